What follows belongs to an exercise in optimizing a design on an open flow for small area; a production flow would make more cautious choices.
Where RTL was checked, it was by simulation tests only, not by an equivalence proof against the original.
The runs stand in the order in which they began. Some may have run side by side, so a run need not build on the results above it, and the first need not be the original design.
The series may have gaps, and a smaller design here may also do less where the tests do not look.
The RTL of runs 2, 5 to 8 and 16 to 18 was laid out without a check of its function.

$ cat flow/constraint.sdc
create_clock -name core_clock -period 4.5 [get_ports {clock}]
set_input_delay 0.9000 -clock core_clock [delete_from_list [all_inputs] [get_ports {clock}]]
set_output_delay 0.9000 -clock core_clock [all_outputs]
set_load 0.01 [all_outputs]
$ cat flow/design.v
module pe_dot_accum_4xpack #(
    parameter int DOT_SIZE          = 8,
    parameter int MULT_OUTPUT_WIDTH = 9,
    parameter int MULT_LATENCY      = 3,
    parameter int ACCUM_WIDTH       = 12
) (
    input  logic                                                   clock,
    input  logic                                                   reset,
    input  logic                                                   i_valid,
    input  logic                                                   i_first,
    input  logic                                                   i_last,
    input  logic [1:0][1:0][DOT_SIZE-1:0][MULT_OUTPUT_WIDTH-1:0] i_mult_output,
    input  logic                                                   i_ready,
    output logic                                                   o_valid,
    output logic [1:0][1:0][ACCUM_WIDTH-1:0]                       o_result,
    output logic                                                   o_overflow
);
    localparam int MW = MULT_OUTPUT_WIDTH;
    localparam int AW = ACCUM_WIDTH;
    logic [MULT_LATENCY-1:0] r_dv, r_df, r_dl;
    logic r_a_vld, r_a_first, r_a_last, r_b_vld, r_b_first, r_b_last;
    logic [1:0][1:0][DOT_SIZE-1:0][AW-1:0] w_a, r_a;
    logic [1:0][1:0][AW-1:0] w_b, r_b, r_acc, w_acc_next;
    logic w_load;
    always_ff @(posedge clock) begin
        if (reset) begin
            r_dv <= '0;
            r_df <= '0;
            r_dl <= '0;
        end else begin
            r_dv[0] <= i_valid;
            r_df[0] <= i_first;
            r_dl[0] <= i_last;
            for (int i = 1; i < MULT_LATENCY; i++) begin
                r_dv[i] <= r_dv[i-1];
                r_df[i] <= r_df[i-1];
                r_dl[i] <= r_dl[i-1];
            end
        end
    end
    always_comb begin
        w_a = '0;
        for (int f = 0; f < 2; f++)
            for (int k = 0; k < 2; k++)
                for (int i = 0; i < DOT_SIZE; i++)
                    w_a[f][k][i] = i_mult_output[f][k][i][MW-1] ? AW'(0) - AW'(i_mult_output[f][k][i][MW-2:0])
                                                                 : AW'(i_mult_output[f][k][i][MW-2:0]);
    end
    always_comb begin
        w_b = '0;
        for (int f = 0; f < 2; f++)
            for (int k = 0; k < 2; k++)
                for (int i = 0; i < DOT_SIZE; i++)
                    w_b[f][k] = w_b[f][k] + r_a[f][k][i];
    end
    always_ff @(posedge clock) begin
        r_a <= w_a;
        r_b <= w_b;
    end
    always_ff @(posedge clock) begin
        if (reset) begin
            r_a_vld   <= 1'b0;
            r_a_first <= 1'b0;
            r_a_last  <= 1'b0;
            r_b_vld   <= 1'b0;
            r_b_first <= 1'b0;
            r_b_last  <= 1'b0;
        end else begin
            r_a_vld   <= r_dv[MULT_LATENCY-1];
            r_a_first <= r_df[MULT_LATENCY-1];
            r_a_last  <= r_dl[MULT_LATENCY-1];
            r_b_vld   <= r_a_vld;
            r_b_first <= r_a_first;
            r_b_last  <= r_a_last;
        end
    end
    logic [1:0][1:0] r_sat, w_sat_next;
    logic [AW:0] w_wide;
    always_comb begin
        w_acc_next = r_acc;
        w_sat_next = r_sat;
        w_wide     = '0;
        for (int f = 0; f < 2; f++)
            for (int k = 0; k < 2; k++) begin
                w_wide = {r_acc[f][k][AW-1], r_acc[f][k]} + {r_b[f][k][AW-1], r_b[f][k]};
                if (r_b_first) begin
                    w_acc_next[f][k] = r_b[f][k];
                    w_sat_next[f][k] = 1'b0;
                end else if (!r_sat[f][k]) begin
                    w_sat_next[f][k] = w_wide[AW] != w_wide[AW-1];
                    w_acc_next[f][k] = (w_wide[AW] == w_wide[AW-1]) ? w_wide[AW-1:0] :
                                       w_wide[AW] ? {1'b1, {(AW-1){1'b0}}} : {1'b0, {(AW-1){1'b1}}};
                end
            end
    end
    always_ff @(posedge clock) begin
        if (reset)
            r_sat <= '0;
        else if (r_b_vld)
            r_sat <= w_sat_next;
    end
    always_ff @(posedge clock) begin
        if (reset)
            r_acc <= '0;
        else if (r_b_vld)
            r_acc <= w_acc_next;
    end
    assign w_load = r_b_vld & r_b_last;
    always_ff @(posedge clock) begin
        if (reset) begin
            o_valid    <= 1'b0;
            o_result   <= '0;
            o_overflow <= 1'b0;
        end else if (w_load && (!o_valid || i_ready)) begin
            o_valid  <= 1'b1;
            o_result <= w_acc_next;
        end else if (w_load) begin
            o_overflow <= 1'b1;
        end else if (i_ready) begin
            o_valid <= 1'b0;
        end
    end
endmodule
$ cat flow/run.sh
#!/bin/bash
# synth_recipe.tcl (not shown) runs the flow's synth.tcl, then flattens the netlist and writes it again
# the make line also repeats each setting of config.mk as NAME=value (left out here)
make -C /OpenROAD-flow-scripts/flow DESIGN_CONFIG=/design/flow/config.mk WORK_HOME=/design/flow/orfs CLKGATE_MAP_FILE= SYNTH_SCRIPT=/design/flow/synth_recipe.tcl finish
$ cat flow/config.mk
export PLATFORM = sky130hd
export DESIGN_NAME = pe_dot_accum_4xpack
export DESIGN_NICKNAME = pe_dot_accum_4xpack
export VERILOG_FILES = /design/flow/design.v
export SDC_FILE = /design/flow/constraint.sdc
export NUM_CORES = 4
export LEC_CHECK = 0
export CAP_MARGIN = 20
export CORE_MARGIN = 2
export CORE_UTILIZATION = 40
export SLEW_MARGIN = 20
==> results of run 1 <==
worst paths after layout:
path / start / depth (start not counted) / end / slack [ns]
min: r_a_vld / 1 / r_b_vld / 0.43
max reg2reg: r_a[291] / 15 / r_b[47] / 0.21
max: r_a[291] / 15 / r_b[47] / 0.21
min reg2reg: r_a_vld / 1 / r_b_vld / 0.43
critical path, delay by kind of cell (launching register included):
family                     cells  cell delay, ns
DFF                            1            0.31
xor gates and xnor gates       1            0.13
adders and majority gates      5            2.50
buffers and inverters          2            0.12
AOI/OAI and AO/OA              7            1.16
flip-flops by register name, summed over array words and instances (netlist names):
signal / cells
r_b_last: 1
r_a_first: 1
r_a_last: 1
o_valid: 1
r_b_vld: 1
r_dv: 3
r_b_first: 1
o_result: 48
r_a_vld: 1
r_sat: 4
r_dl: 3
r_df: 3
o_overflow: 1
r_b: 48
r_acc: 48
r_a: 288
cells in the final DEF (no fill, tap or decap), drive strengths merged, types with 7 or more instances in the layout:
cell type      Yosys  layout
o22ai             10      10
xnor2            240     240
inv              583     583
a221oi             7       7
a21o              18      18
nor2             130     130
o221ai            13      13
o21ai            118     118
nor3              45      45
a211oi            41      41
clkbuf            80      75
maj3              16      16
nor2b             25      25
or3               43      43
nand2b            65      65
a311oi            10      10
nand2            269     269
fa               232     232
nand3b             9       9
and3              13      13
buf               11      14
mux2i              8       8
xor2              19      19
a21oi            105     105
ha               128     128
nand3             16      16
clkdlybuf4s50      0     342
a31oi             12      12
o21a              12      12
o31ai             65      65
o31a              39      39
clkinv             1       9
o32ai             13      13
dfxtp            453     453
routing by layer:
metal  share of wire [%]  vias up  track usage (%)
met3                 5.1      118             3.84
met5                   0        -                0
met2                  48      409             33.2
li1                    -     9993                -
met1                  44     9639             25.3
met4                 3.1        0             6.50
through the flow:
stage	TNS (ns)	utilization (%)	instances
after CTS	0	49.2	4150
after floorplan	0	-	2925
after detailed placement	0	46.6	4060
final	0	49.3	4153
after global placement	0	46.6	4060
after global routing	-0.0699	49.3	4153
what timing repair did:
item,in CTS,in global routing
endpoints found under the setup margin,0,8
resized for setup,0,23
setup buffers,0,3
endpoints found under the hold margin,0,0
kinds of logic (layout without fill, tap and decap cells):
group | count (synthesis) | in the layout | share of synthesized area [%]
buffers and inverters | 675 | 1030 | 9.54
and+or+nand+nor | 641 | 641 | 11.0
AOI/OAI and AO/OA | 512 | 512 | 13.0
DFF | 453 | 453 | 33.7
adders and majority gates | 376 | 376 | 23.9
xor gates and xnor gates | 259 | 259 | 8.44
muxes | 9 | 9 | 0.340
area by class of cell:
| type | instances | share of cell area, % |
|---|---|---|
| Tap cell | 873 | 3.32 |
| Inverter | 584 | 6.66 |
| Timing Repair Buffer | 356 | 10.8 |
| Multi-Input combinational cell | 1797 | 46.5 |
| Clock buffer | 75 | 4.59 |
| Sequential cell | 453 | 27.6 |
| Clock inverter | 15 | 0.624 |
==> impl_metrics.env, run 1 <==
export IMPL_status="complete, no violations"
export IMPL_number_of_hold_violations_in_the_final_report=0
export IMPL_pre_cts_slack_ns=0.0240
export IMPL_layout_area_overhead_vs_synth_pct=22.5
export IMPL_syn_area_per_cell_um2=9.19
export IMPL_post_route_period_util_pct=95.2
export IMPL_grt_util_all_layers_pct=19.7
export IMPL_grt_overflow=0
export IMPL_dr_first_iter_drc_count=1029
export IMPL_synth_top_cells_by_area="sky130_fd_sc_hd__dfxtp_1, sky130_fd_sc_hd__fa_1, sky130_fd_sc_hd__inv_1, sky130_fd_sc_hd__xnor2_1, sky130_fd_sc_hd__ha_1"
export IMPL_cts_max_path_buffers=3
export IMPL_most_numerous_cell_in_the_yosys_netlist="sky130_fd_sc_hd__inv_1"
export IMPL_antenna_left=0
export IMPL_fp_coreArea_mm2=0.0668
export IMPL_crit_arrival_ns=4.81
export IMPL_fp_row_count=95
export IMPL_synth_warnings=1
export IMPL_share_of_post_route_cells_with_drive_strength_above_1_pct=4.30
export IMPL_worstPathRequired_ns=5.03
export IMPL_tritoncts_num_buffers=50
export IMPL_die_h_um=263
export IMPL_cp_max_fo=2
export IMPL_synthesis_area_mm2=0.0269
export IMPL_cpMostUsedCell="sky130_fd_sc_hd__fa_1"
export IMPL_synth_async_reset_ratio_pct=0
export IMPL_final_critical_path_setup_slack_ns=0.214
export IMPL_tightestPinTransition_ns=1.02
export IMPL_worst_path_max_delay_cell="sky130_fd_sc_hd__fa_1"
export IMPL_post_synth_most_frequent_cells="sky130_fd_sc_hd__inv_1, sky130_fd_sc_hd__dfxtp_1, sky130_fd_sc_hd__nand2_1"
export IMPL_placedInstanceArea_mm2=0.0311
export IMPL_place_gp_congestion=0.901
export IMPL_drc=0
export IMPL_worst_hold_path_type="reg2reg"
export IMPL_clk_pin_slew_worst_paths_ns=0.06
export IMPL_dominantRegCellSynth="sky130_fd_sc_hd__dfxtp_1"
export IMPL_timing_critical_path_from_type="flop"
export IMPL_register_area_share_after_synthesis_pct=33.7
export IMPL_critical_path_max_stage_delay_ns=0.60
export IMPL_antenna_found_initial=0
export IMPL_layout_filler_cells=6217
export IMPL_synth_seq_cells=453
export IMPL_tritoncts="done"
export IMPL_worst_skew_pair_late_latency_ns=0.60
export IMPL_grt_first_pass_wirelength_um=110000
export IMPL_grt_pass1_vias=21175
export IMPL_portBuffers=343
export IMPL_synth_top_cell_area_share_pct=33.7
export IMPL_cts_num_sinks=453
export IMPL_dpl_hpwl_um=53800
export IMPL_drt_wl_total_um=67700
export IMPL_worst_clock_skew_ns=0.0222
export IMPL_via_per_inst=4.85
export IMPL_hold_buf_count_cts=0
export IMPL_diodes=0
export IMPL_maximum_frequency_from_static_timing_analysis_mhz=233
export IMPL_synth_top_cell_by_area="sky130_fd_sc_hd__dfxtp_1"
export IMPL_clock_tree_root_cell="sky130_fd_sc_hd__clkbuf_16"
export IMPL_drt_wirelength_per_cell_um=16.3
export IMPL_maxCapViolCount=0
export IMPL_setup_violations=0
export IMPL_dieWidth_um=263
export IMPL_crit_path_kind="reg2reg"
export IMPL_timing_critical_path_cells="fa_1 -> inv_1 -> fa_1 -> fa_1 -> fa_1 -> inv_1 -> ha_1 -> a21o_1 -> a21oi_1 -> o21ai_0 -> a21oi_2 -> o21ai_1 -> a21o_1 -> a21oi_1 -> xnor2_1"
export IMPL_grt_start_max_net_pins=95
export IMPL_start_util_pct=40.2
export IMPL_synth_cells=2925
export IMPL_timing_hold_ws_ns=0.434
export IMPL_detailedRoute_firstPassIterationCount=6
export IMPL_cts_htree_levels=2
export IMPL_synth_lib_cells_used_distinct=83
export IMPL_synth_enable_flop_cells=0
export IMPL_post_route_min_period_ns=4.29
export IMPL_max_slew_margin_rel_pct=31.8
export IMPL_regArea_mm2=0.00907
export IMPL_top_level_ports=344
export IMPL_crit_path_end_kind="flop"
export IMPL_nets=3896
export IMPL_rsz0062_at_grt="yes"
export IMPL_multiInputGateArea_mm2=0.0153
export IMPL_drv_slew=0
export IMPL_die_area_mm2=0.0693
export IMPL_stdcell_area_mm2=0.0329
export IMPL_vias=20159
Power of run 1 is not shown: the default activity estimate is doubtful for this run.
==> run 2: changes to the inputs <==
==> flow/design.v (replaced) <==
module pe_dot_lane (
    input  logic [71:0] p,
    output logic [11:0] dot
);
    wire t1 = p[0] ^ p[8];
    wire t2 = p[1] ^ p[8];
    wire t3 = p[2] ^ p[8];
    wire t4 = p[3] ^ p[8];
    wire t5 = p[4] ^ p[8];
    wire t6 = p[5] ^ p[8];
    wire t7 = p[6] ^ p[8];
    wire t8 = p[7] ^ p[8];
    wire t9 = p[9] ^ p[17];
    wire t10 = p[10] ^ p[17];
    wire t11 = p[11] ^ p[17];
    wire t12 = p[12] ^ p[17];
    wire t13 = p[13] ^ p[17];
    wire t14 = p[14] ^ p[17];
    wire t15 = p[15] ^ p[17];
    wire t16 = p[16] ^ p[17];
    wire t17 = p[18] ^ p[26];
    wire t18 = p[19] ^ p[26];
    wire t19 = p[20] ^ p[26];
    wire t20 = p[21] ^ p[26];
    wire t21 = p[22] ^ p[26];
    wire t22 = p[23] ^ p[26];
    wire t23 = p[24] ^ p[26];
    wire t24 = p[25] ^ p[26];
    wire t25 = p[27] ^ p[35];
    wire t26 = p[28] ^ p[35];
    wire t27 = p[29] ^ p[35];
    wire t28 = p[30] ^ p[35];
    wire t29 = p[31] ^ p[35];
    wire t30 = p[32] ^ p[35];
    wire t31 = p[33] ^ p[35];
    wire t32 = p[34] ^ p[35];
    wire t33 = p[36] ^ p[44];
    wire t34 = p[37] ^ p[44];
    wire t35 = p[38] ^ p[44];
    wire t36 = p[39] ^ p[44];
    wire t37 = p[40] ^ p[44];
    wire t38 = p[41] ^ p[44];
    wire t39 = p[42] ^ p[44];
    wire t40 = p[43] ^ p[44];
    wire t41 = p[45] ^ p[53];
    wire t42 = p[46] ^ p[53];
    wire t43 = p[47] ^ p[53];
    wire t44 = p[48] ^ p[53];
    wire t45 = p[49] ^ p[53];
    wire t46 = p[50] ^ p[53];
    wire t47 = p[51] ^ p[53];
    wire t48 = p[52] ^ p[53];
    wire t49 = p[54] ^ p[62];
    wire t50 = p[55] ^ p[62];
    wire t51 = p[56] ^ p[62];
    wire t52 = p[57] ^ p[62];
    wire t53 = p[58] ^ p[62];
    wire t54 = p[59] ^ p[62];
    wire t55 = p[60] ^ p[62];
    wire t56 = p[61] ^ p[62];
    wire t57 = p[63] ^ p[71];
    wire t58 = p[64] ^ p[71];
    wire t59 = p[65] ^ p[71];
    wire t60 = p[66] ^ p[71];
    wire t61 = p[67] ^ p[71];
    wire t62 = p[68] ^ p[71];
    wire t63 = p[69] ^ p[71];
    wire t64 = p[70] ^ p[71];
    wire t65, t66;
    pe_fa u_t65 (.a(p[8]), .b(p[17]), .c(p[26]), .s(t65), .co(t66));
    wire t67, t68;
    pe_fa u_t67 (.a(p[35]), .b(p[44]), .c(p[53]), .s(t67), .co(t68));
    wire t69, t70;
    pe_fa u_t69 (.a(p[62]), .b(p[71]), .c(t65), .s(t69), .co(t70));
    wire t71, t72;
    pe_ha u_t71 (.a(t67), .b(t69), .s(t71), .co(t72));
    wire t73, t74;
    pe_fa u_t73 (.a(t66), .b(t68), .c(t70), .s(t73), .co(t74));
    wire t75, t76;
    pe_ha u_t75 (.a(t72), .b(t73), .s(t75), .co(t76));
    wire t77, t78;
    pe_ha u_t77 (.a(t74), .b(t76), .s(t77), .co(t78));
    wire t79 = t75 ^ t71;
    wire t80 = t77 ^ (t75 | t71);
    wire t81 = t78 ^ (t77 | t75 | t71);
    wire t82, t83;
    pe_fa u_t82 (.a(t1), .b(t9), .c(t17), .s(t82), .co(t83));
    wire t84, t85;
    pe_fa u_t84 (.a(t25), .b(t33), .c(t41), .s(t84), .co(t85));
    wire t86, t87;
    pe_fa u_t86 (.a(t49), .b(t57), .c(t82), .s(t86), .co(t87));
    wire t88, t89;
    pe_ha u_t88 (.a(t84), .b(t86), .s(t88), .co(t89));
    wire t90, t91;
    pe_fa u_t90 (.a(t2), .b(t10), .c(t18), .s(t90), .co(t91));
    wire t92, t93;
    pe_fa u_t92 (.a(t26), .b(t34), .c(t42), .s(t92), .co(t93));
    wire t94, t95;
    pe_fa u_t94 (.a(t50), .b(t58), .c(t83), .s(t94), .co(t95));
    wire t96, t97;
    pe_fa u_t96 (.a(t85), .b(t90), .c(t92), .s(t96), .co(t97));
    wire t98, t99;
    pe_fa u_t98 (.a(t94), .b(t87), .c(t96), .s(t98), .co(t99));
    wire t100, t101;
    pe_ha u_t100 (.a(t89), .b(t98), .s(t100), .co(t101));
    wire t102, t103;
    pe_fa u_t102 (.a(t3), .b(t11), .c(t19), .s(t102), .co(t103));
    wire t104, t105;
    pe_fa u_t104 (.a(t27), .b(t35), .c(t43), .s(t104), .co(t105));
    wire t106, t107;
    pe_fa u_t106 (.a(t51), .b(t59), .c(t91), .s(t106), .co(t107));
    wire t108, t109;
    pe_fa u_t108 (.a(t93), .b(t102), .c(t104), .s(t108), .co(t109));
    wire t110, t111;
    pe_fa u_t110 (.a(t95), .b(t106), .c(t97), .s(t110), .co(t111));
    wire t112, t113;
    pe_fa u_t112 (.a(t108), .b(t99), .c(t110), .s(t112), .co(t113));
    wire t114, t115;
    pe_ha u_t114 (.a(t101), .b(t77), .s(t114), .co(t115));
    wire t116, t117;
    pe_fa u_t116 (.a(t4), .b(t12), .c(t20), .s(t116), .co(t117));
    wire t118, t119;
    pe_fa u_t118 (.a(t28), .b(t36), .c(t44), .s(t118), .co(t119));
    wire t120, t121;
    pe_fa u_t120 (.a(t52), .b(t60), .c(t103), .s(t120), .co(t121));
    wire t122, t123;
    pe_fa u_t122 (.a(t105), .b(t116), .c(t118), .s(t122), .co(t123));
    wire t124, t125;
    pe_fa u_t124 (.a(t107), .b(t120), .c(t109), .s(t124), .co(t125));
    wire t126, t127;
    pe_fa u_t126 (.a(t122), .b(t111), .c(t124), .s(t126), .co(t127));
    wire t128, t129;
    pe_fa u_t128 (.a(t78), .b(t113), .c(t126), .s(t128), .co(t129));
    wire t130, t131;
    pe_fa u_t130 (.a(t5), .b(t13), .c(t21), .s(t130), .co(t131));
    wire t132, t133;
    pe_fa u_t132 (.a(t29), .b(t37), .c(t45), .s(t132), .co(t133));
    wire t134, t135;
    pe_fa u_t134 (.a(t53), .b(t61), .c(t117), .s(t134), .co(t135));
    wire t136, t137;
    pe_fa u_t136 (.a(t119), .b(t130), .c(t132), .s(t136), .co(t137));
    wire t138, t139;
    pe_fa u_t138 (.a(t121), .b(t134), .c(t123), .s(t138), .co(t139));
    wire t140, t141;
    pe_fa u_t140 (.a(t136), .b(t125), .c(t138), .s(t140), .co(t141));
    wire t142, t143;
    pe_ha u_t142 (.a(t127), .b(t140), .s(t142), .co(t143));
    wire t144, t145;
    pe_fa u_t144 (.a(t6), .b(t14), .c(t22), .s(t144), .co(t145));
    wire t146, t147;
    pe_fa u_t146 (.a(t30), .b(t38), .c(t46), .s(t146), .co(t147));
    wire t148, t149;
    pe_fa u_t148 (.a(t54), .b(t62), .c(t131), .s(t148), .co(t149));
    wire t150, t151;
    pe_fa u_t150 (.a(t133), .b(t144), .c(t146), .s(t150), .co(t151));
    wire t152, t153;
    pe_fa u_t152 (.a(t135), .b(t148), .c(t137), .s(t152), .co(t153));
    wire t154, t155;
    pe_fa u_t154 (.a(t150), .b(t139), .c(t152), .s(t154), .co(t155));
    wire t156, t157;
    pe_ha u_t156 (.a(t141), .b(t154), .s(t156), .co(t157));
    wire t158, t159;
    pe_fa u_t158 (.a(t7), .b(t15), .c(t23), .s(t158), .co(t159));
    wire t160, t161;
    pe_fa u_t160 (.a(t31), .b(t39), .c(t47), .s(t160), .co(t161));
    wire t162, t163;
    pe_fa u_t162 (.a(t55), .b(t63), .c(t145), .s(t162), .co(t163));
    wire t164, t165;
    pe_fa u_t164 (.a(t147), .b(t158), .c(t160), .s(t164), .co(t165));
    wire t166, t167;
    pe_fa u_t166 (.a(t149), .b(t162), .c(t151), .s(t166), .co(t167));
    wire t168, t169;
    pe_fa u_t168 (.a(t164), .b(t153), .c(t166), .s(t168), .co(t169));
    wire t170, t171;
    pe_ha u_t170 (.a(t155), .b(t168), .s(t170), .co(t171));
    wire t172, t173;
    pe_fa u_t172 (.a(t8), .b(t16), .c(t24), .s(t172), .co(t173));
    wire t174, t175;
    pe_fa u_t174 (.a(t32), .b(t40), .c(t48), .s(t174), .co(t175));
    wire t176, t177;
    pe_fa u_t176 (.a(t56), .b(t64), .c(t159), .s(t176), .co(t177));
    wire t178, t179;
    pe_fa u_t178 (.a(t161), .b(t172), .c(t174), .s(t178), .co(t179));
    wire t180, t181;
    pe_fa u_t180 (.a(t163), .b(t176), .c(t165), .s(t180), .co(t181));
    wire t182, t183;
    pe_fa u_t182 (.a(t178), .b(t167), .c(t180), .s(t182), .co(t183));
    wire t184, t185;
    pe_ha u_t184 (.a(t169), .b(t182), .s(t184), .co(t185));
    wire t186, t187;
    pe_fa u_t186 (.a(t173), .b(t175), .c(t177), .s(t186), .co(t187));
    wire t188, t189;
    pe_fa u_t188 (.a(t179), .b(t71), .c(t181), .s(t188), .co(t189));
    wire t190, t191;
    pe_fa u_t190 (.a(t186), .b(t183), .c(t188), .s(t190), .co(t191));
    wire t192, t193;
    pe_fa u_t192 (.a(t187), .b(t189), .c(t79), .s(t192), .co(t193));
    assign dot = {t81, t80, t191, t185, t171, t157, t143, t129, t115, t112, t75, t71} + {1'b0, t193, t192, t190, t184, t170, t156, t142, t128, t114, t100, t88};
endmodule
module pe_dot_accum_4xpack #(
    parameter int DOT_SIZE          = 8,
    parameter int MULT_OUTPUT_WIDTH = 9,
    parameter int MULT_LATENCY      = 3,
    parameter int ACCUM_WIDTH       = 12
) (
    input  logic                                                   clock,
    input  logic                                                   reset,
    input  logic                                                   i_valid,
    input  logic                                                   i_first,
    input  logic                                                   i_last,
    input  logic [1:0][1:0][DOT_SIZE-1:0][MULT_OUTPUT_WIDTH-1:0] i_mult_output,
    input  logic                                                   i_ready,
    output logic                                                   o_valid,
    output logic [1:0][1:0][ACCUM_WIDTH-1:0]                       o_result,
    output logic                                                   o_overflow
);
    logic [3:0] r_v, r_f, r_l;
    logic       r_ld, r_empty;
    always_ff @(posedge clock) begin
        r_f <= {r_f[2:0], i_first};
        r_l <= {r_l[2:0], i_last};
        if (reset) begin
            r_v  <= '0;
            r_ld <= 1'b0;
        end else begin
            r_v  <= {r_v[2:0], i_valid};
            r_ld <= r_v[3] & r_l[3];
        end
    end
    always_ff @(posedge clock) begin
        if (reset)
            r_empty <= 1'b1;
        else if (r_v[3])
            r_empty <= 1'b0;
    end
    logic w_start;
    assign w_start = r_f[3] | r_empty;
    logic [3:0][11:0] w_dot, r_dot;
    logic [3:0][12:0] r_acc;
    logic [3:0][11:0] w_res;
    for (genvar n = 0; n < 4; n++) begin : g_lane
        logic w_clip;
        pe_dot_lane u_dot (.p(i_mult_output[n/2][n%2]), .dot(w_dot[n]));
        always_ff @(posedge clock)
            r_dot[n] <= w_dot[n];
        assign w_clip = r_acc[n][12] ^ r_acc[n][11];
        always_ff @(posedge clock)
            if (r_v[3] && (w_start || !w_clip))
                r_acc[n] <= (w_start ? 13'd0 : r_acc[n]) + {r_dot[n][11], r_dot[n]};
        assign w_res[n] = w_clip ? {r_acc[n][12], {11{~r_acc[n][12]}}} : r_acc[n][11:0];
    end
    always_ff @(posedge clock) begin
        if (!o_valid || i_ready)
            o_result <= w_res;
        if (reset) begin
            o_valid    <= 1'b0;
            o_overflow <= 1'b0;
        end else if (r_ld) begin
            if (o_valid && !i_ready)
                o_overflow <= 1'b1;
            else
                o_valid <= 1'b1;
        end else if (i_ready) begin
            o_valid <= 1'b0;
        end
    end
endmodule
module pe_fa (
    input  logic a, b, c,
    output logic s, co
);
    assign s  = a ^ b ^ c;
    assign co = (a & b) | (a & c) | (b & c);
endmodule
module pe_ha (
    input  logic a, b,
    output logic s, co
);
    assign s  = a ^ b;
    assign co = a & b;
endmodule
--- a/flow/config.mk
+++ b/flow/config.mk
@@ -10,2 +10,4 @@
 export CORE_UTILIZATION = 40
 export SLEW_MARGIN = 20
+export SYNTH_HIERARCHICAL = 1
+export SYNTH_MINIMUM_KEEP_SIZE = 0
==> impl_metrics.env, run 2 <==
export IMPL_top_level_ports=344
export IMPL_portBuffers=343
export IMPL_drc=0
export IMPL_cts_num_sinks=164
export IMPL_grt_pass1_vias=12959
export IMPL_grt_first_pass_wirelength_um=65500
export IMPL_diodes=0
export IMPL_synth_lib_cells_used_distinct=51
export IMPL_synth_top_cells_by_area="sky130_fd_sc_hd__fa_1, sky130_fd_sc_hd__edfxtp_1, sky130_fd_sc_hd__xor2_1, sky130_fd_sc_hd__ha_1, sky130_fd_sc_hd__dfxtp_1"
export IMPL_placedInstanceArea_mm2=0.0220
export IMPL_dieWidth_um=208
export IMPL_fp_coreArea_mm2=0.0410
export IMPL_post_route_period_util_pct=100
export IMPL_synthesis_area_mm2=0.0167
export IMPL_worstPathRequired_ns=4.87
export IMPL_worstHoldStart="r_l[2]"
export IMPL_grt_util_all_layers_pct=18.7
export IMPL_dominantRegCellSynth="sky130_fd_sc_hd__edfxtp_1"
export IMPL_fp_row_count=74
export IMPL_cp_max_fo=6
export IMPL_status="complete, but fails checks"
export IMPL_worst_clock_skew_ns=0.0116
export IMPL_final_critical_path_setup_slack_ns=-0.00793
export IMPL_tightestPinTransition_ns=0.856
export IMPL_antenna_found_initial=1
export IMPL_dpl_hpwl_um=33400
export IMPL_syn_area_per_cell_um2=11.8
export IMPL_cts_htree_levels=4
export IMPL_drv_slew=0
export IMPL_max_slew_margin_rel_pct=42.9
export IMPL_grt_start_max_net_pins=49
export IMPL_stdcell_area_mm2=0.0240
export IMPL_layout_cells_most_common_list="sky130_fd_sc_hd__clkdlybuf4s50_1, sky130_fd_sc_hd__xor2_1, sky130_fd_sc_hd__buf_4"
export IMPL_crit_arrival_ns=4.87
export IMPL_start_util_pct=40.8
export IMPL_most_numerous_cell_in_the_yosys_netlist="sky130_fd_sc_hd__xor2_1"
export IMPL_dr_first_iter_drc_count=494
export IMPL_synth_top_cell_area_share_pct=26.3
export IMPL_worst_skew_pair_late_latency_ns=0.43
export IMPL_maximum_frequency_from_static_timing_analysis_mhz=222
export IMPL_via_per_inst=4.86
export IMPL_timing_critical_path_from_type="input pin"
export IMPL_synth_seq_cells=164
export IMPL_layout_area_overhead_vs_synth_pct=43.7
export IMPL_vias=11826
export IMPL_hold_buf_count_cts=0
export IMPL_die_area_mm2=0.0435
export IMPL_worst_hold_path_type="reg2reg"
export IMPL_maxCapViolCount=0
export IMPL_drt_wl_total_um=39900
export IMPL_tritoncts_num_buffers=17
export IMPL_timing_rr_start="r_empty"
export IMPL_layout_top_registers="r_acc: 52 flops, o_result: 48 flops, r_dot: 48 flops"
export IMPL_setup_violations=1
export IMPL_pre_cts_slack_ns=-1.02
export IMPL_final_common_cell="sky130_fd_sc_hd__clkdlybuf4s50_1"
export IMPL_post_route_util_pct=58.6
export IMPL_share_of_post_route_cells_with_drive_strength_above_1_pct=28.1
export IMPL_crit_path_end_kind="flop"
export IMPL_post_synth_most_frequent_cells="sky130_fd_sc_hd__xor2_1, sky130_fd_sc_hd__fa_1, sky130_fd_sc_hd__ha_1"
export IMPL_synth_async_reset_ratio_pct=0
export IMPL_largest_register_ff_count=52
export IMPL_grt_overflow=0
export IMPL_failed_checks="negative setup slack"
export IMPL_register_area_share_after_synthesis_pct=25.6
export IMPL_clk_pin_slew_worst_paths_ns=0.07
export IMPL_rsz0062_at_grt="yes"
export IMPL_antenna_left=0
export IMPL_synth_warnings=7
export IMPL_clock_tree_root_cell="sky130_fd_sc_hd__clkbuf_16"
export IMPL_drt_wirelength_per_cell_um=16.4
export IMPL_largest_register="r_acc"
export IMPL_post_route_min_period_ns=4.51
export IMPL_synth_cells=1421
export IMPL_number_of_hold_violations_in_the_final_report=0
export IMPL_timing_hold_ws_ns=0.324
export IMPL_nets=2547
export IMPL_cts_max_path_buffers=2
export IMPL_crit_path_kind="in2reg"
export IMPL_synth_top_cell_by_area="sky130_fd_sc_hd__fa_1"
export IMPL_place_gp_congestion=0.904
export IMPL_detailedRoute_firstPassIterationCount=5
export IMPL_synth_enable_flop_cells=100
export IMPL_tritoncts="done"
export IMPL_startpoint="i_mult_output[197]"
export IMPL_die_h_um=208
run 2: cell count changes after synthesis, sizes merged, moves of 47 or more:
cell,delta
nand2,-241
xor2,+260
a21o,+47
inv,-561
o21ai,-95
nand2b,-64
dfxtp,-389
o31ai,-61
nor2,-71
edfxtp,+100
xnor2,-179
run 2: worst max-delay path: stages:
cell and delay [ns]:
sky130_fd_sc_hd__buf_2 0.18, sky130_fd_sc_hd__buf_6 0.17, sky130_fd_sc_hd__xor2_1 0.22, sky130_fd_sc_hd__fa_1 0.46, sky130_fd_sc_hd__fa_2 0.38, sky130_fd_sc_hd__fa_1 0.50, sky130_fd_sc_hd__fa_1 0.57, sky130_fd_sc_hd__ha_4 0.22
sky130_fd_sc_hd__ha_4 0.25, sky130_fd_sc_hd__and2_1 0.16, sky130_fd_sc_hd__a2111oi_4 0.40, sky130_fd_sc_hd__a21oi_2 0.15, sky130_fd_sc_hd__a41oi_2 0.17, sky130_fd_sc_hd__xnor2_1 0.13
run 2: cells by family (layout without fill, tap and decap cells):
group / after synthesis / after routing / synth area share [%]
adders and majority gates: 364 / 364 / 37.1
xor gates and xnor gates: 340 / 340 / 17.8
and+or+nand+nor: 246 / 246 / 7.65
AOI/OAI and AO/OA: 230 / 230 / 10.0
DFF: 164 / 164 / 25.6
buffers and inverters: 75 / 556 / 1.68
muxes: 2 / 2 / 0.120
run 2: metrics by stage:
stage                TNS, ns  std cells
floorplan              -4.85       1421
global placement      -26.06       2385
detailed placement    -27.46       2386
CTS                  -0.0117       2427
global route          -0.474       2434
finish              -0.00793       2434
run 2: Yosys stat by module, one instance, submodules excluded:
module,cells,flops+latches,copies in the design
pe_dot_lane,136,0,4
pe_dot_accum_4xpack,625,164,1
pe_ha,1,0,40
pe_fa,1,0,212
run 2: repair_timing:
| item | CTS | global route |
|---|---|---|
| endpoints found under the setup margin | 28 | 22 |
| resized for setup | 448 | 175 |
| pin swaps | 174 | 121 |
| setup buffers | 9 | 6 |
| cloned | 0 | 0 |
run 2: layer usage:
layer / part of all wire, % / GRT usage [%] / up-vias
met5: 0.033 / 0 / -
met4: 1.1 / 3.27 / 2
met3: 4.0 / 2.49 / 29
met2: 52 / 32.9 / 249
met1: 43 / 24.9 / 5819
li1: - / - / 5727
run 2: area by class of cell:
| class | count | area (um^2) |
|---|---|---|
| Clock buffer | 17 | 425 |
| Clock inverter | 15 | 184 |
| Fill cell | 3442 | 17000 |
| Inverter | 22 | 83.8 |
| Multi-Input combinational cell | 1182 | 13800 |
| Sequential cell | 164 | 4280 |
| Tap cell | 532 | 666 |
| Timing Repair Buffer | 502 | 4630 |
run 2: worst paths after layout:
check,to,cells past startpoint,slack [ns]
worst max-delay path,r_dot[35],14,-0.008
worst min-delay path,r_l[3],0,0.32
worst max register to register,r_acc[9],10,1.39
worst min register to register,r_l[3],0,0.32
Power of run 2 is not shown: the default activity estimate is doubtful for this run.
==> run 3: changes to the inputs <==
==> flow/design.v (replaced) <==
module pe_dot_lane (
    input  logic [71:0]  p,
    output logic [2:0]  lo,
    output logic         ck,
    output logic [9:0]  ra,
    output logic [9:0]  rb
);
    wire t1 = p[0] ^ p[8];
    wire t2 = p[1] ^ p[8];
    wire t3 = p[2] ^ p[8];
    wire t4 = p[3] ^ p[8];
    wire t5 = p[4] ^ p[8];
    wire t6 = p[5] ^ p[8];
    wire t7 = p[6] ^ p[8];
    wire t8 = p[7] ^ p[8];
    wire t9 = p[9] ^ p[17];
    wire t10 = p[10] ^ p[17];
    wire t11 = p[11] ^ p[17];
    wire t12 = p[12] ^ p[17];
    wire t13 = p[13] ^ p[17];
    wire t14 = p[14] ^ p[17];
    wire t15 = p[15] ^ p[17];
    wire t16 = p[16] ^ p[17];
    wire t17 = p[18] ^ p[26];
    wire t18 = p[19] ^ p[26];
    wire t19 = p[20] ^ p[26];
    wire t20 = p[21] ^ p[26];
    wire t21 = p[22] ^ p[26];
    wire t22 = p[23] ^ p[26];
    wire t23 = p[24] ^ p[26];
    wire t24 = p[25] ^ p[26];
    wire t25 = p[27] ^ p[35];
    wire t26 = p[28] ^ p[35];
    wire t27 = p[29] ^ p[35];
    wire t28 = p[30] ^ p[35];
    wire t29 = p[31] ^ p[35];
    wire t30 = p[32] ^ p[35];
    wire t31 = p[33] ^ p[35];
    wire t32 = p[34] ^ p[35];
    wire t33 = p[36] ^ p[44];
    wire t34 = p[37] ^ p[44];
    wire t35 = p[38] ^ p[44];
    wire t36 = p[39] ^ p[44];
    wire t37 = p[40] ^ p[44];
    wire t38 = p[41] ^ p[44];
    wire t39 = p[42] ^ p[44];
    wire t40 = p[43] ^ p[44];
    wire t41 = p[45] ^ p[53];
    wire t42 = p[46] ^ p[53];
    wire t43 = p[47] ^ p[53];
    wire t44 = p[48] ^ p[53];
    wire t45 = p[49] ^ p[53];
    wire t46 = p[50] ^ p[53];
    wire t47 = p[51] ^ p[53];
    wire t48 = p[52] ^ p[53];
    wire t49 = p[54] ^ p[62];
    wire t50 = p[55] ^ p[62];
    wire t51 = p[56] ^ p[62];
    wire t52 = p[57] ^ p[62];
    wire t53 = p[58] ^ p[62];
    wire t54 = p[59] ^ p[62];
    wire t55 = p[60] ^ p[62];
    wire t56 = p[61] ^ p[62];
    wire t57 = p[63] ^ p[71];
    wire t58 = p[64] ^ p[71];
    wire t59 = p[65] ^ p[71];
    wire t60 = p[66] ^ p[71];
    wire t61 = p[67] ^ p[71];
    wire t62 = p[68] ^ p[71];
    wire t63 = p[69] ^ p[71];
    wire t64 = p[70] ^ p[71];
    wire t65, t66;
    pe_fa u_t65 (.a(p[8]), .b(p[17]), .c(p[26]), .s(t65), .co(t66));
    wire t67, t68;
    pe_fa u_t67 (.a(p[35]), .b(p[44]), .c(p[53]), .s(t67), .co(t68));
    wire t69, t70;
    pe_fa u_t69 (.a(p[62]), .b(p[71]), .c(t65), .s(t69), .co(t70));
    wire t71, t72;
    pe_ha u_t71 (.a(t67), .b(t69), .s(t71), .co(t72));
    wire t73, t74;
    pe_fa u_t73 (.a(t66), .b(t68), .c(t70), .s(t73), .co(t74));
    wire t75, t76;
    pe_ha u_t75 (.a(t72), .b(t73), .s(t75), .co(t76));
    wire t77, t78;
    pe_ha u_t77 (.a(t74), .b(t76), .s(t77), .co(t78));
    wire t79 = t75 | t71;
    wire t80 = t77 | t79;
    wire t81 = t78 | t80;
    wire t82 = t75 ^ t71;
    wire t83 = t77 ^ t79;
    wire t84 = t78 ^ t80;
    wire t85, t86;
    pe_fa u_t85 (.a(t1), .b(t9), .c(t17), .s(t85), .co(t86));
    wire t87, t88;
    pe_fa u_t87 (.a(t25), .b(t33), .c(t41), .s(t87), .co(t88));
    wire t89, t90;
    pe_fa u_t89 (.a(t49), .b(t57), .c(t85), .s(t89), .co(t90));
    wire t91, t92;
    pe_ha u_t91 (.a(t87), .b(t89), .s(t91), .co(t92));
    wire t93, t94;
    pe_fa u_t93 (.a(t2), .b(t10), .c(t18), .s(t93), .co(t94));
    wire t95, t96;
    pe_fa u_t95 (.a(t26), .b(t34), .c(t42), .s(t95), .co(t96));
    wire t97, t98;
    pe_fa u_t97 (.a(t50), .b(t58), .c(t86), .s(t97), .co(t98));
    wire t99, t100;
    pe_fa u_t99 (.a(t88), .b(t93), .c(t95), .s(t99), .co(t100));
    wire t101, t102;
    pe_fa u_t101 (.a(t90), .b(t97), .c(t99), .s(t101), .co(t102));
    wire t103, t104;
    pe_ha u_t103 (.a(t92), .b(t75), .s(t103), .co(t104));
    wire t105, t106;
    pe_fa u_t105 (.a(t3), .b(t11), .c(t19), .s(t105), .co(t106));
    wire t107, t108;
    pe_fa u_t107 (.a(t27), .b(t35), .c(t43), .s(t107), .co(t108));
    wire t109, t110;
    pe_fa u_t109 (.a(t51), .b(t59), .c(t94), .s(t109), .co(t110));
    wire t111, t112;
    pe_fa u_t111 (.a(t96), .b(t105), .c(t107), .s(t111), .co(t112));
    wire t113, t114;
    pe_fa u_t113 (.a(t98), .b(t100), .c(t109), .s(t113), .co(t114));
    wire t115, t116;
    pe_fa u_t115 (.a(t111), .b(t102), .c(t113), .s(t115), .co(t116));
    wire t117, t118;
    pe_ha u_t117 (.a(t77), .b(t104), .s(t117), .co(t118));
    wire t119, t120;
    pe_fa u_t119 (.a(t4), .b(t12), .c(t20), .s(t119), .co(t120));
    wire t121, t122;
    pe_fa u_t121 (.a(t28), .b(t36), .c(t44), .s(t121), .co(t122));
    wire t123, t124;
    pe_fa u_t123 (.a(t52), .b(t60), .c(t106), .s(t123), .co(t124));
    wire t125, t126;
    pe_fa u_t125 (.a(t108), .b(t119), .c(t121), .s(t125), .co(t126));
    wire t127, t128;
    pe_fa u_t127 (.a(t110), .b(t112), .c(t123), .s(t127), .co(t128));
    wire t129, t130;
    pe_fa u_t129 (.a(t125), .b(t114), .c(t127), .s(t129), .co(t130));
    wire t131, t132;
    pe_fa u_t131 (.a(t78), .b(t116), .c(t129), .s(t131), .co(t132));
    wire t133, t134;
    pe_fa u_t133 (.a(t5), .b(t13), .c(t21), .s(t133), .co(t134));
    wire t135, t136;
    pe_fa u_t135 (.a(t29), .b(t37), .c(t45), .s(t135), .co(t136));
    wire t137, t138;
    pe_fa u_t137 (.a(t53), .b(t61), .c(t120), .s(t137), .co(t138));
    wire t139, t140;
    pe_fa u_t139 (.a(t122), .b(t133), .c(t135), .s(t139), .co(t140));
    wire t141, t142;
    pe_fa u_t141 (.a(t124), .b(t126), .c(t137), .s(t141), .co(t142));
    wire t143, t144;
    pe_fa u_t143 (.a(t139), .b(t128), .c(t141), .s(t143), .co(t144));
    wire t145, t146;
    pe_ha u_t145 (.a(t130), .b(t143), .s(t145), .co(t146));
    wire t147, t148;
    pe_fa u_t147 (.a(t6), .b(t14), .c(t22), .s(t147), .co(t148));
    wire t149, t150;
    pe_fa u_t149 (.a(t30), .b(t38), .c(t46), .s(t149), .co(t150));
    wire t151, t152;
    pe_fa u_t151 (.a(t54), .b(t62), .c(t134), .s(t151), .co(t152));
    wire t153, t154;
    pe_fa u_t153 (.a(t136), .b(t147), .c(t149), .s(t153), .co(t154));
    wire t155, t156;
    pe_fa u_t155 (.a(t138), .b(t140), .c(t151), .s(t155), .co(t156));
    wire t157, t158;
    pe_fa u_t157 (.a(t153), .b(t142), .c(t155), .s(t157), .co(t158));
    wire t159, t160;
    pe_ha u_t159 (.a(t144), .b(t157), .s(t159), .co(t160));
    wire t161, t162;
    pe_fa u_t161 (.a(t7), .b(t15), .c(t23), .s(t161), .co(t162));
    wire t163, t164;
    pe_fa u_t163 (.a(t31), .b(t39), .c(t47), .s(t163), .co(t164));
    wire t165, t166;
    pe_fa u_t165 (.a(t55), .b(t63), .c(t148), .s(t165), .co(t166));
    wire t167, t168;
    pe_fa u_t167 (.a(t150), .b(t161), .c(t163), .s(t167), .co(t168));
    wire t169, t170;
    pe_fa u_t169 (.a(t152), .b(t154), .c(t165), .s(t169), .co(t170));
    wire t171, t172;
    pe_fa u_t171 (.a(t167), .b(t156), .c(t169), .s(t171), .co(t172));
    wire t173, t174;
    pe_ha u_t173 (.a(t158), .b(t171), .s(t173), .co(t174));
    wire t175, t176;
    pe_fa u_t175 (.a(t8), .b(t16), .c(t24), .s(t175), .co(t176));
    wire t177, t178;
    pe_fa u_t177 (.a(t32), .b(t40), .c(t48), .s(t177), .co(t178));
    wire t179, t180;
    pe_fa u_t179 (.a(t56), .b(t64), .c(t162), .s(t179), .co(t180));
    wire t181, t182;
    pe_fa u_t181 (.a(t164), .b(t175), .c(t177), .s(t181), .co(t182));
    wire t183, t184;
    pe_fa u_t183 (.a(t166), .b(t168), .c(t179), .s(t183), .co(t184));
    wire t185, t186;
    pe_fa u_t185 (.a(t181), .b(t170), .c(t183), .s(t185), .co(t186));
    wire t187, t188;
    pe_ha u_t187 (.a(t172), .b(t185), .s(t187), .co(t188));
    wire t189, t190;
    pe_fa u_t189 (.a(t176), .b(t178), .c(t180), .s(t189), .co(t190));
    wire t191, t192;
    pe_fa u_t191 (.a(t182), .b(t71), .c(t184), .s(t191), .co(t192));
    wire t193, t194;
    pe_fa u_t193 (.a(t189), .b(t186), .c(t191), .s(t193), .co(t194));
    wire t195, t196;
    pe_fa u_t195 (.a(t190), .b(t192), .c(t82), .s(t195), .co(t196));
    wire t197, t198;
    pe_ha u_t197 (.a(t71), .b(t91), .s(t197), .co(t198));
    wire t199, t200;
    pe_fa u_t199 (.a(t101), .b(t103), .c(t198), .s(t199), .co(t200));
    wire t201, t202;
    pe_fa u_t201 (.a(t115), .b(t117), .c(t200), .s(t201), .co(t202));
    assign lo[0] = t197;
    assign lo[1] = t199;
    assign lo[2] = t201;
    assign ck = t202;
    assign ra[0] = t118;
    assign rb[0] = t131;
    assign ra[1] = t132;
    assign rb[1] = t145;
    assign ra[2] = t146;
    assign rb[2] = t159;
    assign ra[3] = t160;
    assign rb[3] = t173;
    assign ra[4] = t174;
    assign rb[4] = t187;
    assign ra[5] = t188;
    assign rb[5] = t193;
    assign ra[6] = t194;
    assign rb[6] = t195;
    assign ra[7] = t83;
    assign rb[7] = t196;
    assign ra[8] = t84;
    assign rb[8] = 1'b0;
    assign ra[9] = t81;
    assign rb[9] = 1'b0;
endmodule
module pe_dot_accum_4xpack #(
    parameter int DOT_SIZE          = 8,
    parameter int MULT_OUTPUT_WIDTH = 9,
    parameter int MULT_LATENCY      = 3,
    parameter int ACCUM_WIDTH       = 12
) (
    input  logic                                                   clock,
    input  logic                                                   reset,
    input  logic                                                   i_valid,
    input  logic                                                   i_first,
    input  logic                                                   i_last,
    input  logic [1:0][1:0][DOT_SIZE-1:0][MULT_OUTPUT_WIDTH-1:0] i_mult_output,
    input  logic                                                   i_ready,
    output logic                                                   o_valid,
    output logic [1:0][1:0][ACCUM_WIDTH-1:0]                       o_result,
    output logic                                                   o_overflow
);
    logic [3:0] r_v, r_f, r_l;
    logic       r_ld, r_empty;
    always_ff @(posedge clock) begin
        r_f <= {r_f[2:0], i_first};
        r_l <= {r_l[2:0], i_last};
        if (reset) begin
            r_v  <= '0;
            r_ld <= 1'b0;
        end else begin
            r_v  <= {r_v[2:0], i_valid};
            r_ld <= r_v[3] & r_l[3];
        end
    end
    always_ff @(posedge clock) begin
        if (reset)
            r_empty <= 1'b1;
        else if (r_v[3])
            r_empty <= 1'b0;
    end
    logic w_start;
    assign w_start = r_f[3] | r_empty;
    logic [3:0][12:0] r_acc;
    logic [3:0][11:0] w_res;
    for (genvar n = 0; n < 4; n++) begin : g_lane
        logic [2:0] w_lo, r_lo;
        logic        w_ck, r_ck;
        logic [9:0] w_ra, w_rb, r_ra, r_rb;
        logic [12:0] w_base, w_x, w_y;
        logic [12:3] w_s, w_c;
        logic        w_clip;
        pe_dot_lane u_dot (.p(i_mult_output[n/2][n%2]), .lo(w_lo), .ck(w_ck), .ra(w_ra), .rb(w_rb));
        always_ff @(posedge clock) begin
            r_lo <= w_lo;
            r_ck <= w_ck;
            r_ra <= w_ra;
            r_rb <= w_rb;
        end
        assign w_base = w_start ? 13'd0 : r_acc[n];
        for (genvar j = 3; j < 12; j++) begin : g_row
            pe_fa u_fa (.a(w_base[j]), .b(r_ra[j-3]), .c(r_rb[j-3]), .s(w_s[j]), .co(w_c[j+1]));
        end
        assign w_s[12] = w_base[12] ^ r_ra[12-3] ^ r_rb[12-3];
        assign w_c[3] = r_ck;
        assign w_x = {w_s, w_base[2:0]};
        assign w_y = {w_c, r_lo};
        assign w_clip = r_acc[n][12] ^ r_acc[n][11];
        always_ff @(posedge clock)
            if (r_v[3] && (w_start || !w_clip))
                r_acc[n] <= w_x + w_y;
        assign w_res[n] = w_clip ? {r_acc[n][12], {11{~r_acc[n][12]}}} : r_acc[n][11:0];
    end
    always_ff @(posedge clock) begin
        if (!o_valid || i_ready)
            o_result <= w_res;
        if (reset) begin
            o_valid    <= 1'b0;
            o_overflow <= 1'b0;
        end else if (r_ld) begin
            if (o_valid && !i_ready)
                o_overflow <= 1'b1;
            else
                o_valid <= 1'b1;
        end else if (i_ready) begin
            o_valid <= 1'b0;
        end
    end
endmodule
module pe_fa (
    input  logic a, b, c,
    output logic s, co
);
    assign s  = a ^ b ^ c;
    assign co = (a & b) | (a & c) | (b & c);
endmodule
module pe_ha (
    input  logic a, b,
    output logic s, co
);
    assign s  = a ^ b;
    assign co = a & b;
endmodule
==> impl_metrics.env, run 3 <==
export IMPL_grt_start_max_net_pins=49
export IMPL_synth_top_cell_area_share_pct=29.4
export IMPL_post_route_period_util_pct=85.3
export IMPL_tritoncts_num_buffers=25
export IMPL_grt_overflow=0
export IMPL_rsz0062_at_grt="no"
export IMPL_layout_top_registers="r_acc: 52 flops, o_result: 48 flops"
export IMPL_cts_htree_levels=1
export IMPL_dr_first_iter_drc_count=328
export IMPL_timing_critical_path_cells="clkdlybuf4s50_1 -> buf_4 -> xor2_1 -> fa_1 -> fa_1 -> fa_1 -> fa_1 -> fa_1"
export IMPL_drc=0
export IMPL_setup_violations=0
export IMPL_final_common_cell="sky130_fd_sc_hd__clkdlybuf4s50_1"
export IMPL_hold_path_end="r_f[2]"
export IMPL_top_level_ports=344
export IMPL_fp_row_count=77
export IMPL_cts_num_sinks=212
export IMPL_portBuffers=343
export IMPL_totalNegativeSetupSlack_ns=0
export IMPL_die_h_um=214
export IMPL_tritoncts="done"
export IMPL_cts_resized_gates=0
export IMPL_antenna_left=0
export IMPL_synth_warnings=7
export IMPL_crit_path_kind="in2reg"
export IMPL_layout_area_overhead_vs_synth_pct=24.0
export IMPL_die_area_mm2=0.0459
export IMPL_clock_tree_root_cell="sky130_fd_sc_hd__clkbuf_16"
export IMPL_synth_top_cell_by_area="sky130_fd_sc_hd__fa_1"
export IMPL_number_of_hold_violations_in_the_final_report=0
export IMPL_tightestPinTransition_ns=1.03
export IMPL_largest_register_ff_count=52
export IMPL_post_route_util_pct=49.9
export IMPL_diodes=0
export IMPL_dominantRegCellSynth="sky130_fd_sc_hd__dfxtp_1"
export IMPL_post_route_min_period_ns=3.84
export IMPL_grt_pass1_vias=11852
export IMPL_antenna_found_initial=1
export IMPL_synth_enable_flop_cells=100
export IMPL_crit_path_end_kind="flop"
export IMPL_numPlacedInstances=2226
export IMPL_dpl_hpwl_um=31400
export IMPL_dieWidth_um=214
export IMPL_grt_util_all_layers_pct=16.2
export IMPL_layout_cells_most_common_list="sky130_fd_sc_hd__clkdlybuf4s50_1, sky130_fd_sc_hd__xor2_1, sky130_fd_sc_hd__fa_1"
export IMPL_cp_max_fo=8
export IMPL_vias=10399
export IMPL_synth_lib_cells_used_distinct=45
export IMPL_via_per_inst=4.57
export IMPL_drt_wl_total_um=36100
export IMPL_synth_cells=1392
export IMPL_synth_top_cells_by_area="sky130_fd_sc_hd__fa_1, sky130_fd_sc_hd__edfxtp_1, sky130_fd_sc_hd__xor2_1, sky130_fd_sc_hd__dfxtp_1, sky130_fd_sc_hd__ha_1"
export IMPL_synth_seq_cells=212
export IMPL_worstPathRequired_ns=4.89
export IMPL_hold_buf_count_cts=0
export IMPL_largest_register="r_acc"
export IMPL_detailedRoute_firstPassIterationCount=4
export IMPL_share_of_post_route_cells_with_drive_strength_above_1_pct=5.47
export IMPL_most_numerous_cell_in_the_yosys_netlist="sky130_fd_sc_hd__xor2_1"
export IMPL_worst_skew_pair_late_latency_ns=0.52
export IMPL_fp_coreArea_mm2=0.0439
export IMPL_drt_wirelength_per_cell_um=15.9
export IMPL_nets=2329
export IMPL_synthesis_area_mm2=0.0177
export IMPL_place_gp_congestion=0.871
export IMPL_timing_rr_start="r_f[3]"
export IMPL_maximum_frequency_from_static_timing_analysis_mhz=261
export IMPL_cts_max_path_buffers=3
export IMPL_worst_clock_skew_ns=0.00649
export IMPL_worst_r2r_cell_count=10
export IMPL_cts_setup_buffers=0
export IMPL_syn_area_per_cell_um2=12.7
export IMPL_clk_pin_slew_worst_paths_ns=0.06
export IMPL_whs_path_depth=0
export IMPL_synth_async_reset_ratio_pct=0
export IMPL_start_util_pct=40.3
export IMPL_register_area_share_after_synthesis_pct=29.7
export IMPL_worstHoldStart="r_f[1]"
export IMPL_max_slew_margin_rel_pct=31.0
export IMPL_critical_path_max_stage_delay_ns=0.54
export IMPL_post_synth_most_frequent_cells="sky130_fd_sc_hd__xor2_1, sky130_fd_sc_hd__fa_1, sky130_fd_sc_hd__dfxtp_1, sky130_fd_sc_hd__ha_1, sky130_fd_sc_hd__edfxtp_1"
export IMPL_timing_critical_path_from_type="input pin"
export IMPL_crit_reg_reg_endpoint="r_acc[51]"
export IMPL_grt_first_pass_wirelength_um=60300
export IMPL_crit_arrival_ns=4.23
export IMPL_cpMostUsedCell="sky130_fd_sc_hd__fa_1"
export IMPL_status="complete, no violations"
export IMPL_drv_slew=0
export IMPL_instances_no_fill=2274
export IMPL_worst_hold_path_type="reg2reg"
export IMPL_worst_path_max_delay_cell="sky130_fd_sc_hd__fa_1"
export IMPL_worst_reg2reg_setup_slack_ns=1.15
export IMPL_maxCapViolCount=0
## run 3: modules after synthesis (local to each module, per instance)
module,flip-flops and latches,copies in the design,cell area (um^2)
pe_dot_accum_4xpack,212,1,8480
pe_dot_lane,0,4,883
pe_fa,0,256,20.0
pe_ha,0,44,12.5
## run 3: worst max path at each step
stage	cells past startpoint	from	to
final	8	i_mult_output[17]	g_lane[0].r_lo[2]
after global routing	8	i_mult_output[224]	g_lane[3].r_lo[2]
after CTS	8	i_mult_output[224]	g_lane[3].r_lo[2]
after detailed placement	8	i_mult_output[224]	g_lane[3].r_lo[2]
after global placement	8	i_mult_output[80]	g_lane[1].r_lo[2]
after floorplan	8	i_mult_output[8]	g_lane[0].r_lo[2]
## run 3: layer usage
metal	part of all wire [%]	GRT usage [%]	vias up
li1	-	-	5041
met1	43	20.6	5098
met2	52	29.2	211
met3	3.6	2.07	47
met4	2.0	3.70	2
met5	0.036	0	-
## run 3: cell type report
class	count	area, um^2
inverter	34	128
fill	3964	22000
clock buffer	37	786
tap	592	741
clock inverter	9	76.3
sequential	212	5250
timing repair buffer	379	3740
multi-input combinational	1011	11200
## run 3: stage by stage
stage	area (um^2)	hold WS, ns	setup slack (ns)
detailed placement	21000	0.315	0.120
global placement	21000	0.316	0.187
CTS	21900	0.329	0.675
floorplan	17700	0.310	0.656
global route	21900	0.337	0.510
finish	21900	0.329	0.662
## run 3: cell families after synthesis
kind of cell	count (synthesis)	synth area share, %
adders and majority gates	372	37.4
xor gates and xnor gates	301	14.9
DFF	212	29.7
and+or+nand+nor	187	5.27
buffers and inverters	173	7.02
AOI/OAI and AO/OA	141	5.60
other	4	0.0849
muxes	2	0.113
## run 3: worst max-delay path, delay by kind of cell
family / cells / cell delay, ns
xor+xnor: 1 / 0.22
fa+ha+maj: 5 / 2.38
buf+inv: 2 / 0.74
Power of run 3 is not shown: the default activity estimate is doubtful for this run.
==> run 4: changes to the inputs <==
==> flow/flow/run.sh (new file) <==
#!/bin/bash
# Standard layout, with the smallest buffer as the port buffer.
set -euo pipefail
bash standard.sh BUFFER_PORTS_ARGS="-buffer_cell sky130_fd_sc_hd__buf_1" finish > standard_flow.log 2>&1
==> flow/standard.sh (new file) <==
#!/bin/bash
# synth_recipe.tcl (not shown) runs the flow's synth.tcl, then flattens the netlist and writes it again
# the make line also repeats each setting of config.mk as NAME=value (left out here)
make -C /OpenROAD-flow-scripts/flow DESIGN_CONFIG=/design/flow/config.mk WORK_HOME=/design/flow/orfs CLKGATE_MAP_FILE= SYNTH_SCRIPT=/design/flow/synth_recipe.tcl "${@:-finish}"
removed: flow/run.sh
==> impl_metrics.env, run 4 <==
export IMPL_worst_path_max_delay_cell="sky130_fd_sc_hd__fa_1"
export IMPL_largest_register="r_acc"
export IMPL_cp_max_fo=9
export IMPL_dpl_hpwl_um=29200
export IMPL_crit_arrival_ns=4.07
export IMPL_final_common_cell="sky130_fd_sc_hd__buf_1"
export IMPL_place_gp_congestion=0.897
export IMPL_layout_area_overhead_vs_synth_pct=10.5
export IMPL_dieWidth_um=214
export IMPL_dr_first_iter_drc_count=302
export IMPL_cpMostUsedCell="sky130_fd_sc_hd__fa_1"
export IMPL_synth_enable_flop_cells=100
export IMPL_timing_critical_path_cells="buf_1 -> xor2_1 -> fa_1 -> fa_1 -> fa_1 -> fa_1 -> fa_1"
export IMPL_worst_skew_pair_late_latency_ns=0.51
export IMPL_portBuffers=343
export IMPL_worstPathRequired_ns=4.88
export IMPL_nets=2313
export IMPL_grt_pass1_vias=11626
export IMPL_post_route_min_period_ns=3.69
export IMPL_clock_tree_root_cell="sky130_fd_sc_hd__clkbuf_16"
export IMPL_dominantRegCellSynth="sky130_fd_sc_hd__dfxtp_1"
export IMPL_placedInstanceArea_mm2=0.0188
export IMPL_start_util_pct=40.3
export IMPL_cts_htree_levels=1
export IMPL_crit_path_kind="in2reg"
export IMPL_grt_overflow=0
export IMPL_vias=10390
export IMPL_share_of_post_route_cells_with_drive_strength_above_1_pct=4.20
export IMPL_syn_area_per_cell_um2=12.7
export IMPL_clk_pin_slew_worst_paths_ns=0.06
export IMPL_die_h_um=214
export IMPL_maxCapViolCount=0
export IMPL_largest_register_ff_count=52
export IMPL_synth_seq_cells=212
export IMPL_totalNegativeSetupSlack_ns=0
export IMPL_synth_lib_cells_used_distinct=45
export IMPL_cts_max_path_buffers=3
export IMPL_drc=0
export IMPL_grt_first_pass_wirelength_um=57200
export IMPL_number_of_hold_violations_in_the_final_report=0
export IMPL_via_per_inst=4.60
export IMPL_critical_path_max_stage_delay_ns=0.59
export IMPL_numPlacedInstances=2211
export IMPL_tritoncts="done"
export IMPL_timing_critical_path_from_type="input pin"
export IMPL_fp_coreArea_mm2=0.0439
export IMPL_synth_top_cell_area_share_pct=29.4
export IMPL_multiInputGateArea_mm2=0.0112
export IMPL_fp_row_count=77
export IMPL_most_numerous_cell_in_the_yosys_netlist="sky130_fd_sc_hd__xor2_1"
export IMPL_synth_cells=1392
export IMPL_tightestPinTransition_ns=0.993
export IMPL_die_area_mm2=0.0459
export IMPL_instances_no_fill=2258
export IMPL_antenna_found_initial=0
export IMPL_worst_hold_path_type="reg2reg"
export IMPL_top_level_ports=344
export IMPL_post_route_period_util_pct=82.0
export IMPL_register_area_share_after_synthesis_pct=29.7
export IMPL_max_slew_margin_rel_pct=33.5
export IMPL_crit_path_end_kind="flop"
export IMPL_worst_clock_skew_ns=0.0103
export IMPL_maximum_frequency_from_static_timing_analysis_mhz=271
export IMPL_post_synth_most_frequent_cells="sky130_fd_sc_hd__xor2_1, sky130_fd_sc_hd__fa_1, sky130_fd_sc_hd__dfxtp_1, sky130_fd_sc_hd__ha_1, sky130_fd_sc_hd__edfxtp_1"
export IMPL_detailedRoute_firstPassIterationCount=4
export IMPL_grt_start_max_net_pins=49
export IMPL_worst_reg2reg_setup_slack_ns=1.22
export IMPL_synth_top_cell_by_area="sky130_fd_sc_hd__fa_1"
export IMPL_setup_violations=0
export IMPL_synthesis_area_mm2=0.0177
export IMPL_cts_setup_buffers=0
export IMPL_layout_filler_cells=4168
export IMPL_drt_wirelength_per_cell_um=15.2
export IMPL_rsz0062_at_grt="no"
export IMPL_layout_top_registers="r_acc: 52 flops, o_result: 48 flops"
export IMPL_drt_wl_total_um=34300
export IMPL_stdcell_area_mm2=0.0195
export IMPL_cts_resized_gates=0
export IMPL_status="complete, no violations"
export IMPL_drv_slew=0
export IMPL_grt_util_all_layers_pct=15.2
export IMPL_cts_num_sinks=212
export IMPL_synth_top_cells_by_area="sky130_fd_sc_hd__fa_1, sky130_fd_sc_hd__edfxtp_1, sky130_fd_sc_hd__xor2_1, sky130_fd_sc_hd__dfxtp_1, sky130_fd_sc_hd__ha_1"
export IMPL_hold_buf_count_cts=0
export IMPL_tritoncts_num_buffers=25
export IMPL_antenna_left=0
export IMPL_synth_async_reset_ratio_pct=0
export IMPL_synth_warnings=7
export IMPL_regArea_mm2=0.00525
export IMPL_layout_cells_most_common_list="sky130_fd_sc_hd__buf_1, sky130_fd_sc_hd__xor2_1, sky130_fd_sc_hd__fa_1"
[run 4: Yosys stat by module, one instance, submodules excluded]
module	flops+latches	times used	cells inside	area (um^2)
pe_dot_lane	0	4	104	883
pe_fa	0	256	1	20.0
pe_dot_accum_4xpack	212	1	676	8480
pe_ha	0	44	1	12.5
[run 4: per-layer routing]
| metal | share of wire [%] | track usage [%] | wire, um | up-vias |
|---|---|---|---|---|
| met5 | 0 | 0 | 0 | - |
| met4 | 2.0 | 3.45 | 685 | 0 |
| met3 | 4.0 | 1.74 | 1360 | 46 |
| met2 | 50 | 26.9 | 17100 | 217 |
| met1 | 44 | 20.1 | 15100 | 5126 |
| li1 | - | - | - | 5001 |
[run 4: final cells by class]
cell class                      count  share of cell area (%)
Tap cell                          592                    3.79
Sequential cell                   212                    26.8
Inverter                           34                   0.659
Multi-Input combinational cell   1011                    57.4
Antenna cell                        1                  0.0128
Clock buffer                       37                    3.69
Timing Repair Buffer              363                    7.36
Clock inverter                      8                   0.218
[run 4: final timing paths]
path                                     endpoint               from  cells after the start
worst max-delay path            g_lane[0].r_lo[2]  i_mult_output[35]                      7
worst min register to register             r_l[3]             r_l[2]                      0
worst min-delay path                       r_l[3]             r_l[2]                      0
worst max register to register           r_acc[9]            r_empty                     10
[run 4: through the flow]
step	hold slack (ns)	worst slack [ns]	utilization (%)
after global routing	0.338	0.683	44.5
after global placement	0.315	0.362	42.7
after floorplan	0.310	0.656	-
after detailed placement	0.312	0.271	42.7
final	0.323	0.811	44.5
after CTS	0.324	0.813	44.5
[run 4: logic make-up after synthesis]
| family | synth area share (%) |
|---|---|
| adder cells (fa/ha/maj) | 37.4 |
| other | 0.0849 |
| AO/OA/AOI/OAI | 5.60 |
| flip-flops | 29.7 |
| multiplexers | 0.113 |
| buffers and inverters | 7.02 |
| AND/OR/NAND/NOR | 5.27 |
| XOR/XNOR | 14.9 |
[run 4: worst max-delay path: cells and delay by family]
kind | cells | cell delay [ns]
fa+ha+maj | 5 | 2.39
buf+inv | 1 | 0.57
xor+xnor | 1 | 0.20
Power of run 4 is not shown: the default activity estimate is doubtful for this run.
==> run 5: changes to the inputs <==
--- a/flow/design.v
+++ b/flow/design.v
@@ -1,8 +1,5 @@
 module pe_dot_lane (
     input  logic [71:0]  p,
-    output logic [2:0]  lo,
-    output logic         ck,
-    output logic [9:0]  ra,
-    output logic [9:0]  rb
+    output logic [18:0]  d
 );
     wire t1 = p[0] ^ p[8];
@@ -97,5 +94,5 @@
     pe_fa u_t89 (.a(t49), .b(t57), .c(t85), .s(t89), .co(t90));
     wire t91, t92;
-    pe_ha u_t91 (.a(t87), .b(t89), .s(t91), .co(t92));
+    pe_fa u_t91 (.a(t87), .b(t89), .c(t71), .s(t91), .co(t92));
     wire t93, t94;
     pe_fa u_t93 (.a(t2), .b(t10), .c(t18), .s(t93), .co(t94));
@@ -109,5 +106,5 @@
     pe_fa u_t101 (.a(t90), .b(t97), .c(t99), .s(t101), .co(t102));
     wire t103, t104;
-    pe_ha u_t103 (.a(t92), .b(t75), .s(t103), .co(t104));
+    pe_fa u_t103 (.a(t75), .b(t92), .c(t101), .s(t103), .co(t104));
     wire t105, t106;
     pe_fa u_t105 (.a(t3), .b(t11), .c(t19), .s(t105), .co(t106));
@@ -123,5 +120,5 @@
     pe_fa u_t115 (.a(t111), .b(t102), .c(t113), .s(t115), .co(t116));
     wire t117, t118;
-    pe_ha u_t117 (.a(t77), .b(t104), .s(t117), .co(t118));
+    pe_fa u_t117 (.a(t77), .b(t104), .c(t115), .s(t117), .co(t118));
     wire t119, t120;
     pe_fa u_t119 (.a(t4), .b(t12), .c(t20), .s(t119), .co(t120));
@@ -151,5 +148,5 @@
     pe_fa u_t143 (.a(t139), .b(t128), .c(t141), .s(t143), .co(t144));
     wire t145, t146;
-    pe_ha u_t145 (.a(t130), .b(t143), .s(t145), .co(t146));
+    pe_fa u_t145 (.a(t130), .b(t143), .c(t132), .s(t145), .co(t146));
     wire t147, t148;
     pe_fa u_t147 (.a(t6), .b(t14), .c(t22), .s(t147), .co(t148));
@@ -179,5 +176,5 @@
     pe_fa u_t171 (.a(t167), .b(t156), .c(t169), .s(t171), .co(t172));
     wire t173, t174;
-    pe_ha u_t173 (.a(t158), .b(t171), .s(t173), .co(t174));
+    pe_fa u_t173 (.a(t158), .b(t171), .c(t160), .s(t173), .co(t174));
     wire t175, t176;
     pe_fa u_t175 (.a(t8), .b(t16), .c(t24), .s(t175), .co(t176));
@@ -202,34 +199,49 @@
     wire t195, t196;
     pe_fa u_t195 (.a(t190), .b(t192), .c(t82), .s(t195), .co(t196));
-    wire t197, t198;
-    pe_ha u_t197 (.a(t71), .b(t91), .s(t197), .co(t198));
-    wire t199, t200;
-    pe_fa u_t199 (.a(t101), .b(t103), .c(t198), .s(t199), .co(t200));
-    wire t201, t202;
-    pe_fa u_t201 (.a(t115), .b(t117), .c(t200), .s(t201), .co(t202));
-    assign lo[0] = t197;
-    assign lo[1] = t199;
-    assign lo[2] = t201;
-    assign ck = t202;
-    assign ra[0] = t118;
-    assign rb[0] = t131;
-    assign ra[1] = t132;
-    assign rb[1] = t145;
-    assign ra[2] = t146;
-    assign rb[2] = t159;
-    assign ra[3] = t160;
-    assign rb[3] = t173;
-    assign ra[4] = t174;
-    assign rb[4] = t187;
-    assign ra[5] = t188;
-    assign rb[5] = t193;
-    assign ra[6] = t194;
-    assign rb[6] = t195;
-    assign ra[7] = t83;
-    assign rb[7] = t196;
-    assign ra[8] = t84;
-    assign rb[8] = 1'b0;
-    assign ra[9] = t81;
-    assign rb[9] = 1'b0;
+    assign d[0] = t91;
+    assign d[1] = t103;
+    assign d[2] = t117;
+    assign d[3] = t118;
+    assign d[4] = t131;
+    assign d[5] = t145;
+    assign d[6] = t146;
+    assign d[7] = t159;
+    assign d[8] = t173;
+    assign d[9] = t174;
+    assign d[10] = t187;
+    assign d[11] = t188;
+    assign d[12] = t193;
+    assign d[13] = t194;
+    assign d[14] = t195;
+    assign d[15] = t83;
+    assign d[16] = t196;
+    assign d[17] = t84;
+    assign d[18] = t81;
+endmodule
+module pe_acc_add (
+    input  logic [12:0]  base,
+    input  logic [18:0]  d,
+    output logic [12:0]  sum
+);
+    wire t1, t2;
+    pe_fa u_t1 (.a(base[3]), .b(d[3]), .c(d[4]), .s(t1), .co(t2));
+    wire t3, t4;
+    pe_ha u_t3 (.a(base[4]), .b(d[5]), .s(t3), .co(t4));
+    wire t5, t6;
+    pe_fa u_t5 (.a(base[5]), .b(d[6]), .c(d[7]), .s(t5), .co(t6));
+    wire t7, t8;
+    pe_ha u_t7 (.a(base[6]), .b(d[8]), .s(t7), .co(t8));
+    wire t9, t10;
+    pe_fa u_t9 (.a(base[7]), .b(d[9]), .c(d[10]), .s(t9), .co(t10));
+    wire t11, t12;
+    pe_fa u_t11 (.a(base[8]), .b(d[11]), .c(d[12]), .s(t11), .co(t12));
+    wire t13, t14;
+    pe_fa u_t13 (.a(base[9]), .b(d[13]), .c(d[14]), .s(t13), .co(t14));
+    wire t15, t16;
+    pe_fa u_t15 (.a(base[10]), .b(d[15]), .c(d[16]), .s(t15), .co(t16));
+    wire t17, t18;
+    pe_ha u_t17 (.a(base[11]), .b(d[17]), .s(t17), .co(t18));
+    wire t19 = t18 ^ base[12] ^ d[18];
+    assign sum = {t19, t16, t14, t12, t10, t8, t6, t4, t2, t1, base[2], base[1], base[0]} + {1'b0, t17, t15, t13, t11, t9, t7, t5, t3, 1'b0, d[2], d[1], d[0]};
 endmodule
 module pe_dot_accum_4xpack #(
@@ -274,29 +286,15 @@
     logic [3:0][11:0] w_res;
     for (genvar n = 0; n < 4; n++) begin : g_lane
-        logic [2:0] w_lo, r_lo;
-        logic        w_ck, r_ck;
-        logic [9:0] w_ra, w_rb, r_ra, r_rb;
-        logic [12:0] w_base, w_x, w_y;
-        logic [12:3] w_s, w_c;
+        logic [18:0] w_d, r_d;
+        logic [12:0] w_sum;
         logic        w_clip;
-        pe_dot_lane u_dot (.p(i_mult_output[n/2][n%2]), .lo(w_lo), .ck(w_ck), .ra(w_ra), .rb(w_rb));
-        always_ff @(posedge clock) begin
-            r_lo <= w_lo;
-            r_ck <= w_ck;
-            r_ra <= w_ra;
-            r_rb <= w_rb;
-        end
-        assign w_base = w_start ? 13'd0 : r_acc[n];
-        for (genvar j = 3; j < 12; j++) begin : g_row
-            pe_fa u_fa (.a(w_base[j]), .b(r_ra[j-3]), .c(r_rb[j-3]), .s(w_s[j]), .co(w_c[j+1]));
-        end
-        assign w_s[12] = w_base[12] ^ r_ra[12-3] ^ r_rb[12-3];
-        assign w_c[3] = r_ck;
-        assign w_x = {w_s, w_base[2:0]};
-        assign w_y = {w_c, r_lo};
+        pe_dot_lane u_dot (.p(i_mult_output[n/2][n%2]), .d(w_d));
+        always_ff @(posedge clock)
+            r_d <= w_d;
+        pe_acc_add u_add (.base(w_start ? 13'd0 : r_acc[n]), .d(r_d), .sum(w_sum));
         assign w_clip = r_acc[n][12] ^ r_acc[n][11];
         always_ff @(posedge clock)
             if (r_v[3] && (w_start || !w_clip))
-                r_acc[n] <= w_x + w_y;
+                r_acc[n] <= w_sum;
         assign w_res[n] = w_clip ? {r_acc[n][12], {11{~r_acc[n][12]}}} : r_acc[n][11:0];
     end
==> impl_metrics.env, run 5 <==
export IMPL_synth_async_reset_ratio_pct=0
export IMPL_die_h_um=209
export IMPL_clock_tree_root_cell="sky130_fd_sc_hd__clkbuf_16"
export IMPL_fp_coreArea_mm2=0.0411
export IMPL_grt_util_all_layers_pct=15.4
export IMPL_tritoncts_num_buffers=17
export IMPL_grt_pass1_vias=10970
export IMPL_maxCapViolCount=0
export IMPL_cts_setup_buffers=0
export IMPL_layout_top_registers="g_lane.r_d: 76 flops, r_acc: 52 flops, o_result: 48 flops"
export IMPL_dpl_hpwl_um=28200
export IMPL_synth_enable_flop_cells=100
export IMPL_start_util_pct=40.8
export IMPL_dr_first_iter_drc_count=334
export IMPL_synthesis_area_mm2=0.0168
export IMPL_vias=9860
export IMPL_layout_filler_cells=3829
export IMPL_post_synth_most_frequent_cells="sky130_fd_sc_hd__xor2_1, sky130_fd_sc_hd__fa_1, sky130_fd_sc_hd__edfxtp_1"
export IMPL_drc=0
export IMPL_synth_cells=1309
export IMPL_antenna_left=0
export IMPL_detailedRoute_firstPassIterationCount=4
export IMPL_top_level_ports=344
export IMPL_synth_seq_cells=192
export IMPL_largest_register="g_lane.r_d"
export IMPL_grt_overflow=0
export IMPL_setup_violations=0
export IMPL_totalNegativeSetupSlack_ns=0
export IMPL_portBuffers=343
export IMPL_diodes=0
export IMPL_crit_path_kind="in2reg"
export IMPL_grt_first_pass_wirelength_um=53200
export IMPL_cp_max_fo=6
export IMPL_layout_area_overhead_vs_synth_pct=10.6
export IMPL_syn_area_per_cell_um2=12.8
export IMPL_worstPathRequired_ns=4.82
export IMPL_number_of_hold_violations_in_the_final_report=0
export IMPL_cts_max_path_buffers=2
export IMPL_drt_wirelength_per_cell_um=15.1
export IMPL_cts_num_sinks=192
export IMPL_rsz0062_at_grt="no"
export IMPL_antenna_found_initial=0
export IMPL_final_common_cell="sky130_fd_sc_hd__buf_1"
export IMPL_drt_wl_total_um=32200
export IMPL_dominantRegCellSynth="sky130_fd_sc_hd__edfxtp_1"
export IMPL_synth_lib_cells_used_distinct=34
export IMPL_worst_skew_pair_late_latency_ns=0.45
export IMPL_synth_top_cells_by_area="sky130_fd_sc_hd__fa_1, sky130_fd_sc_hd__edfxtp_1, sky130_fd_sc_hd__xor2_1, sky130_fd_sc_hd__dfxtp_1, sky130_fd_sc_hd__ha_1"
export IMPL_synth_top_cell_by_area="sky130_fd_sc_hd__fa_1"
export IMPL_grt_start_max_net_pins=41
export IMPL_cts_resized_gates=0
export IMPL_via_per_inst=4.63
export IMPL_crit_arrival_ns=4.10
export IMPL_worst_clock_skew_ns=0.0104
export IMPL_nets=2235
export IMPL_place_gp_congestion=0.842
export IMPL_tightestPinTransition_ns=1.03
export IMPL_register_area_share_after_synthesis_pct=28.9
export IMPL_post_route_min_period_ns=3.78
export IMPL_die_area_mm2=0.0436
export IMPL_clk_pin_slew_worst_paths_ns=0.07
export IMPL_layout_cells_most_common_list="sky130_fd_sc_hd__buf_1, sky130_fd_sc_hd__xor2_1, sky130_fd_sc_hd__fa_1"
export IMPL_status="complete, no violations"
export IMPL_post_route_period_util_pct=84.1
export IMPL_fp_row_count=74
export IMPL_max_slew_margin_rel_pct=30.9
export IMPL_tritoncts="done"
export IMPL_dieWidth_um=209
export IMPL_timing_critical_path_from_type="input pin"
export IMPL_maximum_frequency_from_static_timing_analysis_mhz=264
export IMPL_share_of_post_route_cells_with_drive_strength_above_1_pct=4.82
export IMPL_worst_hold_path_type="reg2reg"
export IMPL_synth_warnings=7
export IMPL_crit_path_end_kind="flop"
export IMPL_most_numerous_cell_in_the_yosys_netlist="sky130_fd_sc_hd__xor2_1"
export IMPL_cts_htree_levels=4
export IMPL_largest_register_ff_count=76
export IMPL_hold_buf_count_cts=0
export IMPL_drv_slew=0
export IMPL_synth_top_cell_area_share_pct=31.1
[run 5: path summary, 6_finish.rpt]
check	start	end	slack, ns	cells after the start
setup reg to reg	r_empty	r_acc[12]	1.41	9
setup / recovery	i_mult_output[233]	g_lane[3].r_d[5]	0.72	8
hold reg to reg	r_f[2]	r_f[3]	0.32	0
hold / removal	r_f[2]	r_f[3]	0.32	0
[run 5: layer usage]
layer  vias to the layer above  track usage (%)  share of wire [%]
li1                       4773                -                  -
met1                      4888             19.7                 44
met2                       176             27.1                 51
met3                        23             2.58                3.1
met4                         0             4.16                1.3
met5                         -                0                  0
[run 5: logic make-up (layout without fill, tap and decap cells)]
family | count (synthesis) | count (layout) | share of synthesized area [%]
compound gates | 119 | 119 | 4.58
xor+xnor | 304 | 304 | 15.9
fa+ha+maj | 356 | 356 | 38.2
buf+inv | 165 | 454 | 7.10
flops | 192 | 192 | 28.9
simple gates | 173 | 173 | 5.31
[run 5: per-stage QoR]
| stage | instance area [um^2] | setup slack [ns] | std cells | util, % | hold slack (ns) |
|---|---|---|---|---|---|
| CTS | 18500 | 0.740 | 2130 | 45.1 | 0.326 |
| finish | 18500 | 0.717 | 2130 | 45.1 | 0.323 |
| global placement | 18000 | 0.280 | 2098 | 43.7 | 0.313 |
| global route | 18500 | 0.590 | 2130 | 45.1 | 0.341 |
| floorplan | 16800 | 0.398 | 1309 | - | 0.310 |
| detailed placement | 18000 | 0.242 | 2098 | 43.7 | 0.313 |
[run 5: layout make-up]
cell class | instances | area, um^2 | share of cell area, %
Multi-Input combinational cell | 952 | 10700 | 57.9
Sequential cell | 192 | 4840 | 26.1
Timing Repair Buffer | 381 | 1570 | 8.48
Tap cell | 532 | 666 | 3.59
Clock buffer | 20 | 437 | 2.35
Inverter | 41 | 154 | 0.830
Clock inverter | 12 | 139 | 0.749
[run 5: critical path, stage by stage]
cell and delay (ns):
sky130_fd_sc_hd__buf_1 0.30, sky130_fd_sc_hd__xor2_1 0.23, sky130_fd_sc_hd__fa_1 0.47, sky130_fd_sc_hd__fa_1 0.43, sky130_fd_sc_hd__fa_1 0.53, sky130_fd_sc_hd__fa_1 0.43, sky130_fd_sc_hd__fa_1 0.39, sky130_fd_sc_hd__fa_1 0.43
[run 5: per-module statistics from Yosys (local to each module, per instance)]
| module | cells inside | cell area, um^2 |
|---|---|---|
| pe_acc_add | 67 | 490 |
| pe_dot_accum_4xpack | 357 | 5880 |
| pe_dot_lane | 99 | 850 |
| pe_fa | 1 | 20.0 |
| pe_ha | 1 | 12.5 |
Power of run 5 is not shown: the default activity estimate is doubtful for this run.
==> run 6: changes to the inputs <==
--- a/flow/config.mk
+++ b/flow/config.mk
@@ -8,5 +8,5 @@
 export CAP_MARGIN = 20
 export CORE_MARGIN = 2
-export CORE_UTILIZATION = 40
+export CORE_UTILIZATION = 65
 export SLEW_MARGIN = 20
 export SYNTH_HIERARCHICAL = 1
==> impl_metrics.env, run 6 <==
export IMPL_cts_num_sinks=192
export IMPL_drv_slew=0
export IMPL_regArea_mm2=0.00484
export IMPL_tightestPinTransition_ns=1.01
export IMPL_post_synth_most_frequent_cells="sky130_fd_sc_hd__xor2_1, sky130_fd_sc_hd__fa_1, sky130_fd_sc_hd__edfxtp_1"
export IMPL_antenna_left=0
export IMPL_share_of_post_route_cells_with_drive_strength_above_1_pct=4.90
export IMPL_crit_path_end_kind="flop"
export IMPL_clk_pin_slew_worst_paths_ns=0.08
export IMPL_place_gp_congestion=0.880
export IMPL_cts_setup_buffers=0
export IMPL_dpl_hpwl_um=26300
export IMPL_number_of_hold_violations_in_the_final_report=0
export IMPL_top_level_ports=344
export IMPL_register_area_share_after_synthesis_pct=28.9
export IMPL_crit_arrival_ns=4.12
export IMPL_syn_area_per_cell_um2=12.8
export IMPL_synth_lib_cells_used_distinct=34
export IMPL_layout_cells_most_common_list="sky130_fd_sc_hd__buf_1, sky130_fd_sc_hd__xor2_1, sky130_fd_sc_hd__fa_1"
export IMPL_grt_pass1_vias=10861
export IMPL_synth_top_cell_by_area="sky130_fd_sc_hd__fa_1"
export IMPL_synth_cells=1309
export IMPL_layout_top_registers="g_lane.r_d: 76 flops, r_acc: 52 flops, o_result: 48 flops"
export IMPL_layout_filler_cells=1862
export IMPL_tritoncts_num_buffers=17
export IMPL_synthesis_area_mm2=0.0168
export IMPL_synth_enable_flop_cells=100
export IMPL_maxCapViolCount=0
export IMPL_stdcell_area_mm2=0.0183
export IMPL_synth_top_cells_by_area="sky130_fd_sc_hd__fa_1, sky130_fd_sc_hd__edfxtp_1, sky130_fd_sc_hd__xor2_1, sky130_fd_sc_hd__dfxtp_1, sky130_fd_sc_hd__ha_1"
export IMPL_portBuffers=343
export IMPL_tritoncts="done"
export IMPL_largest_register="g_lane.r_d"
export IMPL_largest_register_ff_count=76
export IMPL_final_common_cell="sky130_fd_sc_hd__buf_1"
export IMPL_fp_row_count=58
export IMPL_critical_path_max_stage_delay_ns=0.55
export IMPL_totalNegativeSetupSlack_ns=0
export IMPL_grt_first_pass_wirelength_um=50400
export IMPL_diodes=0
export IMPL_maximum_frequency_from_static_timing_analysis_mhz=263
export IMPL_synth_seq_cells=192
export IMPL_dr_first_iter_drc_count=450
export IMPL_rsz0062_at_grt="no"
export IMPL_hold_buf_count_cts=0
export IMPL_most_numerous_cell_in_the_yosys_netlist="sky130_fd_sc_hd__xor2_1"
export IMPL_synth_async_reset_ratio_pct=0
export IMPL_detailedRoute_firstPassIterationCount=5
export IMPL_fp_coreArea_mm2=0.0253
export IMPL_post_route_period_util_pct=84.6
export IMPL_grt_overflow=0
export IMPL_cts_max_path_buffers=2
export IMPL_max_slew_margin_rel_pct=32.5
export IMPL_post_route_min_period_ns=3.81
export IMPL_multiInputGateArea_mm2=0.0107
export IMPL_cp_max_fo=4
export IMPL_placedInstanceArea_mm2=0.0177
export IMPL_synth_top_cell_area_share_pct=31.1
export IMPL_setup_violations=0
export IMPL_crit_path_kind="in2reg"
export IMPL_die_area_mm2=0.0271
export IMPL_cts_htree_levels=4
export IMPL_cpMostUsedCell="sky130_fd_sc_hd__fa_1"
export IMPL_timing_critical_path_from_type="input pin"
export IMPL_grt_start_max_net_pins=39
export IMPL_worst_clock_skew_ns=0.0113
export IMPL_grt_util_all_layers_pct=23.9
export IMPL_worst_hold_path_type="reg2reg"
export IMPL_die_h_um=165
export IMPL_antenna_found_initial=0
export IMPL_worstPathRequired_ns=4.81
export IMPL_dominantRegCellSynth="sky130_fd_sc_hd__edfxtp_1"
export IMPL_cts_resized_gates=0
export IMPL_worst_skew_pair_late_latency_ns=0.44
export IMPL_via_per_inst=5.23
export IMPL_drt_wirelength_per_cell_um=16.0
export IMPL_layout_area_overhead_vs_synth_pct=9.14
export IMPL_vias=10054
export IMPL_drt_wl_total_um=30700
export IMPL_worst_path_max_delay_cell="sky130_fd_sc_hd__fa_1"
export IMPL_synth_warnings=7
export IMPL_timing_critical_path_cells="buf_1 -> xor2_1 -> fa_1 -> fa_1 -> fa_1 -> fa_1 -> fa_1 -> fa_1"
export IMPL_dieWidth_um=165
export IMPL_clock_tree_root_cell="sky130_fd_sc_hd__clkbuf_16"
export IMPL_drc=0
export IMPL_start_util_pct=66.4
export IMPL_status="complete, no violations"
export IMPL_nets=2230
[run 6: critical path: cells and delay by family]
kind | cells | cell delay (ns)
buf+inv | 1 | 0.26
xor+xnor | 1 | 0.24
fa+ha+maj | 6 | 2.73
[run 6: per-layer routing]
metal / global-route usage (%) / wire length, um / vias up
met5: 0 / 0 / -
met4: 5.73 / 551 / 0
met3: 3.29 / 1170 / 44
met2: 41.4 / 15900 / 247
met1: 32.2 / 13100 / 4988
li1: - / - / 4775
[run 6: worst paths after layout]
check	start	to	slack, ns	cells past startpoint
worst min-delay path	r_f[2]	r_f[3]	0.33	0
worst max-delay path	i_mult_output[17]	g_lane[0].r_d[5]	0.69	8
worst min register to register	r_f[2]	r_f[3]	0.33	0
worst max register to register	r_empty	r_acc[25]	1.15	9
[run 6: final cells by class]
class | instances | area share, %
Tap cell | 330 | 2.26
Clock buffer | 17 | 2.33
Multi-Input combinational cell | 952 | 58.7
Sequential cell | 192 | 26.5
Timing Repair Buffer | 376 | 8.39
Clock inverter | 15 | 1.01
Inverter | 41 | 0.841
[run 6: modules after synthesis, one instance, submodules excluded]
module | cell area [um^2] | times used
pe_dot_accum_4xpack | 5880 | 1
pe_dot_lane | 850 | 4
pe_acc_add | 490 | 4
pe_fa | 20.0 | 256
pe_ha | 12.5 | 32
[run 6: kinds of logic after synthesis]
logic type / after synthesis / share of synthesized area (%)
adder cells (fa/ha/maj): 356 / 38.2
XOR/XNOR: 304 / 15.9
flip-flops: 192 / 28.9
AND/OR/NAND/NOR: 173 / 5.31
buffers and inverters: 165 / 7.10
AO/OA/AOI/OAI: 119 / 4.58
[run 6: stage by stage]
stage	setup slack (ns)	hold slack, ns	instances	util (%)
floorplan	0.398	0.310	1309	-
CTS	0.686	0.336	1923	72.4
finish	0.692	0.333	1923	72.4
detailed placement	0.217	0.319	1891	70.0
global placement	0.354	0.311	1891	70.0
global route	0.559	0.341	1923	72.4
Power of run 6 is not shown: the default activity estimate is doubtful for this run.
==> run 7: changes to the inputs <==
--- a/flow/config.mk
+++ b/flow/config.mk
@@ -8,5 +8,6 @@
 export CAP_MARGIN = 20
 export CORE_MARGIN = 2
-export CORE_UTILIZATION = 65
+export CORE_UTILIZATION = 40
+export CTS_BUF_LIST = sky130_fd_sc_hd__clkbuf_8
 export SLEW_MARGIN = 20
 export SYNTH_HIERARCHICAL = 1
==> impl_metrics.env, run 7 <==
export IMPL_maxCapViolCount=0
export IMPL_cts_setup_buffers=0
export IMPL_diodes=0
export IMPL_synth_async_reset_ratio_pct=0
export IMPL_vias=9875
export IMPL_grt_start_max_net_pins=41
export IMPL_layout_top_registers="g_lane.r_d: 76 flops, r_acc: 52 flops, o_result: 48 flops"
export IMPL_synth_warnings=7
export IMPL_numPlacedInstances=2098
export IMPL_grt_first_pass_wirelength_um=53000
export IMPL_detailedRoute_firstPassIterationCount=5
export IMPL_die_h_um=209
export IMPL_die_area_mm2=0.0436
export IMPL_instances_no_fill=2130
export IMPL_drv_slew=0
export IMPL_top_level_ports=344
export IMPL_status="complete, no violations"
export IMPL_timing_critical_path_to="g_lane[3].r_d[5]"
export IMPL_tritoncts_num_buffers=17
export IMPL_worst_r2r_cell_count=9
export IMPL_nets=2235
export IMPL_share_of_post_route_cells_with_drive_strength_above_1_pct=4.82
export IMPL_start_util_pct=40.8
export IMPL_startpoint="i_mult_output[233]"
export IMPL_cp_max_fo=6
export IMPL_fp_row_count=74
export IMPL_layout_filler_cells=3843
export IMPL_cts_num_sinks=192
export IMPL_final_common_cell="sky130_fd_sc_hd__buf_1"
export IMPL_synth_top_cell_by_area="sky130_fd_sc_hd__fa_1"
export IMPL_multiInputGateArea_mm2=0.0107
export IMPL_crit_arrival_ns=4.10
export IMPL_maximum_frequency_from_static_timing_analysis_mhz=268
export IMPL_grt_util_all_layers_pct=15.3
export IMPL_max_slew_margin_rel_pct=30.1
export IMPL_post_synth_most_frequent_cells="sky130_fd_sc_hd__xor2_1, sky130_fd_sc_hd__fa_1, sky130_fd_sc_hd__edfxtp_1"
export IMPL_synth_enable_flop_cells=100
export IMPL_worstPathRequired_ns=4.86
export IMPL_layout_cells_most_common_list="sky130_fd_sc_hd__buf_1, sky130_fd_sc_hd__xor2_1, sky130_fd_sc_hd__fa_1"
export IMPL_largest_register_ff_count=76
export IMPL_fp_coreArea_mm2=0.0411
export IMPL_timing_rr_start="r_empty"
export IMPL_synth_top_cell_area_share_pct=31.1
export IMPL_cts_resized_gates=0
export IMPL_worst_clock_skew_ns=0.0149
export IMPL_post_route_period_util_pct=83.0
export IMPL_cts_max_path_buffers=2
export IMPL_crit_path_kind="in2reg"
export IMPL_antenna_left=0
export IMPL_portBuffers=343
export IMPL_synth_seq_cells=192
export IMPL_timing_critical_path_from_type="input pin"
export IMPL_synth_top_cells_by_area="sky130_fd_sc_hd__fa_1, sky130_fd_sc_hd__edfxtp_1, sky130_fd_sc_hd__xor2_1, sky130_fd_sc_hd__dfxtp_1, sky130_fd_sc_hd__ha_1"
export IMPL_regArea_mm2=0.00484
export IMPL_register_area_share_after_synthesis_pct=28.9
export IMPL_grt_overflow=0
export IMPL_largest_register="g_lane.r_d"
export IMPL_drt_wl_total_um=32200
export IMPL_dpl_hpwl_um=28200
export IMPL_via_per_inst=4.64
export IMPL_place_gp_congestion=0.842
export IMPL_clk_pin_slew_worst_paths_ns=0.10
export IMPL_tightestPinTransition_ns=1.04
export IMPL_worst_hold_path_type="reg2reg"
export IMPL_synthesis_area_mm2=0.0168
export IMPL_drc=0
export IMPL_worst_skew_pair_late_latency_ns=0.49
export IMPL_worst_reg2reg_setup_slack_ns=1.39
export IMPL_hold_buf_count_cts=0
export IMPL_crit_path_end_kind="flop"
export IMPL_number_of_hold_violations_in_the_final_report=0
export IMPL_layout_area_overhead_vs_synth_pct=9.49
export IMPL_most_numerous_cell_in_the_yosys_netlist="sky130_fd_sc_hd__xor2_1"
export IMPL_rsz0062_at_grt="no"
export IMPL_totalNegativeSetupSlack_ns=0
export IMPL_dominantRegCellSynth="sky130_fd_sc_hd__edfxtp_1"
export IMPL_setup_violations=0
export IMPL_drt_wirelength_per_cell_um=15.1
export IMPL_dr_first_iter_drc_count=356
export IMPL_syn_area_per_cell_um2=12.8
export IMPL_antenna_found_initial=0
export IMPL_synth_lib_cells_used_distinct=34
export IMPL_cts_htree_levels=4
export IMPL_dieWidth_um=209
export IMPL_tritoncts="done"
export IMPL_grt_pass1_vias=10945
export IMPL_post_route_min_period_ns=3.73
export IMPL_clock_tree_root_cell="sky130_fd_sc_hd__clkbuf_8"
export IMPL_crit_reg_reg_endpoint="r_acc[12]"
export IMPL_synth_cells=1309
-- run 7: cell counts after synthesis --
Identical to the previous run, type by type.
-- run 7: worst min path at each step --
stage               endpoint  startpoint  slack [ns]  cells past startpoint
floorplan             r_f[1]      r_f[0]        0.31                      0
global placement      r_f[3]      r_f[2]        0.31                      0
detailed placement    r_f[2]      r_f[1]        0.31                      0
CTS                   r_f[3]      r_f[2]        0.33                      0
global route          r_f[3]      r_f[2]        0.34                      0
finish                r_f[3]      r_f[2]        0.33                      0
-- run 7: cell families after synthesis --
logic type | after synthesis | synth area share, %
DFF | 192 | 28.9
AOI/OAI and AO/OA | 119 | 4.58
buffers and inverters | 165 | 7.10
and+or+nand+nor | 173 | 5.31
adders and majority gates | 356 | 38.2
xor gates and xnor gates | 304 | 15.9
-- run 7: Yosys stat by module (local to each module, per instance) --
module | area (um^2) | flip-flops and latches
pe_dot_lane | 850 | 0
pe_ha | 12.5 | 0
pe_acc_add | 490 | 0
pe_dot_accum_4xpack | 5880 | 192
pe_fa | 20.0 | 0
-- run 7: per-layer routing --
layer / vias up / routed length (um) / global-route usage, %
met4: 0 / 408 / 3.94
li1: 4768 / - / -
met5: - / 0 / 0
met2: 188 / 16600 / 27.0
met3: 23 / 1050 / 2.36
met1: 4896 / 14200 / 19.7
-- run 7: final cells by class --
type	count	area share (%)
Sequential cell	192	26.4
Timing Repair Buffer	381	8.57
Multi-Input combinational cell	952	58.5
Clock inverter	15	0.818
Clock buffer	17	1.27
Inverter	41	0.839
Tap cell	532	3.63
-- run 7: through the flow --
step           instance area (um^2)  setup WS [ns]  hold WS (ns)  util, %
2_1_floorplan                 16800          0.398         0.310        -
3_3_place_gp                  18000          0.280         0.313     43.7
3_5_place_dp                  18000          0.242         0.313     43.7
4_1_cts                       18400          0.809         0.329     44.6
5_1_grt                       18400          0.645         0.343     44.6
6_report                      18400          0.766         0.326     44.6
-- run 7: critical path, cell delays in order --
cell and delay, ns:
sky130_fd_sc_hd__buf_1 0.30, sky130_fd_sc_hd__xor2_1 0.23, sky130_fd_sc_hd__fa_1 0.47, sky130_fd_sc_hd__fa_1 0.43, sky130_fd_sc_hd__fa_1 0.53, sky130_fd_sc_hd__fa_1 0.43, sky130_fd_sc_hd__fa_1 0.39, sky130_fd_sc_hd__fa_1 0.43
Power of run 7 is not shown: the default activity estimate is doubtful for this run.
==> run 8: changes to the inputs <==
--- a/flow/design.v
+++ b/flow/design.v
@@ -242,6 +242,53 @@
     wire t17, t18;
     pe_ha u_t17 (.a(base[11]), .b(d[17]), .s(t17), .co(t18));
-    wire t19 = t18 ^ base[12] ^ d[18];
-    assign sum = {t19, t16, t14, t12, t10, t8, t6, t4, t2, t1, base[2], base[1], base[0]} + {1'b0, t17, t15, t13, t11, t9, t7, t5, t3, 1'b0, d[2], d[1], d[0]};
+    wire t19, t20;
+    pe_ha u_t19 (.a(base[0]), .b(d[0]), .s(t19), .co(t20));
+    wire t21, t22;
+    pe_fa u_t21 (.a(base[1]), .b(d[1]), .c(t20), .s(t21), .co(t22));
+    wire t23, t24;
+    pe_fa u_t23 (.a(base[2]), .b(d[2]), .c(t22), .s(t23), .co(t24));
+    wire t25, t26;
+    pe_ha u_t25 (.a(t1), .b(t24), .s(t25), .co(t26));
+    wire t27, t28;
+    pe_fa u_t27 (.a(t2), .b(t3), .c(t26), .s(t27), .co(t28));
+    wire t29, t30;
+    pe_fa u_t29 (.a(t4), .b(t5), .c(t28), .s(t29), .co(t30));
+    wire t31, t32;
+    pe_fa u_t31 (.a(t6), .b(t7), .c(t30), .s(t31), .co(t32));
+    wire t33, t34;
+    pe_ha u_t33 (.a(t8), .b(t9), .s(t33), .co(t34));
+    wire t35, t36;
+    pe_fa u_t35 (.a(t10), .b(t11), .c(t34), .s(t35), .co(t36));
+    wire t37, t38;
+    pe_fa u_t37 (.a(t12), .b(t13), .c(t36), .s(t37), .co(t38));
+    wire t39, t40;
+    pe_fa u_t39 (.a(t14), .b(t15), .c(t38), .s(t39), .co(t40));
+    wire t41, t42;
+    pe_fa u_t41 (.a(t16), .b(t17), .c(t40), .s(t41), .co(t42));
+    wire t43 = t18 ^ base[12] ^ d[18] ^ t42;
+    wire t44 = t33 ^ t32;
+    wire t45 = t32 & t33;
+    wire t46 = t35 ^ t45;
+    wire t47 = t45 & t35;
+    wire t48 = t37 ^ t47;
+    wire t49 = t47 & t37;
+    wire t50 = t39 ^ t49;
+    wire t51 = t49 & t39;
+    wire t52 = t41 ^ t51;
+    wire t53 = t51 & t41;
+    wire t54 = t43 ^ t53;
+    assign sum[0] = t19;
+    assign sum[1] = t21;
+    assign sum[2] = t23;
+    assign sum[3] = t25;
+    assign sum[4] = t27;
+    assign sum[5] = t29;
+    assign sum[6] = t31;
+    assign sum[7] = t44;
+    assign sum[8] = t46;
+    assign sum[9] = t48;
+    assign sum[10] = t50;
+    assign sum[11] = t52;
+    assign sum[12] = t54;
 endmodule
 module pe_dot_accum_4xpack #(
==> impl_metrics.env, run 8 <==
export IMPL_post_synth_most_frequent_cells="sky130_fd_sc_hd__fa_1, sky130_fd_sc_hd__xor2_1, sky130_fd_sc_hd__buf_4"
export IMPL_drc=0
export IMPL_synth_warnings=7
export IMPL_tritoncts="done"
export IMPL_share_of_post_route_cells_with_drive_strength_above_1_pct=6.80
export IMPL_most_numerous_cell_in_the_yosys_netlist="sky130_fd_sc_hd__fa_1"
export IMPL_layout_cells_most_common_list="sky130_fd_sc_hd__buf_1, sky130_fd_sc_hd__fa_1, sky130_fd_sc_hd__xor2_1"
export IMPL_start_util_pct=40.4
export IMPL_setup_violations=0
export IMPL_grt_first_pass_wirelength_um=50000
export IMPL_largest_register_ff_count=76
export IMPL_synth_lib_cells_used_distinct=23
export IMPL_worst_hold_path_type="reg2reg"
export IMPL_vias=8643
export IMPL_synth_top_cell_by_area="sky130_fd_sc_hd__fa_1"
export IMPL_post_synth_fa_ha_maj_area_fraction_pct=41.9
export IMPL_critical_path_max_stage_delay_ns=0.39
export IMPL_post_route_util_pct=43.6
export IMPL_synth_simple_area_share_pct=2.67
export IMPL_timing_critical_path_cells="buf_12 -> nor3_1 -> ha_1 -> fa_1 -> fa_1 -> ha_1 -> fa_1 -> fa_2 -> fa_1 -> ha_1 -> ha_1 -> ha_1 -> ha_1 -> ha_1 -> xor2_1 -> xnor2_1"
export IMPL_post_synth_xor_area_fraction_pct=14.6
export IMPL_detailedRoute_firstPassIterationCount=4
export IMPL_final_critical_path_setup_slack_ns=0.164
export IMPL_synth_top_cells_by_area="sky130_fd_sc_hd__fa_1, sky130_fd_sc_hd__edfxtp_1, sky130_fd_sc_hd__xor2_1, sky130_fd_sc_hd__dfxtp_1, sky130_fd_sc_hd__ha_1"
export IMPL_cts_num_sinks=192
export IMPL_cts_max_path_buffers=2
export IMPL_tightestPinTransition_ns=0.822
export IMPL_synth_area_mux_share_pct=0
export IMPL_fp_row_count=74
export IMPL_maxCapViolCount=0
export IMPL_status="complete, no violations"
export IMPL_nets=2068
export IMPL_layout_filler_cells=3833
export IMPL_grt_pass1_vias=10026
export IMPL_synth_comb_area_leader="adder cells"
export IMPL_register_area_share_after_synthesis_pct=29.4
export IMPL_dieWidth_um=207
export IMPL_post_route_period_util_pct=96.4
export IMPL_via_per_inst=4.45
export IMPL_antenna_found_initial=1
export IMPL_top_level_ports=344
export IMPL_syn_area_per_cell_um2=14.0
export IMPL_cts_htree_levels=4
export IMPL_synth_compound_area_share_pct=1.96
export IMPL_crit_path_kind="reg2reg"
export IMPL_worstPathRequired_ns=4.73
export IMPL_rsz0062_at_grt="no"
export IMPL_grt_util_all_layers_pct=15.2
export IMPL_dpl_hpwl_um=27200
export IMPL_diodes=0
export IMPL_clk_pin_slew_worst_paths_ns=0.10
export IMPL_worst_skew_pair_late_latency_ns=0.48
export IMPL_die_h_um=207
export IMPL_worst_path_max_delay_cell="sky130_fd_sc_hd__dfxtp_4"
export IMPL_synth_top_cell_area_share_pct=35.5
export IMPL_crit_path_end_kind="flop"
export IMPL_synth_seq_cells=192
export IMPL_worst_clock_skew_ns=0.0216
export IMPL_dr_first_iter_drc_count=277
export IMPL_synth_cells=1173
export IMPL_fp_coreArea_mm2=0.0407
export IMPL_layout_area_overhead_vs_synth_pct=7.91
export IMPL_cp_max_fo=20
export IMPL_grt_overflow=0
export IMPL_synthesis_area_mm2=0.0165
export IMPL_number_of_hold_violations_in_the_final_report=0
export IMPL_max_slew_margin_rel_pct=45.0
export IMPL_grt_start_max_net_pins=28
export IMPL_maximum_frequency_from_static_timing_analysis_mhz=231
export IMPL_layout_top_registers="g_lane.r_d: 76 flops, r_acc: 52 flops, o_result: 48 flops"
export IMPL_final_common_cell="sky130_fd_sc_hd__buf_1"
export IMPL_synth_async_reset_ratio_pct=0
export IMPL_tritoncts_num_buffers=17
export IMPL_post_route_min_period_ns=4.34
export IMPL_antenna_left=0
export IMPL_drv_slew=0
export IMPL_dominantRegCellSynth="sky130_fd_sc_hd__edfxtp_1"
export IMPL_hold_buf_count_cts=0
export IMPL_drt_wirelength_per_cell_um=16.0
export IMPL_pre_cts_slack_ns=-0.0770
export IMPL_die_area_mm2=0.0428
export IMPL_timing_critical_path_from_type="flop"
export IMPL_clock_tree_root_cell="sky130_fd_sc_hd__clkbuf_8"
export IMPL_portBuffers=343
export IMPL_place_gp_congestion=0.789
export IMPL_drt_wl_total_um=31100
export IMPL_synth_enable_flop_cells=100
export IMPL_cpMostUsedCell="sky130_fd_sc_hd__ha_1"
export IMPL_crit_arrival_ns=4.56
export IMPL_largest_register="g_lane.r_d"
run 8: per-module statistics from Yosys (local to each module, per instance):
module,times used,cells inside
pe_acc_add,4,21
pe_dot_accum_4xpack,1,357
pe_dot_lane,4,99
pe_fa,292,1
pe_ha,44,1
run 8: metrics by stage:
stage | hold slack (ns) | instance area (um^2) | instances | TNS [ns]
floorplan | 0.310 | 16500 | 1173 | 0
global placement | 0.316 | 17300 | 1911 | 0
detailed placement | 0.313 | 17300 | 1911 | -0.191
CTS | 0.340 | 17700 | 1943 | 0
global route | 0.339 | 17800 | 1943 | 0
finish | 0.337 | 17800 | 1943 | 0
run 8: cells by family (layout without fill, tap and decap cells):
group                    Yosys count  in the layout
AND/OR/NAND/NOR                   77             77
adder cells (fa/ha/maj)          376            376
flip-flops                       192            192
buffers and inverters            213            451
XOR/XNOR                         268            268
AO/OA/AOI/OAI                     47             47
run 8: critical path: cells and delay by family (launching register included):
| family | cells | cell delay, ns |
|---|---|---|
| DFF | 1 | 0.39 |
| and+or+nand+nor | 1 | 0.07 |
| adders and majority gates | 12 | 3.21 |
| xor gates and xnor gates | 2 | 0.28 |
| buffers and inverters | 1 | 0.15 |
run 8: routing by layer:
metal	part of all wire (%)	wire length (um)	track usage (%)	vias up
met5	0.032	10	0	-
met4	1.2	360	3.37	2
met3	3.0	943	2.35	27
met2	54	16800	27.6	143
met1	42	13000	19.1	4441
li1	-	-	-	4030
run 8: final timing paths:
| check | from | end | slack (ns) | cells after the start |
|---|---|---|---|---|
| setup / recovery | r_empty | r_acc[51] | 0.16 | 16 |
| hold / removal | r_f[1] | r_f[2] | 0.34 | 0 |
| setup reg to reg | r_empty | r_acc[51] | 0.16 | 16 |
| hold reg to reg | r_f[1] | r_f[2] | 0.34 | 0 |
run 8: timing repair:
action | CTS | global route
resized for setup | 4 | 21
endpoints found under the setup margin | 4 | 4
setup buffers | 0 | 0
run 8: layout make-up:
cell class / count / area, um^2 / share of cell area, %
Sequential cell: 192 / 4850 / 27.3
Clock inverter: 15 / 149 / 0.838
Timing Repair Buffer: 382 / 1620 / 9.10
Tap cell: 532 / 666 / 3.74
Inverter: 37 / 139 / 0.781
Multi-Input combinational cell: 768 / 10100 / 56.9
Clock buffer: 17 / 234 / 1.32
Power of run 8 is not shown: the default activity estimate is doubtful for this run.
==> run 9: changes to the inputs <==
--- a/flow/design.v
+++ b/flow/design.v
@@ -1,5 +1,5 @@
 module pe_dot_lane (
     input  logic [71:0]  p,
-    output logic [18:0]  d
+    output logic [17:0]  d
 );
     wire t1 = p[0] ^ p[8];
@@ -190,5 +190,5 @@
     pe_fa u_t185 (.a(t181), .b(t170), .c(t183), .s(t185), .co(t186));
     wire t187, t188;
-    pe_ha u_t187 (.a(t172), .b(t185), .s(t187), .co(t188));
+    pe_fa u_t187 (.a(t172), .b(t185), .c(t174), .s(t187), .co(t188));
     wire t189, t190;
     pe_fa u_t189 (.a(t176), .b(t178), .c(t180), .s(t189), .co(t190));
@@ -208,18 +208,17 @@
     assign d[7] = t159;
     assign d[8] = t173;
-    assign d[9] = t174;
-    assign d[10] = t187;
-    assign d[11] = t188;
-    assign d[12] = t193;
-    assign d[13] = t194;
-    assign d[14] = t195;
-    assign d[15] = t83;
-    assign d[16] = t196;
-    assign d[17] = t84;
-    assign d[18] = t81;
+    assign d[9] = t187;
+    assign d[10] = t188;
+    assign d[11] = t193;
+    assign d[12] = t194;
+    assign d[13] = t195;
+    assign d[14] = t83;
+    assign d[15] = t196;
+    assign d[16] = t84;
+    assign d[17] = t81;
 endmodule
 module pe_acc_add (
     input  logic [12:0]  base,
-    input  logic [18:0]  d,
+    input  logic [17:0]  d,
     output logic [12:0]  sum
 );
@@ -233,13 +232,13 @@
     pe_ha u_t7 (.a(base[6]), .b(d[8]), .s(t7), .co(t8));
     wire t9, t10;
-    pe_fa u_t9 (.a(base[7]), .b(d[9]), .c(d[10]), .s(t9), .co(t10));
+    pe_ha u_t9 (.a(base[7]), .b(d[9]), .s(t9), .co(t10));
     wire t11, t12;
-    pe_fa u_t11 (.a(base[8]), .b(d[11]), .c(d[12]), .s(t11), .co(t12));
+    pe_fa u_t11 (.a(base[8]), .b(d[10]), .c(d[11]), .s(t11), .co(t12));
     wire t13, t14;
-    pe_fa u_t13 (.a(base[9]), .b(d[13]), .c(d[14]), .s(t13), .co(t14));
+    pe_fa u_t13 (.a(base[9]), .b(d[12]), .c(d[13]), .s(t13), .co(t14));
     wire t15, t16;
-    pe_fa u_t15 (.a(base[10]), .b(d[15]), .c(d[16]), .s(t15), .co(t16));
+    pe_fa u_t15 (.a(base[10]), .b(d[14]), .c(d[15]), .s(t15), .co(t16));
     wire t17, t18;
-    pe_ha u_t17 (.a(base[11]), .b(d[17]), .s(t17), .co(t18));
+    pe_ha u_t17 (.a(base[11]), .b(d[16]), .s(t17), .co(t18));
     wire t19, t20;
     pe_ha u_t19 (.a(base[0]), .b(d[0]), .s(t19), .co(t20));
@@ -266,16 +265,20 @@
     wire t41, t42;
     pe_fa u_t41 (.a(t16), .b(t17), .c(t40), .s(t41), .co(t42));
-    wire t43 = t18 ^ base[12] ^ d[18] ^ t42;
+    wire t43 = t18 ^ base[12] ^ d[17] ^ t42;
     wire t44 = t33 ^ t32;
     wire t45 = t32 & t33;
     wire t46 = t35 ^ t45;
-    wire t47 = t45 & t35;
-    wire t48 = t37 ^ t47;
-    wire t49 = t47 & t37;
-    wire t50 = t39 ^ t49;
-    wire t51 = t49 & t39;
-    wire t52 = t41 ^ t51;
-    wire t53 = t51 & t41;
-    wire t54 = t43 ^ t53;
+    wire t47 = t33 & t35;
+    wire t48 = t32 & t47;
+    wire t49 = t37 ^ t48;
+    wire t50 = t47 & t37;
+    wire t51 = t32 & t50;
+    wire t52 = t39 ^ t51;
+    wire t53 = t50 & t39;
+    wire t54 = t32 & t53;
+    wire t55 = t41 ^ t54;
+    wire t56 = t53 & t41;
+    wire t57 = t32 & t56;
+    wire t58 = t43 ^ t57;
     assign sum[0] = t19;
     assign sum[1] = t21;
@@ -287,8 +290,8 @@
     assign sum[7] = t44;
     assign sum[8] = t46;
-    assign sum[9] = t48;
-    assign sum[10] = t50;
-    assign sum[11] = t52;
-    assign sum[12] = t54;
+    assign sum[9] = t49;
+    assign sum[10] = t52;
+    assign sum[11] = t55;
+    assign sum[12] = t58;
 endmodule
 module pe_dot_accum_4xpack #(
@@ -333,5 +336,5 @@
     logic [3:0][11:0] w_res;
     for (genvar n = 0; n < 4; n++) begin : g_lane
-        logic [18:0] w_d, r_d;
+        logic [17:0] w_d, r_d;
         logic [12:0] w_sum;
         logic        w_clip;
--- a/flow/config.mk
+++ b/flow/config.mk
@@ -9,5 +9,5 @@
 export CORE_MARGIN = 2
 export CORE_UTILIZATION = 40
-export CTS_BUF_LIST = sky130_fd_sc_hd__clkbuf_8
+export CTS_BUF_LIST = sky130_fd_sc_hd__clkbuf_8 sky130_fd_sc_hd__clkbuf_16
 export SLEW_MARGIN = 20
 export SYNTH_HIERARCHICAL = 1
==> impl_metrics.env, run 9 <==
export IMPL_status="complete, no violations"
export IMPL_maximum_frequency_from_static_timing_analysis_mhz=241
export IMPL_hold_buf_count_cts=0
export IMPL_crit_arrival_ns=4.46
export IMPL_die_area_mm2=0.0426
export IMPL_place_gp_congestion=0.846
export IMPL_number_of_hold_violations_in_the_final_report=0
export IMPL_worst_r2r_cell_count=12
export IMPL_detailedRoute_firstPassIterationCount=4
export IMPL_grt_start_max_net_pins=32
export IMPL_post_route_period_util_pct=92.0
export IMPL_layout_top_registers="g_lane.r_d: 72 flops, r_acc: 52 flops, o_result: 48 flops"
export IMPL_worstPathRequired_ns=4.82
export IMPL_synth_lib_cells_used_distinct=24
export IMPL_portBuffers=343
export IMPL_synth_async_reset_ratio_pct=0
export IMPL_start_util_pct=40.3
export IMPL_whs_path_depth=0
export IMPL_clk_pin_slew_worst_paths_ns=0.07
export IMPL_worst_hold_path_type="reg2reg"
export IMPL_worst_path_max_delay_cell="sky130_fd_sc_hd__fa_1"
export IMPL_max_slew_margin_rel_pct=33.8
export IMPL_drt_wirelength_per_cell_um=15.0
export IMPL_post_route_util_pct=44.3
export IMPL_tightestPinTransition_ns=0.990
export IMPL_final_common_cell="sky130_fd_sc_hd__buf_1"
export IMPL_grt_pass1_vias=10066
export IMPL_drv_slew=0
export IMPL_critical_path_top_delay_family="adder cells"
export IMPL_share_of_post_route_cells_with_drive_strength_above_1_pct=6.18
export IMPL_via_per_inst=4.41
export IMPL_dominantRegCellSynth="sky130_fd_sc_hd__edfxtp_1"
export IMPL_cts_resized_gates=0
export IMPL_hold_path_end="r_f[3]"
export IMPL_maxCapViolCount=0
export IMPL_most_numerous_cell_in_the_yosys_netlist="sky130_fd_sc_hd__fa_1"
export IMPL_worst_clock_skew_ns=0.0123
export IMPL_post_synth_most_frequent_cells="sky130_fd_sc_hd__fa_1, sky130_fd_sc_hd__xor2_1, sky130_fd_sc_hd__buf_4"
export IMPL_synthesis_area_mm2=0.0164
export IMPL_antenna_found_initial=0
export IMPL_largest_register_ff_count=72
export IMPL_cpMostUsedCell="sky130_fd_sc_hd__fa_1"
export IMPL_dpl_hpwl_um=25900
export IMPL_crit_reg_reg_endpoint="r_acc[34]"
export IMPL_grt_util_all_layers_pct=14.8
export IMPL_post_route_min_period_ns=4.14
export IMPL_dr_first_iter_drc_count=216
export IMPL_numPlacedInstances=1938
export IMPL_drc=0
export IMPL_timing_critical_path_cells="buf_1 -> xor2_1 -> fa_1 -> fa_1 -> fa_1 -> fa_1 -> ha_1 -> fa_1 -> fa_1"
export IMPL_drt_wl_total_um=29600
export IMPL_cts_setup_buffers=0
export IMPL_totalNegativeSetupSlack_ns=0
export IMPL_synth_top_cell_by_area="sky130_fd_sc_hd__fa_1"
export IMPL_worst_reg2reg_setup_slack_ns=0.70
export IMPL_dieWidth_um=206
export IMPL_nets=2080
export IMPL_crit_path_end_kind="flop"
export IMPL_tritoncts="done"
export IMPL_rsz0062_at_grt="no"
export IMPL_synth_enable_flop_cells=100
export IMPL_timing_hold_ws_ns=0.323
export IMPL_worstHoldStart="r_f[2]"
export IMPL_cts_max_path_buffers=2
export IMPL_worst_skew_pair_late_latency_ns=0.45
export IMPL_tritoncts_num_buffers=17
export IMPL_antenna_left=0
export IMPL_syn_area_per_cell_um2=13.8
export IMPL_top_level_ports=344
export IMPL_timing_rr_start="r_f[3]"
export IMPL_cts_htree_levels=4
export IMPL_diodes=0
export IMPL_cts_num_sinks=188
export IMPL_synth_cells=1185
export IMPL_synth_top_cell_area_share_pct=35.7
export IMPL_fp_row_count=74
export IMPL_synth_warnings=7
export IMPL_layout_cells_most_common_list="sky130_fd_sc_hd__buf_1, sky130_fd_sc_hd__fa_1, sky130_fd_sc_hd__xor2_1"
export IMPL_vias=8686
export IMPL_crit_path_kind="in2reg"
export IMPL_fp_coreArea_mm2=0.0406
export IMPL_worst_path_buf_inv=1
export IMPL_register_area_share_after_synthesis_pct=29.1
export IMPL_instances_no_fill=1971
export IMPL_grt_overflow=0
export IMPL_largest_register="g_lane.r_d"
export IMPL_synth_seq_cells=188
export IMPL_grt_first_pass_wirelength_um=48600
export IMPL_timing_critical_path_from_type="input pin"
export IMPL_layout_area_overhead_vs_synth_pct=9.93
export IMPL_path_depth=9
export IMPL_die_h_um=206
export IMPL_synth_top_cells_by_area="sky130_fd_sc_hd__fa_1, sky130_fd_sc_hd__edfxtp_1, sky130_fd_sc_hd__xor2_1, sky130_fd_sc_hd__dfxtp_1, sky130_fd_sc_hd__buf_4"
export IMPL_critical_path_max_stage_delay_ns=0.53
export IMPL_cp_max_fo=8
export IMPL_setup_violations=0
export IMPL_clock_tree_root_cell="sky130_fd_sc_hd__clkbuf_16"
[run 9: worst max path at each step]
stage / start / endpoint / slack (ns)
5_1_grt: i_mult_output[251] / g_lane[3].r_d[9] / 0.20
6_report: i_mult_output[251] / g_lane[3].r_d[9] / 0.36
3_5_place_dp: i_mult_output[107] / g_lane[1].r_d[9] / -0.12
2_1_floorplan: i_mult_output[8] / g_lane[0].r_d[9] / 0.23
4_1_cts: i_mult_output[107] / g_lane[1].r_d[9] / 0.37
3_3_place_gp: i_mult_output[107] / g_lane[1].r_d[9] / -0.06
[run 9: logic make-up (layout without fill, tap and decap cells)]
family	count (synthesis)	in the layout	synth area share, %
and+or+nand+nor	93	93	3.30
xor gates and xnor gates	288	288	15.4
adders and majority gates	360	360	40.9
buffers and inverters	209	463	9.37
DFF	188	188	29.1
AOI/OAI and AO/OA	47	47	1.97
[run 9: per-module statistics from Yosys, one instance, submodules excluded]
module	cells	cell area, um^2	flops+latches	copies in the design
pe_dot_accum_4xpack	353	5800	188	1
pe_dot_lane	98	842	0	4
pe_acc_add	26	205	0	4
pe_fa	1	20.0	0	292
pe_ha	1	12.5	0	44
[run 9: metrics by stage]
stage	setup WS, ns	cell area (um^2)
global route	0.203	18000
floorplan	0.227	16400
finish	0.358	18000
global placement	-0.0591	17400
detailed placement	-0.123	17400
CTS	0.370	18000
[run 9: metal layers]
layer	share of wire [%]	wire length, um	global-route usage (%)
met5	0	0	0
met4	1.6	470	4.49
met3	3.3	978	2.27
met2	52	15500	25.7
met1	43	12700	19.0
[run 9: area by class of cell]
class,instances,area [um^2]
tap,532,666
inverter,37,139
timing repair buffer,394,1800
sequential,188,4760
clock inverter,14,115
fill,3786,22600
multi-input combinational,788,10100
clock buffer,18,439
Power of run 9 is not shown: the default activity estimate is doubtful for this run.
==> run 10: changes to the inputs <==
--- a/flow/config.mk
+++ b/flow/config.mk
@@ -9,5 +9,4 @@
 export CORE_MARGIN = 2
 export CORE_UTILIZATION = 40
-export CTS_BUF_LIST = sky130_fd_sc_hd__clkbuf_8 sky130_fd_sc_hd__clkbuf_16
 export SLEW_MARGIN = 20
 export SYNTH_HIERARCHICAL = 1
==> impl_metrics.env, run 10 <==
export IMPL_status="complete, no violations"
export IMPL_synth_enable_flop_cells=100
export IMPL_timing_critical_path_from_type="input pin"
export IMPL_nets=2080
export IMPL_synth_compound_area_share_pct=1.97
export IMPL_totalNegativeSetupSlack_ns=0
export IMPL_tritoncts="done"
export IMPL_syn_area_per_cell_um2=13.8
export IMPL_post_route_min_period_ns=4.14
export IMPL_grt_overflow=0
export IMPL_register_area_share_after_synthesis_pct=29.1
export IMPL_synth_simple_area_share_pct=3.30
export IMPL_number_of_hold_violations_in_the_final_report=0
export IMPL_dieWidth_um=206
export IMPL_numPlacedInstances=1938
export IMPL_rsz0062_at_grt="no"
export IMPL_crit_path_kind="in2reg"
export IMPL_synth_top_cell_area_share_pct=35.7
export IMPL_cts_resized_gates=0
export IMPL_layout_top_registers="g_lane.r_d: 72 flops, r_acc: 52 flops, o_result: 48 flops"
export IMPL_met2RoutedLength_um=15500
export IMPL_dpl_hpwl_um=25900
export IMPL_clock_tree_root_cell="sky130_fd_sc_hd__clkbuf_16"
export IMPL_final_common_cell="sky130_fd_sc_hd__buf_1"
export IMPL_post_synth_xor_area_fraction_pct=15.4
export IMPL_cp_max_fo=8
export IMPL_synth_seq_cells=188
export IMPL_largest_register_ff_count=72
export IMPL_diodes=0
export IMPL_setup_violations=0
export IMPL_antenna_found_initial=0
export IMPL_instances_no_fill=1971
export IMPL_share_of_post_route_cells_with_drive_strength_above_1_pct=6.18
export IMPL_final_critical_path_setup_slack_ns=0.357
export IMPL_worst_hold_path_type="reg2reg"
export IMPL_max_slew_margin_rel_pct=34.5
export IMPL_maximum_frequency_from_static_timing_analysis_mhz=241
export IMPL_most_numerous_cell_in_the_yosys_netlist="sky130_fd_sc_hd__fa_1"
export IMPL_tightestPinTransition_ns=0.979
export IMPL_grt_util_all_layers_pct=14.8
export IMPL_fp_coreArea_mm2=0.0406
export IMPL_crit_arrival_ns=4.46
export IMPL_drv_slew=0
export IMPL_start_util_pct=40.3
export IMPL_crit_path_end_kind="flop"
export IMPL_layout_cells_most_common_list="sky130_fd_sc_hd__buf_1, sky130_fd_sc_hd__fa_1, sky130_fd_sc_hd__xor2_1"
export IMPL_synth_area_mux_share_pct=0
export IMPL_portBuffers=343
export IMPL_dominantRegCellSynth="sky130_fd_sc_hd__edfxtp_1"
export IMPL_clk_pin_slew_worst_paths_ns=0.07
export IMPL_die_h_um=206
export IMPL_synth_lib_cells_used_distinct=24
export IMPL_worst_skew_pair_late_latency_ns=0.44
export IMPL_cts_num_sinks=188
export IMPL_synth_cells=1185
export IMPL_synth_top_cells_by_area="sky130_fd_sc_hd__fa_1, sky130_fd_sc_hd__edfxtp_1, sky130_fd_sc_hd__xor2_1, sky130_fd_sc_hd__dfxtp_1, sky130_fd_sc_hd__buf_4"
export IMPL_antenna_left=0
export IMPL_die_area_mm2=0.0426
export IMPL_pre_cts_slack_ns=-0.123
export IMPL_tritoncts_num_buffers=17
export IMPL_worst_clock_skew_ns=0.0118
export IMPL_synth_top_cell_by_area="sky130_fd_sc_hd__fa_1"
export IMPL_post_synth_fa_ha_maj_area_fraction_pct=40.9
export IMPL_detailedRoute_firstPassIterationCount=4
export IMPL_layout_area_overhead_vs_synth_pct=9.93
export IMPL_drt_wl_total_um=29700
export IMPL_synthesis_area_mm2=0.0164
export IMPL_grt_pass1_vias=10066
export IMPL_synth_async_reset_ratio_pct=0
export IMPL_cts_setup_buffers=0
export IMPL_post_synth_most_frequent_cells="sky130_fd_sc_hd__fa_1, sky130_fd_sc_hd__xor2_1, sky130_fd_sc_hd__buf_4"
export IMPL_maxCapViolCount=0
export IMPL_place_gp_congestion=0.846
export IMPL_hold_buf_count_cts=0
export IMPL_cts_max_path_buffers=2
export IMPL_vias=8689
export IMPL_drt_wirelength_per_cell_um=15.0
export IMPL_synth_warnings=7
export IMPL_worstPathRequired_ns=4.82
export IMPL_wirelength_met1_um=12700
export IMPL_top_level_ports=344
export IMPL_drc=0
export IMPL_grt_start_max_net_pins=32
export IMPL_fp_row_count=74
export IMPL_post_route_period_util_pct=92.1
export IMPL_synth_comb_area_leader="adder cells"
export IMPL_dr_first_iter_drc_count=216
export IMPL_met3_routed_length_um=1030
export IMPL_cts_htree_levels=4
export IMPL_grt_first_pass_wirelength_um=48600
export IMPL_largest_register="g_lane.r_d"
export IMPL_via_per_inst=4.41
export IMPL_highest_layer="met4"
-- run 10: cell count changes in the layout (fill, tap and decap cells not counted), sizes merged --
cell	change
inv	-6
clkbuf	+6
-- run 10: cell families (layout without fill, tap and decap cells) --
family / count (synthesis) / in the layout
adders and majority gates: 360 / 360
buffers and inverters: 209 / 463
DFF: 188 / 188
AOI/OAI and AO/OA: 47 / 47
and+or+nand+nor: 93 / 93
xor gates and xnor gates: 288 / 288
-- run 10: routing by layer --
| layer | vias to the layer above | global-route usage (%) |
|---|---|---|
| li1 | 4098 | - |
| met1 | 4385 | 19.0 |
| met2 | 179 | 25.7 |
| met3 | 27 | 2.27 |
| met4 | 0 | 4.49 |
| met5 | - | 0 |
-- run 10: per-module statistics from Yosys, one instance, submodules excluded --
module / cell area [um^2] / times used
pe_acc_add: 205 / 4
pe_ha: 12.5 / 44
pe_fa: 20.0 / 292
pe_dot_lane: 842 / 4
pe_dot_accum_4xpack: 5800 / 1
-- run 10: worst paths after layout --
check / startpoint / endpoint / slack [ns] / cells after the start
min: r_f[2] / r_f[3] / 0.32 / 0
min reg2reg: r_f[2] / r_f[3] / 0.32 / 0
max: i_mult_output[251] / g_lane[3].r_d[9] / 0.36 / 9
max reg2reg: r_f[3] / r_acc[34] / 0.70 / 12
-- run 10: cell type report --
type                            instances  area [um^2]
Inverter                               37          139
Sequential cell                       188         4760
Tap cell                              532          666
Multi-Input combinational cell        788        10100
Clock buffer                           24          462
Clock inverter                          8         92.6
Timing Repair Buffer                  394         1800
Fill cell                            3786        22600
-- run 10: per-stage QoR --
| stage | hold slack [ns] | cell area [um^2] | utilization [%] |
|---|---|---|---|
| floorplan | 0.310 | 16400 | - |
| global placement | 0.315 | 17400 | 42.9 |
| global route | 0.334 | 18000 | 44.3 |
| detailed placement | 0.314 | 17400 | 42.9 |
| CTS | 0.326 | 18000 | 44.3 |
| finish | 0.323 | 18000 | 44.3 |
-- run 10: critical path, cell delays in order --
cell and delay (ns):
sky130_fd_sc_hd__buf_1 0.47, sky130_fd_sc_hd__xor2_1 0.18, sky130_fd_sc_hd__fa_1 0.48, sky130_fd_sc_hd__fa_1 0.46
sky130_fd_sc_hd__fa_1 0.53, sky130_fd_sc_hd__fa_1 0.42, sky130_fd_sc_hd__ha_1 0.21, sky130_fd_sc_hd__fa_1 0.38
sky130_fd_sc_hd__fa_1 0.43
Power of run 10 is not shown: the default activity estimate is doubtful for this run.
==> run 11: changes to the inputs <==
--- a/flow/config.mk
+++ b/flow/config.mk
@@ -9,4 +9,5 @@
 export CORE_MARGIN = 2
 export CORE_UTILIZATION = 40
+export GPL_TIMING_DRIVEN = 0
 export SLEW_MARGIN = 20
 export SYNTH_HIERARCHICAL = 1
==> impl_metrics.env, run 11 <==
export IMPL_status="complete, no violations"
export IMPL_stdcell_area_mm2=0.0189
export IMPL_layout_top_registers="g_lane.r_d: 72 flops, r_acc: 52 flops, o_result: 48 flops"
export IMPL_timing_critical_path_from_type="input pin"
export IMPL_layout_filler_cells=3738
export IMPL_maxCapViolCount=0
export IMPL_antenna_left=0
export IMPL_grt_overflow=0
export IMPL_synth_top_cells_by_area="sky130_fd_sc_hd__fa_1, sky130_fd_sc_hd__edfxtp_1, sky130_fd_sc_hd__xor2_1, sky130_fd_sc_hd__dfxtp_1, sky130_fd_sc_hd__buf_4"
export IMPL_rsz0062_at_grt="no"
export IMPL_via_per_inst=4.34
export IMPL_grt_util_all_layers_pct=15.2
export IMPL_tritoncts="done"
export IMPL_tightestPinTransition_ns=1.01
export IMPL_detailedRoute_firstPassIterationCount=4
export IMPL_fp_coreArea_mm2=0.0406
export IMPL_worst_skew_pair_late_latency_ns=0.43
export IMPL_synth_lib_cells_used_distinct=24
export IMPL_number_of_hold_violations_in_the_final_report=0
export IMPL_synth_warnings=7
export IMPL_dieWidth_um=206
export IMPL_regArea_mm2=0.00476
export IMPL_top_level_ports=344
export IMPL_start_util_pct=40.3
export IMPL_crit_path_end_kind="flop"
export IMPL_worst_hold_path_type="reg2reg"
export IMPL_synthesis_area_mm2=0.0164
export IMPL_post_synth_most_frequent_cells="sky130_fd_sc_hd__fa_1, sky130_fd_sc_hd__xor2_1, sky130_fd_sc_hd__buf_4"
export IMPL_drt_wirelength_per_cell_um=14.7
export IMPL_max_slew_margin_rel_pct=32.4
export IMPL_fp_row_count=74
export IMPL_cts_setup_buffers=0
export IMPL_crit_arrival_ns=4.50
export IMPL_drt_wl_total_um=30900
export IMPL_antenna_found_initial=2
export IMPL_grt_first_pass_wirelength_um=50100
export IMPL_post_route_min_period_ns=4.17
export IMPL_post_route_period_util_pct=92.8
export IMPL_clock_tree_root_cell="sky130_fd_sc_hd__clkbuf_16"
export IMPL_dr_first_iter_drc_count=179
export IMPL_share_of_post_route_cells_with_drive_strength_above_1_pct=13.9
export IMPL_multiInputGateArea_mm2=0.0101
export IMPL_die_h_um=206
export IMPL_maximum_frequency_from_static_timing_analysis_mhz=240
export IMPL_die_area_mm2=0.0426
export IMPL_worstPathRequired_ns=4.82
export IMPL_grt_start_max_net_pins=51
export IMPL_drc=0
export IMPL_worst_clock_skew_ns=0.0143
export IMPL_largest_register="g_lane.r_d"
export IMPL_cts_htree_levels=4
export IMPL_synth_top_cell_by_area="sky130_fd_sc_hd__fa_1"
export IMPL_grt_pass1_vias=10314
export IMPL_layout_cells_most_common_list="sky130_fd_sc_hd__buf_1, sky130_fd_sc_hd__fa_1, sky130_fd_sc_hd__xor2_1"
export IMPL_vias=9081
export IMPL_cts_num_sinks=188
export IMPL_placedInstanceArea_mm2=0.0183
export IMPL_most_numerous_cell_in_the_yosys_netlist="sky130_fd_sc_hd__fa_1"
export IMPL_tritoncts_num_buffers=17
export IMPL_synth_seq_cells=188
export IMPL_final_common_cell="sky130_fd_sc_hd__buf_1"
export IMPL_syn_area_per_cell_um2=13.8
export IMPL_diodes=0
export IMPL_cp_max_fo=8
export IMPL_layout_area_overhead_vs_synth_pct=15.7
export IMPL_clk_pin_slew_worst_paths_ns=0.07
export IMPL_dominantRegCellSynth="sky130_fd_sc_hd__edfxtp_1"
export IMPL_nets=2201
export IMPL_place_gp_congestion=0.794
export IMPL_largest_register_ff_count=72
export IMPL_synth_async_reset_ratio_pct=0
export IMPL_dpl_hpwl_um=26900
export IMPL_synth_enable_flop_cells=100
export IMPL_drv_slew=0
export IMPL_synth_cells=1185
export IMPL_setup_violations=0
export IMPL_register_area_share_after_synthesis_pct=29.1
export IMPL_cts_max_path_buffers=2
export IMPL_portBuffers=342
export IMPL_cts_resized_gates=0
export IMPL_hold_buf_count_cts=0
export IMPL_synth_top_cell_area_share_pct=35.7
export IMPL_crit_path_kind="in2reg"
-- run 11: cell counts after synthesis --
Identical to the previous run, type by type.
-- run 11: logic make-up (layout without fill, tap and decap cells) --
group | count (synthesis) | in the layout | synth area share [%]
AOI/OAI and AO/OA | 47 | 47 | 1.97
DFF | 188 | 188 | 29.1
buffers and inverters | 209 | 584 | 9.37
xor gates and xnor gates | 288 | 288 | 15.4
adders and majority gates | 360 | 360 | 40.9
and+or+nand+nor | 93 | 93 | 3.30
-- run 11: worst max-delay path, cell delays in order --
cell	delay [ns]
sky130_fd_sc_hd__buf_1	0.18
sky130_fd_sc_hd__buf_6	0.19
sky130_fd_sc_hd__xor2_1	0.24
sky130_fd_sc_hd__fa_1	0.45
sky130_fd_sc_hd__fa_1	0.41
sky130_fd_sc_hd__fa_1	0.53
sky130_fd_sc_hd__fa_1	0.41
sky130_fd_sc_hd__ha_1	0.21
sky130_fd_sc_hd__fa_1	0.39
sky130_fd_sc_hd__fa_1	0.44
sky130_fd_sc_hd__buf_4	0.14
-- run 11: final cells by class --
class	count	area share [%]
multi-input combinational	788	53.3
sequential	188	25.1
buffer	172	7.37
timing repair buffer	343	6.81
tap	532	3.51
clock buffer	18	2.38
clock inverter	14	0.779
inverter	37	0.733
-- run 11: per-stage QoR --
stage / setup slack, ns / setup TNS [ns] / cells / hold slack (ns) / util (%)
after global placement: -0.0891 / -0.330 / 2059 / 0.317 / 45.1
final: 0.326 / 0 / 2092 / 0.329 / 46.6
after CTS: 0.308 / 0 / 2091 / 0.329 / 46.6
after detailed placement: -0.156 / -0.759 / 2059 / 0.312 / 45.1
after floorplan: 0.227 / 0 / 1185 / 0.310 / -
after global routing: 0.129 / 0 / 2092 / 0.333 / 46.6
-- run 11: per-module statistics from Yosys (local to each module, per instance) --
module | cells inside | area, um^2 | flops+latches
pe_fa | 1 | 20.0 | 0
pe_ha | 1 | 12.5 | 0
pe_dot_lane | 98 | 842 | 0
pe_acc_add | 26 | 205 | 0
pe_dot_accum_4xpack | 353 | 5800 | 188
-- run 11: worst paths after layout --
| check | cells past startpoint | to | slack, ns | start |
|---|---|---|---|---|
| worst max-delay path | 11 | g_lane[2].r_d[9] | 0.33 | i_mult_output[179] |
| worst min-delay path | 0 | r_l[3] | 0.33 | r_l[2] |
| worst max register to register | 13 | r_acc[21] | 0.52 | r_empty |
| worst min register to register | 0 | r_l[3] | 0.33 | r_l[2] |
-- run 11: layer usage --
layer  wire length, um  part of all wire [%]  track usage, %
met2             16300                    53            27.0
met3              1030                   3.3            2.48
met1             13300                    43            19.5
met5                13                 0.042               0
met4               242                  0.78            3.29
Power of run 11 is not shown: the default activity estimate is doubtful for this run.
==> run 12: changes to the inputs <==
==> flow/flow/run.sh (replaced) <==
#!/bin/bash
# Standard layout, with our own port buffers (see pre_gpl.tcl) and a leaner clock tree.
set -euo pipefail
bash standard.sh DONT_BUFFER_PORTS=1 PRE_GLOBAL_PLACE_TCL="$PWD/flow/pre_gpl.tcl" \
  CTS_ARGS="-sink_clustering_enable -repair_clock_nets -root_buf sky130_fd_sc_hd__clkbuf_16 -sink_clustering_buffer sky130_fd_sc_hd__clkbuf_8 -buf_list sky130_fd_sc_hd__clkbuf_8 -dont_use_dummy_load" \
  finish > standard_flow.log 2>&1
==> flow/flow/pre_gpl.tcl (new file) <==
# Port buffers: the smallest buffer, or a stronger one on inputs that fan out widely.
buffer_ports -inputs -outputs -buffer_cell sky130_fd_sc_hd__buf_1
foreach inst [get_cells input*] {
  set out [get_pins -of_objects $inst -filter "direction == output"]
  set loads [get_pins -of_objects [get_nets -of_objects $out] -filter "direction == input"]
  if {[llength $loads] >= 6} {
    replace_cell $inst sky130_fd_sc_hd__buf_4
  }
}
--- a/flow/config.mk
+++ b/flow/config.mk
@@ -9,5 +9,4 @@
 export CORE_MARGIN = 2
 export CORE_UTILIZATION = 40
-export GPL_TIMING_DRIVEN = 0
 export SLEW_MARGIN = 20
 export SYNTH_HIERARCHICAL = 1
==> impl_metrics.env, run 12 <==
export IMPL_status="complete, no violations"
export IMPL_dpl_hpwl_um=24500
export IMPL_die_area_mm2=0.0426
export IMPL_tightestPinTransition_ns=1.05
export IMPL_diodes=0
export IMPL_cts_num_sinks=188
export IMPL_post_route_min_period_ns=3.78
export IMPL_tritoncts_num_buffers=17
export IMPL_antenna_left=0
export IMPL_clk_pin_slew_worst_paths_ns=0.08
export IMPL_fp_row_count=74
export IMPL_synth_compound_area_share_pct=1.97
export IMPL_setup_violations=0
export IMPL_via_per_inst=4.64
export IMPL_cts_resized_gates=0
export IMPL_worst_hold_path_type="reg2reg"
export IMPL_vias=7273
export IMPL_largest_register_ff_count=72
export IMPL_cts_max_path_buffers=2
export IMPL_hold_path_end="r_l[2]"
export IMPL_top_level_ports=344
export IMPL_tritoncts="done"
export IMPL_dr_first_iter_drc_count=206
export IMPL_maximum_frequency_from_static_timing_analysis_mhz=265
export IMPL_layout_cells_most_common_list="sky130_fd_sc_hd__fa_1, sky130_fd_sc_hd__xor2_1, sky130_fd_sc_hd__edfxtp_1"
export IMPL_nets=1691
export IMPL_cp_max_fo=20
export IMPL_timing_critical_path_from_type="flop"
export IMPL_worst_reg2reg_setup_slack_ns=0.72
export IMPL_clock_tree_root_cell="sky130_fd_sc_hd__clkbuf_16"
export IMPL_synth_top_cells_by_area="sky130_fd_sc_hd__fa_1, sky130_fd_sc_hd__edfxtp_1, sky130_fd_sc_hd__xor2_1, sky130_fd_sc_hd__dfxtp_1, sky130_fd_sc_hd__buf_4"
export IMPL_die_h_um=206
export IMPL_synth_enable_flop_cells=100
export IMPL_post_synth_fa_ha_maj_area_fraction_pct=40.9
export IMPL_largest_register="g_lane.r_d"
export IMPL_synth_top_cell_area_share_pct=35.7
export IMPL_synth_seq_cells=188
export IMPL_layout_area_overhead_vs_synth_pct=-2.61
export IMPL_whs_path_depth=0
export IMPL_detailedRoute_firstPassIterationCount=5
export IMPL_synth_area_mux_share_pct=0
export IMPL_post_route_period_util_pct=83.9
export IMPL_crit_path_end_kind="flop"
export IMPL_worst_r2r_cell_count=11
export IMPL_timing_rr_start="r_empty"
export IMPL_synth_simple_area_share_pct=3.30
export IMPL_totalNegativeSetupSlack_ns=0
export IMPL_synth_comb_area_leader="adder cells"
export IMPL_drv_slew=0
export IMPL_drt_wirelength_per_cell_um=18.1
export IMPL_rsz0062_at_grt="no"
export IMPL_share_of_post_route_cells_with_drive_strength_above_1_pct=3.29
export IMPL_syn_area_per_cell_um2=13.8
export IMPL_start_util_pct=40.3
export IMPL_crit_path_kind="reg2reg"
export IMPL_grt_overflow=0
export IMPL_drt_wl_total_um=28300
export IMPL_post_synth_most_frequent_cells="sky130_fd_sc_hd__fa_1, sky130_fd_sc_hd__xor2_1, sky130_fd_sc_hd__buf_4"
export IMPL_place_gp_congestion=0.782
export IMPL_dieWidth_um=206
export IMPL_grt_first_pass_wirelength_um=45800
export IMPL_synth_cells=1185
export IMPL_cts_htree_levels=4
export IMPL_portBuffers=342
export IMPL_antenna_found_initial=1
export IMPL_crit_arrival_ns=3.91
export IMPL_synth_async_reset_ratio_pct=0
export IMPL_layout_top_registers="g_lane.r_d: 72 flops, r_acc: 52 flops, o_result: 48 flops"
export IMPL_synth_lib_cells_used_distinct=24
export IMPL_cts_setup_buffers=0
export IMPL_most_numerous_cell_in_the_yosys_netlist="sky130_fd_sc_hd__fa_1"
export IMPL_grt_pass1_vias=8799
export IMPL_synthesis_area_mm2=0.0164
export IMPL_post_synth_xor_area_fraction_pct=15.4
export IMPL_synth_top_cell_by_area="sky130_fd_sc_hd__fa_1"
export IMPL_worstPathRequired_ns=4.63
export IMPL_synth_warnings=7
export IMPL_drc=0
export IMPL_layout_filler_cells=3816
export IMPL_fp_coreArea_mm2=0.0406
export IMPL_worst_skew_pair_late_latency_ns=0.40
export IMPL_hold_buf_count_cts=0
export IMPL_dominantRegCellSynth="sky130_fd_sc_hd__edfxtp_1"
export IMPL_crit_reg_reg_endpoint="r_acc[47]"
export IMPL_final_common_cell="sky130_fd_sc_hd__fa_1"
export IMPL_worstHoldStart="r_l[1]"
export IMPL_number_of_hold_violations_in_the_final_report=0
export IMPL_grt_util_all_layers_pct=14.0
export IMPL_grt_start_max_net_pins=32
export IMPL_maxCapViolCount=0
export IMPL_worst_clock_skew_ns=0.0371
export IMPL_register_area_share_after_synthesis_pct=29.1
export IMPL_max_slew_margin_rel_pct=30.0
## run 12: how the worst max path moves through the flow
| stage | startpoint | to | slack [ns] | depth (start not counted) |
|---|---|---|---|---|
| final | r_empty | r_acc[47] | 0.72 | 11 |
| after global routing | r_empty | r_acc[51] | 0.46 | 10 |
| after CTS | r_empty | r_acc[47] | 0.67 | 11 |
| after detailed placement | i_mult_output[80] | g_lane[1].r_d[9] | 0.34 | 8 |
| after global placement | i_mult_output[224] | g_lane[3].r_d[9] | 0.39 | 8 |
| after floorplan | i_mult_output[8] | g_lane[0].r_d[9] | 0.23 | 10 |
## run 12: area by class of cell
type                    count  area (um^2)  share of cell area [%]
clock buffers              17          245                    1.54
inverters                  37          139                   0.871
multi-input cells         788        10100                    63.2
flip-flops and latches    188         4760                    29.9
well taps                 532          666                    4.17
repair buffers              5         50.0                   0.314
## run 12: cell families (layout without fill, tap and decap cells)
family	after synthesis	count (layout)
xor+xnor	288	288
compound gates	47	47
fa+ha+maj	360	360
buf+inv	209	59
simple gates	93	93
flops	188	188
## run 12: per-stage QoR
step | worst slack (ns) | hold slack [ns] | std cells | util (%) | instance area (um^2)
finish | 0.723 | 0.314 | 1567 | 39.3 | 16000
global route | 0.461 | 0.320 | 1567 | 39.3 | 16000
CTS | 0.674 | 0.314 | 1567 | 39.2 | 15900
floorplan | 0.227 | 0.310 | 1185 | - | 16400
detailed placement | 0.342 | 0.315 | 1550 | 38.6 | 15700
global placement | 0.391 | 0.313 | 1550 | 38.6 | 15700
## run 12: worst max-delay path, cell delays in order, from the launching register on
cell and delay, ns:
sky130_fd_sc_hd__dfxtp_1 0.37, sky130_fd_sc_hd__buf_4 0.29, sky130_fd_sc_hd__nor3_1 0.10, sky130_fd_sc_hd__ha_1 0.21, sky130_fd_sc_hd__fa_1 0.38, sky130_fd_sc_hd__fa_1 0.38
sky130_fd_sc_hd__ha_1 0.20, sky130_fd_sc_hd__fa_1 0.38, sky130_fd_sc_hd__fa_1 0.39, sky130_fd_sc_hd__fa_1 0.44, sky130_fd_sc_hd__ha_1 0.23, sky130_fd_sc_hd__xor2_1 0.16
## run 12: per-layer routing
| metal | share of wire [%] | wire (um) | global-route usage [%] | up-vias |
|---|---|---|---|---|
| li1 | - | - | - | 3302 |
| met1 | 42 | 11800 | 18.1 | 3785 |
| met2 | 53 | 15000 | 24.4 | 168 |
| met3 | 4.3 | 1220 | 2.98 | 16 |
| met4 | 0.95 | 269 | 3.06 | 2 |
| met5 | 0.035 | 10 | 0 | - |
## run 12: Yosys stat by module (local to each module, per instance)
| module | times used | cells |
|---|---|---|
| pe_dot_accum_4xpack | 1 | 353 |
| pe_dot_lane | 4 | 98 |
| pe_acc_add | 4 | 26 |
| pe_fa | 292 | 1 |
| pe_ha | 44 | 1 |
Power of run 12 is not shown: the default activity estimate is doubtful for this run.
==> run 13: changes to the inputs <==
==> flow/flow/run.sh (replaced) <==
#!/bin/bash
# Standard layout, with the smallest buffer as the port buffer and a leaner clock tree.
set -euo pipefail
bash standard.sh BUFFER_PORTS_ARGS="-buffer_cell sky130_fd_sc_hd__buf_1" \
  CTS_ARGS="-sink_clustering_enable -repair_clock_nets -root_buf sky130_fd_sc_hd__clkbuf_16 -sink_clustering_buffer sky130_fd_sc_hd__clkbuf_8 -buf_list sky130_fd_sc_hd__clkbuf_8 -dont_use_dummy_load" \
  finish > standard_flow.log 2>&1
removed: flow/flow/pre_gpl.tcl
==> impl_metrics.env, run 13 <==
export IMPL_drt_wl_total_um=29500
export IMPL_worst_hold_path_type="reg2reg"
export IMPL_drt_wirelength_per_cell_um=15.1
export IMPL_tritoncts_num_buffers=17
export IMPL_layout_top_registers="g_lane.r_d: 72 flops, r_acc: 52 flops, o_result: 48 flops"
export IMPL_largest_register="g_lane.r_d"
export IMPL_maximum_frequency_from_static_timing_analysis_mhz=239
export IMPL_timing_hold_ws_ns=0.326
export IMPL_cts_max_path_buffers=2
export IMPL_dominantRegCellSynth="sky130_fd_sc_hd__edfxtp_1"
export IMPL_critical_path_max_stage_delay_ns=0.53
export IMPL_instances_no_fill=1956
export IMPL_layout_area_overhead_vs_synth_pct=8.04
export IMPL_die_h_um=206
export IMPL_wirelength_met1_um=12700
export IMPL_layout_filler_cells=3808
export IMPL_grt_util_all_layers_pct=14.7
export IMPL_cts_htree_levels=4
export IMPL_crit_path_kind="in2reg"
export IMPL_drc=0
export IMPL_share_of_post_route_cells_with_drive_strength_above_1_pct=5.62
export IMPL_multiInputGateArea_mm2=0.0101
export IMPL_largest_register_ff_count=72
export IMPL_stdcell_area_mm2=0.0177
export IMPL_place_gp_congestion=0.846
export IMPL_regArea_mm2=0.00476
export IMPL_post_synth_most_frequent_cells="sky130_fd_sc_hd__fa_1, sky130_fd_sc_hd__xor2_1, sky130_fd_sc_hd__buf_4"
export IMPL_most_numerous_cell_in_the_yosys_netlist="sky130_fd_sc_hd__fa_1"
export IMPL_vias=8655
export IMPL_met2RoutedLength_um=15400
export IMPL_max_slew_margin_rel_pct=34.2
export IMPL_detailedRoute_firstPassIterationCount=4
export IMPL_grt_pass1_vias=10006
export IMPL_dr_first_iter_drc_count=205
export IMPL_diodes=0
export IMPL_synthesis_area_mm2=0.0164
export IMPL_layout_cells_most_common_list="sky130_fd_sc_hd__buf_1, sky130_fd_sc_hd__fa_1, sky130_fd_sc_hd__xor2_1"
export IMPL_synth_lib_cells_used_distinct=24
export IMPL_numPlacedInstances=1938
export IMPL_worst_clock_skew_ns=0.0259
export IMPL_status="complete, no violations"
export IMPL_register_area_share_after_synthesis_pct=29.1
export IMPL_tightestPinTransition_ns=0.983
export IMPL_highest_layer="met4"
export IMPL_crit_arrival_ns=4.45
export IMPL_post_route_min_period_ns=4.19
export IMPL_drv_slew=0
export IMPL_tritoncts="done"
export IMPL_syn_area_per_cell_um2=13.8
export IMPL_nets=2080
export IMPL_fp_row_count=74
export IMPL_timing_critical_path_cells="buf_1 -> xor2_1 -> fa_1 -> fa_1 -> fa_1 -> fa_1 -> ha_1 -> fa_1 -> fa_1"
export IMPL_grt_overflow=0
export IMPL_rsz0062_at_grt="no"
export IMPL_synth_simple_area_share_pct=3.30
export IMPL_critical_path_top_delay_family="adder cells"
export IMPL_cp_max_fo=8
export IMPL_synth_compound_area_share_pct=1.97
export IMPL_cts_num_sinks=188
export IMPL_synth_area_mux_share_pct=0
export IMPL_start_util_pct=40.3
export IMPL_grt_first_pass_wirelength_um=48300
export IMPL_worst_skew_pair_late_latency_ns=0.40
export IMPL_synth_warnings=7
export IMPL_antenna_left=0
export IMPL_portBuffers=343
export IMPL_worst_path_max_delay_cell="sky130_fd_sc_hd__fa_1"
export IMPL_antenna_found_initial=0
export IMPL_synth_async_reset_ratio_pct=0
export IMPL_setup_violations=0
export IMPL_synth_top_cell_by_area="sky130_fd_sc_hd__fa_1"
export IMPL_via_per_inst=4.42
export IMPL_fp_coreArea_mm2=0.0406
export IMPL_dieWidth_um=206
export IMPL_number_of_hold_violations_in_the_final_report=0
export IMPL_clk_pin_slew_worst_paths_ns=0.09
export IMPL_timing_critical_path_from_type="input pin"
export IMPL_synth_seq_cells=188
export IMPL_final_common_cell="sky130_fd_sc_hd__buf_1"
export IMPL_worst_path_buf_inv=1
export IMPL_cpMostUsedCell="sky130_fd_sc_hd__fa_1"
export IMPL_dpl_hpwl_um=25900
export IMPL_hold_buf_count_cts=0
export IMPL_cts_setup_buffers=0
export IMPL_synth_cells=1185
export IMPL_synth_enable_flop_cells=100
export IMPL_met3_routed_length_um=1070
export IMPL_worstPathRequired_ns=4.76
export IMPL_clock_tree_root_cell="sky130_fd_sc_hd__clkbuf_16"
export IMPL_crit_path_end_kind="flop"
export IMPL_grt_start_max_net_pins=32
export IMPL_placedInstanceArea_mm2=0.0174
export IMPL_top_level_ports=344
export IMPL_die_area_mm2=0.0426
export IMPL_post_synth_fa_ha_maj_area_fraction_pct=40.9
export IMPL_post_route_period_util_pct=93.1
export IMPL_cts_resized_gates=0
export IMPL_synth_comb_area_leader="adder cells"
export IMPL_post_route_util_pct=43.5
export IMPL_synth_top_cells_by_area="sky130_fd_sc_hd__fa_1, sky130_fd_sc_hd__edfxtp_1, sky130_fd_sc_hd__xor2_1, sky130_fd_sc_hd__dfxtp_1, sky130_fd_sc_hd__buf_4"
export IMPL_synth_top_cell_area_share_pct=35.7
export IMPL_maxCapViolCount=0
export IMPL_post_synth_xor_area_fraction_pct=15.4
-- run 13: cell counts after synthesis --
Identical to the previous run, type by type.
-- run 13: routing by layer --
layer  vias up  track usage (%)
met5         -                0
met4         0             3.42
met3        22             2.65
met2       177             25.5
met1      4376             19.0
li1       4080                -
-- run 13: per-module statistics from Yosys, one instance, submodules excluded --
module	copies in the design	cells inside	cell area, um^2	flops+latches
pe_acc_add	4	26	205	0
pe_dot_lane	4	98	842	0
pe_fa	292	1	20.0	0
pe_ha	44	1	12.5	0
pe_dot_accum_4xpack	1	353	5800	188
-- run 13: cell type report --
cell class / instances / share of cell area, %
Clock buffer: 17 / 1.39
Inverter: 37 / 0.785
Multi-Input combinational cell: 788 / 57.0
Sequential cell: 188 / 26.9
Tap cell: 532 / 3.76
Timing Repair Buffer: 394 / 10.1
-- run 13: cells by family after synthesis --
logic type | after synthesis
fa+ha+maj | 360
xor+xnor | 288
buf+inv | 209
flops | 188
simple gates | 93
compound gates | 47
-- run 13: metrics by stage --
| step | setup slack, ns | setup TNS (ns) |
|---|---|---|
| after floorplan | 0.227 | 0 |
| after global placement | -0.0591 | -0.105 |
| after detailed placement | -0.123 | -0.352 |
| after CTS | 0.314 | 0 |
| after global routing | 0.164 | 0 |
| final | 0.311 | 0 |
-- run 13: worst paths after layout --
path	slack [ns]	from	to	depth (start not counted)
setup / recovery	0.31	i_mult_output[107]	g_lane[1].r_d[9]	9
hold / removal	0.33	r_f[2]	r_f[3]	0
setup reg to reg	0.69	r_f[3]	r_acc[34]	12
hold reg to reg	0.33	r_f[2]	r_f[3]	0
-- run 13: worst reg2reg max path, stage by stage (launching register included) --
cell and delay, ns:
sky130_fd_sc_hd__dfxtp_1 0.39, sky130_fd_sc_hd__nor2_4 0.10, sky130_fd_sc_hd__buf_12 0.17, sky130_fd_sc_hd__and2_1 0.16, sky130_fd_sc_hd__ha_1 0.20, sky130_fd_sc_hd__fa_1 0.38, sky130_fd_sc_hd__fa_1 0.37, sky130_fd_sc_hd__ha_1 0.21
sky130_fd_sc_hd__fa_1 0.38, sky130_fd_sc_hd__fa_1 0.38, sky130_fd_sc_hd__fa_1 0.42, sky130_fd_sc_hd__ha_1 0.23, sky130_fd_sc_hd__xor2_1 0.16
Power of run 13 is not shown: the default activity estimate is doubtful for this run.
==> run 14: changes to the inputs <==
--- a/flow/config.mk
+++ b/flow/config.mk
@@ -6,8 +6,8 @@
 export NUM_CORES = 4
 export LEC_CHECK = 0
-export CAP_MARGIN = 20
+export CAP_MARGIN = 0
 export CORE_MARGIN = 2
 export CORE_UTILIZATION = 40
-export SLEW_MARGIN = 20
+export SLEW_MARGIN = 0
 export SYNTH_HIERARCHICAL = 1
 export SYNTH_MINIMUM_KEEP_SIZE = 0
==> impl_metrics.env, run 14 <==
export IMPL_crit_arrival_ns=4.45
export IMPL_max_slew_margin_rel_pct=25.1
export IMPL_vias=8640
export IMPL_hold_path_end="r_f[3]"
export IMPL_timing_critical_path_from_type="input pin"
export IMPL_hold_buf_count_cts=0
export IMPL_grt_pass1_vias=10006
export IMPL_synth_top_cells_by_area="sky130_fd_sc_hd__fa_1, sky130_fd_sc_hd__edfxtp_1, sky130_fd_sc_hd__xor2_1, sky130_fd_sc_hd__dfxtp_1, sky130_fd_sc_hd__buf_4"
export IMPL_status="complete, no violations"
export IMPL_share_of_post_route_cells_with_drive_strength_above_1_pct=5.41
export IMPL_antenna_left=0
export IMPL_grt_util_all_layers_pct=14.7
export IMPL_synth_cells=1185
export IMPL_clk_pin_slew_worst_paths_ns=0.09
export IMPL_worstPathRequired_ns=4.76
export IMPL_dominantRegCellSynth="sky130_fd_sc_hd__edfxtp_1"
export IMPL_die_h_um=206
export IMPL_cpMostUsedCell="sky130_fd_sc_hd__fa_1"
export IMPL_post_synth_fa_ha_maj_area_fraction_pct=40.9
export IMPL_post_route_min_period_ns=4.19
export IMPL_dieWidth_um=206
export IMPL_layout_area_overhead_vs_synth_pct=7.97
export IMPL_register_area_share_after_synthesis_pct=29.1
export IMPL_start_util_pct=40.3
export IMPL_worst_clock_skew_ns=0.0265
export IMPL_cts_resized_gates=0
export IMPL_worst_hold_path_type="reg2reg"
export IMPL_fp_row_count=74
export IMPL_most_numerous_cell_in_the_yosys_netlist="sky130_fd_sc_hd__fa_1"
export IMPL_layout_top_registers="g_lane.r_d: 72 flops, r_acc: 52 flops, o_result: 48 flops"
export IMPL_antenna_found_initial=0
export IMPL_timing_critical_path_cells="buf_1 -> xor2_1 -> fa_1 -> fa_1 -> fa_1 -> fa_1 -> ha_1 -> fa_1 -> fa_1"
export IMPL_synth_lib_cells_used_distinct=24
export IMPL_drc=0
export IMPL_timing_rr_start="r_f[3]"
export IMPL_synth_simple_area_share_pct=3.30
export IMPL_critical_path_max_stage_delay_ns=0.53
export IMPL_worst_r2r_cell_count=12
export IMPL_synthesis_area_mm2=0.0164
export IMPL_final_common_cell="sky130_fd_sc_hd__buf_1"
export IMPL_dr_first_iter_drc_count=210
export IMPL_place_gp_congestion=0.846
export IMPL_synth_top_cell_area_share_pct=35.7
export IMPL_layout_filler_cells=3808
export IMPL_timing_hold_ws_ns=0.326
export IMPL_maxCapViolCount=0
export IMPL_via_per_inst=4.42
export IMPL_worst_skew_pair_late_latency_ns=0.40
export IMPL_maximum_frequency_from_static_timing_analysis_mhz=239
export IMPL_grt_first_pass_wirelength_um=48300
export IMPL_crit_reg_reg_endpoint="r_acc[34]"
export IMPL_fp_coreArea_mm2=0.0406
export IMPL_post_route_period_util_pct=93.1
export IMPL_nets=2079
export IMPL_layout_cells_most_common_list="sky130_fd_sc_hd__buf_1, sky130_fd_sc_hd__fa_1, sky130_fd_sc_hd__xor2_1"
export IMPL_largest_register_ff_count=72
export IMPL_tritoncts_num_buffers=17
export IMPL_drt_wl_total_um=29400
export IMPL_tritoncts="done"
export IMPL_synth_enable_flop_cells=100
export IMPL_post_synth_xor_area_fraction_pct=15.4
export IMPL_cts_setup_buffers=0
export IMPL_synth_top_cell_by_area="sky130_fd_sc_hd__fa_1"
export IMPL_dpl_hpwl_um=25900
export IMPL_whs_path_depth=0
export IMPL_number_of_hold_violations_in_the_final_report=0
export IMPL_synth_area_mux_share_pct=0
export IMPL_rsz0062_at_grt="no"
export IMPL_post_synth_most_frequent_cells="sky130_fd_sc_hd__fa_1, sky130_fd_sc_hd__xor2_1, sky130_fd_sc_hd__buf_4"
export IMPL_worstHoldStart="r_f[2]"
export IMPL_largest_register="g_lane.r_d"
export IMPL_drv_slew=0
export IMPL_cts_max_path_buffers=2
export IMPL_grt_overflow=0
export IMPL_crit_path_end_kind="flop"
export IMPL_portBuffers=343
export IMPL_clock_tree_root_cell="sky130_fd_sc_hd__clkbuf_16"
export IMPL_syn_area_per_cell_um2=13.8
export IMPL_synth_comb_area_leader="adder cells"
export IMPL_cts_htree_levels=4
export IMPL_die_area_mm2=0.0426
export IMPL_synth_async_reset_ratio_pct=0
export IMPL_crit_path_kind="in2reg"
export IMPL_tightestPinTransition_ns=1.12
export IMPL_synth_warnings=7
export IMPL_grt_start_max_net_pins=32
export IMPL_drt_wirelength_per_cell_um=15.1
export IMPL_detailedRoute_firstPassIterationCount=5
export IMPL_cts_num_sinks=188
export IMPL_cp_max_fo=8
export IMPL_worst_reg2reg_setup_slack_ns=0.68
export IMPL_setup_violations=0
export IMPL_top_level_ports=344
export IMPL_synth_compound_area_share_pct=1.97
export IMPL_diodes=0
export IMPL_synth_seq_cells=188
export IMPL_worst_path_max_delay_cell="sky130_fd_sc_hd__fa_1"
run 14: layout make-up:
cell class	instances	area, um^2	area share [%]
flip-flops and latches	188	4760	26.9
multi-input cells	788	10100	57.0
repair buffers	393	1790	10.1
inverters	37	139	0.785
well taps	532	666	3.76
clock buffers	17	245	1.39
run 14: worst max-delay path by stage:
stage / from / to / slack [ns] / depth (start not counted)
after floorplan: i_mult_output[8] / g_lane[0].r_d[9] / 0.23 / 10
after global placement: i_mult_output[107] / g_lane[1].r_d[9] / -0.06 / 9
after detailed placement: i_mult_output[107] / g_lane[1].r_d[9] / -0.12 / 9
after CTS: i_mult_output[107] / g_lane[1].r_d[9] / 0.31 / 9
after global routing: i_mult_output[251] / g_lane[3].r_d[9] / 0.16 / 9
final: i_mult_output[107] / g_lane[1].r_d[9] / 0.31 / 9
run 14: cell families after synthesis:
group                    Yosys count
AO/OA/AOI/OAI                     47
XOR/XNOR                         288
adder cells (fa/ha/maj)          360
buffers and inverters            209
flip-flops                       188
AND/OR/NAND/NOR                   93
run 14: stage by stage:
step	setup TNS [ns]	std cells	setup WS, ns	utilization [%]	instance area [um^2]
floorplan	0	1185	0.227	-	16400
global placement	-0.105	1938	-0.0591	42.9	17400
detailed placement	-0.352	1938	-0.123	42.9	17400
CTS	0	1955	0.314	43.5	17700
global route	0	1955	0.164	43.5	17700
finish	0	1955	0.311	43.5	17700
run 14: modules after synthesis, one instance, submodules excluded:
module               flops+latches  times used
pe_acc_add                       0           4
pe_dot_accum_4xpack            188           1
pe_dot_lane                      0           4
pe_fa                            0         292
pe_ha                            0          44
run 14: critical path, delay by kind of cell:
family / cells / cell delay, ns
buffers and inverters: 1 / 0.46
xor gates and xnor gates: 1 / 0.20
adders and majority gates: 7 / 2.90
run 14: routing by layer:
layer  track usage, %  wire length, um  share of wire, %
met1             19.0            12600                43
met2             25.5            15400                52
met3             2.65             1110               3.8
met4             3.42              369               1.3
met5                0                0                 0
Power of run 14 is not shown: the default activity estimate is doubtful for this run.
==> run 15: changes to the inputs <==
--- a/flow/flow/run.sh
+++ b/flow/flow/run.sh
@@ -4,3 +4,3 @@
 bash standard.sh BUFFER_PORTS_ARGS="-buffer_cell sky130_fd_sc_hd__buf_1" \
   CTS_ARGS="-sink_clustering_enable -repair_clock_nets -root_buf sky130_fd_sc_hd__clkbuf_16 -sink_clustering_buffer sky130_fd_sc_hd__clkbuf_8 -buf_list sky130_fd_sc_hd__clkbuf_8 -dont_use_dummy_load" \
-  finish > standard_flow.log 2>&1
+  RECOVER_POWER=100 finish > standard_flow.log 2>&1
--- a/flow/config.mk
+++ b/flow/config.mk
@@ -6,8 +6,8 @@
 export NUM_CORES = 4
 export LEC_CHECK = 0
-export CAP_MARGIN = 0
+export CAP_MARGIN = 20
 export CORE_MARGIN = 2
 export CORE_UTILIZATION = 40
-export SLEW_MARGIN = 0
+export SLEW_MARGIN = 20
 export SYNTH_HIERARCHICAL = 1
 export SYNTH_MINIMUM_KEEP_SIZE = 0
==> impl_metrics.env, run 15 <==
export IMPL_maximum_frequency_from_static_timing_analysis_mhz=236
export IMPL_number_of_hold_violations_in_the_final_report=0
export IMPL_die_area_mm2=0.0426
export IMPL_synth_area_mux_share_pct=0
export IMPL_fp_row_count=74
export IMPL_clock_tree_root_cell="sky130_fd_sc_hd__clkbuf_16"
export IMPL_tightestPinTransition_ns=1.67
export IMPL_worst_hold_path_type="reg2reg"
export IMPL_maxCapViolCount=1
export IMPL_final_common_cell="sky130_fd_sc_hd__buf_1"
export IMPL_post_route_util_pct=43.4
export IMPL_timing_critical_path_from_type="input pin"
export IMPL_synth_top_cell_area_share_pct=35.7
export IMPL_post_synth_most_frequent_cells="sky130_fd_sc_hd__fa_1, sky130_fd_sc_hd__xor2_1, sky130_fd_sc_hd__buf_4"
export IMPL_synth_simple_area_share_pct=3.30
export IMPL_worstPathRequired_ns=4.76
export IMPL_post_route_min_period_ns=4.23
export IMPL_worst_skew_pair_late_latency_ns=0.40
export IMPL_synth_enable_flop_cells=100
export IMPL_cts_resized_gates=0
export IMPL_synth_top_cell_by_area="sky130_fd_sc_hd__fa_1"
export IMPL_startpoint="i_mult_output[179]"
export IMPL_layout_filler_cells=3819
export IMPL_timing_rr_start="r_f[3]"
export IMPL_antenna_left=0
export IMPL_antenna_found_initial=0
export IMPL_cts_setup_buffers=0
export IMPL_hold_buf_count_cts=0
export IMPL_max_slew_margin_rel_pct=-11.5
export IMPL_status="complete, but fails checks"
export IMPL_worstHoldStart="r_f[2]"
export IMPL_tritoncts="done"
export IMPL_crit_path_end_kind="flop"
export IMPL_place_gp_congestion=0.846
export IMPL_multiInputGateArea_mm2=0.0101
export IMPL_cp_max_fo=6
export IMPL_setup_violations=0
export IMPL_largest_register="g_lane.r_d"
export IMPL_pre_cts_slack_ns=-0.123
export IMPL_register_area_share_after_synthesis_pct=29.1
export IMPL_grt_pass1_vias=10006
export IMPL_tritoncts_num_buffers=17
export IMPL_share_of_post_route_cells_with_drive_strength_above_1_pct=4.49
export IMPL_cts_num_sinks=188
export IMPL_crit_arrival_ns=4.50
export IMPL_grt_start_max_net_pins=32
export IMPL_largest_register_ff_count=72
export IMPL_most_numerous_cell_in_the_yosys_netlist="sky130_fd_sc_hd__fa_1"
export IMPL_layout_cells_most_common_list="sky130_fd_sc_hd__buf_1, sky130_fd_sc_hd__fa_1, sky130_fd_sc_hd__xor2_1"
export IMPL_top_level_ports=344
export IMPL_layout_area_overhead_vs_synth_pct=7.73
export IMPL_die_h_um=206
export IMPL_clk_pin_slew_worst_paths_ns=0.10
export IMPL_start_util_pct=40.3
export IMPL_drt_wirelength_per_cell_um=15.1
export IMPL_portBuffers=343
export IMPL_post_synth_fa_ha_maj_area_fraction_pct=40.9
export IMPL_drt_wl_total_um=29400
export IMPL_rsz0062_at_grt="no"
export IMPL_synth_cells=1185
export IMPL_post_synth_xor_area_fraction_pct=15.4
export IMPL_via_per_inst=4.43
export IMPL_synthesis_area_mm2=0.0164
export IMPL_dr_first_iter_drc_count=221
export IMPL_synth_comb_area_leader="adder cells"
export IMPL_synth_seq_cells=188
export IMPL_grt_util_all_layers_pct=14.7
export IMPL_synth_compound_area_share_pct=1.97
export IMPL_dpl_hpwl_um=25900
export IMPL_syn_area_per_cell_um2=13.8
export IMPL_dominantRegCellSynth="sky130_fd_sc_hd__edfxtp_1"
export IMPL_drv_slew=32
export IMPL_synth_top_cells_by_area="sky130_fd_sc_hd__fa_1, sky130_fd_sc_hd__edfxtp_1, sky130_fd_sc_hd__xor2_1, sky130_fd_sc_hd__dfxtp_1, sky130_fd_sc_hd__buf_4"
export IMPL_worst_clock_skew_ns=0.0267
export IMPL_final_critical_path_setup_slack_ns=0.265
export IMPL_synth_lib_cells_used_distinct=24
export IMPL_grt_overflow=0
export IMPL_nets=2080
export IMPL_layout_top_registers="g_lane.r_d: 72 flops, r_acc: 52 flops, o_result: 48 flops"
export IMPL_vias=8666
export IMPL_synth_async_reset_ratio_pct=0
export IMPL_synth_warnings=7
export IMPL_detailedRoute_firstPassIterationCount=5
export IMPL_cts_htree_levels=4
export IMPL_fp_coreArea_mm2=0.0406
export IMPL_dieWidth_um=206
export IMPL_post_route_period_util_pct=94.1
export IMPL_cts_max_path_buffers=2
export IMPL_diodes=0
export IMPL_crit_path_kind="in2reg"
export IMPL_failed_checks="max-capacitance violations, max-slew violations"
export IMPL_regArea_mm2=0.00476
export IMPL_grt_first_pass_wirelength_um=48300
export IMPL_drc=0
[run 15: cell counts after synthesis]
No cell type changed its count.
[run 15: metal layers]
metal  global-route usage [%]  part of all wire, %  vias to the layer above
li1                         -                    -                     4084
met1                     19.0                   43                     4390
met2                     25.5                   52                      171
met3                     2.65                  3.5                       21
met4                     3.42                  1.2                        0
met5                        0                    0                        -
[run 15: critical path, cell delays in order]
cell	delay, ns
sky130_fd_sc_hd__clkbuf_1	0.32
sky130_fd_sc_hd__clkbuf_1	0.36
sky130_fd_sc_hd__xor2_1	0.26
sky130_fd_sc_hd__fa_1	0.45
sky130_fd_sc_hd__fa_1	0.41
sky130_fd_sc_hd__fa_1	0.53
sky130_fd_sc_hd__fa_1	0.43
sky130_fd_sc_hd__fa_1	0.41
sky130_fd_sc_hd__fa_1	0.42
[run 15: worst paths after layout]
kind                            depth (start not counted)          endpoint  slack [ns]
worst max-delay path                                    9  g_lane[2].r_d[9]        0.27
worst min-delay path                                    0            r_f[3]        0.32
worst min register to register                          0            r_f[3]        0.32
worst max register to register                         13         r_acc[38]        0.66
[run 15: layout make-up]
cell class	count	area share [%]
multi-input cells	788	57.1
flip-flops and latches	188	27.0
repair buffers	394	9.98
well taps	532	3.77
clock buffers	17	1.39
inverters	37	0.787
[run 15: modules after synthesis (local to each module, per instance)]
module,flip-flops and latches,area (um^2)
pe_acc_add,0,205
pe_dot_accum_4xpack,188,5800
pe_fa,0,20.0
pe_ha,0,12.5
pe_dot_lane,0,842
[run 15: cell families (layout without fill, tap and decap cells)]
kind of cell	Yosys count	after routing
flops	188	188
fa+ha+maj	360	360
simple gates	93	93
xor+xnor	288	288
buf+inv	209	448
compound gates	47	47
[run 15: per-stage QoR]
step	TNS (ns)	instances	hold WS [ns]	instance area (um^2)
final	0	1956	0.325	17600
after global routing	0	1956	0.341	17600
after CTS	0	1955	0.333	17700
after detailed placement	-0.352	1938	0.314	17400
after global placement	-0.105	1938	0.315	17400
after floorplan	0	1185	0.310	16400
Power of run 15 is not shown: the default activity estimate is doubtful for this run.
==> run 16: changes to the inputs <==
--- a/flow/design.v
+++ b/flow/design.v
@@ -1,5 +1,5 @@
 module pe_dot_lane (
     input  logic [71:0]  p,
-    output logic [17:0]  d
+    output logic [18:0]  d
 );
     wire t1 = p[0] ^ p[8];
@@ -190,5 +190,5 @@
     pe_fa u_t185 (.a(t181), .b(t170), .c(t183), .s(t185), .co(t186));
     wire t187, t188;
-    pe_fa u_t187 (.a(t172), .b(t185), .c(t174), .s(t187), .co(t188));
+    pe_ha u_t187 (.a(t172), .b(t185), .s(t187), .co(t188));
     wire t189, t190;
     pe_fa u_t189 (.a(t176), .b(t178), .c(t180), .s(t189), .co(t190));
@@ -208,17 +208,18 @@
     assign d[7] = t159;
     assign d[8] = t173;
-    assign d[9] = t187;
-    assign d[10] = t188;
-    assign d[11] = t193;
-    assign d[12] = t194;
-    assign d[13] = t195;
-    assign d[14] = t83;
-    assign d[15] = t196;
-    assign d[16] = t84;
-    assign d[17] = t81;
+    assign d[9] = t174;
+    assign d[10] = t187;
+    assign d[11] = t188;
+    assign d[12] = t193;
+    assign d[13] = t194;
+    assign d[14] = t195;
+    assign d[15] = t83;
+    assign d[16] = t196;
+    assign d[17] = t84;
+    assign d[18] = t81;
 endmodule
 module pe_acc_add (
     input  logic [12:0]  base,
-    input  logic [17:0]  d,
+    input  logic [18:0]  d,
     output logic [12:0]  sum
 );
@@ -232,13 +233,13 @@
     pe_ha u_t7 (.a(base[6]), .b(d[8]), .s(t7), .co(t8));
     wire t9, t10;
-    pe_ha u_t9 (.a(base[7]), .b(d[9]), .s(t9), .co(t10));
+    pe_fa u_t9 (.a(base[7]), .b(d[9]), .c(d[10]), .s(t9), .co(t10));
     wire t11, t12;
-    pe_fa u_t11 (.a(base[8]), .b(d[10]), .c(d[11]), .s(t11), .co(t12));
+    pe_fa u_t11 (.a(base[8]), .b(d[11]), .c(d[12]), .s(t11), .co(t12));
     wire t13, t14;
-    pe_fa u_t13 (.a(base[9]), .b(d[12]), .c(d[13]), .s(t13), .co(t14));
+    pe_fa u_t13 (.a(base[9]), .b(d[13]), .c(d[14]), .s(t13), .co(t14));
     wire t15, t16;
-    pe_fa u_t15 (.a(base[10]), .b(d[14]), .c(d[15]), .s(t15), .co(t16));
+    pe_fa u_t15 (.a(base[10]), .b(d[15]), .c(d[16]), .s(t15), .co(t16));
     wire t17, t18;
-    pe_ha u_t17 (.a(base[11]), .b(d[16]), .s(t17), .co(t18));
+    pe_ha u_t17 (.a(base[11]), .b(d[17]), .s(t17), .co(t18));
     wire t19, t20;
     pe_ha u_t19 (.a(base[0]), .b(d[0]), .s(t19), .co(t20));
@@ -265,5 +266,5 @@
     wire t41, t42;
     pe_fa u_t41 (.a(t16), .b(t17), .c(t40), .s(t41), .co(t42));
-    wire t43 = t18 ^ base[12] ^ d[17] ^ t42;
+    wire t43 = t18 ^ base[12] ^ d[18] ^ t42;
     wire t44 = t33 ^ t32;
     wire t45 = t32 & t33;
@@ -336,5 +337,5 @@
     logic [3:0][11:0] w_res;
     for (genvar n = 0; n < 4; n++) begin : g_lane
-        logic [17:0] w_d, r_d;
+        logic [18:0] w_d, r_d;
         logic [12:0] w_sum;
         logic        w_clip;
==> flow/flow/run.sh (replaced) <==
#!/bin/bash
# Standard layout, with the smallest buffer as the port buffer and a leaner clock tree.
set -euo pipefail
bash standard.sh BUFFER_PORTS_ARGS="-buffer_cell sky130_fd_sc_hd__buf_1" \
  CTS_ARGS="-sink_clustering_enable -repair_clock_nets -root_buf sky130_fd_sc_hd__clkbuf_16 -sink_clustering_buffer sky130_fd_sc_hd__clkbuf_8 -buf_list sky130_fd_sc_hd__clkbuf_8 -dont_use_dummy_load" \
  finish > standard_flow.log 2>&1
==> impl_metrics.env, run 16 <==
export IMPL_nets=2073
export IMPL_regArea_mm2=0.00484
export IMPL_share_of_post_route_cells_with_drive_strength_above_1_pct=4.80
export IMPL_setup_violations=0
export IMPL_largest_register_ff_count=76
export IMPL_layout_filler_cells=3893
export IMPL_detailedRoute_firstPassIterationCount=4
export IMPL_largest_register="g_lane.r_d"
export IMPL_timing_critical_path_to="g_lane[1].r_d[5]"
export IMPL_multiInputGateArea_mm2=0.0101
export IMPL_startpoint="i_mult_output[80]"
export IMPL_layout_cells_most_common_list="sky130_fd_sc_hd__buf_1, sky130_fd_sc_hd__fa_1, sky130_fd_sc_hd__xor2_1"
export IMPL_synth_top_cell_by_area="sky130_fd_sc_hd__fa_1"
export IMPL_timing_critical_path_cells="buf_1 -> xor2_1 -> fa_1 -> fa_1 -> fa_1 -> fa_1 -> fa_1 -> fa_1"
export IMPL_totalNegativeSetupSlack_ns=0
export IMPL_grt_util_all_layers_pct=14.6
export IMPL_cts_num_sinks=192
export IMPL_cts_resized_gates=0
export IMPL_clk_pin_slew_worst_paths_ns=0.08
export IMPL_most_numerous_cell_in_the_yosys_netlist="sky130_fd_sc_hd__fa_1"
export IMPL_post_synth_most_frequent_cells="sky130_fd_sc_hd__fa_1, sky130_fd_sc_hd__xor2_1, sky130_fd_sc_hd__buf_4"
export IMPL_grt_start_max_net_pins=40
export IMPL_via_per_inst=4.38
export IMPL_grt_first_pass_wirelength_um=49200
export IMPL_drv_slew=0
export IMPL_crit_reg_reg_endpoint="r_acc[25]"
export IMPL_fp_row_count=74
export IMPL_drt_wl_total_um=29600
export IMPL_synth_seq_cells=192
export IMPL_start_util_pct=40.5
export IMPL_dpl_hpwl_um=26300
export IMPL_synth_top_cell_area_share_pct=35.4
export IMPL_die_area_mm2=0.0429
export IMPL_vias=8528
export IMPL_fp_coreArea_mm2=0.0407
export IMPL_portBuffers=343
export IMPL_tritoncts_num_buffers=17
export IMPL_final_common_cell="sky130_fd_sc_hd__buf_1"
export IMPL_place_gp_congestion=0.839
export IMPL_layout_area_overhead_vs_synth_pct=6.61
export IMPL_dieWidth_um=207
export IMPL_synth_lib_cells_used_distinct=24
export IMPL_worst_skew_pair_late_latency_ns=0.39
export IMPL_rsz0062_at_grt="no"
export IMPL_maxCapViolCount=0
export IMPL_register_area_share_after_synthesis_pct=29.4
export IMPL_diodes=0
export IMPL_worst_hold_path_type="reg2reg"
export IMPL_cts_htree_levels=4
export IMPL_hold_buf_count_cts=0
export IMPL_synth_top_cells_by_area="sky130_fd_sc_hd__fa_1, sky130_fd_sc_hd__edfxtp_1, sky130_fd_sc_hd__xor2_1, sky130_fd_sc_hd__dfxtp_1, sky130_fd_sc_hd__buf_4"
export IMPL_die_h_um=207
export IMPL_worst_r2r_cell_count=12
export IMPL_synth_warnings=7
export IMPL_antenna_found_initial=0
export IMPL_status="complete, no violations"
export IMPL_dr_first_iter_drc_count=188
export IMPL_tritoncts="done"
export IMPL_cpMostUsedCell="sky130_fd_sc_hd__fa_1"
export IMPL_worst_reg2reg_setup_slack_ns=0.63
export IMPL_synthesis_area_mm2=0.0165
export IMPL_cp_max_fo=6
export IMPL_critical_path_max_stage_delay_ns=0.54
export IMPL_number_of_hold_violations_in_the_final_report=0
export IMPL_maximum_frequency_from_static_timing_analysis_mhz=253
export IMPL_crit_path_end_kind="flop"
export IMPL_synth_async_reset_ratio_pct=0
export IMPL_drt_wirelength_per_cell_um=15.2
export IMPL_top_level_ports=344
export IMPL_cts_setup_buffers=0
export IMPL_max_slew_margin_rel_pct=33.5
export IMPL_dominantRegCellSynth="sky130_fd_sc_hd__edfxtp_1"
export IMPL_post_route_min_period_ns=3.95
export IMPL_crit_path_kind="in2reg"
export IMPL_synth_enable_flop_cells=100
export IMPL_antenna_left=0
export IMPL_post_route_period_util_pct=87.8
export IMPL_drc=0
export IMPL_syn_area_per_cell_um2=13.8
export IMPL_layout_top_registers="g_lane.r_d: 76 flops, r_acc: 52 flops, o_result: 48 flops"
export IMPL_worstPathRequired_ns=4.75
export IMPL_timing_critical_path_from_type="input pin"
export IMPL_tightestPinTransition_ns=0.997
export IMPL_clock_tree_root_cell="sky130_fd_sc_hd__clkbuf_16"
export IMPL_grt_overflow=0
export IMPL_worst_clock_skew_ns=0.0161
export IMPL_worst_path_max_delay_cell="sky130_fd_sc_hd__fa_1"
export IMPL_grt_pass1_vias=9940
export IMPL_synth_cells=1193
export IMPL_timing_rr_start="r_empty"
export IMPL_cts_max_path_buffers=2
export IMPL_crit_arrival_ns=4.20
[run 16: cell count changes in the layout (fill, tap and decap cells not counted), moves of 2 or more]
cell | before | now
sky130_fd_sc_hd__and2_0 | 2 | 0
sky130_fd_sc_hd__dfxtp_1 | 88 | 92
sky130_fd_sc_hd__buf_12 | 10 | 1
sky130_fd_sc_hd__buf_1 | 334 | 343
sky130_fd_sc_hd__clkbuf_1 | 18 | 0
sky130_fd_sc_hd__buf_4 | 31 | 39
sky130_fd_sc_hd__and4_1 | 4 | 0
sky130_fd_sc_hd__and2_1 | 35 | 37
sky130_fd_sc_hd__and4_4 | 0 | 4
[run 16: per-module statistics from Yosys (local to each module, per instance)]
module | cells | times used
pe_dot_accum_4xpack | 357 | 1
pe_dot_lane | 99 | 4
pe_acc_add | 26 | 4
pe_fa | 1 | 292
pe_ha | 1 | 44
[run 16: metal layers]
metal  vias up  share of wire [%]  GRT usage (%)  wire (um)
met2       165                 52           25.5      15300
met3        23                3.0           2.11        881
met5         -                  0              0          0
met4         0                1.7           4.19        506
li1       4075                  -              -          -
met1      4265                 43           18.9      12900
[run 16: cell type report]
| type | instances | share of cell area (%) |
|---|---|---|
| sequential | 192 | 27.6 |
| tap | 532 | 3.79 |
| timing repair buffer | 383 | 9.10 |
| clock buffer | 17 | 1.39 |
| inverter | 37 | 0.790 |
| multi-input combinational | 788 | 57.4 |
[run 16: logic make-up (layout without fill, tap and decap cells)]
group,count (synthesis),count (layout),share of synthesized area (%)
flip-flops,192,192,29.4
buffers and inverters,213,437,9.49
AO/OA/AOI/OAI,47,47,1.96
XOR/XNOR,288,288,15.3
AND/OR/NAND/NOR,93,93,3.28
adder cells (fa/ha/maj),360,360,40.6
[run 16: how the worst min path moves through the flow]
stage | endpoint | depth (start not counted) | startpoint | slack, ns
3_5_place_dp | r_l[2] | 0 | r_l[1] | 0.31
4_1_cts | r_l[2] | 0 | r_l[1] | 0.34
5_1_grt | r_f[3] | 0 | r_f[2] | 0.34
2_1_floorplan | r_f[1] | 0 | r_f[0] | 0.31
6_report | r_l[2] | 0 | r_l[1] | 0.33
3_3_place_gp | r_l[3] | 0 | r_l[2] | 0.32
[run 16: critical path, delay by kind of cell]
kind / cells / cell delay [ns]
fa+ha+maj: 6 / 2.70
buf+inv: 1 / 0.36
xor+xnor: 1 / 0.24
[run 16: metrics by stage]
stage,instance area (um^2),worst slack [ns],std cells,hold WS (ns),utilization (%)
6_report,17600,0.550,1949,0.332,43.2
5_1_grt,17600,0.426,1949,0.340,43.2
4_1_cts,17600,0.569,1948,0.336,43.1
3_5_place_dp,17300,0.150,1931,0.315,42.5
3_3_place_gp,17300,0.205,1931,0.316,42.5
2_1_floorplan,16500,0.398,1193,0.310,-
Power of run 16 is not shown: the default activity estimate is doubtful for this run.
==> run 17: changes to the inputs <==
--- a/flow/design.v
+++ b/flow/design.v
@@ -148,5 +148,5 @@
     pe_fa u_t143 (.a(t139), .b(t128), .c(t141), .s(t143), .co(t144));
     wire t145, t146;
-    pe_fa u_t145 (.a(t130), .b(t143), .c(t132), .s(t145), .co(t146));
+    pe_ha u_t145 (.a(t130), .b(t143), .s(t145), .co(t146));
     wire t147, t148;
     pe_fa u_t147 (.a(t6), .b(t14), .c(t22), .s(t147), .co(t148));
@@ -162,5 +162,5 @@
     pe_fa u_t157 (.a(t153), .b(t142), .c(t155), .s(t157), .co(t158));
     wire t159, t160;
-    pe_ha u_t159 (.a(t144), .b(t157), .s(t159), .co(t160));
+    pe_fa u_t159 (.a(t144), .b(t157), .c(t146), .s(t159), .co(t160));
     wire t161, t162;
     pe_fa u_t161 (.a(t7), .b(t15), .c(t23), .s(t161), .co(t162));
@@ -176,5 +176,5 @@
     pe_fa u_t171 (.a(t167), .b(t156), .c(t169), .s(t171), .co(t172));
     wire t173, t174;
-    pe_fa u_t173 (.a(t158), .b(t171), .c(t160), .s(t173), .co(t174));
+    pe_ha u_t173 (.a(t158), .b(t171), .s(t173), .co(t174));
     wire t175, t176;
     pe_fa u_t175 (.a(t8), .b(t16), .c(t24), .s(t175), .co(t176));
@@ -190,5 +190,5 @@
     pe_fa u_t185 (.a(t181), .b(t170), .c(t183), .s(t185), .co(t186));
     wire t187, t188;
-    pe_ha u_t187 (.a(t172), .b(t185), .s(t187), .co(t188));
+    pe_fa u_t187 (.a(t172), .b(t185), .c(t174), .s(t187), .co(t188));
     wire t189, t190;
     pe_fa u_t189 (.a(t176), .b(t178), .c(t180), .s(t189), .co(t190));
@@ -204,9 +204,9 @@
     assign d[3] = t118;
     assign d[4] = t131;
-    assign d[5] = t145;
-    assign d[6] = t146;
+    assign d[5] = t132;
+    assign d[6] = t145;
     assign d[7] = t159;
-    assign d[8] = t173;
-    assign d[9] = t174;
+    assign d[8] = t160;
+    assign d[9] = t173;
     assign d[10] = t187;
     assign d[11] = t188;
@@ -227,11 +227,11 @@
     pe_fa u_t1 (.a(base[3]), .b(d[3]), .c(d[4]), .s(t1), .co(t2));
     wire t3, t4;
-    pe_ha u_t3 (.a(base[4]), .b(d[5]), .s(t3), .co(t4));
+    pe_fa u_t3 (.a(base[4]), .b(d[5]), .c(d[6]), .s(t3), .co(t4));
     wire t5, t6;
-    pe_fa u_t5 (.a(base[5]), .b(d[6]), .c(d[7]), .s(t5), .co(t6));
+    pe_ha u_t5 (.a(base[5]), .b(d[7]), .s(t5), .co(t6));
     wire t7, t8;
-    pe_ha u_t7 (.a(base[6]), .b(d[8]), .s(t7), .co(t8));
+    pe_fa u_t7 (.a(base[6]), .b(d[8]), .c(d[9]), .s(t7), .co(t8));
     wire t9, t10;
-    pe_fa u_t9 (.a(base[7]), .b(d[9]), .c(d[10]), .s(t9), .co(t10));
+    pe_ha u_t9 (.a(base[7]), .b(d[10]), .s(t9), .co(t10));
     wire t11, t12;
     pe_fa u_t11 (.a(base[8]), .b(d[11]), .c(d[12]), .s(t11), .co(t12));
==> impl_metrics.env, run 17 <==
export IMPL_grt_start_max_net_pins=27
export IMPL_synth_lib_cells_used_distinct=24
export IMPL_crit_reg_reg_endpoint="r_acc[21]"
export IMPL_via_per_inst=4.41
export IMPL_fp_coreArea_mm2=0.0407
export IMPL_tritoncts="done"
export IMPL_detailedRoute_firstPassIterationCount=4
export IMPL_grt_overflow=0
export IMPL_dpl_hpwl_um=25700
export IMPL_drv_slew=0
export IMPL_synth_top_cell_area_share_pct=35.4
export IMPL_drc=0
export IMPL_hold_path_end="r_l[1]"
export IMPL_cts_htree_levels=4
export IMPL_layout_area_overhead_vs_synth_pct=6.62
export IMPL_dr_first_iter_drc_count=210
export IMPL_start_util_pct=40.5
export IMPL_crit_arrival_ns=4.18
export IMPL_largest_register="g_lane.r_d"
export IMPL_synth_top_cells_by_area="sky130_fd_sc_hd__fa_1, sky130_fd_sc_hd__edfxtp_1, sky130_fd_sc_hd__xor2_1, sky130_fd_sc_hd__dfxtp_1, sky130_fd_sc_hd__buf_4"
export IMPL_tightestPinTransition_ns=0.962
export IMPL_startpoint="i_mult_output[152]"
export IMPL_cts_num_sinks=192
export IMPL_met3_routed_length_um=1280
export IMPL_nets=2073
export IMPL_dieWidth_um=207
export IMPL_worstHoldStart="r_l[0]"
export IMPL_cp_max_fo=9
export IMPL_post_synth_most_frequent_cells="sky130_fd_sc_hd__fa_1, sky130_fd_sc_hd__xor2_1, sky130_fd_sc_hd__buf_4"
export IMPL_wirelength_met1_um=12600
export IMPL_highest_layer="met4"
export IMPL_diodes=0
export IMPL_largest_register_ff_count=76
export IMPL_top_level_ports=344
export IMPL_crit_path_kind="in2reg"
export IMPL_cts_setup_buffers=0
export IMPL_tritoncts_num_buffers=17
export IMPL_share_of_post_route_cells_with_drive_strength_above_1_pct=4.87
export IMPL_synth_area_mux_share_pct=0
export IMPL_worstPathRequired_ns=4.75
export IMPL_portBuffers=343
export IMPL_layout_filler_cells=3827
export IMPL_worst_hold_path_type="reg2reg"
export IMPL_totalNegativeSetupSlack_ns=0
export IMPL_layout_cells_most_common_list="sky130_fd_sc_hd__buf_1, sky130_fd_sc_hd__fa_1, sky130_fd_sc_hd__xor2_1"
export IMPL_die_area_mm2=0.0429
export IMPL_vias=8600
export IMPL_most_numerous_cell_in_the_yosys_netlist="sky130_fd_sc_hd__fa_1"
export IMPL_rsz0062_at_grt="no"
export IMPL_setup_violations=0
export IMPL_register_area_share_after_synthesis_pct=29.4
export IMPL_syn_area_per_cell_um2=13.8
export IMPL_regArea_mm2=0.00484
export IMPL_layout_top_registers="g_lane.r_d: 76 flops, r_acc: 52 flops, o_result: 48 flops"
export IMPL_synth_comb_area_leader="adder cells"
export IMPL_fp_row_count=74
export IMPL_number_of_hold_violations_in_the_final_report=0
export IMPL_clock_tree_root_cell="sky130_fd_sc_hd__clkbuf_16"
export IMPL_synthesis_area_mm2=0.0165
export IMPL_worst_r2r_cell_count=12
export IMPL_synth_async_reset_ratio_pct=0
export IMPL_maxCapViolCount=0
export IMPL_final_common_cell="sky130_fd_sc_hd__buf_1"
export IMPL_post_route_period_util_pct=87.4
export IMPL_synth_cells=1193
export IMPL_synth_enable_flop_cells=100
export IMPL_cts_max_path_buffers=2
export IMPL_grt_util_all_layers_pct=14.4
export IMPL_cts_resized_gates=0
export IMPL_synth_top_cell_by_area="sky130_fd_sc_hd__fa_1"
export IMPL_max_slew_margin_rel_pct=35.6
export IMPL_synth_compound_area_share_pct=1.96
export IMPL_status="complete, no violations"
export IMPL_worst_clock_skew_ns=0.0325
export IMPL_die_h_um=207
export IMPL_antenna_found_initial=0
export IMPL_dominantRegCellSynth="sky130_fd_sc_hd__edfxtp_1"
export IMPL_timing_rr_start="r_f[3]"
export IMPL_synth_warnings=7
export IMPL_post_synth_xor_area_fraction_pct=15.3
export IMPL_worst_reg2reg_setup_slack_ns=0.69
export IMPL_synth_seq_cells=192
export IMPL_synth_simple_area_share_pct=3.28
export IMPL_post_route_min_period_ns=3.93
export IMPL_grt_pass1_vias=10128
export IMPL_antenna_left=0
export IMPL_hold_buf_count_cts=0
export IMPL_grt_first_pass_wirelength_um=49300
export IMPL_multiInputGateArea_mm2=0.0101
export IMPL_worst_skew_pair_late_latency_ns=0.40
export IMPL_drt_wirelength_per_cell_um=15.1
export IMPL_clk_pin_slew_worst_paths_ns=0.08
export IMPL_maximum_frequency_from_static_timing_analysis_mhz=254
export IMPL_crit_path_end_kind="flop"
export IMPL_whs_path_depth=0
export IMPL_timing_critical_path_from_type="input pin"
export IMPL_drt_wl_total_um=29400
export IMPL_met2RoutedLength_um=15300
export IMPL_post_synth_fa_ha_maj_area_fraction_pct=40.6
export IMPL_place_gp_congestion=0.854
-- run 17: cell type report --
cell class | count | area share, %
Sequential cell | 192 | 27.6
Clock buffer | 17 | 1.39
Timing Repair Buffer | 383 | 9.10
Inverter | 37 | 0.790
Tap cell | 532 | 3.79
Multi-Input combinational cell | 788 | 57.4
-- run 17: worst max-delay path: stages --
cell                     delay (ns)
sky130_fd_sc_hd__buf_1         0.52
sky130_fd_sc_hd__xor2_1        0.19
sky130_fd_sc_hd__fa_1          0.54
sky130_fd_sc_hd__fa_1          0.43
sky130_fd_sc_hd__fa_1          0.53
sky130_fd_sc_hd__fa_1          0.41
sky130_fd_sc_hd__ha_1          0.22
sky130_fd_sc_hd__fa_1          0.44
-- run 17: worst max-delay path by stage --
stage,endpoint,cells after the start
global route,g_lane[2].r_d[7],8
CTS,g_lane[2].r_d[7],8
floorplan,g_lane[0].r_d[10],9
detailed placement,g_lane[2].r_d[7],8
global placement,g_lane[2].r_d[7],8
finish,g_lane[2].r_d[7],8
-- run 17: kinds of logic (layout without fill, tap and decap cells) --
kind of cell | after synthesis | after routing
compound gates | 47 | 47
xor+xnor | 288 | 288
buf+inv | 213 | 437
flops | 192 | 192
simple gates | 93 | 93
fa+ha+maj | 360 | 360
-- run 17: metrics by stage --
stage          area (um^2)  instances  utilization, %  setup WS [ns]  hold slack [ns]
2_1_floorplan        16500       1193               -          0.604            0.310
3_3_place_gp         17300       1931            42.5          0.239            0.316
3_5_place_dp         17300       1931            42.5          0.187            0.313
4_1_cts              17600       1948            43.1          0.580            0.333
5_1_grt              17600       1949            43.2          0.420            0.339
6_report             17600       1949            43.2          0.568            0.326
-- run 17: per-layer routing --
| metal | vias up | GRT usage, % |
|---|---|---|
| met5 | - | 0 |
| li1 | 4069 | - |
| met4 | 0 | 2.46 |
| met1 | 4332 | 18.4 |
| met3 | 12 | 2.85 |
| met2 | 187 | 25.6 |
-- run 17: Yosys stat by module, one instance, submodules excluded --
module               flip-flops and latches  cells inside  cell area, um^2
pe_dot_accum_4xpack                     192           357             5880
pe_dot_lane                               0            99              850
pe_acc_add                                0            26              205
pe_fa                                     0             1             20.0
pe_ha                                     0             1             12.5
Power of run 17 is not shown: the default activity estimate is doubtful for this run.
==> run 18: changes to the inputs <==
==> flow/flow/run.sh (replaced) <==
#!/bin/bash
# Standard layout with our own port buffers (flow/pre_gpl.tcl) and a leaner clock tree.
set -euo pipefail
bash standard.sh DONT_BUFFER_PORTS=1 \
  PRE_GLOBAL_PLACE_TCL="$PWD/flow/pre_gpl.tcl" POST_GLOBAL_PLACE_TCL="$PWD/flow/post_gpl.tcl" \
  CTS_ARGS="-sink_clustering_enable -repair_clock_nets -root_buf sky130_fd_sc_hd__clkbuf_16 -sink_clustering_buffer sky130_fd_sc_hd__clkbuf_8 -buf_list sky130_fd_sc_hd__clkbuf_8 -dont_use_dummy_load" \
  finish > standard_flow.log 2>&1
==> flow/flow/post_gpl.tcl (new file) <==
unset_dont_touch [get_cells {input* output*}]
==> flow/flow/pre_gpl.tcl (new file) <==
# Port buffers before global placement: the smallest buffer, or a stronger one on inputs
# that fan out widely. They are marked dont_touch so that the timing-driven placement's
# remove_buffers keeps them, and released again after global placement (post_gpl.tcl).
remove_buffers
buffer_ports -inputs -outputs -buffer_cell sky130_fd_sc_hd__buf_1
foreach inst [get_cells input*] {
  set out [get_pins -of_objects $inst -filter "direction == output"]
  set loads [get_pins -of_objects [get_nets -of_objects $out] -filter "direction == input"]
  if {[llength $loads] >= 6} {
    replace_cell $inst sky130_fd_sc_hd__buf_4
  }
}
set_dont_touch [get_cells {input* output*}]
==> impl_metrics.env, run 18 <==
export IMPL_dieWidth_um=207
export IMPL_grt_util_all_layers_pct=14.4
export IMPL_crit_arrival_ns=3.94
export IMPL_clk_pin_slew_worst_paths_ns=0.08
export IMPL_worst_hold_path_type="reg2reg"
export IMPL_tritoncts="done"
export IMPL_cts_htree_levels=4
export IMPL_clock_tree_root_cell="sky130_fd_sc_hd__clkbuf_16"
export IMPL_fp_row_count=74
export IMPL_grt_first_pass_wirelength_um=49100
export IMPL_portBuffers=343
export IMPL_maximum_frequency_from_static_timing_analysis_mhz=263
export IMPL_maxCapViolCount=0
export IMPL_post_route_period_util_pct=84.4
export IMPL_final_common_cell="sky130_fd_sc_hd__buf_1"
export IMPL_syn_area_per_cell_um2=13.8
export IMPL_post_route_min_period_ns=3.80
export IMPL_drt_wirelength_per_cell_um=15.2
export IMPL_start_util_pct=40.5
export IMPL_share_of_post_route_cells_with_drive_strength_above_1_pct=4.78
export IMPL_dr_first_iter_drc_count=233
export IMPL_most_numerous_cell_in_the_yosys_netlist="sky130_fd_sc_hd__fa_1"
export IMPL_status="complete, no violations"
export IMPL_layout_area_overhead_vs_synth_pct=5.78
export IMPL_whs_path_depth=0
export IMPL_layout_filler_cells=3830
export IMPL_synth_warnings=7
export IMPL_setup_violations=0
export IMPL_synth_top_cell_area_share_pct=35.4
export IMPL_die_h_um=207
export IMPL_hold_buf_count_cts=0
export IMPL_detailedRoute_firstPassIterationCount=4
export IMPL_nets=2038
export IMPL_drt_wl_total_um=29200
export IMPL_grt_pass1_vias=9911
export IMPL_timing_critical_path_from_type="flop"
export IMPL_crit_path_end_kind="flop"
export IMPL_grt_start_max_net_pins=27
export IMPL_synth_cells=1193
export IMPL_worst_skew_pair_late_latency_ns=0.40
export IMPL_drc=0
export IMPL_post_synth_most_frequent_cells="sky130_fd_sc_hd__fa_1, sky130_fd_sc_hd__xor2_1, sky130_fd_sc_hd__buf_4"
export IMPL_multiInputGateArea_mm2=0.0101
export IMPL_cts_setup_buffers=0
export IMPL_antenna_left=0
export IMPL_drv_slew=0
export IMPL_totalNegativeSetupSlack_ns=0
export IMPL_synth_lib_cells_used_distinct=24
export IMPL_dpl_hpwl_um=25400
export IMPL_synth_seq_cells=192
export IMPL_synth_async_reset_ratio_pct=0
export IMPL_cts_num_sinks=192
export IMPL_worst_clock_skew_ns=0.0238
export IMPL_worstPathRequired_ns=4.65
export IMPL_antenna_found_initial=1
export IMPL_worst_r2r_cell_count=12
export IMPL_dominantRegCellSynth="sky130_fd_sc_hd__edfxtp_1"
export IMPL_timing_critical_path_cells="nor2_4 -> buf_12 -> and2_1 -> ha_1 -> fa_1 -> fa_1 -> ha_1 -> fa_1 -> fa_1 -> fa_1 -> ha_1 -> xor2_1"
export IMPL_regArea_mm2=0.00484
export IMPL_synth_top_cell_by_area="sky130_fd_sc_hd__fa_1"
export IMPL_vias=8495
export IMPL_max_slew_margin_rel_pct=33.1
export IMPL_crit_path_kind="reg2reg"
export IMPL_critical_path_max_stage_delay_ns=0.43
export IMPL_worst_reg2reg_setup_slack_ns=0.70
export IMPL_largest_register_ff_count=76
export IMPL_cpMostUsedCell="sky130_fd_sc_hd__fa_1"
export IMPL_register_area_share_after_synthesis_pct=29.4
export IMPL_cts_resized_gates=0
export IMPL_tightestPinTransition_ns=1.00
export IMPL_largest_register="g_lane.r_d"
export IMPL_synth_top_cells_by_area="sky130_fd_sc_hd__fa_1, sky130_fd_sc_hd__edfxtp_1, sky130_fd_sc_hd__xor2_1, sky130_fd_sc_hd__dfxtp_1, sky130_fd_sc_hd__buf_4"
export IMPL_fp_coreArea_mm2=0.0407
export IMPL_cp_max_fo=25
export IMPL_rsz0062_at_grt="no"
export IMPL_via_per_inst=4.44
export IMPL_cts_max_path_buffers=2
export IMPL_number_of_hold_violations_in_the_final_report=0
export IMPL_top_level_ports=344
export IMPL_layout_top_registers="g_lane.r_d: 76 flops, r_acc: 52 flops, o_result: 48 flops"
export IMPL_synthesis_area_mm2=0.0165
export IMPL_die_area_mm2=0.0429
export IMPL_tritoncts_num_buffers=17
export IMPL_grt_overflow=0
export IMPL_worst_path_max_delay_cell="sky130_fd_sc_hd__fa_1"
export IMPL_layout_cells_most_common_list="sky130_fd_sc_hd__buf_1, sky130_fd_sc_hd__fa_1, sky130_fd_sc_hd__xor2_1"
export IMPL_synth_enable_flop_cells=100
## run 18: changes by cell type in the layout (fill, tap and decap cells not counted), sizes merged
cell	delta
buf	-35
diode	+1
## run 18: layout make-up
type,count,share of cell area [%]
diodes,1,0.0143
clock buffers,17,1.41
inverters,37,0.796
multi-input cells,788,57.8
flip-flops and latches,192,27.8
well taps,532,3.82
repair buffers,348,8.38
## run 18: per-stage QoR
step	cell area (um^2)	hold slack [ns]	setup WS [ns]	util, %	std cells
floorplan	16500	0.310	0.604	-	1193
global placement	17200	0.316	0.576	42.2	1896
detailed placement	17200	0.312	0.543	42.2	1896
CTS	17400	0.331	0.673	42.8	1913
global route	17400	0.342	0.490	42.8	1915
finish	17400	0.329	0.704	42.8	1915
## run 18: routing by layer
layer | up-vias | track usage, % | wire length (um)
li1 | 4003 | - | -
met1 | 4276 | 18.4 | 12800
met2 | 185 | 25.2 | 14900
met3 | 31 | 1.99 | 947
met4 | 0 | 4.51 | 530
met5 | - | 0 | 0
## run 18: logic make-up after synthesis
logic type,Yosys count,share of synthesized area [%]
fa+ha+maj,360,40.6
xor+xnor,288,15.3
buf+inv,213,9.49
flops,192,29.4
simple gates,93,3.28
compound gates,47,1.96
## run 18: final timing paths
path / from / to
worst max-delay path: r_empty / r_acc[21]
worst min-delay path: r_f[2] / r_f[3]
worst max register to register: r_empty / r_acc[21]
worst min register to register: r_f[2] / r_f[3]
## run 18: Yosys stat by module (local to each module, per instance)
module               flip-flops and latches  copies in the design  cells  cell area, um^2
pe_ha                                     0                    44      1             12.5
pe_dot_lane                               0                     4     99              850
pe_acc_add                                0                     4     26              205
pe_fa                                     0                   292      1             20.0
pe_dot_accum_4xpack                     192                     1    357             5880
## run 18: worst max-delay path, delay by kind of cell, from the launching register on
family                   cells  cell delay (ns)
XOR/XNOR                     1             0.15
AND/OR/NAND/NOR              2             0.26
adder cells (fa/ha/maj)      8             2.60
flip-flops                   1             0.37
buffers and inverters        1             0.17
Power of run 18 is not shown: the default activity estimate is doubtful for this run.
==> run 19: changes to the inputs <==
==> flow/design.v: back to that of run 9 <==
==> impl_metrics.env, run 19 <==
export IMPL_status="complete, no violations"
export IMPL_synth_top_cells_by_area="sky130_fd_sc_hd__fa_1, sky130_fd_sc_hd__edfxtp_1, sky130_fd_sc_hd__xor2_1, sky130_fd_sc_hd__dfxtp_1, sky130_fd_sc_hd__buf_4"
export IMPL_crit_reg_reg_endpoint="r_acc[34]"
export IMPL_worst_hold_path_type="reg2reg"
export IMPL_drv_slew=0
export IMPL_number_of_hold_violations_in_the_final_report=0
export IMPL_grt_first_pass_wirelength_um=47400
export IMPL_synth_async_reset_ratio_pct=0
export IMPL_via_per_inst=4.45
export IMPL_cts_resized_gates=0
export IMPL_setup_violations=0
export IMPL_die_area_mm2=0.0426
export IMPL_layout_top_registers="g_lane.r_d: 72 flops, r_acc: 52 flops, o_result: 48 flops"
export IMPL_hold_path_end="r_f[2]"
export IMPL_worst_clock_skew_ns=0.0303
export IMPL_maximum_frequency_from_static_timing_analysis_mhz=253
export IMPL_tritoncts="done"
export IMPL_nets=2034
export IMPL_grt_overflow=0
export IMPL_synthesis_area_mm2=0.0164
export IMPL_cp_max_fo=9
export IMPL_synth_seq_cells=188
export IMPL_vias=8503
export IMPL_tightestPinTransition_ns=0.988
export IMPL_most_numerous_cell_in_the_yosys_netlist="sky130_fd_sc_hd__fa_1"
export IMPL_syn_area_per_cell_um2=13.8
export IMPL_whs_path_depth=0
export IMPL_cts_max_path_buffers=2
export IMPL_grt_busiest_layer="met2"
export IMPL_layout_cells_most_common_list="sky130_fd_sc_hd__buf_1, sky130_fd_sc_hd__fa_1, sky130_fd_sc_hd__xor2_1"
export IMPL_placedInstanceArea_mm2=0.0171
export IMPL_layout_area_overhead_vs_synth_pct=6.00
export IMPL_worstPathRequired_ns=4.75
export IMPL_worst_reg2reg_setup_slack_ns=0.65
export IMPL_maxCapViolCount=0
export IMPL_grt_start_max_net_pins=28
export IMPL_synth_enable_flop_cells=100
export IMPL_start_util_pct=40.3
export IMPL_largest_register="g_lane.r_d"
export IMPL_fp_row_count=74
export IMPL_fp_coreArea_mm2=0.0406
export IMPL_tritoncts_num_buffers=17
export IMPL_hold_buf_count_cts=0
export IMPL_post_route_period_util_pct=87.9
export IMPL_portBuffers=343
export IMPL_worst_skew_pair_late_latency_ns=0.40
export IMPL_worstHoldStart="r_f[1]"
export IMPL_dpl_hpwl_um=25700
export IMPL_post_route_min_period_ns=3.95
export IMPL_detailedRoute_firstPassIterationCount=4
export IMPL_max_slew_margin_rel_pct=33.9
export IMPL_dominantRegCellSynth="sky130_fd_sc_hd__edfxtp_1"
export IMPL_antenna_found_initial=0
export IMPL_timing_critical_path_from_type="input pin"
export IMPL_cts_num_sinks=188
export IMPL_rsz0062_at_grt="no"
export IMPL_cts_setup_buffers=0
export IMPL_grt_use_met3_pct=1.97
export IMPL_grt_pass1_vias=9611
export IMPL_synth_top_cell_area_share_pct=35.7
export IMPL_stdcell_area_mm2=0.0174
export IMPL_final_common_cell="sky130_fd_sc_hd__buf_1"
export IMPL_worst_r2r_cell_count=12
export IMPL_clock_tree_root_cell="sky130_fd_sc_hd__clkbuf_16"
export IMPL_dieWidth_um=206
export IMPL_drc=0
export IMPL_post_synth_most_frequent_cells="sky130_fd_sc_hd__fa_1, sky130_fd_sc_hd__xor2_1, sky130_fd_sc_hd__buf_4"
export IMPL_grt_util_all_layers_pct=14.4
export IMPL_totalNegativeSetupSlack_ns=0
export IMPL_synth_top_cell_by_area="sky130_fd_sc_hd__fa_1"
export IMPL_synth_warnings=7
export IMPL_crit_path_kind="in2reg"
export IMPL_share_of_post_route_cells_with_drive_strength_above_1_pct=4.86
export IMPL_top_level_ports=344
export IMPL_clk_pin_slew_worst_paths_ns=0.10
export IMPL_drt_wirelength_per_cell_um=15.3
export IMPL_met1_usage_pct=18.5
export IMPL_cts_htree_levels=4
export IMPL_synth_lib_cells_used_distinct=24
export IMPL_drt_wl_total_um=29200
export IMPL_largest_register_ff_count=72
export IMPL_dr_first_iter_drc_count=224
export IMPL_register_area_share_after_synthesis_pct=29.1
export IMPL_timing_rr_start="r_empty"
export IMPL_antenna_left=0
export IMPL_diodes=0
export IMPL_synth_cells=1185
export IMPL_crit_arrival_ns=4.21
export IMPL_grt_util_met2_pct=25.5
export IMPL_die_h_um=206
export IMPL_crit_path_end_kind="flop"
-- run 19: cell count changes after synthesis, sizes merged --
cell | previous run | this run
dfxtp | 92 | 88
buf | 175 | 171
-- run 19: how the worst max path moves through the flow --
stage | from | endpoint | depth (start not counted)
2_1_floorplan | i_mult_output[8] | g_lane[0].r_d[9] | 10
3_3_place_gp | i_mult_output[89] | g_lane[1].r_d[9] | 9
3_5_place_dp | i_mult_output[116] | g_lane[1].r_d[9] | 9
4_1_cts | i_mult_output[161] | g_lane[2].r_d[9] | 9
5_1_grt | i_mult_output[161] | g_lane[2].r_d[9] | 9
6_report | i_mult_output[116] | g_lane[1].r_d[9] | 9
-- run 19: logic make-up after synthesis --
group | Yosys count | synth area share [%]
buffers and inverters | 209 | 9.37
adder cells (fa/ha/maj) | 360 | 40.9
flip-flops | 188 | 29.1
AO/OA/AOI/OAI | 47 | 1.97
AND/OR/NAND/NOR | 93 | 3.30
XOR/XNOR | 288 | 15.4
-- run 19: layout make-up --
| class | count | area, um^2 |
|---|---|---|
| Sequential cell | 188 | 4760 |
| Fill cell | 3828 | 23300 |
| Inverter | 37 | 139 |
| Clock buffer | 17 | 245 |
| Timing Repair Buffer | 348 | 1460 |
| Tap cell | 532 | 666 |
| Multi-Input combinational cell | 788 | 10100 |
-- run 19: per-module statistics from Yosys, one instance, submodules excluded --
module / copies in the design / cells inside / flops+latches
pe_acc_add: 4 / 26 / 0
pe_dot_accum_4xpack: 1 / 353 / 188
pe_dot_lane: 4 / 98 / 0
pe_fa: 292 / 1 / 0
pe_ha: 44 / 1 / 0
-- run 19: metal layers --
layer	vias to the layer above	share of wire, %
met1	4335	43
met2	161	53
li1	3990	-
met5	-	0
met3	17	3.1
met4	0	1.1
-- run 19: critical path, cell delays in order --
cell and delay, ns:
sky130_fd_sc_hd__buf_4 0.19, sky130_fd_sc_hd__xor2_1 0.24, sky130_fd_sc_hd__fa_1 0.48, sky130_fd_sc_hd__fa_1 0.41
sky130_fd_sc_hd__fa_1 0.55, sky130_fd_sc_hd__fa_1 0.42, sky130_fd_sc_hd__ha_1 0.20, sky130_fd_sc_hd__fa_1 0.38
sky130_fd_sc_hd__fa_1 0.43
-- run 19: per-stage QoR --
| stage | setup WS (ns) | instances | hold WS, ns | util (%) |
|---|---|---|---|---|
| floorplan | 0.227 | 1185 | 0.310 | - |
| global placement | 0.214 | 1892 | 0.317 | 42.1 |
| detailed placement | 0.135 | 1892 | 0.314 | 42.1 |
| CTS | 0.561 | 1909 | 0.312 | 42.7 |
| global route | 0.433 | 1910 | 0.319 | 42.7 |
| finish | 0.546 | 1910 | 0.314 | 42.7 |
Power of run 19 is not shown: the default activity estimate is doubtful for this run.
==> run 20: changes to the inputs <==
--- a/flow/config.mk
+++ b/flow/config.mk
@@ -9,4 +9,5 @@
 export CORE_MARGIN = 2
 export CORE_UTILIZATION = 40
+export PLACE_DENSITY = 0.8
 export SLEW_MARGIN = 20
 export SYNTH_HIERARCHICAL = 1
==> impl_metrics.env, run 20 <==
export IMPL_status="complete, no violations"
export IMPL_most_numerous_cell_in_the_yosys_netlist="sky130_fd_sc_hd__fa_1"
export IMPL_dr_first_iter_drc_count=243
export IMPL_fp_coreArea_mm2=0.0406
export IMPL_drc=0
export IMPL_portBuffers=343
export IMPL_layout_top_registers="g_lane.r_d: 72 flops, r_acc: 52 flops, o_result: 48 flops"
export IMPL_dominantRegCellSynth="sky130_fd_sc_hd__edfxtp_1"
export IMPL_layout_filler_cells=3716
export IMPL_cp_max_fo=9
export IMPL_timing_critical_path_from_type="input pin"
export IMPL_synth_top_cell_by_area="sky130_fd_sc_hd__fa_1"
export IMPL_die_area_mm2=0.0426
export IMPL_post_route_min_period_ns=3.95
export IMPL_timing_rr_start="r_empty"
export IMPL_antenna_found_initial=0
export IMPL_syn_area_per_cell_um2=13.8
export IMPL_die_h_um=206
export IMPL_top_level_ports=344
export IMPL_clk_pin_slew_worst_paths_ns=0.08
export IMPL_number_of_hold_violations_in_the_final_report=0
export IMPL_cts_setup_buffers=0
export IMPL_placedInstanceArea_mm2=0.0171
export IMPL_crit_path_kind="in2reg"
export IMPL_vias=8622
export IMPL_maximum_frequency_from_static_timing_analysis_mhz=253
export IMPL_cts_num_sinks=188
export IMPL_timing_hold_ws_ns=0.323
export IMPL_grt_util_all_layers_pct=14.6
export IMPL_synth_enable_flop_cells=100
export IMPL_worst_skew_pair_late_latency_ns=0.39
export IMPL_cts_max_path_buffers=2
export IMPL_post_route_period_util_pct=87.8
export IMPL_worst_hold_path_type="reg2reg"
export IMPL_cts_htree_levels=4
export IMPL_synth_async_reset_ratio_pct=0
export IMPL_nets=2035
export IMPL_final_common_cell="sky130_fd_sc_hd__buf_1"
export IMPL_grt_use_met3_pct=2.14
export IMPL_worst_clock_skew_ns=0.0207
export IMPL_startpoint="i_mult_output[89]"
export IMPL_antenna_left=0
export IMPL_stdcell_area_mm2=0.0174
export IMPL_drt_wirelength_per_cell_um=15.6
export IMPL_worstPathRequired_ns=4.78
export IMPL_totalNegativeSetupSlack_ns=0
export IMPL_grt_pass1_vias=9673
export IMPL_largest_register="g_lane.r_d"
export IMPL_dpl_hpwl_um=26200
export IMPL_synth_warnings=7
export IMPL_grt_util_met2_pct=26.5
export IMPL_cts_resized_gates=0
export IMPL_max_slew_margin_rel_pct=32.0
export IMPL_dieWidth_um=206
export IMPL_worstHoldStart="r_f[2]"
export IMPL_regArea_mm2=0.00476
export IMPL_maxCapViolCount=0
export IMPL_met1_usage_pct=18.1
export IMPL_clock_tree_root_cell="sky130_fd_sc_hd__clkbuf_16"
export IMPL_grt_start_max_net_pins=39
export IMPL_synth_seq_cells=188
export IMPL_hold_buf_count_cts=0
export IMPL_largest_register_ff_count=72
export IMPL_via_per_inst=4.51
export IMPL_crit_arrival_ns=4.23
export IMPL_post_synth_most_frequent_cells="sky130_fd_sc_hd__fa_1, sky130_fd_sc_hd__xor2_1, sky130_fd_sc_hd__buf_4"
export IMPL_diodes=0
export IMPL_detailedRoute_firstPassIterationCount=4
export IMPL_grt_busiest_layer="met2"
export IMPL_tightestPinTransition_ns=1.02
export IMPL_synth_lib_cells_used_distinct=24
export IMPL_grt_overflow=0
export IMPL_fp_row_count=74
export IMPL_rsz0062_at_grt="no"
export IMPL_synth_cells=1185
export IMPL_grt_first_pass_wirelength_um=47800
export IMPL_tritoncts="done"
export IMPL_crit_path_end_kind="flop"
export IMPL_synthesis_area_mm2=0.0164
export IMPL_layout_cells_most_common_list="sky130_fd_sc_hd__buf_1, sky130_fd_sc_hd__fa_1, sky130_fd_sc_hd__xor2_1"
export IMPL_drt_wl_total_um=29900
export IMPL_start_util_pct=40.3
export IMPL_synth_top_cells_by_area="sky130_fd_sc_hd__fa_1, sky130_fd_sc_hd__edfxtp_1, sky130_fd_sc_hd__xor2_1, sky130_fd_sc_hd__dfxtp_1, sky130_fd_sc_hd__buf_4"
export IMPL_synth_top_cell_area_share_pct=35.7
export IMPL_share_of_post_route_cells_with_drive_strength_above_1_pct=4.79
export IMPL_multiInputGateArea_mm2=0.0101
export IMPL_layout_area_overhead_vs_synth_pct=5.94
export IMPL_drv_slew=0
export IMPL_tritoncts_num_buffers=17
export IMPL_register_area_share_after_synthesis_pct=29.1
export IMPL_setup_violations=0
run 20: cell counts after synthesis:
Identical to the previous run, type by type.
run 20: modules after synthesis, one instance, submodules excluded:
module,times used,area [um^2]
pe_fa,292,20.0
pe_dot_accum_4xpack,1,5800
pe_dot_lane,4,842
pe_ha,44,12.5
pe_acc_add,4,205
run 20: worst max-delay path: stages:
cell and delay (ns):
sky130_fd_sc_hd__buf_4 0.19, sky130_fd_sc_hd__xor2_1 0.22, sky130_fd_sc_hd__fa_1 0.47, sky130_fd_sc_hd__fa_1 0.45, sky130_fd_sc_hd__fa_1 0.55, sky130_fd_sc_hd__fa_1 0.43, sky130_fd_sc_hd__ha_1 0.21, sky130_fd_sc_hd__fa_1 0.38
sky130_fd_sc_hd__fa_1 0.43
run 20: cells by family (layout without fill, tap and decap cells):
logic type	Yosys count	after routing	share of synthesized area [%]
flip-flops	188	188	29.1
AO/OA/AOI/OAI	47	47	1.97
XOR/XNOR	288	288	15.4
buffers and inverters	209	403	9.37
adder cells (fa/ha/maj)	360	360	40.9
AND/OR/NAND/NOR	93	93	3.30
run 20: worst paths after layout:
path / endpoint / slack, ns / depth (start not counted)
setup / recovery: g_lane[1].r_d[9] / 0.55 / 9
hold / removal: r_f[3] / 0.32 / 0
setup reg to reg: r_acc[34] / 0.65 / 12
hold reg to reg: r_f[3] / 0.32 / 0
run 20: final cells by class:
type	count	area share, %
multi-input cells	788	58.1
flip-flops and latches	188	27.5
repair buffers	349	8.39
well taps	532	3.84
clock buffers	17	1.41
inverters	37	0.800
run 20: layer usage:
| metal | up-vias | routed length, um |
|---|---|---|
| li1 | 3993 | - |
| met1 | 4415 | 12400 |
| met2 | 190 | 16200 |
| met3 | 24 | 937 |
| met4 | 0 | 421 |
| met5 | - | 0 |
run 20: per-stage QoR:
step | setup slack, ns | instances | utilization, %
after global placement | 0.227 | 1893 | 42.1
after detailed placement | 0.121 | 1893 | 42.1
final | 0.547 | 1911 | 42.7
after CTS | 0.559 | 1910 | 42.7
after floorplan | 0.227 | 1185 | -
after global routing | 0.450 | 1911 | 42.7
Power of run 20 is not shown: the default activity estimate is doubtful for this run.
==> run 21: changes to the inputs <==
--- a/flow/config.mk
+++ b/flow/config.mk
@@ -8,6 +8,5 @@
 export CAP_MARGIN = 20
 export CORE_MARGIN = 2
-export CORE_UTILIZATION = 40
-export PLACE_DENSITY = 0.8
+export CORE_UTILIZATION = 60
 export SLEW_MARGIN = 20
 export SYNTH_HIERARCHICAL = 1
==> impl_metrics.env, run 21 <==
export IMPL_top_level_ports=344
export IMPL_synth_area_mux_share_pct=0
export IMPL_drt_wl_total_um=28000
export IMPL_nets=2033
export IMPL_portBuffers=343
export IMPL_timing_critical_path_cells="nor2_4 -> and2_1 -> fa_1 -> fa_1 -> fa_1 -> fa_1 -> fa_1 -> xor2_1 -> xnor2_1 -> xnor2_1"
export IMPL_clock_tree_root_cell="sky130_fd_sc_hd__clkbuf_16"
export IMPL_cp_max_fo=37
export IMPL_placedInstanceArea_mm2=0.0169
export IMPL_post_synth_xor_area_fraction_pct=15.4
export IMPL_setup_violations=0
export IMPL_crit_arrival_ns=4.17
export IMPL_synth_lib_cells_used_distinct=24
export IMPL_syn_area_per_cell_um2=13.8
export IMPL_antenna_left=0
export IMPL_post_synth_fa_ha_maj_area_fraction_pct=40.9
export IMPL_synthesis_area_mm2=0.0164
export IMPL_tritoncts="done"
export IMPL_crit_path_end_kind="flop"
export IMPL_cts_htree_levels=4
export IMPL_stdcell_area_mm2=0.0171
export IMPL_post_route_period_util_pct=90.1
export IMPL_fp_row_count=60
export IMPL_dominantRegCellSynth="sky130_fd_sc_hd__edfxtp_1"
export IMPL_max_slew_margin_rel_pct=44.8
export IMPL_worst_path_buf_inv=0
export IMPL_tightestPinTransition_ns=0.825
export IMPL_dpl_hpwl_um=23900
export IMPL_drc=0
export IMPL_crit_path_kind="reg2reg"
export IMPL_synth_cells=1185
export IMPL_status="complete, no violations"
export IMPL_register_area_share_after_synthesis_pct=29.1
export IMPL_largest_register="g_lane.r_d"
export IMPL_dr_first_iter_drc_count=310
export IMPL_layout_cells_most_common_list="sky130_fd_sc_hd__buf_1, sky130_fd_sc_hd__fa_1, sky130_fd_sc_hd__xor2_1"
export IMPL_rsz0062_at_grt="no"
export IMPL_detailedRoute_firstPassIterationCount=4
export IMPL_worstPathRequired_ns=4.61
export IMPL_diodes=0
export IMPL_grt_overflow=0
export IMPL_synth_enable_flop_cells=100
export IMPL_die_h_um=169
export IMPL_worst_skew_pair_late_latency_ns=0.39
export IMPL_share_of_post_route_cells_with_drive_strength_above_1_pct=4.87
export IMPL_hold_buf_count_cts=0
export IMPL_cpMostUsedCell="sky130_fd_sc_hd__fa_1"
export IMPL_synth_async_reset_ratio_pct=0
export IMPL_worst_hold_path_type="reg2reg"
export IMPL_maxCapViolCount=0
export IMPL_grt_start_max_net_pins=38
export IMPL_via_per_inst=4.99
export IMPL_final_common_cell="sky130_fd_sc_hd__buf_1"
export IMPL_number_of_hold_violations_in_the_final_report=0
export IMPL_layout_area_overhead_vs_synth_pct=4.44
export IMPL_layout_top_registers="g_lane.r_d: 72 flops, r_acc: 52 flops, o_result: 48 flops"
export IMPL_synth_compound_area_share_pct=1.97
export IMPL_grt_pass1_vias=9507
export IMPL_synth_top_cell_area_share_pct=35.7
export IMPL_synth_simple_area_share_pct=3.30
export IMPL_timing_critical_path_from_type="flop"
export IMPL_fp_coreArea_mm2=0.0269
export IMPL_grt_first_pass_wirelength_um=45700
export IMPL_drv_slew=0
export IMPL_largest_register_ff_count=72
export IMPL_worst_reg2reg_setup_slack_ns=0.44
export IMPL_synth_comb_area_leader="adder cells"
export IMPL_worst_path_max_delay_cell="sky130_fd_sc_hd__nor2_4"
export IMPL_synth_warnings=7
export IMPL_cts_setup_buffers=0
export IMPL_die_area_mm2=0.0286
export IMPL_cts_num_sinks=188
export IMPL_start_util_pct=61.0
export IMPL_worst_clock_skew_ns=0.0528
export IMPL_dieWidth_um=169
export IMPL_tritoncts_num_buffers=17
export IMPL_cts_max_path_buffers=2
export IMPL_most_numerous_cell_in_the_yosys_netlist="sky130_fd_sc_hd__fa_1"
export IMPL_post_route_min_period_ns=4.06
export IMPL_critical_path_top_delay_family="adder cells"
export IMPL_layout_filler_cells=2182
export IMPL_synth_seq_cells=188
export IMPL_drt_wirelength_per_cell_um=16.3
export IMPL_grt_util_all_layers_pct=20.5
export IMPL_clk_pin_slew_worst_paths_ns=0.08
export IMPL_cts_resized_gates=0
export IMPL_maximum_frequency_from_static_timing_analysis_mhz=247
export IMPL_antenna_found_initial=0
export IMPL_totalNegativeSetupSlack_ns=0
export IMPL_critical_path_max_stage_delay_ns=0.61
export IMPL_vias=8569
export IMPL_synth_top_cells_by_area="sky130_fd_sc_hd__fa_1, sky130_fd_sc_hd__edfxtp_1, sky130_fd_sc_hd__xor2_1, sky130_fd_sc_hd__dfxtp_1, sky130_fd_sc_hd__buf_4"
export IMPL_synth_top_cell_by_area="sky130_fd_sc_hd__fa_1"
export IMPL_post_synth_most_frequent_cells="sky130_fd_sc_hd__fa_1, sky130_fd_sc_hd__xor2_1, sky130_fd_sc_hd__buf_4"
==> run 21: cell counts after synthesis <==
Identical to the previous run, type by type.
==> run 21: area by class of cell <==
type	count	area (um^2)	area share (%)
clock buffers	17	245	1.43
inverters	37	139	0.812
multi-input cells	788	10100	59.0
flip-flops and latches	188	4760	27.8
well taps	341	427	2.49
repair buffers	347	1440	8.42
==> run 21: cells by family (layout without fill, tap and decap cells) <==
logic type,Yosys count,count (layout)
flops,188,188
buf+inv,209,401
simple gates,93,93
fa+ha+maj,360,360
xor+xnor,288,288
compound gates,47,47
==> run 21: Yosys stat by module (local to each module, per instance) <==
module	cell area (um^2)	times used	flip-flops and latches
pe_dot_accum_4xpack	5800	1	188
pe_ha	12.5	44	0
pe_acc_add	205	4	0
pe_dot_lane	842	4	0
pe_fa	20.0	292	0
==> run 21: layer usage <==
metal	vias up	GRT usage, %	part of all wire (%)
li1	3990	-	-
met1	4390	28.3	43
met2	173	35.9	53
met3	16	2.64	3.4
met4	0	3.34	0.84
met5	-	0	0
==> run 21: metrics by stage <==
stage               utilization [%]  worst slack [ns]  cells  hold WS, ns
floorplan                         -             0.227   1185        0.310
global placement               62.7             0.211   1700        0.312
detailed placement             62.7             0.176   1700        0.313
CTS                            63.6             0.425   1717        0.334
global route                   63.7             0.253   1718        0.340
finish                         63.7             0.444   1718        0.333
==> run 21: path summary, 6_finish.rpt <==
kind | end | startpoint | cells after the start
setup / recovery | r_acc[25] | r_empty | 10
hold / removal | r_f[2] | r_f[1] | 0
setup reg to reg | r_acc[25] | r_empty | 10
hold reg to reg | r_f[2] | r_f[1] | 0
Power of run 21 is not shown: the default activity estimate is doubtful for this run.
==> run 22: changes to the inputs <==
--- a/flow/flow/pre_gpl.tcl
+++ b/flow/flow/pre_gpl.tcl
@@ -8,5 +8,5 @@
   set loads [get_pins -of_objects [get_nets -of_objects $out] -filter "direction == input"]
   if {[llength $loads] >= 6} {
-    replace_cell $inst sky130_fd_sc_hd__buf_4
+    replace_cell $inst sky130_fd_sc_hd__buf_2
   }
 }
--- a/flow/config.mk
+++ b/flow/config.mk
@@ -8,5 +8,5 @@
 export CAP_MARGIN = 20
 export CORE_MARGIN = 2
-export CORE_UTILIZATION = 60
+export CORE_UTILIZATION = 40
 export SLEW_MARGIN = 20
 export SYNTH_HIERARCHICAL = 1
==> impl_metrics.env, run 22 <==
export IMPL_share_of_post_route_cells_with_drive_strength_above_1_pct=5.55
export IMPL_post_synth_fa_ha_maj_area_fraction_pct=40.9
export IMPL_synth_warnings=7
export IMPL_worst_skew_pair_late_latency_ns=0.40
export IMPL_cts_setup_buffers=0
export IMPL_dpl_hpwl_um=25900
export IMPL_grt_start_max_net_pins=28
export IMPL_maximum_frequency_from_static_timing_analysis_mhz=250
export IMPL_largest_register="g_lane.r_d"
export IMPL_most_numerous_cell_in_the_yosys_netlist="sky130_fd_sc_hd__fa_1"
export IMPL_fp_coreArea_mm2=0.0406
export IMPL_portBuffers=343
export IMPL_numPlacedInstances=1902
export IMPL_cp_max_fo=9
export IMPL_totalNegativeSetupSlack_ns=0
export IMPL_drt_wl_total_um=29400
export IMPL_met1_usage_pct=18.3
export IMPL_antenna_left=0
export IMPL_maxCapViolCount=0
export IMPL_largest_register_ff_count=72
export IMPL_synth_async_reset_ratio_pct=0
export IMPL_dominantRegCellSynth="sky130_fd_sc_hd__edfxtp_1"
export IMPL_status="complete, no violations"
export IMPL_synth_enable_flop_cells=100
export IMPL_setup_violations=0
export IMPL_timing_critical_path_from_type="input pin"
export IMPL_worst_hold_path_type="reg2reg"
export IMPL_drt_wirelength_per_cell_um=15.3
export IMPL_via_per_inst=4.45
export IMPL_post_synth_xor_area_fraction_pct=15.4
export IMPL_synth_lib_cells_used_distinct=24
export IMPL_post_route_min_period_ns=4.00
export IMPL_hold_buf_count_cts=0
export IMPL_detailedRoute_firstPassIterationCount=6
export IMPL_fp_row_count=74
export IMPL_synth_top_cells_by_area="sky130_fd_sc_hd__fa_1, sky130_fd_sc_hd__edfxtp_1, sky130_fd_sc_hd__xor2_1, sky130_fd_sc_hd__dfxtp_1, sky130_fd_sc_hd__buf_4"
export IMPL_tightestPinTransition_ns=1.00
export IMPL_grt_first_pass_wirelength_um=47600
export IMPL_grt_overflow=0
export IMPL_drv_slew=0
export IMPL_rsz0062_at_grt="no"
export IMPL_cts_resized_gates=0
export IMPL_vias=8545
export IMPL_crit_path_end_kind="flop"
export IMPL_stdcell_area_mm2=0.0174
export IMPL_worstPathRequired_ns=4.77
export IMPL_synth_top_cell_by_area="sky130_fd_sc_hd__fa_1"
export IMPL_synth_compound_area_share_pct=1.97
export IMPL_synth_cells=1185
export IMPL_layout_top_registers="g_lane.r_d: 72 flops, r_acc: 52 flops, o_result: 48 flops"
export IMPL_crit_arrival_ns=4.27
export IMPL_synth_area_mux_share_pct=0
export IMPL_cts_num_sinks=188
export IMPL_synthesis_area_mm2=0.0164
export IMPL_grt_pass1_vias=9732
export IMPL_diodes=0
export IMPL_die_area_mm2=0.0426
export IMPL_synth_comb_area_leader="adder cells"
export IMPL_dr_first_iter_drc_count=254
export IMPL_final_common_cell="sky130_fd_sc_hd__buf_1"
export IMPL_antenna_found_initial=1
export IMPL_cts_max_path_buffers=2
export IMPL_clk_pin_slew_worst_paths_ns=0.09
export IMPL_layout_area_overhead_vs_synth_pct=5.96
export IMPL_dieWidth_um=206
export IMPL_layout_cells_most_common_list="sky130_fd_sc_hd__buf_1, sky130_fd_sc_hd__fa_1, sky130_fd_sc_hd__xor2_1"
export IMPL_grt_util_all_layers_pct=14.4
export IMPL_tritoncts="done"
export IMPL_grt_busiest_layer="met2"
export IMPL_top_level_ports=344
export IMPL_grt_util_met2_pct=25.2
export IMPL_post_synth_most_frequent_cells="sky130_fd_sc_hd__fa_1, sky130_fd_sc_hd__xor2_1, sky130_fd_sc_hd__buf_4"
export IMPL_crit_path_kind="in2reg"
export IMPL_max_slew_margin_rel_pct=32.9
export IMPL_worst_clock_skew_ns=0.0296
export IMPL_drc=0
export IMPL_synth_simple_area_share_pct=3.30
export IMPL_cts_htree_levels=4
export IMPL_clock_tree_root_cell="sky130_fd_sc_hd__clkbuf_16"
export IMPL_syn_area_per_cell_um2=13.8
export IMPL_register_area_share_after_synthesis_pct=29.1
export IMPL_instances_no_fill=1920
export IMPL_post_route_period_util_pct=88.8
export IMPL_nets=2044
export IMPL_placedInstanceArea_mm2=0.0171
export IMPL_tritoncts_num_buffers=17
export IMPL_number_of_hold_violations_in_the_final_report=0
export IMPL_synth_top_cell_area_share_pct=35.7
export IMPL_synth_seq_cells=188
export IMPL_start_util_pct=40.3
export IMPL_die_h_um=206
export IMPL_grt_use_met3_pct=2.51
run 22: cell type report:
cell class / instances / area (um^2)
fill: 3793 / 23300
sequential: 188 / 4760
tap: 532 / 666
inverter: 37 / 139
multi-input combinational: 788 / 10100
timing repair buffer: 358 / 1450
clock buffer: 17 / 245
run 22: final timing paths:
kind / start / endpoint / slack, ns / depth (start not counted)
worst min register to register: r_f[1] / r_f[2] / 0.33 / 0
worst max register to register: r_f[3] / r_acc[12] / 0.68 / 13
worst max-delay path: i_mult_output[8] / g_lane[0].r_d[9] / 0.50 / 9
worst min-delay path: r_f[1] / r_f[2] / 0.33 / 0
run 22: modules after synthesis (local to each module, per instance):
module               cell area, um^2  flops+latches  copies in the design
pe_dot_lane                      842              0                     4
pe_fa                           20.0              0                   292
pe_ha                           12.5              0                    44
pe_dot_accum_4xpack             5800            188                     1
pe_acc_add                       205              0                     4
run 22: critical path, stage by stage:
cell	delay, ns
sky130_fd_sc_hd__buf_2	0.26
sky130_fd_sc_hd__xor2_1	0.24
sky130_fd_sc_hd__fa_1	0.46
sky130_fd_sc_hd__fa_1	0.43
sky130_fd_sc_hd__fa_1	0.53
sky130_fd_sc_hd__fa_1	0.41
sky130_fd_sc_hd__ha_1	0.20
sky130_fd_sc_hd__fa_1	0.39
sky130_fd_sc_hd__fa_1	0.44
run 22: metal layers:
layer	vias up	routed length [um]	share of wire [%]
li1	4011	-	-
met1	4330	12600	43
met2	176	15300	52
met3	26	1150	3.9
met4	2	366	1.2
met5	-	8	0.027
run 22: logic make-up after synthesis:
kind of cell    count (synthesis)
xor+xnor                      288
buf+inv                       209
flops                         188
fa+ha+maj                     360
simple gates                   93
compound gates                 47
run 22: metrics by stage:
step	hold WS [ns]	util [%]	setup WS (ns)
floorplan	0.310	-	0.227
global placement	0.314	42.1	0.152
detailed placement	0.314	42.1	0.0631
CTS	0.337	42.7	0.491
global route	0.340	42.7	0.360
finish	0.333	42.7	0.504
Power of run 22 is not shown: the default activity estimate is doubtful for this run.
==> run 23: changes to the inputs <==
--- a/flow/design.v
+++ b/flow/design.v
@@ -347,5 +347,9 @@
             if (r_v[3] && (w_start || !w_clip))
                 r_acc[n] <= w_sum;
-        assign w_res[n] = w_clip ? {r_acc[n][12], {11{~r_acc[n][12]}}} : r_acc[n][11:0];
+        for (genvar i = 0; i < 11; i++) begin : g_clip
+            assign w_res[n][i] = (r_acc[n][i] & r_acc[n][11]) | (r_acc[n][i] & ~r_acc[n][12]) |
+                                 (r_acc[n][11] & ~r_acc[n][12]);
+        end
+        assign w_res[n][11] = r_acc[n][12];
     end
     always_ff @(posedge clock) begin
--- a/flow/flow/pre_gpl.tcl
+++ b/flow/flow/pre_gpl.tcl
@@ -8,5 +8,5 @@
   set loads [get_pins -of_objects [get_nets -of_objects $out] -filter "direction == input"]
   if {[llength $loads] >= 6} {
-    replace_cell $inst sky130_fd_sc_hd__buf_2
+    replace_cell $inst sky130_fd_sc_hd__buf_4
   }
 }
==> impl_metrics.env, run 23 <==
export IMPL_status="complete, no violations"
export IMPL_drt_wl_total_um=30000
export IMPL_cts_resized_gates=0
export IMPL_die_h_um=206
export IMPL_dr_first_iter_drc_count=206
export IMPL_crit_path_end_kind="flop"
export IMPL_vias=8351
export IMPL_top_level_ports=344
export IMPL_cts_num_sinks=188
export IMPL_drc=0
export IMPL_synth_lib_cells_used_distinct=23
export IMPL_diodes=0
export IMPL_regArea_mm2=0.00476
export IMPL_drv_slew=0
export IMPL_synth_async_reset_ratio_pct=0
export IMPL_share_of_post_route_cells_with_drive_strength_above_1_pct=4.49
export IMPL_totalNegativeSetupSlack_ns=0
export IMPL_dieWidth_um=206
export IMPL_clock_tree_root_cell="sky130_fd_sc_hd__clkbuf_16"
export IMPL_tritoncts="done"
export IMPL_die_area_mm2=0.0424
export IMPL_grt_first_pass_wirelength_um=49000
export IMPL_final_critical_path_setup_slack_ns=0.358
export IMPL_post_route_period_util_pct=92.0
export IMPL_via_per_inst=4.43
export IMPL_stdcell_area_mm2=0.0173
export IMPL_most_numerous_cell_in_the_yosys_netlist="sky130_fd_sc_hd__fa_1"
export IMPL_cts_max_path_buffers=2
export IMPL_grt_start_max_net_pins=49
export IMPL_setup_violations=0
export IMPL_drt_wirelength_per_cell_um=15.9
export IMPL_clk_pin_slew_worst_paths_ns=0.08
export IMPL_tightestPinTransition_ns=1.03
export IMPL_final_common_cell="sky130_fd_sc_hd__buf_1"
export IMPL_post_route_min_period_ns=4.14
export IMPL_worstPathRequired_ns=4.65
export IMPL_post_synth_most_frequent_cells="sky130_fd_sc_hd__fa_1, sky130_fd_sc_hd__xor2_1, sky130_fd_sc_hd__buf_4"
export IMPL_synth_enable_flop_cells=100
export IMPL_grt_util_all_layers_pct=15.0
export IMPL_synth_top_cell_by_area="sky130_fd_sc_hd__fa_1"
export IMPL_grt_overflow=0
export IMPL_largest_register_ff_count=72
export IMPL_cp_max_fo=48
export IMPL_max_slew_margin_rel_pct=31.4
export IMPL_layout_cells_most_common_list="sky130_fd_sc_hd__buf_1, sky130_fd_sc_hd__fa_1, sky130_fd_sc_hd__xor2_1"
export IMPL_detailedRoute_firstPassIterationCount=4
export IMPL_number_of_hold_violations_in_the_final_report=0
export IMPL_tritoncts_num_buffers=17
export IMPL_portBuffers=343
export IMPL_register_area_share_after_synthesis_pct=29.2
export IMPL_rsz0062_at_grt="no"
export IMPL_multiInputGateArea_mm2=0.0101
export IMPL_cts_htree_levels=4
export IMPL_crit_arrival_ns=4.29
export IMPL_pre_cts_slack_ns=0.133
export IMPL_largest_register="g_lane.r_d"
export IMPL_worst_skew_pair_late_latency_ns=0.39
export IMPL_worst_hold_path_type="reg2reg"
export IMPL_synth_warnings=7
export IMPL_layout_top_registers="g_lane.r_d: 72 flops, r_acc: 52 flops, o_result: 48 flops"
export IMPL_synth_cells=1166
export IMPL_layout_area_overhead_vs_synth_pct=5.86
export IMPL_maxCapViolCount=0
export IMPL_start_util_pct=40.8
export IMPL_timing_critical_path_from_type="flop"
export IMPL_synthesis_area_mm2=0.0163
export IMPL_placedInstanceArea_mm2=0.0170
export IMPL_hold_buf_count_cts=0
export IMPL_grt_pass1_vias=9851
export IMPL_fp_row_count=73
export IMPL_worst_clock_skew_ns=0.0235
export IMPL_dpl_hpwl_um=26000
export IMPL_nets=2010
export IMPL_antenna_left=0
export IMPL_antenna_found_initial=0
export IMPL_synth_seq_cells=188
export IMPL_cts_setup_buffers=0
export IMPL_crit_path_kind="reg2reg"
export IMPL_dominantRegCellSynth="sky130_fd_sc_hd__edfxtp_1"
export IMPL_maximum_frequency_from_static_timing_analysis_mhz=241
export IMPL_syn_area_per_cell_um2=14.0
export IMPL_layout_filler_cells=3763
export IMPL_synth_top_cell_area_share_pct=35.8
export IMPL_fp_coreArea_mm2=0.0400
export IMPL_synth_top_cells_by_area="sky130_fd_sc_hd__fa_1, sky130_fd_sc_hd__edfxtp_1, sky130_fd_sc_hd__xor2_1, sky130_fd_sc_hd__dfxtp_1, sky130_fd_sc_hd__buf_4"
run 23: metrics by stage:
step                      cells  hold slack [ns]  utilization [%]
after floorplan            1166            0.310                -
after global placement     1865            0.316             42.5
after detailed placement   1865            0.317             42.5
after CTS                  1882            0.327             43.1
after global routing       1883            0.335             43.2
final                      1883            0.324             43.2
run 23: layer usage:
layer | global-route usage, % | vias to the layer above | share of wire (%)
met4 | 4.29 | 0 | 1.6
li1 | - | 3930 | -
met5 | 0 | - | 0
met3 | 2.37 | 31 | 3.2
met2 | 27.0 | 168 | 53
met1 | 18.6 | 4222 | 42
run 23: path summary, 6_finish.rpt:
check	startpoint	to	slack, ns	cells past startpoint
setup reg to reg	r_empty	r_acc[25]	0.36	10
hold reg to reg	r_f[2]	r_f[3]	0.32	0
hold / removal	r_f[2]	r_f[3]	0.32	0
setup / recovery	r_empty	r_acc[25]	0.36	10
run 23: cell type report:
type	count	area share, %
flip-flops and latches	188	27.6
well taps	525	3.80
clock buffers	17	1.42
multi-input cells	780	58.3
inverters	26	0.565
repair buffers	347	8.35
run 23: Yosys stat by module (local to each module, per instance):
module               cells  flops+latches  area (um^2)
pe_acc_add              26              0          205
pe_ha                    1              0         12.5
pe_fa                    1              0         20.0
pe_dot_accum_4xpack    334            188         5730
pe_dot_lane             98              0          842
run 23: kinds of logic (layout without fill, tap and decap cells):
kind of cell / Yosys count / after routing / synth area share, %
DFF: 188 / 188 / 29.2
xor gates and xnor gates: 288 / 288 / 15.5
buffers and inverters: 198 / 390 / 9.14
and+or+nand+nor: 89 / 89 / 3.29
AOI/OAI and AO/OA: 47 / 47 / 2.15
adders and majority gates: 356 / 356 / 40.7
run 23: worst max-delay path, stage by stage, from the launching register on:
cell and delay, ns:
sky130_fd_sc_hd__dfxtp_1 0.34, sky130_fd_sc_hd__nor2_4 0.77, sky130_fd_sc_hd__and2_1 0.29, sky130_fd_sc_hd__fa_1 0.43
sky130_fd_sc_hd__fa_1 0.43, sky130_fd_sc_hd__fa_1 0.38, sky130_fd_sc_hd__fa_1 0.39, sky130_fd_sc_hd__fa_1 0.39
sky130_fd_sc_hd__xor2_1 0.17, sky130_fd_sc_hd__xnor2_1 0.20, sky130_fd_sc_hd__xnor2_1 0.09
Power of run 23 is not shown: the default activity estimate is doubtful for this run.
==> run 24: changes to the inputs <==
==> flow/flow/run.sh (replaced) <==
#!/bin/bash
# Standard layout with our own port buffers (flow/pre_gpl.tcl) and a leaner clock tree.
set -euo pipefail
bash standard.sh DONT_BUFFER_PORTS=1 \
  PRE_GLOBAL_PLACE_TCL="$PWD/flow/pre_gpl.tcl" POST_GLOBAL_PLACE_TCL="$PWD/flow/post_gpl.tcl" \
  CTS_ARGS="-sink_clustering_enable -repair_clock_nets -root_buf sky130_fd_sc_hd__clkbuf_8 -sink_clustering_buffer sky130_fd_sc_hd__clkbuf_4 -buf_list \"sky130_fd_sc_hd__clkbuf_4 sky130_fd_sc_hd__clkbuf_8\" -sink_clustering_size 8 -sink_clustering_max_diameter 40 -dont_use_dummy_load" \
  finish > standard_flow.log 2>&1
==> impl_metrics.env, run 24 <==
export IMPL_top_level_ports=344
export IMPL_synth_lib_cells_used_distinct=23
export IMPL_status="aborted with a tool error"
export IMPL_synth_async_reset_ratio_pct=0
export IMPL_dominantRegCellSynth="sky130_fd_sc_hd__edfxtp_1"
export IMPL_tool_error="[ERROR STA-0564] clock_tree_synthesis positional arguments not supported."
export IMPL_synth_warnings=7
export IMPL_synth_seq_cells=188
export IMPL_portBuffers=343
export IMPL_terminating_stage_of_the_flow="clock tree synthesis"
export IMPL_synth_top_cell_by_area="sky130_fd_sc_hd__fa_1"
export IMPL_start_util_pct=40.8
export IMPL_post_synth_most_frequent_cells="sky130_fd_sc_hd__fa_1, sky130_fd_sc_hd__xor2_1, sky130_fd_sc_hd__buf_4"
export IMPL_dpl_hpwl_um=26000
export IMPL_synthesis_area_mm2=0.0163
export IMPL_most_numerous_cell_in_the_yosys_netlist="sky130_fd_sc_hd__fa_1"
export IMPL_synth_top_cell_area_share_pct=35.8
export IMPL_synth_enable_flop_cells=100
export IMPL_register_area_share_after_synthesis_pct=29.2
export IMPL_dieWidth_um=206
export IMPL_die_h_um=206
export IMPL_fp_row_count=73
export IMPL_syn_area_per_cell_um2=14.0
export IMPL_synth_cells=1166
export IMPL_synth_top_cells_by_area="sky130_fd_sc_hd__fa_1, sky130_fd_sc_hd__edfxtp_1, sky130_fd_sc_hd__xor2_1, sky130_fd_sc_hd__dfxtp_1, sky130_fd_sc_hd__buf_4"
==> run 24: cell counts after synthesis <==
No cell type changed its count.
==> run 24: how the worst min path moves through the flow <==
stage                      start     end  cells after the start  slack, ns
after floorplan           r_f[0]  r_f[1]                      0       0.31
after global placement    r_f[1]  r_f[2]                      0       0.32
after detailed placement  r_f[2]  r_f[3]                      0       0.32
==> run 24: per-module statistics from Yosys, one instance, submodules excluded <==
module	area, um^2	flops+latches	times used	cells inside
pe_dot_accum_4xpack	5730	188	1	334
pe_ha	12.5	0	44	1
pe_dot_lane	842	0	4	98
pe_acc_add	205	0	4	26
pe_fa	20.0	0	292	1
==> run 24: logic make-up after synthesis <==
family	after synthesis	share of synthesized area [%]
compound gates	47	2.15
xor+xnor	288	15.5
fa+ha+maj	356	40.7
buf+inv	198	9.14
flops	188	29.2
simple gates	89	3.29
==> run 24: metrics by stage <==
step | cells | hold WS, ns | util, % | setup WS [ns] | area, um^2
floorplan | 1166 | 0.310 | - | 0.227 | 16300
global placement | 1865 | 0.316 | 42.5 | 0.209 | 17000
detailed placement | 1865 | 0.317 | 42.5 | 0.133 | 17000
==> run 25: changes to the inputs <==
==> flow/flow/run.sh (replaced) <==
#!/bin/bash
# Standard layout with our own port buffers (flow/pre_gpl.tcl) and a leaner clock tree.
set -euo pipefail
bash standard.sh DONT_BUFFER_PORTS=1 \
  PRE_GLOBAL_PLACE_TCL="$PWD/flow/pre_gpl.tcl" POST_GLOBAL_PLACE_TCL="$PWD/flow/post_gpl.tcl" \
  CTS_ARGS="-sink_clustering_enable -repair_clock_nets -root_buf sky130_fd_sc_hd__clkbuf_8 -sink_clustering_buffer sky130_fd_sc_hd__clkbuf_4 -buf_list {sky130_fd_sc_hd__clkbuf_4 sky130_fd_sc_hd__clkbuf_8} -sink_clustering_size 8 -sink_clustering_max_diameter 40 -dont_use_dummy_load" \
  finish > standard_flow.log 2>&1
==> impl_metrics.env, run 25 <==
export IMPL_fp_row_count=73
export IMPL_cts_max_path_buffers=2
export IMPL_diodes=0
export IMPL_die_h_um=206
export IMPL_setup_violations=0
export IMPL_drt_wl_total_um=30000
export IMPL_layout_top_registers="g_lane.r_d: 72 flops, r_acc: 52 flops, o_result: 48 flops"
export IMPL_placedInstanceArea_mm2=0.0170
export IMPL_tightestPinTransition_ns=1.03
export IMPL_multiInputGateArea_mm2=0.0101
export IMPL_vias=8350
export IMPL_layout_filler_cells=3765
export IMPL_drc=0
export IMPL_instances_no_fill=1883
export IMPL_worstPathRequired_ns=4.73
export IMPL_crit_path_kind="reg2reg"
export IMPL_dr_first_iter_drc_count=220
export IMPL_via_per_inst=4.43
export IMPL_stdcell_area_mm2=0.0173
export IMPL_dominantRegCellSynth="sky130_fd_sc_hd__edfxtp_1"
export IMPL_grt_pass1_vias=9847
export IMPL_pre_cts_slack_ns=0.133
export IMPL_grt_overflow=0
export IMPL_clock_tree_root_cell="sky130_fd_sc_hd__clkbuf_8"
export IMPL_fp_coreArea_mm2=0.0400
export IMPL_dieWidth_um=206
export IMPL_crit_path_end_kind="flop"
export IMPL_maxCapViolCount=0
export IMPL_status="complete, no violations"
export IMPL_cp_max_fo=48
export IMPL_grt_start_max_net_pins=49
export IMPL_detailedRoute_firstPassIterationCount=4
export IMPL_totalNegativeSetupSlack_ns=0
export IMPL_timing_critical_path_from_type="flop"
export IMPL_tritoncts_num_buffers=17
export IMPL_dpl_hpwl_um=26000
export IMPL_cts_setup_buffers=0
export IMPL_start_util_pct=40.8
export IMPL_synth_async_reset_ratio_pct=0
export IMPL_number_of_hold_violations_in_the_final_report=0
export IMPL_syn_area_per_cell_um2=14.0
export IMPL_worst_hold_path_type="reg2reg"
export IMPL_synth_lib_cells_used_distinct=23
export IMPL_synth_top_cell_area_share_pct=35.8
export IMPL_portBuffers=343
export IMPL_antenna_found_initial=0
export IMPL_die_area_mm2=0.0424
export IMPL_worst_skew_pair_late_latency_ns=0.48
export IMPL_rsz0062_at_grt="no"
export IMPL_synth_top_cell_by_area="sky130_fd_sc_hd__fa_1"
export IMPL_synth_top_cells_by_area="sky130_fd_sc_hd__fa_1, sky130_fd_sc_hd__edfxtp_1, sky130_fd_sc_hd__xor2_1, sky130_fd_sc_hd__dfxtp_1, sky130_fd_sc_hd__buf_4"
export IMPL_grt_util_all_layers_pct=15.0
export IMPL_drv_slew=0
export IMPL_numPlacedInstances=1865
export IMPL_largest_register_ff_count=72
export IMPL_clk_pin_slew_worst_paths_ns=0.09
export IMPL_layout_cells_most_common_list="sky130_fd_sc_hd__buf_1, sky130_fd_sc_hd__fa_1, sky130_fd_sc_hd__xor2_1"
export IMPL_nets=2010
export IMPL_final_common_cell="sky130_fd_sc_hd__buf_1"
export IMPL_synth_enable_flop_cells=100
export IMPL_tritoncts="done"
export IMPL_synth_seq_cells=188
export IMPL_most_numerous_cell_in_the_yosys_netlist="sky130_fd_sc_hd__fa_1"
export IMPL_synth_warnings=7
export IMPL_cts_htree_levels=4
export IMPL_share_of_post_route_cells_with_drive_strength_above_1_pct=4.49
export IMPL_drt_wirelength_per_cell_um=15.9
export IMPL_largest_register="g_lane.r_d"
export IMPL_cts_resized_gates=0
export IMPL_synth_cells=1166
export IMPL_register_area_share_after_synthesis_pct=29.2
export IMPL_regArea_mm2=0.00476
export IMPL_layout_area_overhead_vs_synth_pct=5.79
export IMPL_synthesis_area_mm2=0.0163
export IMPL_post_route_period_util_pct=92.0
export IMPL_crit_arrival_ns=4.37
export IMPL_cts_num_sinks=188
export IMPL_hold_buf_count_cts=0
export IMPL_post_route_min_period_ns=4.14
export IMPL_max_slew_margin_rel_pct=31.3
export IMPL_maximum_frequency_from_static_timing_analysis_mhz=242
export IMPL_antenna_left=0
export IMPL_final_critical_path_setup_slack_ns=0.360
export IMPL_post_synth_most_frequent_cells="sky130_fd_sc_hd__fa_1, sky130_fd_sc_hd__xor2_1, sky130_fd_sc_hd__buf_4"
export IMPL_grt_first_pass_wirelength_um=49000
export IMPL_worst_clock_skew_ns=0.0236
export IMPL_top_level_ports=344
-- run 25: cell counts after synthesis --
No cell type changed its count.
-- run 25: worst max-delay path, stage by stage, from the launching register on --
cell	delay, ns
sky130_fd_sc_hd__dfxtp_1	0.34
sky130_fd_sc_hd__nor2_4	0.77
sky130_fd_sc_hd__and2_1	0.29
sky130_fd_sc_hd__fa_1	0.43
sky130_fd_sc_hd__fa_1	0.43
sky130_fd_sc_hd__fa_1	0.38
sky130_fd_sc_hd__fa_1	0.39
sky130_fd_sc_hd__fa_1	0.39
sky130_fd_sc_hd__xor2_1	0.16
sky130_fd_sc_hd__xnor2_1	0.20
sky130_fd_sc_hd__xnor2_1	0.09
-- run 25: modules after synthesis, one instance, submodules excluded --
module | times used | cells inside
pe_acc_add | 4 | 26
pe_dot_accum_4xpack | 1 | 334
pe_ha | 44 | 1
pe_dot_lane | 4 | 98
pe_fa | 292 | 1
-- run 25: routing by layer --
metal / track usage (%) / part of all wire (%) / wire length (um) / vias up
met4: 4.21 / 1.6 / 477 / 0
met2: 27.0 / 53 / 15900 / 164
met3: 2.37 / 3.2 / 972 / 30
li1: - / - / - / 3931
met5: 0 / 0 / 0 / -
met1: 18.6 / 42 / 12600 / 4225
-- run 25: per-stage QoR --
stage          hold slack (ns)  utilization [%]
2_1_floorplan            0.310                -
5_1_grt                  0.335             43.1
6_report                 0.325             43.1
3_3_place_gp             0.316             42.5
4_1_cts                  0.327             43.1
3_5_place_dp             0.317             42.5
-- run 25: final timing paths --
kind / startpoint / depth (start not counted) / endpoint / slack [ns]
setup / recovery: r_empty / 10 / r_acc[25] / 0.36
hold / removal: r_f[2] / 0 / r_f[3] / 0.32
setup reg to reg: r_empty / 10 / r_acc[25] / 0.36
hold reg to reg: r_f[2] / 0 / r_f[3] / 0.32
-- run 25: cell families (layout without fill, tap and decap cells) --
family | count (synthesis) | count (layout) | share of synthesized area, %
fa+ha+maj | 356 | 356 | 40.7
xor+xnor | 288 | 288 | 15.5
buf+inv | 198 | 390 | 9.14
flops | 188 | 188 | 29.2
simple gates | 89 | 89 | 3.29
compound gates | 47 | 47 | 2.15
-- run 25: area by class of cell --
class | instances | area share [%]
Clock buffer | 17 | 1.36
Inverter | 26 | 0.566
Tap cell | 525 | 3.81
Multi-Input combinational cell | 780 | 58.3
Sequential cell | 188 | 27.6
Timing Repair Buffer | 347 | 8.35
Power of run 25 is not shown: the default activity estimate is doubtful for this run.
==> run 26: changes to the inputs <==
--- a/flow/design.v
+++ b/flow/design.v
@@ -354,5 +354,7 @@
     end
     always_ff @(posedge clock) begin
-        if (!o_valid || i_ready)
+        if (reset)
+            o_result <= '0;
+        else if (r_ld && (!o_valid || i_ready))
             o_result <= w_res;
         if (reset) begin
==> flow/flow/run.sh (replaced) <==
#!/bin/bash
# Standard layout with our own port buffers (flow/pre_gpl.tcl) and a leaner clock tree.
set -euo pipefail
bash standard.sh DONT_BUFFER_PORTS=1 \
  PRE_GLOBAL_PLACE_TCL="$PWD/flow/pre_gpl.tcl" POST_GLOBAL_PLACE_TCL="$PWD/flow/post_gpl.tcl" \
  CTS_ARGS="-sink_clustering_enable -repair_clock_nets -root_buf sky130_fd_sc_hd__clkbuf_16 -sink_clustering_buffer sky130_fd_sc_hd__clkbuf_8 -buf_list sky130_fd_sc_hd__clkbuf_8 -dont_use_dummy_load" \
  finish > standard_flow.log 2>&1
==> impl_metrics.env, run 26 <==
export IMPL_drc=0
export IMPL_grt_overflow=0
export IMPL_post_synth_most_frequent_cells="sky130_fd_sc_hd__fa_1, sky130_fd_sc_hd__xor2_1, sky130_fd_sc_hd__dfxtp_1"
export IMPL_synthesis_area_mm2=0.0165
export IMPL_numPlacedInstances=1979
export IMPL_worst_hold_path_type="reg2reg"
export IMPL_grt_first_pass_wirelength_um=52600
export IMPL_worst_clock_skew_ns=0.0415
export IMPL_layout_area_overhead_vs_synth_pct=5.50
export IMPL_synth_warnings=7
export IMPL_die_area_mm2=0.0430
export IMPL_number_of_hold_violations_in_the_final_report=0
export IMPL_synth_enable_flop_cells=52
export IMPL_fp_coreArea_mm2=0.0408
export IMPL_clk_pin_slew_worst_paths_ns=0.09
export IMPL_fp_row_count=74
export IMPL_dieWidth_um=207
export IMPL_hold_buf_count_cts=0
export IMPL_layout_filler_cells=3865
export IMPL_largest_register_ff_count=72
export IMPL_cts_max_path_buffers=2
export IMPL_grt_util_all_layers_pct=15.2
export IMPL_drt_wl_total_um=31200
export IMPL_tritoncts_num_buffers=17
export IMPL_synth_lib_cells_used_distinct=31
export IMPL_antenna_left=0
export IMPL_critical_path_max_stage_delay_ns=0.53
export IMPL_worst_path_buf_inv=1
export IMPL_detailedRoute_firstPassIterationCount=4
export IMPL_synth_async_reset_ratio_pct=0
export IMPL_crit_path_end_kind="flop"
export IMPL_synth_top_cell_by_area="sky130_fd_sc_hd__fa_1"
export IMPL_top_level_ports=344
export IMPL_synth_seq_cells=188
export IMPL_layout_cells_most_common_list="sky130_fd_sc_hd__buf_1, sky130_fd_sc_hd__fa_1, sky130_fd_sc_hd__xor2_1"
export IMPL_largest_register="g_lane.r_d"
export IMPL_tritoncts="done"
export IMPL_timing_critical_path_cells="buf_4 -> xor2_1 -> fa_1 -> fa_1 -> fa_1 -> fa_1 -> ha_1 -> fa_1 -> fa_1"
export IMPL_crit_path_kind="in2reg"
export IMPL_nets=2116
export IMPL_share_of_post_route_cells_with_drive_strength_above_1_pct=6.01
export IMPL_cts_setup_buffers=0
export IMPL_drv_slew=0
export IMPL_synth_top_cells_by_area="sky130_fd_sc_hd__fa_1, sky130_fd_sc_hd__dfxtp_1, sky130_fd_sc_hd__xor2_1, sky130_fd_sc_hd__edfxtp_1, sky130_fd_sc_hd__buf_4"
export IMPL_grt_start_max_net_pins=61
export IMPL_worst_path_max_delay_cell="sky130_fd_sc_hd__fa_1"
export IMPL_tightestPinTransition_ns=1.06
export IMPL_cp_max_fo=9
export IMPL_critical_path_top_delay_family="adder cells"
export IMPL_cts_resized_gates=0
export IMPL_dominantRegCellSynth="sky130_fd_sc_hd__dfxtp_1"
export IMPL_clock_tree_root_cell="sky130_fd_sc_hd__clkbuf_16"
export IMPL_most_numerous_cell_in_the_yosys_netlist="sky130_fd_sc_hd__fa_1"
export IMPL_dr_first_iter_drc_count=241
export IMPL_cts_htree_levels=4
export IMPL_layout_top_registers="g_lane.r_d: 72 flops, r_acc: 52 flops, o_result: 48 flops"
export IMPL_antenna_found_initial=0
export IMPL_drt_wirelength_per_cell_um=15.6
export IMPL_synth_cells=1283
export IMPL_rsz0062_at_grt="no"
export IMPL_register_area_share_after_synthesis_pct=25.9
export IMPL_maximum_frequency_from_static_timing_analysis_mhz=254
export IMPL_via_per_inst=4.55
export IMPL_synth_top_cell_area_share_pct=35.4
export IMPL_grt_pass1_vias=10650
export IMPL_maxCapViolCount=0
export IMPL_timing_critical_path_from_type="input pin"
export IMPL_status="complete, no violations"
export IMPL_max_slew_margin_rel_pct=29.3
export IMPL_syn_area_per_cell_um2=12.9
export IMPL_dpl_hpwl_um=26800
export IMPL_cts_num_sinks=188
export IMPL_post_route_period_util_pct=87.4
export IMPL_cpMostUsedCell="sky130_fd_sc_hd__fa_1"
export IMPL_worst_skew_pair_late_latency_ns=0.39
export IMPL_start_util_pct=40.5
export IMPL_post_route_min_period_ns=3.93
export IMPL_setup_violations=0
export IMPL_diodes=0
export IMPL_portBuffers=343
export IMPL_worstPathRequired_ns=4.73
export IMPL_instances_no_fill=1996
export IMPL_crit_arrival_ns=4.17
export IMPL_vias=9075
export IMPL_die_h_um=207
export IMPL_final_common_cell="sky130_fd_sc_hd__buf_1"
export IMPL_totalNegativeSetupSlack_ns=0
## run 26: changes by cell type after synthesis, sizes merged, moves of 3 or more
cell	before	now
o31ai	1	4
a221oi	0	44
clkbuf	5	11
inv	26	70
buf	167	172
o21ai	0	4
a21o	45	1
dfxtp	88	136
nor2	6	9
nor2b	4	9
nor3	8	12
edfxtp	100	52
nand2	5	49
## run 26: final cells by class
type | count | area (um^2) | area share (%)
sequential | 188 | 4280 | 24.6
timing repair buffer | 347 | 1440 | 8.27
inverter | 70 | 263 | 1.51
clock buffer | 17 | 245 | 1.41
tap | 532 | 666 | 3.82
multi-input combinational | 842 | 10500 | 60.4
## run 26: per-layer routing
metal,wire [um],part of all wire (%),vias to the layer above,global-route usage [%]
li1,-,-,4263,-
met1,13500,43,4612,19.8
met2,16200,52,173,26.7
met3,1010,3.2,27,2.63
met4,382,1.2,0,3.03
met5,0,0,-,0
## run 26: path summary, 6_finish.rpt
| path | start | end | slack [ns] | depth (start not counted) |
|---|---|---|---|---|
| setup reg to reg | r_f[3] | r_acc[47] | 0.71 | 12 |
| setup / recovery | i_mult_output[8] | g_lane[0].r_d[9] | 0.57 | 9 |
| hold / removal | r_f[2] | r_f[3] | 0.33 | 0 |
| hold reg to reg | r_f[2] | r_f[3] | 0.33 | 0 |
## run 26: cells by family (layout without fill, tap and decap cells)
| kind of cell | Yosys count | after routing | share of synthesized area [%] |
|---|---|---|---|
| AO/OA/AOI/OAI | 54 | 54 | 3.47 |
| XOR/XNOR | 288 | 288 | 15.3 |
| adder cells (fa/ha/maj) | 356 | 356 | 40.2 |
| buffers and inverters | 253 | 434 | 10.4 |
| flip-flops | 188 | 188 | 25.9 |
| AND/OR/NAND/NOR | 144 | 144 | 4.77 |
## run 26: Yosys stat by module (local to each module, per instance)
module,flops+latches,cells inside
pe_ha,0,1
pe_fa,0,1
pe_dot_accum_4xpack,188,451
pe_acc_add,0,26
pe_dot_lane,0,98
## run 26: through the flow
stage,utilization [%],instance area [um^2],hold slack (ns),worst slack [ns]
6_report,42.7,17400,0.333,0.565
3_3_place_gp,42.1,17200,0.313,0.212
3_5_place_dp,42.1,17200,0.312,0.182
2_1_floorplan,-,16500,0.310,0.227
5_1_grt,42.7,17400,0.345,0.416
4_1_cts,42.7,17400,0.334,0.575
Power of run 26 is not shown: the default activity estimate is doubtful for this run.
==> run 27: changes to the inputs <==
--- a/flow/design.v
+++ b/flow/design.v
@@ -256,7 +256,7 @@
     pe_fa u_t31 (.a(t6), .b(t7), .c(t30), .s(t31), .co(t32));
     wire t33, t34;
-    pe_ha u_t33 (.a(t8), .b(t9), .s(t33), .co(t34));
+    pe_fa u_t33 (.a(t8), .b(t9), .c(t32), .s(t33), .co(t34));
     wire t35, t36;
-    pe_fa u_t35 (.a(t10), .b(t11), .c(t34), .s(t35), .co(t36));
+    pe_ha u_t35 (.a(t10), .b(t11), .s(t35), .co(t36));
     wire t37, t38;
     pe_fa u_t37 (.a(t12), .b(t13), .c(t36), .s(t37), .co(t38));
@@ -266,19 +266,16 @@
     pe_fa u_t41 (.a(t16), .b(t17), .c(t40), .s(t41), .co(t42));
     wire t43 = t18 ^ base[12] ^ d[17] ^ t42;
-    wire t44 = t33 ^ t32;
-    wire t45 = t32 & t33;
-    wire t46 = t35 ^ t45;
-    wire t47 = t33 & t35;
-    wire t48 = t32 & t47;
-    wire t49 = t37 ^ t48;
-    wire t50 = t47 & t37;
-    wire t51 = t32 & t50;
-    wire t52 = t39 ^ t51;
-    wire t53 = t50 & t39;
-    wire t54 = t32 & t53;
-    wire t55 = t41 ^ t54;
-    wire t56 = t53 & t41;
-    wire t57 = t32 & t56;
-    wire t58 = t43 ^ t57;
+    wire t44 = t35 ^ t34;
+    wire t45 = t34 & t35;
+    wire t46 = t37 ^ t45;
+    wire t47 = t35 & t37;
+    wire t48 = t34 & t47;
+    wire t49 = t39 ^ t48;
+    wire t50 = t47 & t39;
+    wire t51 = t34 & t50;
+    wire t52 = t41 ^ t51;
+    wire t53 = t50 & t41;
+    wire t54 = t34 & t53;
+    wire t55 = t43 ^ t54;
     assign sum[0] = t19;
     assign sum[1] = t21;
@@ -288,10 +285,10 @@
     assign sum[5] = t29;
     assign sum[6] = t31;
-    assign sum[7] = t44;
-    assign sum[8] = t46;
-    assign sum[9] = t49;
-    assign sum[10] = t52;
-    assign sum[11] = t55;
-    assign sum[12] = t58;
+    assign sum[7] = t33;
+    assign sum[8] = t44;
+    assign sum[9] = t46;
+    assign sum[10] = t49;
+    assign sum[11] = t52;
+    assign sum[12] = t55;
 endmodule
 module pe_dot_accum_4xpack #(
@@ -312,8 +309,9 @@
     output logic                                                   o_overflow
 );
-    logic [3:0] r_v, r_f, r_l;
-    logic       r_ld, r_empty;
+    logic [3:0] r_v, r_l;
+    logic [2:0] r_f;
+    logic       r_ld, r_empty, w_empty, r_start;
     always_ff @(posedge clock) begin
-        r_f <= {r_f[2:0], i_first};
+        r_f <= {r_f[1:0], i_first};
         r_l <= {r_l[2:0], i_last};
         if (reset) begin
@@ -325,12 +323,11 @@
         end
     end
+    assign w_empty = reset | (r_empty & ~r_v[3]);
     always_ff @(posedge clock) begin
-        if (reset)
-            r_empty <= 1'b1;
-        else if (r_v[3])
-            r_empty <= 1'b0;
+        r_empty <= w_empty;
+        r_start <= r_f[2] | w_empty;
     end
     logic w_start;
-    assign w_start = r_f[3] | r_empty;
+    assign w_start = r_start;
     logic [3:0][12:0] r_acc;
     logic [3:0][11:0] w_res;
@@ -354,7 +351,5 @@
     end
     always_ff @(posedge clock) begin
-        if (reset)
-            o_result <= '0;
-        else if (r_ld && (!o_valid || i_ready))
+        if (!o_valid || i_ready)
             o_result <= w_res;
         if (reset) begin
==> flow/flow/run.sh (replaced) <==
#!/bin/bash
# Standard layout with our own port buffers (flow/pre_gpl.tcl) and a leaner clock tree.
set -euo pipefail
bash standard.sh DONT_BUFFER_PORTS=1 \
  PRE_GLOBAL_PLACE_TCL="$PWD/flow/pre_gpl.tcl" POST_GLOBAL_PLACE_TCL="$PWD/flow/post_gpl.tcl" \
  CTS_ARGS="-sink_clustering_enable -repair_clock_nets -root_buf sky130_fd_sc_hd__clkbuf_8 -sink_clustering_buffer sky130_fd_sc_hd__clkbuf_8 -buf_list sky130_fd_sc_hd__clkbuf_8 -dont_use_dummy_load" \
  finish > standard_flow.log 2>&1
==> impl_metrics.env, run 27 <==
export IMPL_max_slew_margin_rel_pct=33.9
export IMPL_post_route_min_period_ns=4.15
export IMPL_post_synth_xor_area_fraction_pct=15.3
export IMPL_post_route_period_util_pct=92.3
export IMPL_timing_critical_path_from_type="flop"
export IMPL_diodes=0
export IMPL_via_per_inst=4.44
export IMPL_share_of_post_route_cells_with_drive_strength_above_1_pct=4.58
export IMPL_die_area_mm2=0.0424
export IMPL_hold_buf_count_cts=0
export IMPL_grt_util_all_layers_pct=15.7
export IMPL_synth_cells=1160
export IMPL_portBuffers=343
export IMPL_clk_pin_slew_worst_paths_ns=0.10
export IMPL_crit_path_end_kind="flop"
export IMPL_setup_violations=0
export IMPL_synth_lib_cells_used_distinct=21
export IMPL_synth_simple_area_share_pct=3.10
export IMPL_clock_tree_root_cell="sky130_fd_sc_hd__clkbuf_8"
export IMPL_dpl_hpwl_um=27300
export IMPL_startpoint="r_start"
export IMPL_grt_busiest_layer="met2"
export IMPL_tightestPinTransition_ns=0.991
export IMPL_largest_register_ff_count=72
export IMPL_detailedRoute_firstPassIterationCount=4
export IMPL_layout_cells_most_common_list="sky130_fd_sc_hd__buf_1, sky130_fd_sc_hd__fa_1, sky130_fd_sc_hd__xor2_1"
export IMPL_tritoncts="done"
export IMPL_start_util_pct=40.7
export IMPL_top_level_ports=344
export IMPL_grt_start_max_net_pins=39
export IMPL_post_synth_fa_ha_maj_area_fraction_pct=40.8
export IMPL_worst_skew_pair_late_latency_ns=0.48
export IMPL_synth_enable_flop_cells=100
export IMPL_nets=2006
export IMPL_register_area_share_after_synthesis_pct=29.2
export IMPL_worst_clock_skew_ns=0.0341
export IMPL_post_synth_most_frequent_cells="sky130_fd_sc_hd__fa_1, sky130_fd_sc_hd__xor2_1, sky130_fd_sc_hd__buf_4"
export IMPL_worst_r2r_cell_count=11
export IMPL_vias=8339
export IMPL_synth_async_reset_ratio_pct=0
export IMPL_synth_seq_cells=188
export IMPL_cts_num_sinks=188
export IMPL_met1_usage_pct=21.2
export IMPL_totalNegativeSetupSlack_ns=0
export IMPL_grt_use_met3_pct=2.71
export IMPL_numPlacedInstances=1862
export IMPL_post_route_util_pct=43.1
export IMPL_fp_row_count=73
export IMPL_timing_rr_start="r_start"
export IMPL_dieWidth_um=206
export IMPL_cts_setup_buffers=0
export IMPL_fp_coreArea_mm2=0.0400
export IMPL_rsz0062_at_grt="no"
export IMPL_pre_cts_slack_ns=0.124
export IMPL_worstHoldStart="r_f[0]"
export IMPL_antenna_found_initial=0
export IMPL_synth_area_mux_share_pct=0
export IMPL_cts_resized_gates=0
export IMPL_worst_hold_path_type="reg2reg"
export IMPL_cp_max_fo=12
export IMPL_antenna_left=0
export IMPL_final_critical_path_setup_slack_ns=0.347
export IMPL_tritoncts_num_buffers=17
export IMPL_layout_filler_cells=3754
export IMPL_synth_top_cells_by_area="sky130_fd_sc_hd__fa_1, sky130_fd_sc_hd__edfxtp_1, sky130_fd_sc_hd__xor2_1, sky130_fd_sc_hd__dfxtp_1, sky130_fd_sc_hd__buf_4"
export IMPL_maximum_frequency_from_static_timing_analysis_mhz=241
export IMPL_grt_pass1_vias=9780
export IMPL_synth_top_cell_area_share_pct=35.9
export IMPL_crit_arrival_ns=4.37
export IMPL_grt_overflow=0
export IMPL_crit_path_kind="reg2reg"
export IMPL_layout_top_registers="g_lane.r_d: 72 flops, r_acc: 52 flops, o_result: 48 flops"
export IMPL_synth_top_cell_by_area="sky130_fd_sc_hd__fa_1"
export IMPL_cts_max_path_buffers=2
export IMPL_number_of_hold_violations_in_the_final_report=0
export IMPL_status="complete, no violations"
export IMPL_drt_wl_total_um=31200
export IMPL_final_common_cell="sky130_fd_sc_hd__buf_1"
export IMPL_die_h_um=206
export IMPL_most_numerous_cell_in_the_yosys_netlist="sky130_fd_sc_hd__fa_1"
export IMPL_grt_util_met2_pct=26.7
export IMPL_syn_area_per_cell_um2=14.0
export IMPL_drv_slew=0
export IMPL_synth_comb_area_leader="adder cells"
export IMPL_drt_wirelength_per_cell_um=16.6
export IMPL_whs_path_depth=0
export IMPL_dominantRegCellSynth="sky130_fd_sc_hd__edfxtp_1"
export IMPL_largest_register="g_lane.r_d"
export IMPL_drc=0
export IMPL_grt_first_pass_wirelength_um=50400
export IMPL_synth_warnings=7
export IMPL_dr_first_iter_drc_count=277
export IMPL_maxCapViolCount=0
export IMPL_layout_area_overhead_vs_synth_pct=5.71
export IMPL_worstPathRequired_ns=4.71
export IMPL_synthesis_area_mm2=0.0163
export IMPL_instances_no_fill=1879
export IMPL_synth_compound_area_share_pct=2.20
export IMPL_cts_htree_levels=4
-- run 27: cell types whose count changed after synthesis, sizes merged, moves of 7 or more --
cell	previous run	this run
nand2	49	0
and2	48	0
dfxtp	136	88
edfxtp	52	100
a21o	1	45
a221oi	44	0
nor2b	9	52
inv	70	30
nor3	12	0
clkbuf	11	0
xor2	268	260
nor2	9	16
-- run 27: routing by layer --
layer	vias to the layer above	routed length, um
li1	3900	-
met1	4248	14100
met2	175	15500
met3	16	1260
met4	0	281
met5	-	0
-- run 27: final timing paths --
check             end  slack (ns)
max          r_acc[9]        0.35
min            r_f[1]        0.33
max reg2reg  r_acc[9]        0.35
min reg2reg    r_f[1]        0.33
-- run 27: Yosys stat by module (local to each module, per instance) --
module	times used	area, um^2	cells inside
pe_acc_add	4	190	25
pe_dot_accum_4xpack	1	5770	332
pe_ha	44	12.5	1
pe_dot_lane	4	842	98
pe_fa	292	20.0	1
-- run 27: kinds of logic (layout without fill, tap and decap cells) --
logic type,Yosys count,count (layout)
XOR/XNOR,284,284
adder cells (fa/ha/maj),356,356
AO/OA/AOI/OAI,48,48
buffers and inverters,201,395
flip-flops,188,188
AND/OR/NAND/NOR,83,83
-- run 27: critical path: stages, from the launching register on --
cell                      delay (ns)
sky130_fd_sc_hd__dfxtp_2        0.61
sky130_fd_sc_hd__nor2b_1        0.11
sky130_fd_sc_hd__ha_1           0.23
sky130_fd_sc_hd__fa_1           0.38
sky130_fd_sc_hd__fa_1           0.37
sky130_fd_sc_hd__ha_1           0.20
sky130_fd_sc_hd__fa_1           0.39
sky130_fd_sc_hd__fa_1           0.41
sky130_fd_sc_hd__fa_1           0.40
sky130_fd_sc_hd__fa_1           0.42
sky130_fd_sc_hd__ha_1           0.23
sky130_fd_sc_hd__xor2_1         0.15
-- run 27: cell type report --
| type | instances | area [um^2] | share of cell area [%] |
|---|---|---|---|
| clock buffers | 17 | 234 | 1.36 |
| inverters | 30 | 113 | 0.654 |
| multi-input cells | 771 | 10000 | 58.1 |
| flip-flops and latches | 188 | 4770 | 27.7 |
| well taps | 525 | 657 | 3.81 |
| repair buffers | 348 | 1450 | 8.43 |
-- run 27: metrics by stage --
step / hold slack [ns] / cell area, um^2
global route: 0.349 / 17200
CTS: 0.331 / 17200
detailed placement: 0.314 / 17000
global placement: 0.315 / 17000
floorplan: 0.310 / 16300
finish: 0.331 / 17200
Power of run 27 is not shown: the default activity estimate is doubtful for this run.
==> run 28: changes to the inputs <==
--- a/flow/design.v
+++ b/flow/design.v
@@ -351,5 +351,7 @@
     end
     always_ff @(posedge clock) begin
-        if (!o_valid || i_ready)
+        if (reset)
+            o_result <= '0;
+        else if (r_ld && (!o_valid || i_ready))
             o_result <= w_res;
         if (reset) begin
==> impl_metrics.env, run 28 <==
export IMPL_status="complete, no violations"
export IMPL_tritoncts="done"
export IMPL_diodes=0
export IMPL_top_level_ports=344
export IMPL_placedInstanceArea_mm2=0.0171
export IMPL_share_of_post_route_cells_with_drive_strength_above_1_pct=5.83
export IMPL_maximum_frequency_from_static_timing_analysis_mhz=240
export IMPL_fp_row_count=74
export IMPL_vias=9026
export IMPL_detailedRoute_firstPassIterationCount=4
export IMPL_layout_area_overhead_vs_synth_pct=5.49
export IMPL_dominantRegCellSynth="sky130_fd_sc_hd__dfxtp_1"
export IMPL_grt_start_max_net_pins=61
export IMPL_crit_path_kind="reg2reg"
export IMPL_layout_cells_most_common_list="sky130_fd_sc_hd__buf_1, sky130_fd_sc_hd__fa_1, sky130_fd_sc_hd__xor2_1"
export IMPL_worstHoldStart="r_l[0]"
export IMPL_number_of_hold_violations_in_the_final_report=0
export IMPL_cts_num_sinks=188
export IMPL_synth_enable_flop_cells=52
export IMPL_via_per_inst=4.53
export IMPL_drv_slew=0
export IMPL_instances_no_fill=1991
export IMPL_grt_pass1_vias=10361
export IMPL_synth_async_reset_ratio_pct=0
export IMPL_tightestPinTransition_ns=1.07
export IMPL_clock_tree_root_cell="sky130_fd_sc_hd__clkbuf_8"
export IMPL_register_area_share_after_synthesis_pct=26.0
export IMPL_post_route_min_period_ns=4.16
export IMPL_final_common_cell="sky130_fd_sc_hd__buf_1"
export IMPL_grt_overflow=0
export IMPL_worst_hold_path_type="reg2reg"
export IMPL_cts_max_path_buffers=2
export IMPL_die_area_mm2=0.0428
export IMPL_crit_arrival_ns=4.37
export IMPL_synth_top_cells_by_area="sky130_fd_sc_hd__fa_1, sky130_fd_sc_hd__dfxtp_1, sky130_fd_sc_hd__xor2_1, sky130_fd_sc_hd__edfxtp_1, sky130_fd_sc_hd__buf_4"
export IMPL_synth_cells=1277
export IMPL_cts_htree_levels=4
export IMPL_grt_first_pass_wirelength_um=50200
export IMPL_post_route_period_util_pct=92.6
export IMPL_post_synth_most_frequent_cells="sky130_fd_sc_hd__fa_1, sky130_fd_sc_hd__xor2_1, sky130_fd_sc_hd__dfxtp_1"
export IMPL_drt_wl_total_um=30700
export IMPL_synth_top_cell_by_area="sky130_fd_sc_hd__fa_1"
export IMPL_cts_setup_buffers=0
export IMPL_dr_first_iter_drc_count=195
export IMPL_numPlacedInstances=1973
export IMPL_most_numerous_cell_in_the_yosys_netlist="sky130_fd_sc_hd__fa_1"
export IMPL_dieWidth_um=207
export IMPL_layout_top_registers="g_lane.r_d: 72 flops, r_acc: 52 flops, o_result: 48 flops"
export IMPL_start_util_pct=40.4
export IMPL_crit_path_end_kind="flop"
export IMPL_antenna_found_initial=0
export IMPL_cts_resized_gates=0
export IMPL_synthesis_area_mm2=0.0165
export IMPL_clk_pin_slew_worst_paths_ns=0.09
export IMPL_largest_register="g_lane.r_d"
export IMPL_synth_top_cell_area_share_pct=35.5
export IMPL_antenna_left=0
export IMPL_grt_util_all_layers_pct=15.2
export IMPL_stdcell_area_mm2=0.0174
export IMPL_rsz0062_at_grt="no"
export IMPL_die_h_um=207
export IMPL_cp_max_fo=12
export IMPL_worst_skew_pair_late_latency_ns=0.48
export IMPL_fp_coreArea_mm2=0.0407
export IMPL_nets=2111
export IMPL_drt_wirelength_per_cell_um=15.4
export IMPL_timing_critical_path_from_type="flop"
export IMPL_synth_warnings=7
export IMPL_max_slew_margin_rel_pct=28.4
export IMPL_timing_hold_ws_ns=0.333
export IMPL_totalNegativeSetupSlack_ns=0
export IMPL_maxCapViolCount=0
export IMPL_layout_filler_cells=3875
export IMPL_portBuffers=343
export IMPL_synth_seq_cells=188
export IMPL_worst_clock_skew_ns=0.0272
export IMPL_tritoncts_num_buffers=17
export IMPL_syn_area_per_cell_um2=12.9
export IMPL_dpl_hpwl_um=26800
export IMPL_drc=0
export IMPL_largest_register_ff_count=72
export IMPL_synth_lib_cells_used_distinct=29
export IMPL_setup_violations=0
export IMPL_worstPathRequired_ns=4.71
export IMPL_timing_rr_start="r_start"
export IMPL_startpoint="r_start"
export IMPL_hold_buf_count_cts=0
run 28: Yosys stat by module (local to each module, per instance):
module	copies in the design	area, um^2	flops+latches
pe_dot_lane	4	842	0
pe_fa	292	20.0	0
pe_acc_add	4	190	0
pe_dot_accum_4xpack	1	5930	188
pe_ha	44	12.5	0
run 28: cell families after synthesis:
| family | Yosys count | synth area share (%) |
|---|---|---|
| simple gates | 139 | 4.49 |
| xor+xnor | 284 | 15.1 |
| flops | 188 | 26.0 |
| fa+ha+maj | 356 | 40.4 |
| compound gates | 54 | 3.52 |
| buf+inv | 256 | 10.4 |
run 28: area by class of cell:
type	count	area, um^2	area share (%)
clock buffer	17	234	1.35
inverter	74	278	1.60
multi-input combinational	833	10500	60.2
sequential	188	4290	24.7
tap	532	666	3.83
timing repair buffer	347	1440	8.30
run 28: per-layer routing:
| metal | vias to the layer above | global-route usage, % | wire [um] |
|---|---|---|---|
| met3 | 32 | 2.89 | 1300 |
| met5 | - | 0 | 0 |
| met1 | 4581 | 19.2 | 13200 |
| li1 | 4237 | - | - |
| met2 | 176 | 26.6 | 15800 |
| met4 | 0 | 4.18 | 515 |
run 28: worst max-delay path, cell delays in order, from the launching register on:
cell                      delay, ns
sky130_fd_sc_hd__dfxtp_2       0.61
sky130_fd_sc_hd__nor2b_1       0.10
sky130_fd_sc_hd__ha_1          0.23
sky130_fd_sc_hd__fa_1          0.38
sky130_fd_sc_hd__fa_1          0.38
sky130_fd_sc_hd__ha_1          0.20
sky130_fd_sc_hd__fa_1          0.39
sky130_fd_sc_hd__fa_1          0.40
sky130_fd_sc_hd__fa_1          0.40
sky130_fd_sc_hd__fa_1          0.43
sky130_fd_sc_hd__ha_1          0.23
sky130_fd_sc_hd__xor2_1        0.16
run 28: worst paths after layout:
path	endpoint	slack [ns]	cells past startpoint
worst max register to register	r_acc[22]	0.34	11
worst max-delay path	r_acc[22]	0.34	11
worst min register to register	r_l[1]	0.33	0
worst min-delay path	r_l[1]	0.33	0
run 28: metrics by stage:
stage	utilization (%)	worst slack [ns]
floorplan	-	0.163
global placement	42.0	0.200
CTS	42.6	0.292
detailed placement	42.0	0.146
global route	42.6	0.171
finish	42.6	0.335
Power of run 28 is not shown: the default activity estimate is doubtful for this run.

## re-timing with driven ports
No port has a modelled driver above. Below, the same layouts with a new extraction and two added sets of constraints. Step 1: set_driving_cell puts a clkbuf_16 on clock and a buf_2 on each other input, an assumption about the parent block. Step 2 moves the port delays by t, midway between the first and last clock arrival at a register: inputs arrive t later, outputs are due t later. That takes back most of the time a late clock gives input paths. Slacks: ideal / step 1 / step 2; pairs: ideal / step 1.
run	t (ns)	setup slack, ns	clock arrival spread, ns	worst register clock-pin slew, ns
run 1	0.649	0.214 / 0.214 / 0.214	0.023 / 0.023	0.06 / 0.06
run 2	0.475	-0.008 / 0.013 / -0.461	0.013 / 0.013	0.08 / 0.08
run 3	0.565	0.662 / 0.689 / 0.124	0.010 / 0.010	0.06 / 0.06
run 4	0.558	0.811 / 0.836 / 0.278	0.011 / 0.012	0.06 / 0.06
run 5	0.489	0.717 / 0.739 / 0.250	0.011 / 0.010	0.07 / 0.07
run 6	0.475	0.692 / 0.711 / 0.236	0.016 / 0.016	0.08 / 0.08
run 7	0.526	0.766 / 0.783 / 0.258	0.015 / 0.015	0.10 / 0.10
run 8	0.508	0.164 / 0.164 / 0.164	0.023 / 0.023	0.12 / 0.12
run 9	0.488	0.358 / 0.382 / -0.106	0.013 / 0.013	0.07 / 0.07
run 10	0.488	0.357 / 0.382 / -0.106	0.012 / 0.012	0.07 / 0.07
run 11	0.474	0.326 / 0.341 / -0.132	0.015 / 0.015	0.08 / 0.08
run 12	0.428	0.723 / 0.537 / 0.109	0.046 / 0.046	0.11 / 0.11
run 13	0.428	0.311 / 0.332 / -0.096	0.026 / 0.026	0.09 / 0.09
run 14	0.427	0.311 / 0.331 / -0.096	0.027 / 0.027	0.09 / 0.09
run 15	0.428	0.265 / 0.283 / -0.145	0.027 / 0.027	0.10 / 0.10
run 16	0.423	0.550 / 0.571 / 0.148	0.018 / 0.018	0.09 / 0.09
run 17	0.429	0.568 / 0.568 / 0.139	0.038 / 0.037	0.11 / 0.11
run 18	0.426	0.704 / 0.704 / 0.530	0.026 / 0.026	0.09 / 0.09
run 19	0.431	0.546 / 0.573 / 0.142	0.030 / 0.030	0.10 / 0.10
run 20	0.427	0.547 / 0.568 / 0.141	0.021 / 0.021	0.09 / 0.09
run 21	0.410	0.444 / 0.444 / 0.199	0.054 / 0.053	0.11 / 0.11
run 22	0.430	0.504 / 0.528 / 0.098	0.030 / 0.030	0.09 / 0.09
run 23	0.439	0.358 / 0.358 / 0.125	0.034 / 0.033	0.10 / 0.10
run 25	0.514	0.360 / 0.360 / 0.125	0.033 / 0.033	0.11 / 0.11
run 26	0.418	0.565 / 0.589 / 0.171	0.041 / 0.042	0.11 / 0.11
run 27	0.498	0.347 / 0.347 / 0.153	0.035 / 0.034	0.10 / 0.10
run 28	0.501	0.335 / 0.335 / 0.166	0.031 / 0.032	0.10 / 0.10
The setup slack of run 12, which loses most, moves by -0.186 ns with the drivers and by -0.614 ns with both steps.
